What follows belongs to an exercise in optimizing a design on an open flow for small area; a production flow would make more cautious choices. RTL that was checked went through simulation tests only; none was proved equivalent to the original. Order is by start time. A run may have started before the one above it ended, and the first run may already hold edits. Not every run is shown, and edits may drop behaviour that the tests do not exercise. Only the layout flow was run in run 3; the RTL was not checked for function there. Power and IR drop assume default switching activity.

`design/flow/run.sh`:
```
#!/bin/bash
# synth_recipe.tcl (not shown) runs the flow's synth.tcl, then flattens the netlist and writes it again
# the make line also repeats each setting of config.mk as NAME=value (left out here)
make -C /OpenROAD-flow-scripts/flow DESIGN_CONFIG=/design/flow/config.mk WORK_HOME=/design/flow/orfs CLKGATE_MAP_FILE= SYNTH_SCRIPT=/design/flow/synth_recipe.tcl finish
```
`design/flow/config.mk`:
```
export PLATFORM = sky130hd
export DESIGN_NAME = pc_crtc_top
export DESIGN_NICKNAME = pc_crtc_top
export VERILOG_FILES = /design/flow/design.v
export SDC_FILE = /design/flow/constraint.sdc
export NUM_CORES = 4
export LEC_CHECK = 0
export CAP_MARGIN = 20
export CORE_MARGIN = 2
export CORE_UTILIZATION = 40
export SLEW_MARGIN = 20
```
`design/flow/constraint.sdc`:
```
create_clock -name core_clock -period 4.5 [get_ports {I_CLK}]
set_input_delay 0.9000 -clock core_clock [delete_from_list [all_inputs] [get_ports {I_CLK}]]
set_output_delay 0.9000 -clock core_clock [all_outputs]
set_load 0.01 [all_outputs]
```
`design/flow/design.v`:
```
package crtc_pkg;
   typedef logic [9:0]  hpos_t;
   typedef logic [9:0]  vpos_t;
   typedef logic [6:0]  col_t;
   typedef logic [3:0]  cline_t;
   typedef logic [4:0]  crow_t;
   typedef logic [14:0] vram_adr_t;
   typedef struct packed {
      logic   width80;
      cline_t lpc;
      col_t   xcurs;
      crow_t  ycurs;
   } crtc_cfg_t;
   typedef struct packed {
      hpos_t  hcnt;
      vpos_t  vcnt;
      logic   hdisp;
      logic   vdisp;
      logic   hsync;
      logic   vsync;
      cline_t cline;
      crow_t  crow;
      logic   line_end;
      logic   row_end;
      logic   frame_end;
   } beam_t;
   typedef struct packed {
      logic       we;
      col_t       adr;
      logic [7:0] data;
   } rowbuf_wr_t;
   typedef struct packed {
      logic dot;
      logic hsync;
      logic vsync;
   } pix_t;
endpackage
`timescale 1ns/1ns
module crtc_regs (
   input  logic               I_CLK,
   input  logic               I_RST,
   input  logic               port30_we,
   input  logic               crtc_we,
   input  logic               adr,
   input  logic [7:0]         data,
   input  logic [7:0]         ram_data,
   output logic [7:0]         rdata,
   input  logic               busack,
   output logic               busack_q,
   output crtc_pkg::crtc_cfg_t cfg
);
   logic       p30_we_q;
   logic       crtc_we_q;
   logic       adr_q;
   logic [7:0] data_q;
   logic [2:0] seq_q;
   logic       cmd_we;
   logic       par_we;
   always_ff @(posedge I_CLK or posedge I_RST) begin
      if (I_RST) begin
         p30_we_q  <= 1'b0;
         crtc_we_q <= 1'b0;
         busack_q  <= 1'b0;
      end else begin
         p30_we_q  <= port30_we;
         crtc_we_q <= crtc_we;
         busack_q  <= busack;
      end
   end
   always_ff @(posedge I_CLK) begin
      adr_q  <= adr;
      data_q <= data;
      rdata  <= ram_data;
   end
   assign cmd_we = crtc_we_q && adr_q;
   assign par_we = crtc_we_q && !adr_q;
   always_ff @(posedge I_CLK or posedge I_RST) begin
      if (I_RST) begin
         seq_q <= 3'd0;
         cfg.width80 <= 1'b0;
         cfg.lpc     <= 4'd9;
         cfg.xcurs   <= 7'd0;
         cfg.ycurs   <= 5'd0;
      end else begin
         if (p30_we_q)
            cfg.width80 <= data_q[0];
         if (cmd_we) begin
            if (data_q == 8'h00)
               seq_q <= 3'd5;
            if (data_q == 8'h80)
               cfg.ycurs <= 5'd31;
            if (data_q == 8'h81)
               seq_q <= 3'd7;
         end
         if (par_we) begin
            if (seq_q == 3'd3)
               cfg.lpc <= data_q[3:0];
            if (seq_q == 3'd7)
               cfg.xcurs <= data_q[6:0];
            if (seq_q == 3'd6)
               cfg.ycurs <= data_q[4:0];
            if (seq_q != 3'd0)
               seq_q <= (seq_q == 3'd6) ? 3'd0 : seq_q - 3'd1;
         end
      end
   end
endmodule
`timescale 1ns/1ns
module crt_timing (
   input  logic             I_CLK,
   input  logic             I_RST,
   input  crtc_pkg::cline_t lpc,
   output crtc_pkg::beam_t  beam
);
   crtc_pkg::hpos_t  hcnt_q;
   crtc_pkg::vpos_t  vcnt_q;
   crtc_pkg::cline_t cline_q;
   crtc_pkg::crow_t  crow_q;
   logic   h_last;
   logic   line_end;
   logic   row_end;
   logic   frame_end;
   assign h_last = (hcnt_q == 10'd800 - 10'd1);
   always_ff @(posedge I_CLK or posedge I_RST) begin
      if (I_RST) begin
         hcnt_q <= '0;
         vcnt_q <= '0;
      end else if (h_last) begin
         hcnt_q <= '0;
         vcnt_q <= (vcnt_q == 10'd525 - 10'd1) ? '0 : vcnt_q + 10'd1;
      end else begin
         hcnt_q <= hcnt_q + 10'd1;
      end
   end
   assign line_end  = (hcnt_q == 10'd640 - 10'd1);
   assign frame_end = line_end && (vcnt_q == 10'd525 - 10'd1);
   assign row_end   = line_end && vcnt_q[0] && (cline_q == lpc);
   always_ff @(posedge I_CLK or posedge I_RST) begin
      if (I_RST) begin
         cline_q <= '0;
         crow_q  <= '0;
      end else begin
         if (frame_end || row_end)
            cline_q <= '0;
         else if (line_end && vcnt_q[0])
            cline_q <= cline_q + 4'd1;
         if (frame_end)
            crow_q <= '0;
         else if (row_end)
            crow_q <= crow_q + 5'd1;
      end
   end
   assign beam.hcnt      = hcnt_q;
   assign beam.vcnt      = vcnt_q;
   assign beam.hdisp     = (hcnt_q < 10'd640);
   assign beam.vdisp     = (vcnt_q < 10'd400);
   assign beam.hsync     = !(hcnt_q >= 10'd656 && hcnt_q < 10'd752);
   assign beam.vsync     = !(vcnt_q >= 10'd490 && vcnt_q < 10'd492);
   assign beam.cline     = cline_q;
   assign beam.crow      = crow_q;
   assign beam.line_end  = line_end;
   assign beam.row_end   = row_end;
   assign beam.frame_end = frame_end;
endmodule
`timescale 1ns/1ns
module vram_dma (
   input  logic                 I_CLK,
   input  logic                 I_RST,
   input  crtc_pkg::beam_t      beam,
   input  logic                 busack,
   input  logic [7:0]           rdata,
   output crtc_pkg::vram_adr_t  ram_adr,
   output logic                 busreq,
   output crtc_pkg::rowbuf_wr_t wr
);
   crtc_pkg::vram_adr_t  base_q;
   crtc_pkg::col_t       count_q;
   logic       xfer;
   logic [1:0] we_q;
   crtc_pkg::col_t       adr_d1;
   crtc_pkg::col_t       adr_d2;
   assign xfer = busreq && busack;
   always_ff @(posedge I_CLK or posedge I_RST) begin
      if (I_RST) begin
         busreq  <= 1'b0;
         count_q <= '0;
         base_q  <= 15'h7300;
         ram_adr <= 15'h7300;
      end else if (beam.frame_end) begin
         busreq  <= 1'b1;
         count_q <= '0;
         base_q  <= 15'h7300;
         ram_adr <= 15'h7300;
      end else if (beam.row_end) begin
         busreq  <= 1'b1;
         count_q <= '0;
         base_q  <= base_q + 15'd120;
         ram_adr <= base_q + 15'd120;
      end else if (xfer) begin
         ram_adr <= ram_adr + 15'd1;
         count_q <= count_q + 7'd1;
         if (count_q == 7'd80 - 7'd1)
            busreq <= 1'b0;
      end
   end
   always_ff @(posedge I_CLK or posedge I_RST) begin
      if (I_RST)
         we_q <= 2'b00;
      else
         we_q <= {we_q[0], xfer};
   end
   always_ff @(posedge I_CLK) begin
      adr_d1 <= count_q;
      adr_d2 <= adr_d1;
   end
   assign wr.we   = we_q[1];
   assign wr.adr  = adr_d2;
   assign wr.data = rdata;
endmodule
`timescale 1ns/1ns
module row_buffer (
   input  logic                 I_CLK,
   input  crtc_pkg::rowbuf_wr_t wr,
   input  crtc_pkg::col_t       rd_col,
   output logic [7:0]           rd_data
);
   logic [7:0] mem [0:7'd80-1];
   always_ff @(posedge I_CLK) begin
      if (wr.we)
         mem[wr.adr] <= wr.data;
   end
   always_ff @(posedge I_CLK) begin
      rd_data <= mem[rd_col];
   end
endmodule
`timescale 1ns/1ns
module dot_renderer (
   input  logic                I_CLK,
   input  logic                I_RST,
   input  crtc_pkg::beam_t     beam,
   input  crtc_pkg::crtc_cfg_t cfg,
   output crtc_pkg::col_t      rd_col,
   input  logic [7:0]          rd_data,
   output crtc_pkg::pix_t      pix
);
   crtc_pkg::col_t       col_q;
   logic [7:0] shift_q;
   logic       curs_q;
   logic       load;
   logic       shift_en;
   logic       show;
   logic [1:0] nib_sel;
   logic       dot_l;
   logic       dot_r;
   assign load     = (beam.hcnt[2:0] == 3'd6) && (cfg.width80 || !beam.hcnt[3]);
   assign shift_en = cfg.width80 || !beam.hcnt[0];
   assign show     = beam.hdisp && beam.vdisp;
   always_ff @(posedge I_CLK or posedge I_RST) begin
      if (I_RST)
         col_q <= '0;
      else if (beam.line_end)
         col_q <= '0;
      else if (load && beam.hdisp)
         col_q <= col_q + 7'd1;
   end
   assign rd_col = col_q;
   assign nib_sel = beam.cline[2:1];
   assign dot_l   = rd_data[{1'b0, nib_sel}];
   assign dot_r   = rd_data[{1'b1, nib_sel}];
   always_ff @(posedge I_CLK or posedge I_RST) begin
      if (I_RST) begin
         shift_q <= 8'h00;
         curs_q  <= 1'b0;
      end else if (load) begin
         if (show && !beam.cline[3])
            shift_q <= {{4{dot_l}}, {4{dot_r}}};
         else
            shift_q <= 8'h00;
         curs_q <= show && (col_q == cfg.xcurs) && (beam.crow == cfg.ycurs);
      end else if (shift_en) begin
         shift_q <= {shift_q[6:0], 1'b0};
      end
   end
   always_ff @(posedge I_CLK or posedge I_RST) begin
      if (I_RST) begin
         pix <= '0;
      end else begin
         pix.dot   <= shift_q[7] ^ curs_q;
         pix.hsync <= beam.hsync;
         pix.vsync <= beam.vsync;
      end
   end
endmodule
`timescale 1ns/1ns
module video_out (
   input  logic            I_CLK,
   input  logic            I_RST,
   input  crtc_pkg::beam_t beam,
   input  crtc_pkg::pix_t  pix,
   output logic [3:0]      vga_r,
   output logic [3:0]      vga_g,
   output logic [3:0]      vga_b,
   output logic            vga_hs,
   output logic            vga_vs
);
   localparam int LAT = 8;
   logic [LAT-1:0] hd_q;
   logic [LAT-1:0] vd_q;
   logic [LAT-2:0] hs_q;
   logic [LAT-2:0] vs_q;
   logic [3:0]     lum;
   assign lum = {4{pix.dot && hd_q[LAT-1] && vd_q[LAT-1]}};
   always_ff @(posedge I_CLK or posedge I_RST) begin
      if (I_RST) begin
         hd_q   <= '0;
         vd_q   <= '0;
         hs_q   <= '0;
         vs_q   <= '0;
         vga_r  <= 4'h0;
         vga_g  <= 4'h0;
         vga_b  <= 4'h0;
         vga_hs <= 1'b0;
         vga_vs <= 1'b0;
      end else begin
         hd_q   <= {hd_q[LAT-2:0], beam.hdisp};
         vd_q   <= {vd_q[LAT-2:0], beam.vdisp};
         hs_q   <= {hs_q[LAT-3:0], pix.hsync};
         vs_q   <= {vs_q[LAT-3:0], pix.vsync};
         vga_r  <= lum;
         vga_g  <= lum;
         vga_b  <= lum;
         vga_hs <= hs_q[LAT-2];
         vga_vs <= vs_q[LAT-2];
      end
   end
endmodule
`timescale 1ns/1ns
module pc_crtc_top (
   input  logic                I_CLK,
   input  logic                I_RST,
   input  logic                port30_we,
   input  logic                crtc_we,
   input  logic                adr,
   input  logic [7:0]          data,
   input  logic [7:0]          ram_data,
   input  logic                busack,
   output crtc_pkg::vram_adr_t ram_adr,
   output logic                busreq,
   output logic [3:0]          vga_r,
   output logic [3:0]          vga_g,
   output logic [3:0]          vga_b,
   output logic                vga_hs,
   output logic                vga_vs
);
   crtc_pkg::crtc_cfg_t  cfg;
   crtc_pkg::beam_t      beam;
   crtc_pkg::rowbuf_wr_t wr;
   crtc_pkg::pix_t       pix;
   crtc_pkg::col_t       rd_col;
   logic [7:0] rdata;
   logic [7:0] rd_data;
   logic       busack_q;
   crtc_regs u_regs (
      .I_CLK(I_CLK), .I_RST(I_RST), .port30_we(port30_we), .crtc_we(crtc_we),
      .adr(adr), .data(data), .ram_data(ram_data), .rdata(rdata),
      .busack(busack), .busack_q(busack_q), .cfg(cfg)
   );
   crt_timing u_timing (.I_CLK(I_CLK), .I_RST(I_RST), .lpc(cfg.lpc), .beam(beam));
   vram_dma u_dma (
      .I_CLK(I_CLK), .I_RST(I_RST), .beam(beam), .busack(busack_q), .rdata(rdata),
      .ram_adr(ram_adr), .busreq(busreq), .wr(wr)
   );
   row_buffer u_rowbuf (.I_CLK(I_CLK), .wr(wr), .rd_col(rd_col), .rd_data(rd_data));
   dot_renderer u_render (
      .I_CLK(I_CLK), .I_RST(I_RST), .beam(beam), .cfg(cfg),
      .rd_col(rd_col), .rd_data(rd_data), .pix(pix)
   );
   video_out u_vout (
      .I_CLK(I_CLK), .I_RST(I_RST), .beam(beam), .pix(pix),
      .vga_r(vga_r), .vga_g(vga_g), .vga_b(vga_b), .vga_hs(vga_hs), .vga_vs(vga_vs)
   );
endmodule
```
==> results of run 1 <==
==> cell families (layout without fill, tap and decap cells) <==
family          Yosys count  in the layout  synth area share [%]
flops                   820            820                 73.47
simple gates            408            408                 6.322
mux                     210            210                 13.05
compound gates          156            156                 3.194
buf+inv                 103            256                 1.441
xor+xnor                 72             72                 1.968
fa+ha+maj                14             14                0.5467
==> Yosys cell counts, types with 14 or more instances <==
| library cell | instances | area, um^2 |
|---|---|---|
| sky130_fd_sc_hd__a21oi_1 | 37 | 185.2 |
| sky130_fd_sc_hd__buf_2 | 21 | 105.1 |
| sky130_fd_sc_hd__clkbuf_1 | 43 | 161.4 |
| sky130_fd_sc_hd__dfrtp_1 | 129 | 3228 |
| sky130_fd_sc_hd__dfxtp_1 | 39 | 780.8 |
| sky130_fd_sc_hd__edfxtp_1 | 640 | 19220 |
| sky130_fd_sc_hd__ha_1 | 14 | 175.2 |
| sky130_fd_sc_hd__inv_1 | 19 | 71.32 |
| sky130_fd_sc_hd__mux2i_1 | 32 | 320.3 |
| sky130_fd_sc_hd__mux4_2 | 165 | 3716 |
| sky130_fd_sc_hd__nand2_1 | 70 | 262.8 |
| sky130_fd_sc_hd__nand3_1 | 34 | 170.2 |
| sky130_fd_sc_hd__nand4_1 | 20 | 125.1 |
| sky130_fd_sc_hd__nor2_1 | 148 | 555.5 |
| sky130_fd_sc_hd__nor2b_1 | 23 | 143.9 |
| sky130_fd_sc_hd__nor3_1 | 27 | 135.1 |
| sky130_fd_sc_hd__nor4_1 | 14 | 87.58 |
| sky130_fd_sc_hd__o21ai_0 | 28 | 140.1 |
| sky130_fd_sc_hd__o22ai_1 | 21 | 131.4 |
| sky130_fd_sc_hd__xnor2_1 | 49 | 429.2 |
| sky130_fd_sc_hd__xor2_1 | 23 | 201.4 |
==> how the worst max path moves through the flow <==
stage,startpoint,endpoint,cells after the start
3_3_place_gp,u_render.col_q[0],u_rowbuf.rd_data[3],5
4_1_cts,u_render.col_q[0],u_rowbuf.rd_data[3],5
3_5_place_dp,u_render.col_q[0],u_rowbuf.rd_data[3],5
2_1_floorplan,I_RST,u_dma.base_q[10],1
5_1_grt,u_render.col_q[0],u_rowbuf.rd_data[3],5
6_report,u_render.col_q[0],u_rowbuf.rd_data[3],5
==> per-layer routing <==
metal	track usage (%)	share of wire (%)	up-vias
met1	24.35	43	8644
met4	5.872	2.8	0
met2	27.83	48	513
li1	-	-	7221
met5	0	0	-
met3	3.810	6.5	138
==> worst reg2reg max path: cells and delay by family (launching register included) <==
family / cells / cell delay, ps
compound gates: 2 / 1220
flops: 1 / 990
mux: 1 / 620
simple gates: 2 / 360
==> power by group <==
| group | leakage (nW) | switching (mW) | internal [mW] | total [mW] |
|---|---|---|---|---|
| registers | 7.76 | 0.446 | 8.32 | 8.77 |
| clock network | 1.43 | 2.97 | 4.45 | 7.41 |
| logic | 2.97 | 1.53 | 1.58 | 3.11 |
| total | 12.2 | 4.95 | 14.3 | 19.3 |
==> final cells by class <==
type / instances / area, um^2
fillers: 6663 / 42340
flip-flops and latches: 820 / 23570
multi-input cells: 860 / 8068
clock buffers: 101 / 2238
well taps: 1050 / 1314
repair buffers: 80 / 794.5
clock inverters: 54 / 730.7
inverters: 21 / 82.58
==> flip-flops by register name, summed over array words and instances (netlist names), 4 cells and up <==
name,flops
u_timing.hcnt_q,10
u_rowbuf.mem,640
u_vout.hd_q,8
u_vout.vd_q,8
u_rowbuf.rd_data,8
u_dma.adr_d2,7
u_regs.data_q,8
u_regs.cfg,17
u_timing.crow_q,5
u_dma.ram_adr,15
u_dma.count_q,7
u_vout.hs_q,7
u_regs.rdata,8
u_dma.base_q,12
u_render.col_q,7
u_timing.cline_q,4
u_render.shift_q,8
u_dma.adr_d1,7
u_timing.vcnt_q,10
u_vout.vs_q,7
==> placed cells by master (no fill, tap or decap), drive strengths merged, types with 28 or more instances in the layout <==
cell type and count:
mux4 165, clkdlybuf4s50 51, clkinv 31, nor2 148
xnor2 49, dfrtp 129, a21oi 37, nand2 70
nor3 28, o21ai 28, clkbuf 101, buf 29
mux2i 32, nand3 35, dfxtp 39, edfxtp 640
==> through the flow <==
step	area (um^2)	std cells	utilization, %	power [mW]	worst slack, ps
global placement	33810	2830	42.72	12.05	1220
global route	36790	2986	46.50	19.98	1067
finish	36790	2986	46.50	19.29	1167
detailed placement	33810	2830	42.72	12.08	1151
CTS	36780	2985	46.48	19.47	1108
floorplan	32050	1783	-	11.01	1847
==> flow_results.xml, run 1 <==
<?xml version="1.0" encoding="UTF-8"?>
<metrics>
  <group name="setup_path">
    <metric name="rr_startpoint" unit="">u_render.col_q[0]</metric>
    <metric name="critical_path_class" unit="">flip-flop to flip-flop</metric>
    <metric name="cp_data_arrival_time" unit="ps">3840</metric>
    <metric name="cells_along_the_critical_path" unit="">mux4_2 -&gt; nor2b_1 -&gt; a2111oi_0 -&gt; nor4b_1 -&gt; o41a_1</metric>
    <metric name="critPathMaxStageDelay" unit="ps">990</metric>
    <metric name="worst-path-max-fanout" unit="">38</metric>
    <metric name="rrSetupSlack" unit="ps">1170</metric>
    <metric name="cp.buffers_inverters" unit="">0</metric>
    <metric name="critPathSlowestCell" unit="">sky130_fd_sc_hd__dfrtp_4</metric>
    <metric name="required" unit="ps">5010</metric>
    <metric name="worst-r2r-cell-count" unit="">5</metric>
    <metric name="start_kind" unit="">flip-flop</metric>
    <metric name="cp-end-kind" unit="">flip-flop</metric>
    <metric name="regToRegEndpoint" unit="">u_rowbuf.rd_data[3]</metric>
    <metric name="critical_path.top_delay_family" unit="">compound AO/OA/AOI/OAI gates</metric>
  </group>
  <group name="synth">
    <metric name="syn_area_per_cell" unit="um^2">17.97</metric>
    <metric name="post_synth_inst_count" unit="">1783</metric>
    <metric name="ys_seq_area_share" unit="%">73.47</metric>
    <metric name="synth.distinct_cells" unit="">68</metric>
    <metric name="synth-edff-count" unit="">640</metric>
    <metric name="synth.ff_latch_count" unit="">820</metric>
    <metric name="synth_async_sr_flop_share" unit="%">17.20</metric>
    <metric name="dominantRegCellSynth" unit="">sky130_fd_sc_hd__edfxtp_1</metric>
    <metric name="synth.cell_area" unit="mm^2">0.03204</metric>
    <metric name="synth-warning-count" unit="">6</metric>
    <metric name="synth_fp_nets" unit="">1819</metric>
  </group>
  <group name="die">
    <metric name="core_area" unit="mm^2">0.07913</metric>
    <metric name="dieWidth" unit="um">287.0</metric>
    <metric name="initial_core_utilization" unit="%">40.49</metric>
    <metric name="core.rowCount" unit="">103</metric>
    <metric name="chipHeight" unit="um">287.0</metric>
    <metric name="top_level_ports" unit="">52</metric>
    <metric name="die_area" unit="mm^2">0.08239</metric>
  </group>
  <group name="hold_path">
    <metric name="hold_depth" unit="">0</metric>
    <metric name="min_from" unit="">u_vout.hd_q[4]</metric>
    <metric name="hold-path-endpoint" unit="">u_vout.hd_q[5]</metric>
    <metric name="worst_hold_path_type" unit="">flip-flop to flip-flop</metric>
  </group>
  <group name="placement">
    <metric name="hpwl" unit="mm">43.79</metric>
    <metric name="port-buffer-count" unit="">51</metric>
    <metric name="finalWeightedCongestion" unit="">0.7946</metric>
  </group>
  <group name="routing">
    <metric name="num_vias" unit="">16520</metric>
    <metric name="via_per_inst" unit="">5.531</metric>
    <metric name="drt_first_pass_iters" unit="">5</metric>
    <metric name="antenna_left" unit="">0</metric>
    <metric name="drt_drc_violations_left" unit="">0</metric>
    <metric name="postRouteWirelength" unit="mm">71.55</metric>
    <metric name="wire_per_inst" unit="um">23.96</metric>
    <metric name="drt_iter0_markers" unit="">1561</metric>
  </group>
  <group name="global_routing">
    <metric name="grt_pass1_vias" unit="">16930</metric>
    <metric name="grt_max_degree" unit="">142</metric>
    <metric name="antenna_found_initial" unit="">0</metric>
    <metric name="grt_pass1_wl" unit="mm">108.5</metric>
    <metric name="grtUsageTotal" unit="%">17.61</metric>
    <metric name="grt_overflow_total" unit="">0</metric>
  </group>
  <group name="sta">
    <metric name="maxSlewViolCount" unit="">0</metric>
    <metric name="timing.final.hold_violations" unit="">0</metric>
    <metric name="worst_slew_pin_slew" unit="ps">1125</metric>
    <metric name="fin_worst_skew" unit="ps">45.56</metric>
    <metric name="post-route-period-util" unit="%">74.06</metric>
    <metric name="setup-tns-final" unit="ps">0</metric>
    <metric name="finalHoldWorstSlack" unit="ps">310.0</metric>
    <metric name="setup_violations" unit="">0</metric>
    <metric name="grt_setup_unrepaired" unit="">no</metric>
    <metric name="max_slew_margin" unit="%">24.73</metric>
    <metric name="fin_crit" unit="ps">3333</metric>
    <metric name="max_freq" unit="MHz">300.0</metric>
  </group>
  <group name="clocking">
    <metric name="cts_buffer_depth" unit="">3</metric>
    <metric name="cts.repair.resized" unit="">0</metric>
    <metric name="cts-buffers-inserted" unit="">84</metric>
    <metric name="htree_levels" unit="">3</metric>
    <metric name="clk_latency" unit="ps">640</metric>
    <metric name="cts_hold_buffers" unit="">0</metric>
    <metric name="cts.root.buffer_cell" unit="">sky130_fd_sc_hd__clkbuf_16</metric>
    <metric name="cts.reportedPaths.clkPinSlew" unit="ps">70</metric>
    <metric name="clock_sinks" unit="">820</metric>
    <metric name="postCtsSetupBuffers" unit="">0</metric>
    <metric name="cts_tree" unit="">built</metric>
  </group>
  <group name="pwr">
    <metric name="pwr_density_cell" unit="mW/mm^2">524.3</metric>
    <metric name="worst_ir_drop_vdd" unit="mV">0.3067</metric>
    <metric name="static_leakage_power" unit="nW">12.16</metric>
  </group>
  <group name="layout">
    <metric name="final_layout_size_suffix_gt1_share" unit="%">19.83</metric>
    <metric name="antenna_cells" unit="">0</metric>
    <metric name="layout-area-overhead-vs-synth" unit="%">14.83</metric>
    <metric name="design.final.nets" unit="">1903</metric>
  </group>
  <group name="run">
    <metric name="maxCapViolCount" unit="">0</metric>
  </group>
  <group name="outcome">
    <metric name="run_status" unit="">timing/DRC/antenna clean</metric>
  </group>
</metrics>
==> inputs of run 2 (changes only) <==
==> design/flow/design.v (replaced) <==
package crtc_pkg;
   typedef logic [9:0]  hpos_t;
   typedef logic [9:0]  vpos_t;
   typedef logic [6:0]  col_t;
   typedef logic [3:0]  cline_t;
   typedef logic [4:0]  crow_t;
   typedef logic [14:0] vram_adr_t;
   typedef struct packed {
      logic   width80;
      cline_t lpc;
      col_t   xcurs;
      crow_t  ycurs;
   } crtc_cfg_t;
   typedef struct packed {
      hpos_t  hcnt;
      vpos_t  vcnt;
      logic   hdisp;
      logic   vdisp;
      logic   hsync;
      logic   vsync;
      cline_t cline;
      crow_t  crow;
      logic   line_end;
      logic   row_end;
      logic   frame_end;
   } beam_t;
   typedef struct packed {
      logic       we;
      col_t       adr;
      logic [7:0] data;
   } rowbuf_wr_t;
   typedef struct packed {
      logic dot;
      logic hsync;
      logic vsync;
   } pix_t;
endpackage
`timescale 1ns/1ns
module pc_crtc_top (
   input  logic                I_CLK,
   input  logic                I_RST,
   input  logic                port30_we,
   input  logic                crtc_we,
   input  logic                adr,
   input  logic [7:0]          data,
   input  logic [7:0]          ram_data,
   input  logic                busack,
   output crtc_pkg::vram_adr_t ram_adr,
   output logic                busreq,
   output logic [3:0]          vga_r,
   output logic [3:0]          vga_g,
   output logic [3:0]          vga_b,
   output logic                vga_hs,
   output logic                vga_vs
);
   logic       p30_we_q;
   logic       crtc_we_q;
   logic       busack_q;
   logic       adr_q;
   logic [7:0] data_q;
   logic [7:0] rdata;
   always_ff @(posedge I_CLK or posedge I_RST) begin
      if (I_RST) begin
         p30_we_q  <= 1'b0;
         crtc_we_q <= 1'b0;
         busack_q  <= 1'b0;
      end else begin
         p30_we_q  <= port30_we;
         crtc_we_q <= crtc_we;
         busack_q  <= busack;
      end
   end
   always_ff @(posedge I_CLK) begin
      adr_q  <= adr;
      data_q <= data;
      rdata  <= ram_data;
   end
   logic       cmd_we;
   logic       par_we;
   logic [2:0] seq_q;
   logic       width80;
   logic [3:0] lpc;
   logic [6:0] xcurs;
   logic [4:0] ycurs;
   assign cmd_we = crtc_we_q && adr_q;
   assign par_we = crtc_we_q && !adr_q;
   always_ff @(posedge I_CLK or posedge I_RST) begin
      if (I_RST) begin
         seq_q   <= 3'd0;
         width80 <= 1'b0;
         lpc     <= 4'd9;
         xcurs   <= 7'd0;
         ycurs   <= 5'd0;
      end else begin
         if (p30_we_q)
            width80 <= data_q[0];
         if (cmd_we) begin
            if (data_q == 8'h00)
               seq_q <= 3'd5;
            if (data_q == 8'h80)
               ycurs <= 5'd31;
            if (data_q == 8'h81)
               seq_q <= 3'd7;
         end
         if (par_we) begin
            if (seq_q == 3'd3)
               lpc <= data_q[3:0];
            if (seq_q == 3'd7)
               xcurs <= data_q[6:0];
            if (seq_q == 3'd6)
               ycurs <= data_q[4:0];
            if (seq_q != 3'd0)
               seq_q <= (seq_q == 3'd6) ? 3'd0 : seq_q - 3'd1;
         end
      end
   end
   logic [9:0] hcnt_q;
   logic [9:0] vcnt_q;
   logic [3:0] cline_q;
   logic [4:0] crow_q;
   logic       line_end;
   logic       row_end;
   logic       frame_end;
   logic       hdisp;
   logic       vdisp;
   always_ff @(posedge I_CLK or posedge I_RST) begin
      if (I_RST) begin
         hcnt_q <= '0;
         vcnt_q <= '0;
      end else if (hcnt_q == 10'd800 - 10'd1) begin
         hcnt_q <= '0;
         vcnt_q <= (vcnt_q == 10'd525 - 10'd1) ? '0 : vcnt_q + 10'd1;
      end else begin
         hcnt_q <= hcnt_q + 10'd1;
      end
   end
   assign line_end  = (hcnt_q == 10'd640 - 10'd1);
   assign frame_end = line_end && (vcnt_q == 10'd525 - 10'd1);
   assign row_end   = line_end && vcnt_q[0] && (cline_q == lpc);
   assign hdisp     = (hcnt_q < 10'd640);
   assign vdisp     = (vcnt_q < 10'd400);
   always_ff @(posedge I_CLK or posedge I_RST) begin
      if (I_RST) begin
         cline_q <= '0;
         crow_q  <= '0;
      end else begin
         if (frame_end || row_end)
            cline_q <= '0;
         else if (line_end && vcnt_q[0])
            cline_q <= cline_q + 4'd1;
         if (frame_end)
            crow_q <= '0;
         else if (row_end)
            crow_q <= crow_q + 5'd1;
      end
   end
   logic [11:0] base_q;
   logic [6:0]  count_q;
   logic        xfer;
   assign xfer = busreq && busack_q;
   always_ff @(posedge I_CLK or posedge I_RST) begin
      if (I_RST) begin
         busreq  <= 1'b0;
         count_q <= '0;
         base_q  <= 12'(15'h7300 >> 3);
      end else if (frame_end) begin
         busreq  <= 1'b1;
         count_q <= '0;
         base_q  <= 12'(15'h7300 >> 3);
      end else if (row_end) begin
         busreq  <= 1'b1;
         count_q <= '0;
         base_q  <= base_q + 12'(15'd120 >> 3);
      end else if (xfer) begin
         count_q <= count_q + 7'd1;
         if (count_q == 7'd80 - 7'd1)
            busreq <= 1'b0;
      end
   end
   assign ram_adr = {base_q + {8'd0, count_q[6:3]}, count_q[2:0]};
   logic       early_now;
   logic       ins_v;
   logic       ins_early;
   logic [5:0] ins_g;
   logic       pend_v;
   logic [5:0] pend_g;
   logic [7:0] wd;
   assign early_now = xfer && (count_q[0] != hcnt_q[0]);
   always_ff @(posedge I_CLK or posedge I_RST) begin
      if (I_RST) begin
         ins_v  <= 1'b0;
         pend_v <= 1'b0;
      end else begin
         ins_v  <= early_now || pend_v;
         pend_v <= xfer && !early_now;
      end
   end
   always_ff @(posedge I_CLK) begin
      ins_early <= early_now;
      ins_g     <= early_now ? count_q[6:1] : pend_g;
      pend_g    <= count_q[6:1];
   end
   assign wd = ins_early ? ram_data : rdata;
   logic [39:0][7:0] rx;
   logic [39:0][7:0] ry;
   for (genvar g = 0; g < 40; g++) begin : g_ring
      always_ff @(posedge I_CLK) begin
         rx[g] <= (ins_v && ins_g == 6'(g)) ? wd : ry[g];
         ry[g] <= rx[g];
      end
   end
   logic [6:0] col_q;
   logic [7:0] rbyte;
   logic       bypass;
   logic [7:0] rsel;
   logic [1:0] nib_sel;
   logic       rd_l;
   logic       rd_r;
   assign rbyte   = col_q[0] ? rx[col_q[6:1]] : ry[col_q[6:1]];
   assign bypass  = ins_v && !ins_early && !col_q[0] && (ins_g == col_q[6:1]);
   assign rsel    = bypass ? rdata : rbyte;
   assign nib_sel = cline_q[2:1];
   always_ff @(posedge I_CLK) begin
      if (hcnt_q[2:0] == 3'd4) begin
         rd_l <= rsel[{1'b0, nib_sel}];
         rd_r <= rsel[{1'b1, nib_sel}];
      end
   end
   logic       load;
   logic       shift_en;
   logic       show;
   logic       dot_a;
   logic       dot_b;
   logic [1:0] dot_n;
   logic       curs_q;
   logic       pix_dot;
   assign load     = (hcnt_q[2:0] == 3'd6) && (width80 || !hcnt_q[3]);
   assign shift_en = width80 || !hcnt_q[0];
   assign show     = hdisp && vdisp;
   always_ff @(posedge I_CLK or posedge I_RST) begin
      if (I_RST)
         col_q <= '0;
      else if (line_end)
         col_q <= '0;
      else if (load && hdisp)
         col_q <= col_q + 7'd1;
   end
   always_ff @(posedge I_CLK or posedge I_RST) begin
      if (I_RST) begin
         dot_a  <= 1'b0;
         dot_b  <= 1'b0;
         dot_n  <= 2'd0;
         curs_q <= 1'b0;
      end else if (load) begin
         dot_a  <= show && !cline_q[3] && rd_l;
         dot_b  <= show && !cline_q[3] && rd_r;
         dot_n  <= 2'd0;
         curs_q <= show && (col_q == xcurs) && (crow_q == ycurs);
      end else if (shift_en) begin
         dot_n <= dot_n + 2'd1;
         if (dot_n == 2'd3) begin
            dot_a <= dot_b;
            dot_b <= 1'b0;
         end
      end
   end
   logic lum_q;
   logic started;
   logic hd8;
   logic vs_low;
   assign hd8 = (hcnt_q >= 10'd8) && (hcnt_q < 10'd640 + 10'd8);
   always_ff @(posedge I_CLK or posedge I_RST) begin
      if (I_RST) begin
         pix_dot <= 1'b0;
         lum_q   <= 1'b0;
         started <= 1'b0;
      end else begin
         pix_dot <= dot_a ^ curs_q;
         lum_q   <= pix_dot && hd8 && vdisp;
         if (hcnt_q == 10'd8)
            started <= 1'b1;
      end
   end
   assign vga_r = {4{lum_q}};
   assign vga_g = {4{lum_q}};
   assign vga_b = {4{lum_q}};
   assign vs_low = (hcnt_q >= 10'd9) ?
                   (vcnt_q == 10'd490 || vcnt_q == 10'd490 + 10'd1) :
                   (vcnt_q == 10'd490 + 10'd1 || vcnt_q == 10'd492);
   assign vga_hs = started &&
                   !(hcnt_q >= 10'd656 + 10'd9 && hcnt_q < 10'd752 + 10'd9);
   assign vga_vs = started && !vs_low;
endmodule
==> flow_results.xml, run 2 <==
<?xml version="1.0" encoding="UTF-8"?>
<metrics>
  <group name="outcome">
    <metric name="run_status" unit="">timing/DRC/antenna clean</metric>
  </group>
  <group name="synth">
    <metric name="synth_common_cells" unit="">670 x sky130_fd_sc_hd__dfxtp_1, 284 x sky130_fd_sc_hd__nand2_1, 230 x sky130_fd_sc_hd__o21ai_0</metric>
    <metric name="synth-edff-count" unit="">2</metric>
    <metric name="dominantRegCellSynth" unit="">sky130_fd_sc_hd__dfxtp_1</metric>
    <metric name="synth-warning-count" unit="">1</metric>
    <metric name="post_synth_inst_count" unit="">2410</metric>
    <metric name="synth.distinct_cells" unit="">74</metric>
    <metric name="synth_most_common_cell" unit="">sky130_fd_sc_hd__dfxtp_1</metric>
    <metric name="synth.ff_latch_count" unit="">761</metric>
    <metric name="netlist_top_cells_area" unit="">sky130_fd_sc_hd__dfxtp_1 49%, sky130_fd_sc_hd__mux4_2 11%, sky130_fd_sc_hd__dfrtp_1 7.5%</metric>
    <metric name="synth_async_sr_flop_share" unit="%">11.70</metric>
    <metric name="ys_seq_area_share" unit="%">57.27</metric>
    <metric name="synth_fp_nets" unit="">2453</metric>
    <metric name="synth_largest_type_area_fraction" unit="%">48.90</metric>
    <metric name="synth.cell_area" unit="mm^2">0.02743</metric>
    <metric name="synth.largest_area_cell" unit="">sky130_fd_sc_hd__dfxtp_1</metric>
    <metric name="syn_area_per_cell" unit="um^2">11.38</metric>
  </group>
  <group name="placement">
    <metric name="finalWeightedCongestion" unit="">0.8627</metric>
    <metric name="port-buffer-count" unit="">51</metric>
    <metric name="placed_cell_area" unit="mm^2">0.02866</metric>
    <metric name="hpwl" unit="mm">44.72</metric>
  </group>
  <group name="layout">
    <metric name="multi_input_comb_area" unit="mm^2">0.01086</metric>
    <metric name="antenna_cells" unit="">0</metric>
    <metric name="biggestRegsByFlops" unit="">rx x320, ry x320, base_q x12</metric>
    <metric name="register_area" unit="mm^2">0.01572</metric>
    <metric name="final_layout_size_suffix_gt1_share" unit="%">15.29</metric>
    <metric name="final_cell_area" unit="mm^2">0.03129</metric>
    <metric name="n_fill_cell" unit="">6124</metric>
    <metric name="layout_common_cells" unit="">670 x sky130_fd_sc_hd__dfxtp_1, 284 x sky130_fd_sc_hd__nand2_1, 230 x sky130_fd_sc_hd__o21ai_0</metric>
    <metric name="layout_commonest_cell" unit="">sky130_fd_sc_hd__dfxtp_1</metric>
    <metric name="layout-area-overhead-vs-synth" unit="%">14.09</metric>
    <metric name="design.final.nets" unit="">2463</metric>
  </group>
  <group name="clocking">
    <metric name="cts.root.buffer_cell" unit="">sky130_fd_sc_hd__clkbuf_16</metric>
    <metric name="cts_tree" unit="">built</metric>
    <metric name="cts_buffer_depth" unit="">3</metric>
    <metric name="cts_hold_buffers" unit="">0</metric>
    <metric name="cts.reportedPaths.clkPinSlew" unit="ps">60</metric>
    <metric name="cts-buffers-inserted" unit="">78</metric>
    <metric name="clock_sinks" unit="">761</metric>
    <metric name="cts.repair.resized" unit="">0</metric>
    <metric name="postCtsSetupBuffers" unit="">0</metric>
    <metric name="htree_levels" unit="">3</metric>
    <metric name="clk_latency" unit="ps">630</metric>
  </group>
  <group name="setup_path">
    <metric name="critical_path.top_delay_family" unit="">simple AND/OR/NAND/NOR gates</metric>
    <metric name="worst_setup_path_startpoint" unit="">hcnt_q[5]</metric>
    <metric name="cells_along_the_critical_path" unit="">or3_1 -&gt; or3_1 -&gt; o21bai_1 -&gt; o32a_1 -&gt; o22ai_1 -&gt; a41oi_1 -&gt; clkdlybuf4s50_1</metric>
    <metric name="critPathSlowestCell" unit="">sky130_fd_sc_hd__clkdlybuf4s50_1</metric>
    <metric name="critical_path_class" unit="">flip-flop to output pin</metric>
    <metric name="required" unit="ps">3600</metric>
    <metric name="start_kind" unit="">flip-flop</metric>
    <metric name="rr_startpoint" unit="">col_q[2]</metric>
    <metric name="cp_data_arrival_time" unit="ps">3060</metric>
    <metric name="worst-path-max-fanout" unit="">6</metric>
    <metric name="cp.buffers_inverters" unit="">1</metric>
    <metric name="critPathMostFrequentCell" unit="">sky130_fd_sc_hd__or3_1</metric>
    <metric name="cp-end-kind" unit="">output pin</metric>
    <metric name="critPathMaxStageDelay" unit="ps">570</metric>
  </group>
  <group name="routing">
    <metric name="drt_drc_violations_left" unit="">0</metric>
    <metric name="num_vias" unit="">17870</metric>
    <metric name="postRouteWirelength" unit="mm">67.98</metric>
    <metric name="drt_iter0_markers" unit="">1307</metric>
    <metric name="antenna_left" unit="">0</metric>
    <metric name="wire_per_inst" unit="um">20.23</metric>
    <metric name="drt_first_pass_iters" unit="">6</metric>
    <metric name="via_per_inst" unit="">5.317</metric>
  </group>
  <group name="die">
    <metric name="die_area" unit="mm^2">0.07068</metric>
    <metric name="core.rowCount" unit="">96</metric>
    <metric name="initial_core_utilization" unit="%">40.20</metric>
    <metric name="dieWidth" unit="um">265.9</metric>
    <metric name="top_level_ports" unit="">52</metric>
    <metric name="chipHeight" unit="um">265.9</metric>
    <metric name="core_area" unit="mm^2">0.06823</metric>
  </group>
  <group name="hold_path">
    <metric name="worst_hold_path_type" unit="">flip-flop to flip-flop</metric>
    <metric name="min_from" unit="">rx[134]</metric>
  </group>
  <group name="sta">
    <metric name="setup-tns-final" unit="ps">0</metric>
    <metric name="grt_setup_unrepaired" unit="">no</metric>
    <metric name="fin_crit" unit="ps">3958</metric>
    <metric name="max_freq" unit="MHz">252.6</metric>
    <metric name="post-route-period-util" unit="%">87.97</metric>
    <metric name="worst_slew_pin_slew" unit="ps">908.7</metric>
    <metric name="setup_violations" unit="">0</metric>
    <metric name="timing.final.hold_violations" unit="">0</metric>
    <metric name="fin_worst_skew" unit="ps">27.34</metric>
    <metric name="max_slew_margin" unit="%">38.13</metric>
    <metric name="maxSlewViolCount" unit="">0</metric>
  </group>
  <group name="pwr">
    <metric name="worst_ir_drop_vdd" unit="mV">0.2807</metric>
    <metric name="pwr_density_cell" unit="mW/mm^2">531.3</metric>
    <metric name="static_leakage_power" unit="nW">13.64</metric>
  </group>
  <group name="global_routing">
    <metric name="grt_pass1_vias" unit="">18370</metric>
    <metric name="grt_overflow_total" unit="">0</metric>
    <metric name="grt_max_degree" unit="">54</metric>
    <metric name="grtUsageTotal" unit="%">19.51</metric>
    <metric name="antenna_found_initial" unit="">0</metric>
    <metric name="grt_pass1_wl" unit="mm">106.9</metric>
  </group>
  <group name="run">
    <metric name="maxCapViolCount" unit="">0</metric>
  </group>
</metrics>
-- run 2: layout make-up --
type                       count  share of cell area [%]
sequential                   761                   50.24
multi-input combinational   1459                   34.69
clock buffer                 110                   7.401
tap                          882                   3.526
timing repair buffer         100                   2.911
clock inverter                29                  0.9916
inverter                      20                  0.2439
-- run 2: path summary, 6_finish.rpt --
kind / end / slack, ps / cells after the start
worst max-delay path: vga_vs / 540 / 7
worst min-delay path: ry[134] / 340 / 0
worst max register to register: rd_l / 1140 / 8
worst min register to register: ry[134] / 340 / 0
max in group asynchronous: base_q[11] / 2850 / 3
min in group asynchronous: cline_q[1] / 750 / 2
-- run 2: power breakdown --
group	leakage (nW)	internal, mW	total, mW	switching, mW
combinational	5.28	1.43	2.86	1.42
sequential	7.05	6.89	7.21	0.322
clock	1.31	3.89	6.55	2.67
total	13.6	12.2	16.6	4.41
-- run 2: worst reg2reg max path: cells and delay by family (launching register included) --
kind / cells / cell delay (ps)
multiplexers: 1 / 290
flip-flops: 1 / 850
AND/OR/NAND/NOR: 2 / 750
AO/OA/AOI/OAI: 4 / 860
buffers and inverters: 1 / 460
-- run 2: cells by family (layout without fill, tap and decap cells) --
kind of cell,count (synthesis),count (layout),synth area share [%]
AO/OA/AOI/OAI,483,483,9.949
XOR/XNOR,75,75,2.395
adder cells (fa/ha/maj),21,21,0.9853
buffers and inverters,190,259,3.622
flip-flops,761,761,57.27
multiplexers,227,227,15.44
AND/OR/NAND/NOR,653,653,10.34
-- run 2: per-stage QoR --
stage | power [mW] | worst slack, ps | utilization (%) | hold slack, ps | instances
global route | 17.27 | 258.1 | 45.87 | 332.2 | 3361
global placement | 10.21 | 1114 | 41.95 | 326.7 | 3220
floorplan | 9.518 | 1305 | - | 322.9 | 2410
detailed placement | 10.24 | 1132 | 42.01 | 332.8 | 3222
finish | 16.63 | 541.5 | 45.87 | 336.0 | 3361
CTS | 16.80 | 501.2 | 45.86 | 328.4 | 3361
-- run 2: routing by layer --
layer  vias up  global-route usage [%]  share of wire (%)
met4         0                   6.134                2.2
met2       459                   31.95                 47
met3       106                   3.743                6.4
li1       8504                       -                  -
met5         -                       0                  0
met1      8803                   26.17                 44
==> inputs of run 3 (changes only) <==
--- a/design/flow/design.v
+++ b/design/flow/design.v
@@ -212,16 +212,18 @@
    logic [6:0] col_q;
-   logic [7:0] rbyte;
+   logic [7:0] xbyte;
    logic       bypass;
-   logic [7:0] rsel;
    logic [1:0] nib_sel;
+   logic       rd_at3;
+   logic       rd_at4;
    logic       rd_l;
    logic       rd_r;
-   assign rbyte   = col_q[0] ? rx[col_q[6:1]] : ry[col_q[6:1]];
-   assign bypass  = ins_v && !ins_early && !col_q[0] && (ins_g == col_q[6:1]);
-   assign rsel    = bypass ? rdata : rbyte;
+   assign xbyte   = rx[col_q[6:1]];
+   assign bypass  = (hcnt_q[2:0] == 3'd4) && ins_v && !ins_early && !col_q[0] && (ins_g == col_q[6:1]);
    assign nib_sel = cline_q[2:1];
+   assign rd_at3  = (hcnt_q[2:0] == 3'd3) && !col_q[0];
+   assign rd_at4  = (hcnt_q[2:0] == 3'd4) && (col_q[0] || bypass);
    always_ff @(posedge I_CLK) begin
-      if (hcnt_q[2:0] == 3'd4) begin
-         rd_l <= rsel[{1'b0, nib_sel}];
-         rd_r <= rsel[{1'b1, nib_sel}];
+      if (rd_at3 || rd_at4) begin
+         rd_l <= bypass ? rdata[{1'b0, nib_sel}] : xbyte[{1'b0, nib_sel}];
+         rd_r <= bypass ? rdata[{1'b1, nib_sel}] : xbyte[{1'b1, nib_sel}];
       end
==> flow_results.xml, run 3 <==
<?xml version="1.0" encoding="UTF-8"?>
<metrics>
  <group name="outcome">
    <metric name="run_status" unit="">timing/DRC/antenna clean</metric>
  </group>
  <group name="pwr">
    <metric name="worst_ir_drop_vdd" unit="mV">0.3210</metric>
    <metric name="switching_portion_of_total_power" unit="%">24.36</metric>
    <metric name="power.total" unit="mW">14.79</metric>
    <metric name="p_comb_share" unit="%">7.7</metric>
    <metric name="share_clk_of_total_power" unit="%">43.3</metric>
    <metric name="pwr_density_cell" unit="mW/mm^2">516.1</metric>
    <metric name="cell_internal_pwr" unit="mW">11.19</metric>
    <metric name="static_leakage_power" unit="nW">12.96</metric>
    <metric name="power.switching" unit="mW">3.602</metric>
    <metric name="power_frac_seq" unit="%">49.0</metric>
  </group>
  <group name="clocking">
    <metric name="cts-buffers-inserted" unit="">77</metric>
    <metric name="postCtsSetupBuffers" unit="">0</metric>
    <metric name="cts_hold_buffers" unit="">0</metric>
    <metric name="cts.root.buffer_cell" unit="">sky130_fd_sc_hd__clkbuf_16</metric>
    <metric name="htree_levels" unit="">3</metric>
    <metric name="cts_buffer_depth" unit="">3</metric>
    <metric name="clock_sinks" unit="">761</metric>
    <metric name="cts.repair.resized" unit="">0</metric>
    <metric name="cts_tree" unit="">built</metric>
    <metric name="cts.reportedPaths.clkPinSlew" unit="ps">60</metric>
    <metric name="clk_latency" unit="ps">630</metric>
  </group>
  <group name="setup_path">
    <metric name="required" unit="ps">3600</metric>
    <metric name="critical_path_class" unit="">flip-flop to output pin</metric>
    <metric name="rrSetupSlack" unit="ps">1130</metric>
    <metric name="cp_data_arrival_time" unit="ps">3300</metric>
    <metric name="rr_startpoint" unit="">col_q[1]</metric>
    <metric name="regToRegEndpoint" unit="">rd_l</metric>
    <metric name="worst_setup_path_endpoint" unit="">vga_vs</metric>
    <metric name="critPathSlowestCell" unit="">sky130_fd_sc_hd__clkdlybuf4s50_1</metric>
    <metric name="worst_setup_path_startpoint" unit="">hcnt_q[7]</metric>
    <metric name="worst-r2r-cell-count" unit="">7</metric>
    <metric name="worst-path-max-fanout" unit="">7</metric>
    <metric name="critPathMostFrequentCell" unit="">sky130_fd_sc_hd__a21oi_1</metric>
    <metric name="cp-end-kind" unit="">output pin</metric>
    <metric name="critPathMaxStageDelay" unit="ps">590</metric>
    <metric name="cells_along_the_critical_path" unit="">or2_1 -&gt; or4_1 -&gt; a21oi_1 -&gt; nor3_1 -&gt; a21oi_1 -&gt; o22ai_1 -&gt; a41oi_1 -&gt; clkdlybuf4s50_1</metric>
    <metric name="start_kind" unit="">flip-flop</metric>
  </group>
  <group name="routing">
    <metric name="num_vias" unit="">15600</metric>
    <metric name="drt_iter0_markers" unit="">965</metric>
    <metric name="met3WireLength" unit="mm">2.288</metric>
    <metric name="antenna_left" unit="">0</metric>
    <metric name="drt_first_pass_iters" unit="">5</metric>
    <metric name="via_per_inst" unit="">4.981</metric>
    <metric name="postRouteWirelength" unit="mm">56.71</metric>
    <metric name="wire_per_inst" unit="um">18.10</metric>
    <metric name="drt_drc_violations_left" unit="">0</metric>
    <metric name="met2WireLength" unit="mm">26.51</metric>
    <metric name="met1Wirelength" unit="mm">26.86</metric>
    <metric name="routed.top_layer" unit="">met4</metric>
  </group>
  <group name="synth">
    <metric name="synth-warning-count" unit="">1</metric>
    <metric name="synth_largest_type_area_fraction" unit="%">53.91</metric>
    <metric name="netlist_top_cells_area" unit="">sky130_fd_sc_hd__dfxtp_1 54%, sky130_fd_sc_hd__dfrtp_1 8.2%, sky130_fd_sc_hd__o21ai_0 4.6%</metric>
    <metric name="synth_most_common_cell" unit="">sky130_fd_sc_hd__dfxtp_1</metric>
    <metric name="ys_seq_area_share" unit="%">63.14</metric>
    <metric name="synth.cell_area" unit="mm^2">0.02488</metric>
    <metric name="synth.largest_area_cell" unit="">sky130_fd_sc_hd__dfxtp_1</metric>
    <metric name="syn_area_per_cell" unit="um^2">11.20</metric>
    <metric name="dominantRegCellSynth" unit="">sky130_fd_sc_hd__dfxtp_1</metric>
    <metric name="synth_common_cells" unit="">670 x sky130_fd_sc_hd__dfxtp_1, 286 x sky130_fd_sc_hd__nand2_1, 228 x sky130_fd_sc_hd__o21ai_0</metric>
    <metric name="synth-edff-count" unit="">2</metric>
    <metric name="post_synth_inst_count" unit="">2221</metric>
    <metric name="synth.ff_latch_count" unit="">761</metric>
    <metric name="synth.distinct_cells" unit="">72</metric>
    <metric name="synth_fp_nets" unit="">2265</metric>
    <metric name="synth_async_sr_flop_share" unit="%">11.70</metric>
  </group>
  <group name="sta">
    <metric name="setup_violations" unit="">0</metric>
    <metric name="worst_slew_pin_slew" unit="ps">1024</metric>
    <metric name="fin_crit" unit="ps">4203</metric>
    <metric name="fin_worst_skew" unit="ps">22.41</metric>
    <metric name="setup_slack" unit="ps">297.0</metric>
    <metric name="max_slew_margin" unit="%">31.19</metric>
    <metric name="max_freq" unit="MHz">237.9</metric>
    <metric name="finalHoldWorstSlack" unit="ps">338.6</metric>
    <metric name="timing.final.hold_violations" unit="">0</metric>
    <metric name="grt_setup_unrepaired" unit="">no</metric>
    <metric name="setup-tns-final" unit="ps">0</metric>
    <metric name="maxSlewViolCount" unit="">0</metric>
    <metric name="post-route-period-util" unit="%">93.40</metric>
  </group>
  <group name="die">
    <metric name="dieWidth" unit="um">253.4</metric>
    <metric name="chipHeight" unit="um">253.4</metric>
    <metric name="initial_core_utilization" unit="%">40.39</metric>
    <metric name="core_area" unit="mm^2">0.06160</metric>
    <metric name="core.rowCount" unit="">91</metric>
    <metric name="top_level_ports" unit="">52</metric>
    <metric name="die_area" unit="mm^2">0.06421</metric>
  </group>
  <group name="placement">
    <metric name="hpwl" unit="mm">37.04</metric>
    <metric name="dp_worst_setup_slack" unit="ps">919.9</metric>
    <metric name="finalWeightedCongestion" unit="">0.8422</metric>
    <metric name="port-buffer-count" unit="">51</metric>
    <metric name="placed_cell_area" unit="mm^2">0.02603</metric>
  </group>
  <group name="layout">
    <metric name="layout-area-overhead-vs-synth" unit="%">15.17</metric>
    <metric name="n_fill_cell" unit="">5598</metric>
    <metric name="layout_commonest_cell" unit="">sky130_fd_sc_hd__dfxtp_1</metric>
    <metric name="biggestRegsByFlops" unit="">rx x320, ry x320, base_q x12</metric>
    <metric name="antenna_cells" unit="">0</metric>
    <metric name="final_cell_area" unit="mm^2">0.02865</metric>
    <metric name="design.final.nets" unit="">2279</metric>
    <metric name="final_layout_size_suffix_gt1_share" unit="%">11.72</metric>
    <metric name="layout_common_cells" unit="">670 x sky130_fd_sc_hd__dfxtp_1, 286 x sky130_fd_sc_hd__nand2_1, 228 x sky130_fd_sc_hd__o21ai_0</metric>
  </group>
  <group name="global_routing">
    <metric name="grt_overflow_total" unit="">0</metric>
    <metric name="grt_max_degree" unit="">51</metric>
    <metric name="grt_pass1_wl" unit="mm">90.42</metric>
    <metric name="antenna_found_initial" unit="">1</metric>
    <metric name="grt_pass1_vias" unit="">15900</metric>
    <metric name="grtUsageTotal" unit="%">18.03</metric>
  </group>
  <group name="hold_path">
    <metric name="worst_hold_path_type" unit="">flip-flop to flip-flop</metric>
  </group>
  <group name="run">
    <metric name="maxCapViolCount" unit="">0</metric>
  </group>
</metrics>
-- run 3: per-layer routing --
| layer | track usage [%] | vias to the layer above |
|---|---|---|
| met5 | 0 | - |
| met4 | 4.903 | 0 |
| met3 | 2.909 | 74 |
| met2 | 29.54 | 307 |
| met1 | 24.71 | 7613 |
| li1 | - | 7610 |
-- run 3: cell families (layout without fill, tap and decap cells) --
kind of cell,Yosys count,after routing,share of synthesized area [%]
XOR/XNOR,75,75,2.640
flip-flops,761,761,63.14
buffers and inverters,169,244,3.339
multiplexers,144,144,9.289
AND/OR/NAND/NOR,610,610,10.80
adder cells (fa/ha/maj),22,22,1.137
AO/OA/AOI/OAI,440,440,9.656
-- run 3: final cells by class --
type	count	area, um^2	area share, %
inverters	25	95.09	0.3319
clock inverters	30	321.6	1.122
repair buffers	79	753.2	2.629
clock buffers	110	2253	7.865
multi-input cells	1291	8463	29.54
flip-flops and latches	761	15720	54.86
well taps	837	1047	3.655
-- run 3: worst max-delay path, delay by kind of cell (launching register included) --
kind,cells,cell delay (ps)
buffers and inverters,1,590
DFF,1,450
AOI/OAI and AO/OA,4,720
and+or+nand+nor,3,920
-- run 3: worst min path at each step --
| stage | startpoint | endpoint | slack (ps) | depth (start not counted) |
|---|---|---|---|---|
| global route | rx[36] | ry[36] | 350 | 0 |
| floorplan | rx[10] | ry[10] | 320 | 0 |
| finish | rx[283] | ry[283] | 340 | 0 |
| detailed placement | rx[20] | ry[20] | 330 | 0 |
| CTS | rx[161] | ry[161] | 330 | 0 |
| global placement | rx[61] | ry[61] | 330 | 0 |
-- run 3: stage by stage --
stage,utilization [%],std cells
floorplan,-,2221
global placement,42.25,2992
detailed placement,42.26,2992
CTS,46.44,3132
global route,46.52,3133
finish,46.52,3133
-- run 3: power by group through the flow --
stage                     combinational (mW)  sequential (mW)  clock [mW]
after floorplan                         1.15             7.09           0
final                                   1.14             7.25        6.40
after global routing                    1.23             7.28        6.80
after global placement                  1.12             7.39           0
after CTS                               1.14             7.25        6.51
after detailed placement                1.14             7.40           0
==> inputs of run 4 (changes only) <==
--- a/design/flow/design.v
+++ b/design/flow/design.v
@@ -180,31 +180,44 @@
    assign ram_adr = {base_q + {8'd0, count_q[6:3]}, count_q[2:0]};
-   logic       early_now;
-   logic       ins_v;
-   logic       ins_early;
-   logic [5:0] ins_g;
-   logic       pend_v;
-   logic [5:0] pend_g;
-   logic [7:0] wd;
-   assign early_now = xfer && (count_q[0] != hcnt_q[0]);
+   logic [4:1]      p_v;
+   logic [4:1][6:0] p_col;
+   logic [7:0]      rdata_d1;
+   logic [7:0]      rdata_d2;
+   logic [4:1]      hit;
+   logic            ins_v;
+   logic [4:0]      ins_g;
+   logic [7:0]      wd;
    always_ff @(posedge I_CLK or posedge I_RST) begin
-      if (I_RST) begin
-         ins_v  <= 1'b0;
-         pend_v <= 1'b0;
-      end else begin
-         ins_v  <= early_now || pend_v;
-         pend_v <= xfer && !early_now;
-      end
+      if (I_RST)
+         p_v <= '0;
+      else
+         p_v <= {p_v[3:1], xfer};
    end
    always_ff @(posedge I_CLK) begin
-      ins_early <= early_now;
-      ins_g     <= early_now ? count_q[6:1] : pend_g;
-      pend_g    <= count_q[6:1];
+      p_col    <= {p_col[3:1], count_q};
+      rdata_d1 <= rdata;
+      rdata_d2 <= rdata_d1;
+   end
+   for (genvar a = 1; a <= 4; a++) begin : g_hit
+      assign hit[a] = p_v[a] && (p_col[a][1:0] == hcnt_q[1:0]);
+   end
+   always_comb begin
+      ins_v = |hit;
+      ins_g = 5'd0;
+      wd    = 8'd0;
+      for (int a = 1; a <= 4; a++) begin
+         ins_g = ins_g | ({5{hit[a]}} & p_col[a][6:2]);
+      end
+      wd = ({8{hit[1]}} & ram_data) | ({8{hit[2]}} & rdata) |
+           ({8{hit[3]}} & rdata_d1) | ({8{hit[4]}} & rdata_d2);
    end
-   assign wd = ins_early ? ram_data : rdata;
-   logic [39:0][7:0] rx;
-   logic [39:0][7:0] ry;
-   for (genvar g = 0; g < 40; g++) begin : g_ring
+   logic [19:0][7:0] rs0;
+   logic [19:0][7:0] rs1;
+   logic [19:0][7:0] rs2;
+   logic [19:0][7:0] rs3;
+   for (genvar g = 0; g < 20; g++) begin : g_ring
       always_ff @(posedge I_CLK) begin
-         rx[g] <= (ins_v && ins_g == 6'(g)) ? wd : ry[g];
-         ry[g] <= rx[g];
+         rs3[g] <= (ins_v && ins_g == 5'(g)) ? wd : rs0[g];
+         rs2[g] <= rs3[g];
+         rs1[g] <= rs2[g];
+         rs0[g] <= rs1[g];
       end
@@ -213,17 +226,21 @@
    logic [7:0] xbyte;
-   logic       bypass;
    logic [1:0] nib_sel;
-   logic       rd_at3;
-   logic       rd_at4;
+   logic [2:0] rd_ph;
+   logic       rd_take;
+   logic       rd_snoop;
    logic       rd_l;
    logic       rd_r;
-   assign xbyte   = rx[col_q[6:1]];
-   assign bypass  = (hcnt_q[2:0] == 3'd4) && ins_v && !ins_early && !col_q[0] && (ins_g == col_q[6:1]);
-   assign nib_sel = cline_q[2:1];
-   assign rd_at3  = (hcnt_q[2:0] == 3'd3) && !col_q[0];
-   assign rd_at4  = (hcnt_q[2:0] == 3'd4) && (col_q[0] || bypass);
+   assign xbyte    = rs3[col_q[6:2]];
+   assign nib_sel  = cline_q[2:1];
+   assign rd_ph    = {1'b0, col_q[1:0]} + 3'd1;
+   assign rd_take  = (hcnt_q[2:0] == rd_ph);
+   assign rd_snoop = (hcnt_q[2:0] > rd_ph) && (hcnt_q[2:0] <= 3'd4) &&
+                     p_v[2] && (p_col[2] == col_q);
    always_ff @(posedge I_CLK) begin
-      if (rd_at3 || rd_at4) begin
-         rd_l <= bypass ? rdata[{1'b0, nib_sel}] : xbyte[{1'b0, nib_sel}];
-         rd_r <= bypass ? rdata[{1'b1, nib_sel}] : xbyte[{1'b1, nib_sel}];
+      if (rd_take) begin
+         rd_l <= xbyte[{1'b0, nib_sel}];
+         rd_r <= xbyte[{1'b1, nib_sel}];
+      end else if (rd_snoop) begin
+         rd_l <= rdata[{1'b0, nib_sel}];
+         rd_r <= rdata[{1'b1, nib_sel}];
       end
==> flow_results.xml, run 4 <==
<?xml version="1.0" encoding="UTF-8"?>
<metrics>
  <group name="routing">
    <metric name="drt_drc_violations_left" unit="">0</metric>
    <metric name="met3WireLength" unit="mm">1.817</metric>
    <metric name="antenna_left" unit="">0</metric>
    <metric name="met1Wirelength" unit="mm">21.77</metric>
    <metric name="wire_per_inst" unit="um">17.83</metric>
    <metric name="routed.top_layer" unit="">met4</metric>
    <metric name="drt_iter0_markers" unit="">683</metric>
    <metric name="drt_first_pass_iters" unit="">5</metric>
    <metric name="met2WireLength" unit="mm">20.83</metric>
    <metric name="num_vias" unit="">12140</metric>
    <metric name="postRouteWirelength" unit="mm">45.66</metric>
    <metric name="via_per_inst" unit="">4.739</metric>
  </group>
  <group name="placement">
    <metric name="hpwl" unit="mm">28.99</metric>
    <metric name="finalWeightedCongestion" unit="">0.8396</metric>
    <metric name="port-buffer-count" unit="">51</metric>
  </group>
  <group name="pwr">
    <metric name="static_leakage_power" unit="nW">11.20</metric>
    <metric name="power_frac_seq" unit="%">49.9</metric>
    <metric name="pwr_density_cell" unit="mW/mm^2">544.8</metric>
    <metric name="worst_ir_drop_vdd" unit="mV">0.2887</metric>
    <metric name="share_clk_of_total_power" unit="%">44.9</metric>
    <metric name="power.total" unit="mW">14.76</metric>
    <metric name="power.switching" unit="mW">3.314</metric>
    <metric name="switching_portion_of_total_power" unit="%">22.45</metric>
    <metric name="cell_internal_pwr" unit="mW">11.45</metric>
    <metric name="p_comb_share" unit="%">5.2</metric>
  </group>
  <group name="setup_path">
    <metric name="regToRegEndpoint" unit="">rs3[30]</metric>
    <metric name="worst-r2r-cell-count" unit="">6</metric>
    <metric name="rr_startpoint" unit="">hcnt_q[1]</metric>
    <metric name="rrSetupSlack" unit="ps">1020</metric>
    <metric name="worst_setup_path_startpoint" unit="">hcnt_q[7]</metric>
    <metric name="required" unit="ps">3600</metric>
    <metric name="worst-path-max-fanout" unit="">9</metric>
    <metric name="start_kind" unit="">flip-flop</metric>
    <metric name="critical_path_class" unit="">flip-flop to output pin</metric>
    <metric name="cp-end-kind" unit="">output pin</metric>
    <metric name="worst_setup_path_endpoint" unit="">vga_vs</metric>
    <metric name="cp_data_arrival_time" unit="ps">3140</metric>
  </group>
  <group name="clocking">
    <metric name="postCtsSetupBuffers" unit="">0</metric>
    <metric name="clk_latency" unit="ps">610</metric>
    <metric name="cts_buffer_depth" unit="">3</metric>
    <metric name="cts.reportedPaths.clkPinSlew" unit="ps">60</metric>
    <metric name="cts.root.buffer_cell" unit="">sky130_fd_sc_hd__clkbuf_16</metric>
    <metric name="cts.repair.resized" unit="">0</metric>
    <metric name="cts-buffers-inserted" unit="">78</metric>
    <metric name="cts_tree" unit="">built</metric>
    <metric name="cts_hold_buffers" unit="">0</metric>
    <metric name="htree_levels" unit="">3</metric>
    <metric name="clock_sinks" unit="">794</metric>
  </group>
  <group name="layout">
    <metric name="layout_common_cells" unit="">701 x sky130_fd_sc_hd__dfxtp_1, 168 x sky130_fd_sc_hd__mux2_2, 83 x sky130_fd_sc_hd__dfrtp_1</metric>
    <metric name="antenna_cells" unit="">0</metric>
    <metric name="design.final.nets" unit="">1780</metric>
    <metric name="register_area" unit="mm^2">0.01638</metric>
    <metric name="final_layout_size_suffix_gt1_share" unit="%">21.21</metric>
    <metric name="n_fill_cell" unit="">4889</metric>
    <metric name="layout_commonest_cell" unit="">sky130_fd_sc_hd__dfxtp_1</metric>
    <metric name="layout-area-overhead-vs-synth" unit="%">17.30</metric>
    <metric name="multi_input_comb_area" unit="mm^2">0.006254</metric>
  </group>
  <group name="sta">
    <metric name="grt_setup_unrepaired" unit="">no</metric>
    <metric name="max_slew_margin" unit="%">26.35</metric>
    <metric name="setup-tns-final" unit="ps">0</metric>
    <metric name="fin_crit" unit="ps">4039</metric>
    <metric name="timing.final.hold_violations" unit="">0</metric>
    <metric name="worst_slew_pin_slew" unit="ps">1102</metric>
    <metric name="max_freq" unit="MHz">247.6</metric>
    <metric name="setup_violations" unit="">0</metric>
    <metric name="fin_worst_skew" unit="ps">19.93</metric>
    <metric name="maxSlewViolCount" unit="">0</metric>
    <metric name="finalHoldWorstSlack" unit="ps">318.1</metric>
    <metric name="post-route-period-util" unit="%">89.75</metric>
  </group>
  <group name="global_routing">
    <metric name="grtUsageTotal" unit="%">15.50</metric>
    <metric name="grt_max_degree" unit="">50</metric>
    <metric name="grt_pass1_vias" unit="">12540</metric>
    <metric name="grt_overflow_total" unit="">0</metric>
    <metric name="grt_pass1_wl" unit="mm">71.94</metric>
    <metric name="antenna_found_initial" unit="">0</metric>
  </group>
  <group name="synth">
    <metric name="synth.ff_latch_count" unit="">794</metric>
    <metric name="post_synth_inst_count" unit="">1654</metric>
    <metric name="dominantRegCellSynth" unit="">sky130_fd_sc_hd__dfxtp_1</metric>
    <metric name="ys_seq_area_share" unit="%">70.92</metric>
    <metric name="synth_most_common_cell" unit="">sky130_fd_sc_hd__dfxtp_1</metric>
    <metric name="synth_largest_type_area_fraction" unit="%">60.76</metric>
    <metric name="synth.cell_area" unit="mm^2">0.02309</metric>
    <metric name="netlist_top_cells_area" unit="">sky130_fd_sc_hd__dfxtp_1 61%, sky130_fd_sc_hd__dfrtp_1 9.1%, sky130_fd_sc_hd__mux2_2 8.2%</metric>
    <metric name="synth_async_sr_flop_share" unit="%">11.46</metric>
    <metric name="synth-warning-count" unit="">1</metric>
    <metric name="synth.largest_area_cell" unit="">sky130_fd_sc_hd__dfxtp_1</metric>
    <metric name="synth_fp_nets" unit="">1700</metric>
    <metric name="synth_common_cells" unit="">701 x sky130_fd_sc_hd__dfxtp_1, 168 x sky130_fd_sc_hd__mux2_2, 84 x sky130_fd_sc_hd__dfrtp_1</metric>
    <metric name="syn_area_per_cell" unit="um^2">13.96</metric>
    <metric name="synth.distinct_cells" unit="">63</metric>
    <metric name="synth-edff-count" unit="">2</metric>
  </group>
  <group name="die">
    <metric name="chipHeight" unit="um">244.3</metric>
    <metric name="core.rowCount" unit="">88</metric>
    <metric name="dieWidth" unit="um">244.3</metric>
    <metric name="top_level_ports" unit="">52</metric>
    <metric name="core_area" unit="mm^2">0.05737</metric>
    <metric name="initial_core_utilization" unit="%">40.26</metric>
    <metric name="die_area" unit="mm^2">0.05968</metric>
  </group>
  <group name="hold_path">
    <metric name="worst_hold_path_type" unit="">flip-flop to flip-flop</metric>
  </group>
  <group name="outcome">
    <metric name="run_status" unit="">timing/DRC/antenna clean</metric>
  </group>
  <group name="run">
    <metric name="maxCapViolCount" unit="">0</metric>
  </group>
</metrics>
run 4: routing by layer:
metal / global-route usage (%) / vias up
li1: - / 5827
met1: 21.00 / 5982
met2: 24.60 / 249
met3: 2.799 / 79
met4: 6.169 / 0
met5: 0 / -
run 4: final cells by class:
type                       instances  share of cell area (%)
tap                              765                   3.533
multi-input combinational        756                   23.08
timing repair buffer              78                   2.633
clock buffer                     103                   8.341
clock inverter                    39                   1.566
inverter                          26                  0.3695
sequential                       794                   60.47
run 4: per-stage QoR:
step	instances	instance area, um^2	utilization (%)	setup slack, ps
finish	2561	27090	47.23	461.4
global route	2561	27090	47.23	254.1
CTS	2561	27090	47.23	481.7
detailed placement	2419	24410	42.55	972.9
global placement	2419	24410	42.55	1139
floorplan	1654	23090	-	1248
run 4: cell families after synthesis:
kind of cell	Yosys count	share of synthesized area, %
xor+xnor	82	3.110
compound gates	128	3.592
simple gates	289	6.431
buf+inv	104	1.999
mux	233	12.61
flops	794	70.92
fa+ha+maj	24	1.333
run 4: worst min-delay path by stage:
stage | slack, ps | start | end | cells past startpoint
floorplan | 310 | rs1[0] | rs0[0] | 0
global placement | 310 | rs1[11] | rs0[11] | 0
detailed placement | 310 | rs1[5] | rs0[5] | 0
CTS | 320 | rs1[127] | rs0[127] | 0
global route | 330 | rs2[40] | rs1[40] | 0
finish | 320 | rs1[122] | rs0[122] | 0
run 4: critical path, stage by stage, from the launching register on:
cell,delay [ps]
sky130_fd_sc_hd__dfrtp_1,470
sky130_fd_sc_hd__or2_2,350
sky130_fd_sc_hd__nor4_1,540
sky130_fd_sc_hd__a21oi_1,140
sky130_fd_sc_hd__a21boi_0,200
sky130_fd_sc_hd__o21ai_0,90
sky130_fd_sc_hd__a21boi_0,170
sky130_fd_sc_hd__clkdlybuf4s50_1,560
run 4: power by group through the flow:
stage               sequential, mW  clock, mW  combinational, mW
floorplan                     7.39          0              0.651
global placement              7.52          0              0.771
detailed placement            7.52          0              0.783
CTS                           7.37       6.76              0.786
global route                  7.39       7.04              0.850
finish                        7.37       6.62              0.772
==> inputs of run 5 (changes only) <==
--- a/design/flow/config.mk
+++ b/design/flow/config.mk
@@ -9,3 +9,6 @@
 export CORE_MARGIN = 2
-export CORE_UTILIZATION = 40
+export CORE_UTILIZATION = 60
+export CTS_BUF_LIST = sky130_fd_sc_hd__clkbuf_4
+export CTS_CLUSTER_DIAMETER = 35
+export CTS_CLUSTER_SIZE = 10
 export SLEW_MARGIN = 20
==> flow_results.xml, run 5 <==
<?xml version="1.0" encoding="UTF-8"?>
<metrics>
  <group name="sta">
    <metric name="post-route-period-util" unit="%">92.01</metric>
    <metric name="max_slew_margin" unit="%">26.26</metric>
    <metric name="setup_violations" unit="">0</metric>
    <metric name="fin_worst_skew" unit="ps">68.24</metric>
    <metric name="setup-tns-final" unit="ps">0</metric>
    <metric name="maxSlewViolCount" unit="">0</metric>
    <metric name="timing.final.hold_violations" unit="">0</metric>
    <metric name="max_freq" unit="MHz">241.5</metric>
    <metric name="setup_slack" unit="ps">359.8</metric>
    <metric name="worst_slew_pin_slew" unit="ps">1103</metric>
    <metric name="fin_crit" unit="ps">4140</metric>
    <metric name="grt_setup_unrepaired" unit="">no</metric>
  </group>
  <group name="setup_path">
    <metric name="worst_setup_path_startpoint" unit="">hcnt_q[0]</metric>
    <metric name="critical_path_class" unit="">flip-flop to output pin</metric>
    <metric name="critPathMostFrequentCell" unit="">sky130_fd_sc_hd__o21ai_0</metric>
    <metric name="rrSetupSlack" unit="ps">1100</metric>
    <metric name="start_kind" unit="">flip-flop</metric>
    <metric name="critPathMaxStageDelay" unit="ps">580</metric>
    <metric name="rr_startpoint" unit="">hcnt_q[0]</metric>
    <metric name="required" unit="ps">3600</metric>
    <metric name="worst_setup_path_endpoint" unit="">vga_vs</metric>
    <metric name="cp-end-kind" unit="">output pin</metric>
    <metric name="worst-path-max-fanout" unit="">12</metric>
    <metric name="cp_num_cells" unit="">9</metric>
    <metric name="cp_data_arrival_time" unit="ps">3240</metric>
    <metric name="worst-r2r-cell-count" unit="">6</metric>
    <metric name="cp.buffers_inverters" unit="">2</metric>
    <metric name="critPathSlowestCell" unit="">sky130_fd_sc_hd__clkdlybuf4s50_1</metric>
    <metric name="cells_along_the_critical_path" unit="">inv_1 -&gt; ha_1 -&gt; nand2b_1 -&gt; o21ai_0 -&gt; a21oi_1 -&gt; a21boi_0 -&gt; o21ai_0 -&gt; a21boi_1 -&gt; clkdlybuf4s50_1</metric>
    <metric name="regToRegEndpoint" unit="">rs3[151]</metric>
    <metric name="critical_path.top_delay_family" unit="">compound AO/OA/AOI/OAI gates</metric>
  </group>
  <group name="global_routing">
    <metric name="groute.layer.met3.usage" unit="%">4.523</metric>
    <metric name="grt_pass1_wl" unit="mm">69.88</metric>
    <metric name="gr-usage-met2" unit="%">35.28</metric>
    <metric name="globalRoute.busiestLayer" unit="">met2</metric>
    <metric name="grtUsageTotal" unit="%">22.46</metric>
    <metric name="grt_overflow_total" unit="">0</metric>
    <metric name="antenna_found_initial" unit="">1</metric>
    <metric name="grt_pass1_vias" unit="">12540</metric>
    <metric name="grt_max_degree" unit="">72</metric>
    <metric name="grtUsageMet1" unit="%">31.43</metric>
  </group>
  <group name="routing">
    <metric name="wire_per_inst" unit="um">18.79</metric>
    <metric name="drt_drc_violations_left" unit="">0</metric>
    <metric name="drt_first_pass_iters" unit="">5</metric>
    <metric name="antenna_left" unit="">0</metric>
    <metric name="drt_iter0_markers" unit="">538</metric>
    <metric name="num_vias" unit="">12080</metric>
    <metric name="via_per_inst" unit="">5.158</metric>
    <metric name="postRouteWirelength" unit="mm">44.01</metric>
  </group>
  <group name="layout">
    <metric name="register_area" unit="mm^2">0.01639</metric>
    <metric name="design.final.nets" unit="">1804</metric>
    <metric name="finalCoreUtilization" unit="%">67.59</metric>
    <metric name="n_fill_cell" unit="">2836</metric>
    <metric name="layout_commonest_cell" unit="">sky130_fd_sc_hd__dfxtp_1</metric>
    <metric name="multi_input_comb_area" unit="mm^2">0.006254</metric>
    <metric name="final_layout_size_suffix_gt1_share" unit="%">22.14</metric>
    <metric name="layout_common_cells" unit="">701 x sky130_fd_sc_hd__dfxtp_1, 168 x sky130_fd_sc_hd__mux2_2, 125 x sky130_fd_sc_hd__clkbuf_4</metric>
    <metric name="layout-area-overhead-vs-synth" unit="%">10.49</metric>
  </group>
  <group name="pwr">
    <metric name="pwr_density_cell" unit="mW/mm^2">483.7</metric>
    <metric name="static_leakage_power" unit="nW">10.66</metric>
    <metric name="switching_portion_of_total_power" unit="%">23.49</metric>
    <metric name="power.total" unit="mW">12.34</metric>
    <metric name="cell_internal_pwr" unit="mW">9.444</metric>
    <metric name="p_comb_share" unit="%">6.0</metric>
    <metric name="power_frac_seq" unit="%">59.9</metric>
    <metric name="worst_ir_drop_vdd" unit="mV">0.2865</metric>
    <metric name="share_clk_of_total_power" unit="%">34.1</metric>
    <metric name="power.switching" unit="mW">2.899</metric>
  </group>
  <group name="die">
    <metric name="top_level_ports" unit="">52</metric>
    <metric name="core.rowCount" unit="">71</metric>
    <metric name="chipHeight" unit="um">200.2</metric>
    <metric name="initial_core_utilization" unit="%">61.17</metric>
    <metric name="core_area" unit="mm^2">0.03776</metric>
    <metric name="die_area" unit="mm^2">0.04008</metric>
    <metric name="dieWidth" unit="um">200.2</metric>
  </group>
  <group name="clocking">
    <metric name="clock_sinks" unit="">794</metric>
    <metric name="cts_tree" unit="">built</metric>
    <metric name="cts.root.buffer_cell" unit="">sky130_fd_sc_hd__clkbuf_4</metric>
    <metric name="cts.reportedPaths.clkPinSlew" unit="ps">100</metric>
    <metric name="htree_levels" unit="">3</metric>
    <metric name="cts_buffer_depth" unit="">3</metric>
    <metric name="cts-buffers-inserted" unit="">105</metric>
    <metric name="clk_latency" unit="ps">850</metric>
  </group>
  <group name="placement">
    <metric name="finalWeightedCongestion" unit="">0.8473</metric>
    <metric name="port-buffer-count" unit="">51</metric>
    <metric name="dp_worst_setup_slack" unit="ps">909.7</metric>
    <metric name="hpwl" unit="mm">28.28</metric>
  </group>
  <group name="synth">
    <metric name="synth.cell_area" unit="mm^2">0.02309</metric>
    <metric name="synth_most_common_cell" unit="">sky130_fd_sc_hd__dfxtp_1</metric>
    <metric name="syn_area_per_cell" unit="um^2">13.96</metric>
    <metric name="synth.ff_latch_count" unit="">794</metric>
    <metric name="synth-edff-count" unit="">2</metric>
    <metric name="synth.distinct_cells" unit="">63</metric>
    <metric name="synth-warning-count" unit="">1</metric>
    <metric name="synth_fp_nets" unit="">1700</metric>
    <metric name="netlist_top_cells_area" unit="">sky130_fd_sc_hd__dfxtp_1 61%, sky130_fd_sc_hd__dfrtp_1 9.1%, sky130_fd_sc_hd__mux2_2 8.2%</metric>
    <metric name="synth_common_cells" unit="">701 x sky130_fd_sc_hd__dfxtp_1, 168 x sky130_fd_sc_hd__mux2_2, 84 x sky130_fd_sc_hd__dfrtp_1</metric>
    <metric name="post_synth_inst_count" unit="">1654</metric>
    <metric name="synth_largest_type_area_fraction" unit="%">60.76</metric>
    <metric name="dominantRegCellSynth" unit="">sky130_fd_sc_hd__dfxtp_1</metric>
    <metric name="ys_seq_area_share" unit="%">70.92</metric>
    <metric name="synth_async_sr_flop_share" unit="%">11.46</metric>
    <metric name="synth.largest_area_cell" unit="">sky130_fd_sc_hd__dfxtp_1</metric>
  </group>
  <group name="outcome">
    <metric name="run_status" unit="">timing/DRC/antenna clean</metric>
  </group>
  <group name="hold_path">
    <metric name="worst_hold_path_type" unit="">flip-flop to flip-flop</metric>
  </group>
  <group name="run">
    <metric name="maxCapViolCount" unit="">0</metric>
  </group>
</metrics>
==> run 5: logic make-up (layout without fill, tap and decap cells) <==
group           count (synthesis)  in the layout  synth area share [%]
mux                           233            233                 12.61
buf+inv                       104            279                 1.999
other cells                     0              2                     0
simple gates                  289            289                 6.431
flops                         794            794                 70.92
compound gates                128            128                 3.592
fa+ha+maj                      24             24                 1.333
xor+xnor                       82             82                 3.110
==> run 5: area by class of cell <==
| type | count | share of cell area [%] |
|---|---|---|
| antenna | 2 | 0.01961 |
| clock buffer | 125 | 3.677 |
| clock inverter | 53 | 1.951 |
| inverter | 26 | 0.3923 |
| multi-input combinational | 756 | 24.51 |
| sequential | 794 | 64.21 |
| tap | 511 | 2.506 |
| timing repair buffer | 75 | 2.736 |
==> run 5: worst min path at each step <==
stage / to / cells after the start / startpoint
after global routing: rs1[97] / 0 / rs2[97]
after global placement: rs0[20] / 0 / rs1[20]
after CTS: rs1[109] / 0 / rs2[109]
after floorplan: rs0[0] / 0 / rs1[0]
final: rs1[155] / 0 / rs2[155]
after detailed placement: rs0[112] / 0 / rs1[112]
==> run 5: stage by stage <==
stage                     area (um^2)  cells  hold WS, ps
final                           25520   2342        306.1
after global routing            25520   2341        306.1
after CTS                       25510   2340        292.2
after detailed placement        24070   2162        312.1
after global placement          24060   2161        309.6
after floorplan                 23090   1654        309.6
==> run 5: worst register-to-register path, delay by kind of cell, from the launching register on <==
family,cells,cell delay (ps)
flip-flops,1,540
AND/OR/NAND/NOR,4,1890
multiplexers,1,430
XOR/XNOR,1,420
==> run 5: per-layer routing <==
metal | vias up | share of wire [%]
met5 | - | 0
met4 | 0 | 1.9
met3 | 62 | 3.8
met2 | 225 | 46
met1 | 5880 | 48
li1 | 5913 | -
==> run 5: what timing repair did <==
item,in CTS,in global routing
setup buffers,0,0
pin swaps,0,0
gates resized for setup,1,2
setup endpoints to repair,1,1
hold buffers,0,0
==> run 5: power groups by stage <==
stage | Sequential (mW) | Clock [mW] | Combinational, mW
floorplan | 7.39 | 0 | 0.651
global placement | 7.56 | 0 | 0.732
detailed placement | 7.56 | 0 | 0.752
CTS | 7.40 | 4.34 | 0.755
global route | 7.42 | 4.65 | 0.809
finish | 7.39 | 4.20 | 0.744
==> inputs of run 6 (changes only) <==
==> design/flow/flow/run.sh (new file) <==
#!/bin/bash
set -euo pipefail
export CTS_ARGS="-sink_clustering_enable -repair_clock_nets -sink_clustering_size 10 -sink_clustering_max_diameter 35 -buf_list sky130_fd_sc_hd__clkbuf_4 -dont_use_dummy_load"
bash standard.sh > standard_flow.log 2>&1
==> design/flow/standard.sh (new file) <==
#!/bin/bash
# synth_recipe.tcl (not shown) runs the flow's synth.tcl, then flattens the netlist and writes it again
# the make line also repeats each setting of config.mk as NAME=value (left out here)
make -C /OpenROAD-flow-scripts/flow DESIGN_CONFIG=/design/flow/config.mk WORK_HOME=/design/flow/orfs CLKGATE_MAP_FILE= SYNTH_SCRIPT=/design/flow/synth_recipe.tcl "${@:-finish}"
--- a/design/flow/config.mk
+++ b/design/flow/config.mk
@@ -10,5 +10,2 @@
 export CORE_UTILIZATION = 60
-export CTS_BUF_LIST = sky130_fd_sc_hd__clkbuf_4
-export CTS_CLUSTER_DIAMETER = 35
-export CTS_CLUSTER_SIZE = 10
 export SLEW_MARGIN = 20
removed: design/flow/run.sh
==> flow_results.xml, run 6 <==
<?xml version="1.0" encoding="UTF-8"?>
<metrics>
  <group name="sta">
    <metric name="max_slew_margin" unit="%">26.62</metric>
    <metric name="maxSlewViolCount" unit="">0</metric>
    <metric name="setup-tns-final" unit="ps">0</metric>
    <metric name="timing.final.hold_violations" unit="">0</metric>
    <metric name="max_freq" unit="MHz">242.2</metric>
    <metric name="finalHoldWorstSlack" unit="ps">293.5</metric>
    <metric name="grt_setup_unrepaired" unit="">no</metric>
    <metric name="fin_worst_skew" unit="ps">100.9</metric>
    <metric name="fin_crit" unit="ps">4129</metric>
    <metric name="post-route-period-util" unit="%">91.76</metric>
    <metric name="setup_violations" unit="">0</metric>
    <metric name="worst_slew_pin_slew" unit="ps">1098</metric>
  </group>
  <group name="layout">
    <metric name="layout-area-overhead-vs-synth" unit="%">7.677</metric>
    <metric name="layout_common_cells" unit="">701 x sky130_fd_sc_hd__dfxtp_1, 168 x sky130_fd_sc_hd__mux2_2, 105 x sky130_fd_sc_hd__clkbuf_4</metric>
    <metric name="layout_commonest_cell" unit="">sky130_fd_sc_hd__dfxtp_1</metric>
    <metric name="final_layout_size_suffix_gt1_share" unit="%">19.93</metric>
    <metric name="post_layout_nonfiller_instances" unit="">2268</metric>
    <metric name="design.final.nets" unit="">1804</metric>
    <metric name="finalCoreUtilization" unit="%">65.87</metric>
    <metric name="n_fill_cell" unit="">2913</metric>
  </group>
  <group name="setup_path">
    <metric name="start_kind" unit="">flip-flop</metric>
    <metric name="cp_data_arrival_time" unit="ps">3230</metric>
    <metric name="required" unit="ps">3600</metric>
    <metric name="critical_path_class" unit="">flip-flop to output pin</metric>
    <metric name="cp-end-kind" unit="">output pin</metric>
    <metric name="worst-path-max-fanout" unit="">12</metric>
  </group>
  <group name="die">
    <metric name="chipHeight" unit="um">200.2</metric>
    <metric name="initial_core_utilization" unit="%">61.17</metric>
    <metric name="die_area" unit="mm^2">0.04008</metric>
    <metric name="core_area" unit="mm^2">0.03776</metric>
    <metric name="core.rowCount" unit="">71</metric>
    <metric name="dieWidth" unit="um">200.2</metric>
    <metric name="top_level_ports" unit="">52</metric>
  </group>
  <group name="placement">
    <metric name="finalWeightedCongestion" unit="">0.8473</metric>
    <metric name="hpwl" unit="mm">28.28</metric>
    <metric name="placed_cells_incl_taps" unit="">2162</metric>
    <metric name="port-buffer-count" unit="">51</metric>
  </group>
  <group name="synth">
    <metric name="synth.cell_area" unit="mm^2">0.02309</metric>
    <metric name="ys_seq_area_share" unit="%">70.92</metric>
    <metric name="synth_fp_nets" unit="">1700</metric>
    <metric name="synth_common_cells" unit="">701 x sky130_fd_sc_hd__dfxtp_1, 168 x sky130_fd_sc_hd__mux2_2, 84 x sky130_fd_sc_hd__dfrtp_1</metric>
    <metric name="post_synth_inst_count" unit="">1654</metric>
    <metric name="synth_largest_type_area_fraction" unit="%">60.76</metric>
    <metric name="synth-warning-count" unit="">1</metric>
    <metric name="synth.ff_latch_count" unit="">794</metric>
    <metric name="synth-edff-count" unit="">2</metric>
    <metric name="synth_async_sr_flop_share" unit="%">11.46</metric>
    <metric name="syn_area_per_cell" unit="um^2">13.96</metric>
    <metric name="dominantRegCellSynth" unit="">sky130_fd_sc_hd__dfxtp_1</metric>
    <metric name="synth.largest_area_cell" unit="">sky130_fd_sc_hd__dfxtp_1</metric>
    <metric name="synth_most_common_cell" unit="">sky130_fd_sc_hd__dfxtp_1</metric>
    <metric name="synth.distinct_cells" unit="">63</metric>
    <metric name="netlist_top_cells_area" unit="">sky130_fd_sc_hd__dfxtp_1 61%, sky130_fd_sc_hd__dfrtp_1 9.1%, sky130_fd_sc_hd__mux2_2 8.2%</metric>
  </group>
  <group name="pwr">
    <metric name="worst_ir_drop_vdd" unit="mV">0.3004</metric>
    <metric name="power.total" unit="mW">11.26</metric>
    <metric name="p_comb_share" unit="%">6.6</metric>
    <metric name="pwr_density_cell" unit="mW/mm^2">452.9</metric>
    <metric name="power_frac_seq" unit="%">65.6</metric>
    <metric name="power.switching" unit="mW">2.625</metric>
    <metric name="switching_portion_of_total_power" unit="%">23.30</metric>
    <metric name="cell_internal_pwr" unit="mW">8.638</metric>
    <metric name="share_clk_of_total_power" unit="%">27.7</metric>
    <metric name="static_leakage_power" unit="nW">10.33</metric>
  </group>
  <group name="hold_path">
    <metric name="worst_hold_path_type" unit="">flip-flop to flip-flop</metric>
  </group>
  <group name="clocking">
    <metric name="htree_levels" unit="">3</metric>
    <metric name="cts.reportedPaths.clkPinSlew" unit="ps">100</metric>
    <metric name="clk_latency" unit="ps">840</metric>
    <metric name="cts_tree" unit="">built</metric>
    <metric name="cts_buffer_depth" unit="">3</metric>
    <metric name="postCtsSetupBuffers" unit="">0</metric>
    <metric name="cts.root.buffer_cell" unit="">sky130_fd_sc_hd__clkbuf_4</metric>
    <metric name="clock_sinks" unit="">794</metric>
    <metric name="cts-buffers-inserted" unit="">105</metric>
  </group>
  <group name="routing">
    <metric name="antenna_left" unit="">0</metric>
    <metric name="via_per_inst" unit="">5.299</metric>
    <metric name="drt_drc_violations_left" unit="">0</metric>
    <metric name="wire_per_inst" unit="um">19.30</metric>
    <metric name="drt_first_pass_iters" unit="">4</metric>
    <metric name="drt_iter0_markers" unit="">518</metric>
    <metric name="postRouteWirelength" unit="mm">43.78</metric>
    <metric name="num_vias" unit="">12020</metric>
  </group>
  <group name="global_routing">
    <metric name="grt_pass1_wl" unit="mm">69.41</metric>
    <metric name="grt_max_degree" unit="">72</metric>
    <metric name="grtUsageTotal" unit="%">22.35</metric>
    <metric name="grt_pass1_vias" unit="">12460</metric>
    <metric name="grt_overflow_total" unit="">0</metric>
    <metric name="antenna_found_initial" unit="">1</metric>
  </group>
  <group name="run">
    <metric name="maxCapViolCount" unit="">0</metric>
  </group>
  <group name="outcome">
    <metric name="run_status" unit="">timing/DRC/antenna clean</metric>
  </group>
</metrics>
## run 6: cell counts after synthesis
No cell type changed its count.
## run 6: logic make-up (layout without fill, tap and decap cells)
family	count (synthesis)	count (layout)	synth area share (%)
AND/OR/NAND/NOR	289	289	6.431
XOR/XNOR	82	82	3.110
flip-flops	794	794	70.92
other	0	1	0
multiplexers	233	233	12.61
buffers and inverters	104	206	1.999
AO/OA/AOI/OAI	128	128	3.592
adder cells (fa/ha/maj)	24	24	1.333
## run 6: layout make-up
cell class	instances	area (um^2)	area share, %
Clock buffer	105	788.3	3.170
Tap cell	511	639.4	2.571
Multi-Input combinational cell	756	6254	25.15
Timing Repair Buffer	75	698.2	2.808
Sequential cell	794	16390	65.89
Antenna cell	1	2.502	0.01006
Inverter	26	100.1	0.4025
## run 6: worst paths after layout
path | start | endpoint | slack, ps | cells after the start
worst max register to register | hcnt_q[0] | rs3[149] | 1110 | 6
max in group asynchronous | I_RST | base_q[6] | 2900 | 3
worst max-delay path | hcnt_q[0] | vga_vs | 370 | 9
min in group asynchronous | I_RST | seq_q[2] | 640 | 2
worst min-delay path | rs1[138] | rs0[138] | 290 | 0
worst min register to register | rs1[138] | rs0[138] | 290 | 0
## run 6: worst max-delay path: stages (launching register included)
cell                              delay (ps)
sky130_fd_sc_hd__dfrtp_2                 530
sky130_fd_sc_hd__inv_1                   150
sky130_fd_sc_hd__ha_1                    150
sky130_fd_sc_hd__nand2b_1                 80
sky130_fd_sc_hd__o21ai_0                 310
sky130_fd_sc_hd__a21oi_1                 110
sky130_fd_sc_hd__a21boi_0                180
sky130_fd_sc_hd__o21ai_0                 100
sky130_fd_sc_hd__a21boi_1                240
sky130_fd_sc_hd__clkdlybuf4s50_1         580
## run 6: timing repair
item                       in CTS  in global routing
hold buffers                    0                  0
setup endpoints to repair       1                  1
hold endpoints to repair        0                  0
resized for setup               1                  2
## run 6: layer usage
| layer | up-vias | part of all wire (%) | global-route usage, % |
|---|---|---|---|
| li1 | 5827 | - | - |
| met1 | 5897 | 48 | 31.38 |
| met2 | 212 | 46 | 35.00 |
| met3 | 82 | 3.6 | 4.540 |
| met4 | 0 | 2.5 | 7.223 |
| met5 | - | 0 | 0 |
## run 6: metrics by stage
stage               area, um^2  setup WS (ps)
CTS                      24860          113.8
finish                   24870          370.7
global placement         24060          962.5
detailed placement       24070          909.7
floorplan                23090           1248
global route             24870          56.46
## run 6: power by group through the flow
stage,Combinational [mW],Clock (mW),Sequential [mW]
after detailed placement,0.752,0,7.56
after floorplan,0.651,0,7.39
after CTS,0.754,3.25,7.40
after global placement,0.732,0,7.56
after global routing,0.809,3.54,7.42
final,0.744,3.13,7.39
==> inputs of run 7 (changes only) <==
==> design/flow/run.sh (new file) <==
#!/bin/bash
# synth_recipe.tcl (not shown) runs the flow's synth.tcl, then flattens the netlist and writes it again
# the make line also repeats each setting of config.mk as NAME=value (left out here)
make -C /OpenROAD-flow-scripts/flow DESIGN_CONFIG=/design/flow/config.mk WORK_HOME=/design/flow/orfs CLKGATE_MAP_FILE= SYNTH_SCRIPT=/design/flow/synth_recipe.tcl finish
--- a/design/flow/config.mk
+++ b/design/flow/config.mk
@@ -10,2 +10,5 @@
 export CORE_UTILIZATION = 60
+export CTS_BUF_LIST = sky130_fd_sc_hd__clkbuf_8
+export CTS_CLUSTER_DIAMETER = 50
+export CTS_CLUSTER_SIZE = 20
 export SLEW_MARGIN = 20
removed: design/flow/flow/run.sh
removed: design/flow/standard.sh
==> flow_results.xml, run 7 <==
<?xml version="1.0" encoding="UTF-8"?>
<metrics>
  <group name="setup_path">
    <metric name="critical_path.top_delay_family" unit="">compound AO/OA/AOI/OAI gates</metric>
    <metric name="cp.buffers_inverters" unit="">2</metric>
    <metric name="critPathMaxStageDelay" unit="ps">630</metric>
    <metric name="cp-end-kind" unit="">output pin</metric>
    <metric name="worst-path-max-fanout" unit="">11</metric>
    <metric name="cells_along_the_critical_path" unit="">inv_1 -&gt; ha_1 -&gt; o21ai_0 -&gt; a21oi_1 -&gt; a21boi_0 -&gt; o21ai_0 -&gt; a21boi_0 -&gt; clkdlybuf4s50_1</metric>
    <metric name="required" unit="ps">3600</metric>
    <metric name="start_kind" unit="">flip-flop</metric>
    <metric name="cp_data_arrival_time" unit="ps">3250</metric>
    <metric name="critical_path_class" unit="">flip-flop to output pin</metric>
    <metric name="critPathSlowestCell" unit="">sky130_fd_sc_hd__dfrtp_1</metric>
  </group>
  <group name="layout">
    <metric name="layout-area-overhead-vs-synth" unit="%">8.777</metric>
    <metric name="layout_commonest_cell" unit="">sky130_fd_sc_hd__dfxtp_1</metric>
    <metric name="finalCoreUtilization" unit="%">66.54</metric>
    <metric name="antenna_cells" unit="">0</metric>
    <metric name="design.final.nets" unit="">1751</metric>
    <metric name="final_layout_size_suffix_gt1_share" unit="%">18.35</metric>
    <metric name="layout_common_cells" unit="">701 x sky130_fd_sc_hd__dfxtp_1, 168 x sky130_fd_sc_hd__mux2_2, 82 x sky130_fd_sc_hd__dfrtp_1</metric>
    <metric name="n_fill_cell" unit="">2870</metric>
  </group>
  <group name="synth">
    <metric name="muxShareOfSynthArea" unit="%">12.61</metric>
    <metric name="synth-warning-count" unit="">1</metric>
    <metric name="post_synth_inst_count" unit="">1654</metric>
    <metric name="synth_largest_type_area_fraction" unit="%">60.76</metric>
    <metric name="synth_fp_nets" unit="">1700</metric>
    <metric name="synth_common_cells" unit="">701 x sky130_fd_sc_hd__dfxtp_1, 168 x sky130_fd_sc_hd__mux2_2, 84 x sky130_fd_sc_hd__dfrtp_1</metric>
    <metric name="synth-adder-area-share" unit="%">1.333</metric>
    <metric name="synth.largest_area_cell" unit="">sky130_fd_sc_hd__dfxtp_1</metric>
    <metric name="synth_compound_area_share" unit="%">3.592</metric>
    <metric name="synth_most_common_cell" unit="">sky130_fd_sc_hd__dfxtp_1</metric>
    <metric name="synth.distinct_cells" unit="">63</metric>
    <metric name="synth.ff_latch_count" unit="">794</metric>
    <metric name="synthXorXnorAreaFrac" unit="%">3.110</metric>
    <metric name="ys_seq_area_share" unit="%">70.92</metric>
    <metric name="syn_area_per_cell" unit="um^2">13.96</metric>
    <metric name="synth.cell_area" unit="mm^2">0.02309</metric>
    <metric name="dominantRegCellSynth" unit="">sky130_fd_sc_hd__dfxtp_1</metric>
    <metric name="synth_async_sr_flop_share" unit="%">11.46</metric>
    <metric name="synth_comb_area_leader" unit="">multiplexers</metric>
    <metric name="yosys.area_share.simple" unit="%">6.431</metric>
    <metric name="synth-edff-count" unit="">2</metric>
    <metric name="netlist_top_cells_area" unit="">sky130_fd_sc_hd__dfxtp_1 61%, sky130_fd_sc_hd__dfrtp_1 9.1%, sky130_fd_sc_hd__mux2_2 8.2%</metric>
  </group>
  <group name="placement">
    <metric name="port-buffer-count" unit="">51</metric>
    <metric name="hpwl" unit="mm">28.28</metric>
    <metric name="finalWeightedCongestion" unit="">0.8473</metric>
  </group>
  <group name="die">
    <metric name="core_area" unit="mm^2">0.03776</metric>
    <metric name="core.rowCount" unit="">71</metric>
    <metric name="chipHeight" unit="um">200.2</metric>
    <metric name="initial_core_utilization" unit="%">61.17</metric>
    <metric name="top_level_ports" unit="">52</metric>
    <metric name="dieWidth" unit="um">200.2</metric>
    <metric name="die_area" unit="mm^2">0.04008</metric>
  </group>
  <group name="sta">
    <metric name="max_freq" unit="MHz">241.1</metric>
    <metric name="grt_setup_unrepaired" unit="">no</metric>
    <metric name="fin_crit" unit="ps">4148</metric>
    <metric name="max_slew_margin" unit="%">22.83</metric>
    <metric name="setup-tns-final" unit="ps">0</metric>
    <metric name="maxSlewViolCount" unit="">0</metric>
    <metric name="post-route-period-util" unit="%">92.18</metric>
    <metric name="fin_worst_skew" unit="ps">29.12</metric>
    <metric name="setup_violations" unit="">0</metric>
    <metric name="worst_slew_pin_slew" unit="ps">1155</metric>
    <metric name="timing.final.hold_violations" unit="">0</metric>
  </group>
  <group name="pwr">
    <metric name="power_frac_seq" unit="%">63.2</metric>
    <metric name="worst_ir_drop_vdd" unit="mV">0.3280</metric>
    <metric name="static_leakage_power" unit="nW">10.42</metric>
    <metric name="p_comb_share" unit="%">6.4</metric>
    <metric name="power.switching" unit="mW">2.753</metric>
    <metric name="cell_internal_pwr" unit="mW">8.952</metric>
    <metric name="switching_portion_of_total_power" unit="%">23.52</metric>
    <metric name="pwr_density_cell" unit="mW/mm^2">466.0</metric>
    <metric name="share_clk_of_total_power" unit="%">30.4</metric>
  </group>
  <group name="clocking">
    <metric name="cts.root.buffer_cell" unit="">sky130_fd_sc_hd__clkbuf_8</metric>
    <metric name="cts-buffers-inserted" unit="">52</metric>
    <metric name="clk_latency" unit="ps">670</metric>
    <metric name="htree_levels" unit="">2</metric>
    <metric name="clock_sinks" unit="">794</metric>
    <metric name="cts.repair.resized" unit="">0</metric>
    <metric name="cts_tree" unit="">built</metric>
    <metric name="cts_hold_buffers" unit="">0</metric>
    <metric name="cts_buffer_depth" unit="">3</metric>
    <metric name="cts.reportedPaths.clkPinSlew" unit="ps">110</metric>
    <metric name="postCtsSetupBuffers" unit="">0</metric>
  </group>
  <group name="routing">
    <metric name="num_vias" unit="">11740</metric>
    <metric name="wire_per_inst" unit="um">19.33</metric>
    <metric name="via_per_inst" unit="">5.230</metric>
    <metric name="antenna_left" unit="">0</metric>
    <metric name="drt_iter0_markers" unit="">537</metric>
    <metric name="drt_first_pass_iters" unit="">4</metric>
    <metric name="postRouteWirelength" unit="mm">43.37</metric>
    <metric name="drt_drc_violations_left" unit="">0</metric>
  </group>
  <group name="global_routing">
    <metric name="grtUsageTotal" unit="%">22.11</metric>
    <metric name="grt_pass1_wl" unit="mm">68.69</metric>
    <metric name="grt_overflow_total" unit="">0</metric>
    <metric name="antenna_found_initial" unit="">0</metric>
    <metric name="grt_max_degree" unit="">72</metric>
    <metric name="grt_pass1_vias" unit="">12070</metric>
  </group>
  <group name="outcome">
    <metric name="run_status" unit="">timing/DRC/antenna clean</metric>
  </group>
  <group name="run">
    <metric name="maxCapViolCount" unit="">0</metric>
  </group>
  <group name="hold_path">
    <metric name="worst_hold_path_type" unit="">flip-flop to flip-flop</metric>
  </group>
</metrics>
## run 7: cell counts after synthesis
No cell type changed its count.
## run 7: power by group through the flow
stage | Sequential, mW | Combinational, mW | Clock [mW]
3_5_place_dp | 7.56 | 0.752 | 0
3_3_place_gp | 7.56 | 0.732 | 0
5_1_grt | 7.42 | 0.811 | 3.94
6_report | 7.40 | 0.745 | 3.56
4_1_cts | 7.41 | 0.755 | 3.67
2_1_floorplan | 7.39 | 0.651 | 0
## run 7: logic make-up (layout without fill, tap and decap cells)
group | Yosys count | in the layout
multiplexers | 233 | 233
adder cells (fa/ha/maj) | 24 | 24
buffers and inverters | 104 | 183
XOR/XNOR | 82 | 82
flip-flops | 794 | 794
AND/OR/NAND/NOR | 289 | 289
AO/OA/AOI/OAI | 128 | 128
## run 7: final cells by class
| type | count | area, um^2 | share of cell area [%] |
|---|---|---|---|
| inverter | 26 | 100.1 | 0.3984 |
| tap | 511 | 639.4 | 2.545 |
| clock inverter | 26 | 275.3 | 1.096 |
| timing repair buffer | 75 | 698.2 | 2.779 |
| clock buffer | 56 | 770.7 | 3.068 |
| sequential | 794 | 16380 | 65.22 |
| multi-input combinational | 756 | 6254 | 24.89 |
## run 7: worst paths after layout
check	from	end	slack [ps]	cells after the start
min	rs1[27]	rs0[27]	320	0
max in group asynchronous	I_RST	base_q[6]	2820	3
max	hcnt_q[1]	vga_vs	350	8
min in group asynchronous	I_RST	crow_q[3]	770	2
min reg2reg	rs1[27]	rs0[27]	320	0
max reg2reg	hcnt_q[1]	rs3[151]	970	6
## run 7: stage by stage
step	cell area (um^2)	setup slack (ps)	power, mW	instances	hold WS, ps
detailed placement	24070	909.7	8.315	2162	312.1
floorplan	23090	1248	8.044	1654	309.6
CTS	25120	139.5	11.83	2244	324.6
global placement	24060	962.5	8.291	2161	309.6
global route	25120	2.595	12.17	2244	323.9
finish	25120	351.9	11.71	2244	322.3
## run 7: layer usage
metal,up-vias,track usage [%],share of wire [%]
li1,5721,-,-
met1,5781,31.43,49
met2,162,34.85,46
met3,71,4.100,3.4
met4,0,6.343,2.2
met5,-,0,0
==> inputs of run 8 (changes only) <==
==> design/flow/flow/run.sh (new file) <==
#!/bin/bash
set -euo pipefail
export CTS_ARGS="-sink_clustering_enable -repair_clock_nets -sink_clustering_size 20 -sink_clustering_max_diameter 50 -buf_list sky130_fd_sc_hd__clkbuf_8 -dont_use_dummy_load"
export BUFFER_PORTS_ARGS="-buffer_cell sky130_fd_sc_hd__buf_1"
bash standard.sh > standard_flow.log 2>&1
==> design/flow/standard.sh (new file) <==
#!/bin/bash
# synth_recipe.tcl (not shown) runs the flow's synth.tcl, then flattens the netlist and writes it again
# the make line also repeats each setting of config.mk as NAME=value (left out here)
make -C /OpenROAD-flow-scripts/flow DESIGN_CONFIG=/design/flow/config.mk WORK_HOME=/design/flow/orfs CLKGATE_MAP_FILE= SYNTH_SCRIPT=/design/flow/synth_recipe.tcl "${@:-finish}"
--- a/design/flow/config.mk
+++ b/design/flow/config.mk
@@ -10,5 +10,2 @@
 export CORE_UTILIZATION = 60
-export CTS_BUF_LIST = sky130_fd_sc_hd__clkbuf_8
-export CTS_CLUSTER_DIAMETER = 50
-export CTS_CLUSTER_SIZE = 20
 export SLEW_MARGIN = 20
removed: design/flow/run.sh
==> flow_results.xml, run 8 <==
<?xml version="1.0" encoding="UTF-8"?>
<metrics>
  <group name="outcome">
    <metric name="run_status" unit="">timing/DRC/antenna clean</metric>
  </group>
  <group name="routing">
    <metric name="wire_per_inst" unit="um">20.08</metric>
    <metric name="via_per_inst" unit="">5.291</metric>
    <metric name="num_vias" unit="">11690</metric>
    <metric name="postRouteWirelength" unit="mm">44.37</metric>
    <metric name="drt_drc_violations_left" unit="">0</metric>
    <metric name="drt_first_pass_iters" unit="">5</metric>
    <metric name="antenna_left" unit="">0</metric>
    <metric name="drt_iter0_markers" unit="">587</metric>
  </group>
  <group name="setup_path">
    <metric name="worst-path-max-fanout" unit="">9</metric>
    <metric name="critical_path_class" unit="">flip-flop to output pin</metric>
    <metric name="worst-r2r-cell-count" unit="">6</metric>
    <metric name="worst_setup_path_endpoint" unit="">vga_vs</metric>
    <metric name="required" unit="ps">3600</metric>
    <metric name="cp-end-kind" unit="">output pin</metric>
    <metric name="rrSetupSlack" unit="ps">760</metric>
    <metric name="cp_data_arrival_time" unit="ps">3000</metric>
    <metric name="rr_startpoint" unit="">hcnt_q[1]</metric>
    <metric name="start_kind" unit="">flip-flop</metric>
    <metric name="regToRegEndpoint" unit="">rs3[144]</metric>
    <metric name="worst_setup_path_startpoint" unit="">hcnt_q[7]</metric>
  </group>
  <group name="synth">
    <metric name="synth_async_sr_flop_share" unit="%">11.46</metric>
    <metric name="synth.distinct_cells" unit="">63</metric>
    <metric name="synth_common_cells" unit="">701 x sky130_fd_sc_hd__dfxtp_1, 168 x sky130_fd_sc_hd__mux2_2, 84 x sky130_fd_sc_hd__dfrtp_1</metric>
    <metric name="synth_fp_nets" unit="">1700</metric>
    <metric name="netlist_top_cells_area" unit="">sky130_fd_sc_hd__dfxtp_1 61%, sky130_fd_sc_hd__dfrtp_1 9.1%, sky130_fd_sc_hd__mux2_2 8.2%</metric>
    <metric name="dominantRegCellSynth" unit="">sky130_fd_sc_hd__dfxtp_1</metric>
    <metric name="post_synth_inst_count" unit="">1654</metric>
    <metric name="synth.cell_area" unit="mm^2">0.02309</metric>
    <metric name="synth_most_common_cell" unit="">sky130_fd_sc_hd__dfxtp_1</metric>
    <metric name="syn_area_per_cell" unit="um^2">13.96</metric>
    <metric name="synth-warning-count" unit="">1</metric>
    <metric name="synth.ff_latch_count" unit="">794</metric>
    <metric name="ys_seq_area_share" unit="%">70.92</metric>
    <metric name="synth-edff-count" unit="">2</metric>
    <metric name="synth.largest_area_cell" unit="">sky130_fd_sc_hd__dfxtp_1</metric>
    <metric name="synth_largest_type_area_fraction" unit="%">60.76</metric>
  </group>
  <group name="die">
    <metric name="chipHeight" unit="um">200.2</metric>
    <metric name="dieWidth" unit="um">200.2</metric>
    <metric name="top_level_ports" unit="">52</metric>
    <metric name="core.rowCount" unit="">71</metric>
    <metric name="core_area" unit="mm^2">0.03776</metric>
    <metric name="initial_core_utilization" unit="%">61.17</metric>
    <metric name="die_area" unit="mm^2">0.04008</metric>
  </group>
  <group name="clocking">
    <metric name="cts.reportedPaths.clkPinSlew" unit="ps">100</metric>
    <metric name="cts_hold_buffers" unit="">0</metric>
    <metric name="clock_sinks" unit="">794</metric>
    <metric name="clk_latency" unit="ps">670</metric>
    <metric name="cts.root.buffer_cell" unit="">sky130_fd_sc_hd__clkbuf_8</metric>
    <metric name="cts_tree" unit="">built</metric>
    <metric name="htree_levels" unit="">2</metric>
    <metric name="cts-buffers-inserted" unit="">52</metric>
    <metric name="cts_buffer_depth" unit="">3</metric>
    <metric name="postCtsSetupBuffers" unit="">0</metric>
    <metric name="cts.repair.resized" unit="">0</metric>
  </group>
  <group name="global_routing">
    <metric name="grt_max_degree" unit="">37</metric>
    <metric name="grt_pass1_vias" unit="">11820</metric>
    <metric name="grt_overflow_total" unit="">0</metric>
    <metric name="antenna_found_initial" unit="">0</metric>
    <metric name="grtUsageTotal" unit="%">22.65</metric>
    <metric name="grt_pass1_wl" unit="mm">69.81</metric>
  </group>
  <group name="sta">
    <metric name="worst_slew_pin_slew" unit="ps">1062</metric>
    <metric name="grt_setup_unrepaired" unit="">no</metric>
    <metric name="post-route-period-util" unit="%">86.67</metric>
    <metric name="maxSlewViolCount" unit="">0</metric>
    <metric name="setup-tns-final" unit="ps">0</metric>
    <metric name="fin_crit" unit="ps">3900</metric>
    <metric name="timing.final.hold_violations" unit="">0</metric>
    <metric name="setup_slack" unit="ps">599.9</metric>
    <metric name="fin_worst_skew" unit="ps">72.18</metric>
    <metric name="setup_violations" unit="">0</metric>
    <metric name="max_slew_margin" unit="%">29.00</metric>
    <metric name="max_freq" unit="MHz">256.4</metric>
  </group>
  <group name="run">
    <metric name="maxCapViolCount" unit="">0</metric>
  </group>
  <group name="pwr">
    <metric name="static_leakage_power" unit="nW">10.07</metric>
    <metric name="power.total" unit="mW">11.07</metric>
    <metric name="worst_ir_drop_vdd" unit="mV">0.3100</metric>
    <metric name="pwr_density_cell" unit="mW/mm^2">452.7</metric>
  </group>
  <group name="layout">
    <metric name="n_fill_cell" unit="">2835</metric>
    <metric name="antenna_cells" unit="">0</metric>
    <metric name="layout_commonest_cell" unit="">sky130_fd_sc_hd__dfxtp_1</metric>
    <metric name="layout-area-overhead-vs-synth" unit="%">5.846</metric>
    <metric name="design.final.nets" unit="">1747</metric>
    <metric name="finalCoreUtilization" unit="%">64.75</metric>
    <metric name="layout_common_cells" unit="">701 x sky130_fd_sc_hd__dfxtp_1, 168 x sky130_fd_sc_hd__mux2_2, 83 x sky130_fd_sc_hd__dfrtp_1</metric>
    <metric name="final_cell_area" unit="mm^2">0.02444</metric>
    <metric name="final_layout_size_suffix_gt1_share" unit="%">17.19</metric>
  </group>
  <group name="hold_path">
    <metric name="worst_hold_path_type" unit="">input pin to asynchronous set/reset pin</metric>
  </group>
  <group name="placement">
    <metric name="hpwl" unit="mm">29.02</metric>
    <metric name="placed_cell_area" unit="mm^2">0.02371</metric>
    <metric name="dp_worst_setup_slack" unit="ps">747.8</metric>
    <metric name="finalWeightedCongestion" unit="">0.8140</metric>
    <metric name="port-buffer-count" unit="">51</metric>
  </group>
</metrics>
==> run 8: cell types whose count changed in the layout (fill, tap and decap cells not counted), moves of 2 or more <==
cell                              delta
sky130_fd_sc_hd__clkdlybuf4s50_1    -51
sky130_fd_sc_hd__bufinv_16           -3
sky130_fd_sc_hd__buf_1              +51
sky130_fd_sc_hd__clkinv_8            -2
sky130_fd_sc_hd__buf_4               -4
sky130_fd_sc_hd__clkinv_4            -2
sky130_fd_sc_hd__clkinv_2            -3
sky130_fd_sc_hd__clkbuf_8            -4
sky130_fd_sc_hd__inv_1               -8
sky130_fd_sc_hd__inv_4               -2
sky130_fd_sc_hd__inv_8               -3
==> run 8: critical path: stages, from the launching register on <==
cell and delay [ps]:
sky130_fd_sc_hd__dfrtp_1 470, sky130_fd_sc_hd__or2_2 350, sky130_fd_sc_hd__nor4_1 590, sky130_fd_sc_hd__a21oi_1 120
sky130_fd_sc_hd__a21boi_0 180, sky130_fd_sc_hd__o21ai_0 110, sky130_fd_sc_hd__a21boi_0 340, sky130_fd_sc_hd__buf_1 200
==> run 8: final cells by class <==
| cell class | count | area (um^2) | area share, % |
|---|---|---|---|
| Tap cell | 511 | 639.4 | 2.616 |
| Timing Repair Buffer | 71 | 349.1 | 1.428 |
| Clock buffer | 52 | 715.7 | 2.928 |
| Multi-Input combinational cell | 756 | 6259 | 25.60 |
| Inverter | 26 | 98.84 | 0.4044 |
| Sequential cell | 794 | 16380 | 67.02 |
==> run 8: worst min path at each step <==
stage	start	to	slack, ps	cells past startpoint
after floorplan	rs1[0]	rs0[0]	310	0
after global placement	rs2[5]	rs1[5]	310	0
after detailed placement	rs1[149]	rs0[149]	310	0
after CTS	I_RST	curs_q	200	2
after global routing	I_RST	curs_q	220	2
final	I_RST	curs_q	220	2
==> run 8: layer usage <==
metal / wire length [um] / track usage (%)
met2: 20630 / 37.07
met3: 1580 / 2.978
met1: 21330 / 31.87
met4: 836 / 6.343
met5: 0 / 0
==> run 8: kinds of logic after synthesis <==
group           share of synthesized area [%]
compound gates                          3.592
xor+xnor                                3.110
fa+ha+maj                               1.333
buf+inv                                 1.999
flops                                   70.92
mux                                     12.61
simple gates                            6.431
==> run 8: per-stage QoR <==
stage | hold WS (ps) | cells
after floorplan | 309.6 | 1654
after global placement | 309.6 | 2157
after detailed placement | 312.1 | 2157
after CTS | 196.4 | 2209
after global routing | 222.8 | 2210
final | 218.9 | 2210
==> run 8: power by group <==
group	total (mW)	internal, mW	leakage (nW)	switching (mW)
logic	0.658	0.321	2.75	0.337
clock network	3.03	1.04	0.374	2.00
registers	7.37	7.17	6.94	0.205
==> inputs of run 9 (changes only) <==
--- a/design/flow/config.mk
+++ b/design/flow/config.mk
@@ -9,3 +9,3 @@
 export CORE_MARGIN = 2
-export CORE_UTILIZATION = 60
+export CORE_UTILIZATION = 75
 export SLEW_MARGIN = 20
==> flow_results.xml, run 9 <==
<?xml version="1.0" encoding="UTF-8"?>
<metrics>
  <group name="sta">
    <metric name="post-route-period-util" unit="%">84.69</metric>
    <metric name="worst_slew_pin_slew" unit="ps">1143</metric>
    <metric name="fin_worst_skew" unit="ps">73.00</metric>
    <metric name="timing.final.hold_violations" unit="">0</metric>
    <metric name="max_slew_margin" unit="%">23.62</metric>
    <metric name="setup_violations" unit="">0</metric>
    <metric name="setup-tns-final" unit="ps">0</metric>
    <metric name="max_freq" unit="MHz">262.4</metric>
    <metric name="fin_crit" unit="ps">3811</metric>
    <metric name="maxSlewViolCount" unit="">0</metric>
    <metric name="grt_setup_unrepaired" unit="">no</metric>
  </group>
  <group name="synth">
    <metric name="synth-edff-count" unit="">2</metric>
    <metric name="synth.ff_latch_count" unit="">794</metric>
    <metric name="synth_largest_type_area_fraction" unit="%">60.76</metric>
    <metric name="synth_fp_nets" unit="">1700</metric>
    <metric name="synth.distinct_cells" unit="">63</metric>
    <metric name="ys_seq_area_share" unit="%">70.92</metric>
    <metric name="synth-warning-count" unit="">1</metric>
    <metric name="post_synth_inst_count" unit="">1654</metric>
    <metric name="synth_async_sr_flop_share" unit="%">11.46</metric>
    <metric name="synth_common_cells" unit="">701 x sky130_fd_sc_hd__dfxtp_1, 168 x sky130_fd_sc_hd__mux2_2, 84 x sky130_fd_sc_hd__dfrtp_1</metric>
    <metric name="syn_area_per_cell" unit="um^2">13.96</metric>
    <metric name="synth.largest_area_cell" unit="">sky130_fd_sc_hd__dfxtp_1</metric>
    <metric name="netlist_top_cells_area" unit="">sky130_fd_sc_hd__dfxtp_1 61%, sky130_fd_sc_hd__dfrtp_1 9.1%, sky130_fd_sc_hd__mux2_2 8.2%</metric>
    <metric name="synth_most_common_cell" unit="">sky130_fd_sc_hd__dfxtp_1</metric>
    <metric name="dominantRegCellSynth" unit="">sky130_fd_sc_hd__dfxtp_1</metric>
    <metric name="synth.cell_area" unit="mm^2">0.02309</metric>
  </group>
  <group name="setup_path">
    <metric name="critPathMaxStageDelay" unit="ps">810</metric>
    <metric name="cells_along_the_critical_path" unit="">xor2_1 -&gt; nor4bb_1 -&gt; or4_1 -&gt; nand2b_1 -&gt; or4_1 -&gt; mux2_1</metric>
    <metric name="cp_data_arrival_time" unit="ps">4320</metric>
    <metric name="worst-path-max-fanout" unit="">12</metric>
    <metric name="worst_setup_path_startpoint" unit="">hcnt_q[0]</metric>
    <metric name="required" unit="ps">5000</metric>
    <metric name="cp_num_cells" unit="">6</metric>
    <metric name="cp.buffers_inverters" unit="">0</metric>
    <metric name="cp-end-kind" unit="">flip-flop</metric>
    <metric name="critPathMostFrequentCell" unit="">sky130_fd_sc_hd__or4_1</metric>
    <metric name="critical_path_class" unit="">flip-flop to flip-flop</metric>
    <metric name="regToRegEndpoint" unit="">rs3[144]</metric>
    <metric name="critical_path.top_delay_family" unit="">simple AND/OR/NAND/NOR gates</metric>
    <metric name="worst-r2r-cell-count" unit="">6</metric>
    <metric name="rr_startpoint" unit="">hcnt_q[0]</metric>
    <metric name="start_kind" unit="">flip-flop</metric>
    <metric name="rrSetupSlack" unit="ps">690</metric>
    <metric name="critPathSlowestCell" unit="">sky130_fd_sc_hd__or4_1</metric>
    <metric name="worst_setup_path_endpoint" unit="">rs3[144]</metric>
  </group>
  <group name="global_routing">
    <metric name="antenna_found_initial" unit="">0</metric>
    <metric name="grtUsageMet1" unit="%">37.06</metric>
    <metric name="grt_pass1_wl" unit="mm">68.16</metric>
    <metric name="grt_overflow_total" unit="">0</metric>
    <metric name="grt_max_degree" unit="">58</metric>
    <metric name="grt_pass1_vias" unit="">12280</metric>
    <metric name="grtUsageTotal" unit="%">27.09</metric>
    <metric name="globalRoute.busiestLayer" unit="">met2</metric>
    <metric name="gr-usage-met2" unit="%">44.89</metric>
    <metric name="groute.layer.met3.usage" unit="%">4.538</metric>
  </group>
  <group name="die">
    <metric name="chipHeight" unit="um">179.5</metric>
    <metric name="top_level_ports" unit="">52</metric>
    <metric name="initial_core_utilization" unit="%">75.90</metric>
    <metric name="dieWidth" unit="um">179.5</metric>
    <metric name="core.rowCount" unit="">64</metric>
    <metric name="die_area" unit="mm^2">0.03221</metric>
    <metric name="core_area" unit="mm^2">0.03043</metric>
  </group>
  <group name="clocking">
    <metric name="clock_sinks" unit="">794</metric>
    <metric name="cts_hold_buffers" unit="">0</metric>
    <metric name="htree_levels" unit="">2</metric>
    <metric name="postCtsSetupBuffers" unit="">0</metric>
    <metric name="cts.repair.resized" unit="">0</metric>
    <metric name="cts_buffer_depth" unit="">3</metric>
    <metric name="clk_latency" unit="ps">620</metric>
    <metric name="cts.root.buffer_cell" unit="">sky130_fd_sc_hd__clkbuf_8</metric>
    <metric name="cts.reportedPaths.clkPinSlew" unit="ps">110</metric>
    <metric name="cts_tree" unit="">built</metric>
    <metric name="cts-buffers-inserted" unit="">49</metric>
  </group>
  <group name="pwr">
    <metric name="worst_ir_drop_vdd" unit="mV">0.3547</metric>
    <metric name="static_leakage_power" unit="nW">9.994</metric>
    <metric name="pwr_density_cell" unit="mW/mm^2">452.4</metric>
  </group>
  <group name="routing">
    <metric name="drt_first_pass_iters" unit="">5</metric>
    <metric name="antenna_left" unit="">0</metric>
    <metric name="drt_iter0_markers" unit="">824</metric>
    <metric name="drt_drc_violations_left" unit="">0</metric>
    <metric name="wire_per_inst" unit="um">20.81</metric>
    <metric name="num_vias" unit="">11810</metric>
    <metric name="via_per_inst" unit="">5.665</metric>
    <metric name="postRouteWirelength" unit="mm">43.37</metric>
  </group>
  <group name="layout">
    <metric name="design.final.nets" unit="">1735</metric>
    <metric name="finalCoreUtilization" unit="%">79.49</metric>
    <metric name="final_layout_size_suffix_gt1_share" unit="%">16.66</metric>
    <metric name="n_fill_cell" unit="">1810</metric>
    <metric name="layout_common_cells" unit="">701 x sky130_fd_sc_hd__dfxtp_1, 168 x sky130_fd_sc_hd__mux2_2, 82 x sky130_fd_sc_hd__dfrtp_1</metric>
    <metric name="layout-area-overhead-vs-synth" unit="%">4.740</metric>
    <metric name="layout_commonest_cell" unit="">sky130_fd_sc_hd__dfxtp_1</metric>
  </group>
  <group name="placement">
    <metric name="finalWeightedCongestion" unit="">0.8107</metric>
    <metric name="port-buffer-count" unit="">51</metric>
    <metric name="hpwl" unit="mm">28.81</metric>
  </group>
  <group name="outcome">
    <metric name="run_status" unit="">timing/DRC/antenna clean</metric>
  </group>
  <group name="run">
    <metric name="maxCapViolCount" unit="">0</metric>
  </group>
  <group name="hold_path">
    <metric name="worst_hold_path_type" unit="">flip-flop to flip-flop</metric>
  </group>
</metrics>
run 9: cell families (layout without fill, tap and decap cells):
family,after synthesis,count (layout),share of synthesized area (%)
buffers and inverters,104,137,1.999
and+or+nand+nor,289,289,6.431
xor gates and xnor gates,82,82,3.110
DFF,794,794,70.92
muxes,233,233,12.61
adders and majority gates,24,24,1.333
other,0,1,0
AOI/OAI and AO/OA,128,128,3.592
run 9: area by class of cell:
class                           count  area (um^2)  area share (%)
Antenna cell                        1        2.502         0.01035
Clock buffer                       49        674.4           2.788
Inverter                           26        98.84          0.4086
Multi-Input combinational cell    756         6260           25.88
Sequential cell                   794        16380           67.73
Tap cell                          396        495.5           2.048
Timing Repair Buffer               62        274.0           1.133
run 9: routing by layer:
metal	part of all wire (%)	up-vias
li1	-	5653
met1	45	5803
met2	47	264
met3	4.4	85
met4	2.7	0
met5	0	-
run 9: stage by stage:
stage          setup slack, ps  instance area [um^2]  power [mW]  hold WS (ps)  cells
6_report                 688.9                 24190       10.94         271.8   2084
5_1_grt                  452.1                 24190       11.33         288.3   2083
4_1_cts                  724.6                 24180       11.00         275.3   2083
3_5_place_dp             705.8                 23510       8.201         312.1   2034
3_3_place_gp             713.5                 23510       8.169         309.5   2034
2_1_floorplan             1248                 23090       8.044         309.6   1654
run 9: report_power, final:
group	internal [mW]	total, mW	switching, mW
Clock	0.983	2.91	1.92
Combinational	0.319	0.675	0.357
Sequential	7.17	7.36	0.189
run 9: worst register-to-register path, stage by stage (launching register included):
cell and delay, ps:
sky130_fd_sc_hd__dfrtp_1 620, sky130_fd_sc_hd__xor2_1 470, sky130_fd_sc_hd__nor4bb_1 130, sky130_fd_sc_hd__or4_1 810
sky130_fd_sc_hd__nand2b_1 510, sky130_fd_sc_hd__or4_1 780, sky130_fd_sc_hd__mux2_1 430
run 9: worst min path at each step:
| stage | cells past startpoint | start | end |
|---|---|---|---|
| detailed placement | 0 | rs1[100] | rs0[100] |
| CTS | 0 | rs2[48] | rs1[48] |
| floorplan | 0 | rs1[0] | rs0[0] |
| global placement | 0 | rs1[82] | rs0[82] |
| global route | 0 | rs1[63] | rs0[63] |
| finish | 0 | rs2[48] | rs1[48] |
==> inputs of run 10 (changes only) <==
--- a/design/flow/design.v
+++ b/design/flow/design.v
@@ -65,3 +65,2 @@
          crtc_we_q <= 1'b0;
-         busack_q  <= 1'b0;
       end else begin
@@ -69,3 +68,2 @@
          crtc_we_q <= crtc_we;
-         busack_q  <= busack;
       end
@@ -73,2 +71,3 @@
    always_ff @(posedge I_CLK) begin
+      busack_q <= busack;
       adr_q  <= adr;
@@ -188,9 +187,4 @@
    logic [7:0]      wd;
-   always_ff @(posedge I_CLK or posedge I_RST) begin
-      if (I_RST)
-         p_v <= '0;
-      else
-         p_v <= {p_v[3:1], xfer};
-   end
    always_ff @(posedge I_CLK) begin
+      p_v      <= {p_v[3:1], xfer};
       p_col    <= {p_col[3:1], count_q};
@@ -258,6 +252,4 @@
    assign show     = hdisp && vdisp;
-   always_ff @(posedge I_CLK or posedge I_RST) begin
-      if (I_RST)
-         col_q <= '0;
-      else if (line_end)
+   always_ff @(posedge I_CLK) begin
+      if (line_end)
          col_q <= '0;
@@ -266,9 +258,4 @@
    end
-   always_ff @(posedge I_CLK or posedge I_RST) begin
-      if (I_RST) begin
-         dot_a  <= 1'b0;
-         dot_b  <= 1'b0;
-         dot_n  <= 2'd0;
-         curs_q <= 1'b0;
-      end else if (load) begin
+   always_ff @(posedge I_CLK) begin
+      if (load) begin
          dot_a  <= show && !cline_q[3] && rd_l;
@@ -290,5 +277,6 @@
    assign hd8 = (hcnt_q >= 10'd8) && (hcnt_q < 10'd640 + 10'd8);
+   always_ff @(posedge I_CLK)
+      pix_dot <= dot_a ^ curs_q;
    always_ff @(posedge I_CLK or posedge I_RST) begin
       if (I_RST) begin
-         pix_dot <= 1'b0;
          lum_q   <= 1'b0;
@@ -296,3 +284,2 @@
       end else begin
-         pix_dot <= dot_a ^ curs_q;
          lum_q   <= pix_dot && hd8 && vdisp;
--- a/design/flow/flow/run.sh
+++ b/design/flow/flow/run.sh
@@ -4,2 +4,3 @@
 export BUFFER_PORTS_ARGS="-buffer_cell sky130_fd_sc_hd__buf_1"
+export RECOVER_POWER=100
 bash standard.sh > standard_flow.log 2>&1
==> flow_results.xml, run 10 <==
<?xml version="1.0" encoding="UTF-8"?>
<metrics>
  <group name="layout">
    <metric name="layout_common_cells" unit="">714 x sky130_fd_sc_hd__dfxtp_1, 145 x sky130_fd_sc_hd__mux2_2, 72 x sky130_fd_sc_hd__nand2_1</metric>
    <metric name="antenna_cells" unit="">0</metric>
    <metric name="final_layout_size_suffix_gt1_share" unit="%">16.08</metric>
    <metric name="n_fill_cell" unit="">1830</metric>
    <metric name="design.final.nets" unit="">1721</metric>
    <metric name="layout-area-overhead-vs-synth" unit="%">3.878</metric>
    <metric name="layout_commonest_cell" unit="">sky130_fd_sc_hd__dfxtp_1</metric>
    <metric name="multi_input_comb_area" unit="mm^2">0.006420</metric>
    <metric name="register_area" unit="mm^2">0.01632</metric>
  </group>
  <group name="sta">
    <metric name="max_slew_margin" unit="%">-24.66</metric>
    <metric name="post-route-period-util" unit="%">88.88</metric>
    <metric name="max_freq" unit="MHz">250.0</metric>
    <metric name="setup_violations" unit="">0</metric>
    <metric name="grt_setup_unrepaired" unit="">no</metric>
    <metric name="setup-tns-final" unit="ps">0</metric>
    <metric name="fin_worst_skew" unit="ps">81.94</metric>
    <metric name="fin_crit" unit="ps">4000</metric>
    <metric name="worst_slew_pin_slew" unit="ps">1870</metric>
    <metric name="maxSlewViolCount" unit="">98</metric>
    <metric name="timing.final.hold_violations" unit="">0</metric>
  </group>
  <group name="global_routing">
    <metric name="grt_pass1_vias" unit="">11840</metric>
    <metric name="grt_overflow_total" unit="">0</metric>
    <metric name="grtUsageTotal" unit="%">25.68</metric>
    <metric name="antenna_found_initial" unit="">1</metric>
    <metric name="grt_pass1_wl" unit="mm">65.32</metric>
    <metric name="grt_max_degree" unit="">46</metric>
  </group>
  <group name="clocking">
    <metric name="cts_tree" unit="">built</metric>
    <metric name="cts-buffers-inserted" unit="">51</metric>
    <metric name="cts.root.buffer_cell" unit="">sky130_fd_sc_hd__clkbuf_8</metric>
    <metric name="postCtsSetupBuffers" unit="">0</metric>
    <metric name="cts.repair.resized" unit="">0</metric>
    <metric name="cts.reportedPaths.clkPinSlew" unit="ps">110</metric>
    <metric name="clk_latency" unit="ps">640</metric>
    <metric name="clock_sinks" unit="">794</metric>
    <metric name="htree_levels" unit="">2</metric>
    <metric name="cts_hold_buffers" unit="">0</metric>
    <metric name="cts_buffer_depth" unit="">3</metric>
  </group>
  <group name="outcome">
    <metric name="run_status" unit="">failed layout checks</metric>
    <metric name="so_faults" unit="">capacitance limit, slew limit</metric>
  </group>
  <group name="routing">
    <metric name="antenna_left" unit="">0</metric>
    <metric name="via_per_inst" unit="">5.668</metric>
    <metric name="drt_drc_violations_left" unit="">0</metric>
    <metric name="wire_per_inst" unit="um">20.08</metric>
    <metric name="drt_first_pass_iters" unit="">5</metric>
    <metric name="drt_iter0_markers" unit="">757</metric>
    <metric name="num_vias" unit="">11730</metric>
    <metric name="postRouteWirelength" unit="mm">41.54</metric>
  </group>
  <group name="synth">
    <metric name="netlist_top_cells_area" unit="">sky130_fd_sc_hd__dfxtp_1 61%, sky130_fd_sc_hd__mux2_2 7.2%, sky130_fd_sc_hd__dfrtp_1 7.1%</metric>
    <metric name="synth.distinct_cells" unit="">72</metric>
    <metric name="dominantRegCellSynth" unit="">sky130_fd_sc_hd__dfxtp_1</metric>
    <metric name="synth_common_cells" unit="">716 x sky130_fd_sc_hd__dfxtp_1, 149 x sky130_fd_sc_hd__mux2_2, 72 x sky130_fd_sc_hd__nand2_1</metric>
    <metric name="syn_area_per_cell" unit="um^2">14.33</metric>
    <metric name="synth_largest_type_area_fraction" unit="%">61.20</metric>
    <metric name="post_synth_inst_count" unit="">1635</metric>
    <metric name="ys_seq_area_share" unit="%">69.67</metric>
    <metric name="synth-warning-count" unit="">1</metric>
    <metric name="synth.largest_area_cell" unit="">sky130_fd_sc_hd__dfxtp_1</metric>
    <metric name="synth_async_sr_flop_share" unit="%">9.194</metric>
    <metric name="synth-edff-count" unit="">5</metric>
    <metric name="synth_most_common_cell" unit="">sky130_fd_sc_hd__dfxtp_1</metric>
    <metric name="synth.ff_latch_count" unit="">794</metric>
    <metric name="synth.cell_area" unit="mm^2">0.02342</metric>
    <metric name="synth_fp_nets" unit="">1681</metric>
  </group>
  <group name="pwr">
    <metric name="static_leakage_power" unit="nW">9.986</metric>
    <metric name="power.total" unit="mW">11.03</metric>
    <metric name="worst_ir_drop_vdd" unit="mV">0.4192</metric>
    <metric name="pwr_density_cell" unit="mW/mm^2">453.4</metric>
  </group>
  <group name="setup_path">
    <metric name="cp_data_arrival_time" unit="ps">4510</metric>
    <metric name="required" unit="ps">5010</metric>
    <metric name="worst-path-max-fanout" unit="">11</metric>
    <metric name="start_kind" unit="">flip-flop</metric>
    <metric name="cp-end-kind" unit="">flip-flop</metric>
    <metric name="critical_path_class" unit="">flip-flop to flip-flop</metric>
  </group>
  <group name="die">
    <metric name="top_level_ports" unit="">52</metric>
    <metric name="die_area" unit="mm^2">0.03266</metric>
    <metric name="dieWidth" unit="um">180.7</metric>
    <metric name="initial_core_utilization" unit="%">76.37</metric>
    <metric name="chipHeight" unit="um">180.7</metric>
    <metric name="core_area" unit="mm^2">0.03067</metric>
    <metric name="core.rowCount" unit="">64</metric>
  </group>
  <group name="placement">
    <metric name="hpwl" unit="mm">27.58</metric>
    <metric name="port-buffer-count" unit="">51</metric>
    <metric name="finalWeightedCongestion" unit="">0.8465</metric>
  </group>
  <group name="run">
    <metric name="maxCapViolCount" unit="">8</metric>
  </group>
  <group name="hold_path">
    <metric name="worst_hold_path_type" unit="">input pin to asynchronous set/reset pin</metric>
  </group>
</metrics>
-- run 10: logic make-up after synthesis --
| logic type | share of synthesized area (%) |
|---|---|
| DFF | 69.67 |
| and+or+nand+nor | 7.132 |
| muxes | 13.20 |
| AOI/OAI and AO/OA | 3.098 |
| buffers and inverters | 2.094 |
| xor gates and xnor gates | 3.488 |
| adders and majority gates | 1.314 |
-- run 10: final timing paths --
| check | from | end | slack, ps | depth (start not counted) |
|---|---|---|---|---|
| max in group asynchronous | I_RST | base_q[3] | 1040 | 4 |
| setup / recovery | hcnt_q[1] | rs3[58] | 500 | 6 |
| setup reg to reg | hcnt_q[1] | rs3[58] | 500 | 6 |
| min in group core_clock | rs2[149] | rs1[149] | 290 | 0 |
| hold / removal | I_RST | width80 | 270 | 2 |
| hold reg to reg | rs2[149] | rs1[149] | 290 | 0 |
-- run 10: critical path: stages (launching register included) --
cell	delay (ps)
sky130_fd_sc_hd__dfrtp_1	800
sky130_fd_sc_hd__xor2_1	480
sky130_fd_sc_hd__nor3_1	140
sky130_fd_sc_hd__nor4_1	550
sky130_fd_sc_hd__nand2_1	220
sky130_fd_sc_hd__nor3_1	1280
sky130_fd_sc_hd__mux2_2	430
-- run 10: metal layers --
metal / share of wire [%] / global-route usage (%) / vias up / routed length, um
met3: 4.2 / 3.628 / 84 / 1729
li1: - / - / 5609 / -
met2: 43 / 38.21 / 229 / 18070
met5: 0 / 0 / - / 0
met4: 3.2 / 9.194 / 0 / 1327
met1: 49 / 38.98 / 5805 / 20410
-- run 10: layout make-up --
class                   count  share of cell area (%)
flip-flops and latches    794                   67.08
well taps                 396                   2.036
repair buffers             66                   1.255
clock buffers              51                   2.885
multi-input cells         739                   26.39
inverters                  23                  0.3548
-- run 10: where the power goes --
part           total (mW)  leakage [nW]  internal, mW  switching, mW
Clock                2.96         0.367          1.02           1.94
Combinational       0.687          2.76         0.350          0.336
Sequential           7.39          6.86          7.19          0.201
Total                11.0          9.99          8.56           2.48
-- run 10: metrics by stage --
step / hold slack, ps / std cells / utilization [%] / instance area (um^2) / worst slack (ps)
2_1_floorplan: 309.6 / 1635 / - / 23420 / 1679
3_3_place_gp: 309.7 / 2017 / 77.76 / 23850 / 1121
3_5_place_dp: 312.1 / 2017 / 77.76 / 23850 / 1062
4_1_cts: 294.0 / 2068 / 80.05 / 24550 / 566.3
5_1_grt: 282.4 / 2069 / 79.33 / 24330 / 209.9
6_report: 266.6 / 2069 / 79.33 / 24330 / 500.4
==> inputs of run 11 (changes only) <==
--- a/design/flow/design.v
+++ b/design/flow/design.v
@@ -65,2 +65,3 @@
          crtc_we_q <= 1'b0;
+         busack_q  <= 1'b0;
       end else begin
@@ -68,2 +69,3 @@
          crtc_we_q <= crtc_we;
+         busack_q  <= busack;
       end
@@ -71,3 +73,2 @@
    always_ff @(posedge I_CLK) begin
-      busack_q <= busack;
       adr_q  <= adr;
@@ -187,4 +188,9 @@
    logic [7:0]      wd;
+   always_ff @(posedge I_CLK or posedge I_RST) begin
+      if (I_RST)
+         p_v <= '0;
+      else
+         p_v <= {p_v[3:1], xfer};
+   end
    always_ff @(posedge I_CLK) begin
-      p_v      <= {p_v[3:1], xfer};
       p_col    <= {p_col[3:1], count_q};
@@ -252,4 +258,6 @@
    assign show     = hdisp && vdisp;
-   always_ff @(posedge I_CLK) begin
-      if (line_end)
+   always_ff @(posedge I_CLK or posedge I_RST) begin
+      if (I_RST)
+         col_q <= '0;
+      else if (line_end)
          col_q <= '0;
@@ -258,4 +266,9 @@
    end
-   always_ff @(posedge I_CLK) begin
-      if (load) begin
+   always_ff @(posedge I_CLK or posedge I_RST) begin
+      if (I_RST) begin
+         dot_a  <= 1'b0;
+         dot_b  <= 1'b0;
+         dot_n  <= 2'd0;
+         curs_q <= 1'b0;
+      end else if (load) begin
          dot_a  <= show && !cline_q[3] && rd_l;
@@ -277,6 +290,5 @@
    assign hd8 = (hcnt_q >= 10'd8) && (hcnt_q < 10'd640 + 10'd8);
-   always_ff @(posedge I_CLK)
-      pix_dot <= dot_a ^ curs_q;
    always_ff @(posedge I_CLK or posedge I_RST) begin
       if (I_RST) begin
+         pix_dot <= 1'b0;
          lum_q   <= 1'b0;
@@ -284,2 +296,3 @@
       end else begin
+         pix_dot <= dot_a ^ curs_q;
          lum_q   <= pix_dot && hd8 && vdisp;
==> design/flow/flow/run.sh (replaced) <==
#!/bin/bash
# The standard layout (standard.sh) with these changes:
#  - synthesis: the standard script, but ABC uses flow/area.abc
#  - CTS: no dummy loads for skew balancing, clkbuf_8 clock buffers in
#    sink clusters of at most 20
#  - port buffers: the smallest buffer cell
set -euo pipefail
here=$(pwd)
export FLOW_SYNTH_TCL="$here/synth_recipe.tcl"
export AREA_ABC_SCRIPT="$here/flow/area.abc"
export CTS_ARGS="-sink_clustering_enable -repair_clock_nets -sink_clustering_size 20 -sink_clustering_max_diameter 50 -buf_list sky130_fd_sc_hd__clkbuf_8 -dont_use_dummy_load"
export BUFFER_PORTS_ARGS="-buffer_cell sky130_fd_sc_hd__buf_1"
bash standard.sh SYNTH_SCRIPT="$here/flow/synth_area.tcl" finish > standard_flow.log 2>&1
==> design/flow/flow/area.abc (new file) <==
&get -n
&st
&dch
&nf
&st
&syn2
&if -g -K 6
&synch2
&nf
&st
&syn2
&if -g -K 6
&synch2
&nf
&nf -R 1000 -p
&put
==> design/flow/flow/synth_area.tcl (new file) <==
# The standard synthesis (synth_recipe.tcl, sourced unchanged) with one
# difference: ABC maps the combinational logic with flow/area.abc, an
# area-recovering script, instead of ORFS's speed script.  Flip-flops are
# mapped before ABC runs, so the registers are the standard synthesis's.
proc abc {args} {
  set i [lsearch -exact $args -script]
  if {$i >= 0} { lset args [expr {$i + 1}] $::env(AREA_ABC_SCRIPT) }
  yosys abc {*}$args
}
source $::env(FLOW_SYNTH_TCL)
==> flow_results.xml, run 11 <==
<?xml version="1.0" encoding="UTF-8"?>
<metrics>
  <group name="pwr">
    <metric name="switching_portion_of_total_power" unit="%">22.75</metric>
    <metric name="cell_internal_pwr" unit="mW">8.523</metric>
    <metric name="pwr_density_cell" unit="mW/mm^2">464.3</metric>
    <metric name="power_frac_seq" unit="%">66.9</metric>
    <metric name="worst_ir_drop_vdd" unit="mV">0.4140</metric>
    <metric name="p_comb_share" unit="%">6.3</metric>
    <metric name="power.switching" unit="mW">2.509</metric>
    <metric name="static_leakage_power" unit="nW">9.698</metric>
    <metric name="share_clk_of_total_power" unit="%">26.7</metric>
    <metric name="power.total" unit="mW">11.03</metric>
  </group>
  <group name="synth">
    <metric name="syn_area_per_cell" unit="um^2">13.09</metric>
    <metric name="synth_fp_nets" unit="">1744</metric>
    <metric name="synth.cell_area" unit="mm^2">0.02223</metric>
    <metric name="synth-warning-count" unit="">1</metric>
    <metric name="dominantRegCellSynth" unit="">sky130_fd_sc_hd__dfxtp_1</metric>
    <metric name="synth_async_sr_flop_share" unit="%">11.46</metric>
    <metric name="netlist_top_cells_area" unit="">sky130_fd_sc_hd__dfxtp_1 63%, sky130_fd_sc_hd__dfrtp_1 9.5%, sky130_fd_sc_hd__mux4_2 3.4%</metric>
    <metric name="synth_largest_type_area_fraction" unit="%">63.13</metric>
    <metric name="synth.distinct_cells" unit="">51</metric>
    <metric name="synth.ff_latch_count" unit="">794</metric>
    <metric name="ys_seq_area_share" unit="%">73.69</metric>
    <metric name="post_synth_inst_count" unit="">1698</metric>
    <metric name="synth_most_common_cell" unit="">sky130_fd_sc_hd__dfxtp_1</metric>
    <metric name="synth-edff-count" unit="">2</metric>
    <metric name="synth_common_cells" unit="">701 x sky130_fd_sc_hd__dfxtp_1, 176 x sky130_fd_sc_hd__nor2_1, 129 x sky130_fd_sc_hd__a21oi_1</metric>
    <metric name="synth.largest_area_cell" unit="">sky130_fd_sc_hd__dfxtp_1</metric>
  </group>
  <group name="die">
    <metric name="dieWidth" unit="um">176.2</metric>
    <metric name="die_area" unit="mm^2">0.03103</metric>
    <metric name="chipHeight" unit="um">176.2</metric>
    <metric name="top_level_ports" unit="">52</metric>
    <metric name="core.rowCount" unit="">63</metric>
    <metric name="initial_core_utilization" unit="%">75.60</metric>
    <metric name="core_area" unit="mm^2">0.02940</metric>
  </group>
  <group name="sta">
    <metric name="grt_setup_unrepaired" unit="">no</metric>
    <metric name="timing.final.hold_violations" unit="">0</metric>
    <metric name="setup-tns-final" unit="ps">0</metric>
    <metric name="setup_violations" unit="">0</metric>
    <metric name="max_slew_margin" unit="%">22.23</metric>
    <metric name="fin_worst_skew" unit="ps">88.22</metric>
    <metric name="max_freq" unit="MHz">275.0</metric>
    <metric name="worst_slew_pin_slew" unit="ps">1167</metric>
    <metric name="maxSlewViolCount" unit="">0</metric>
    <metric name="post-route-period-util" unit="%">80.81</metric>
    <metric name="fin_crit" unit="ps">3637</metric>
  </group>
  <group name="routing">
    <metric name="antenna_left" unit="">0</metric>
    <metric name="num_vias" unit="">12490</metric>
    <metric name="wire_per_inst" unit="um">19.73</metric>
    <metric name="drt_drc_violations_left" unit="">0</metric>
    <metric name="drt_iter0_markers" unit="">861</metric>
    <metric name="postRouteWirelength" unit="mm">43.41</metric>
    <metric name="drt_first_pass_iters" unit="">5</metric>
    <metric name="via_per_inst" unit="">5.675</metric>
  </group>
  <group name="clocking">
    <metric name="cts_tree" unit="">built</metric>
    <metric name="cts.root.buffer_cell" unit="">sky130_fd_sc_hd__clkbuf_8</metric>
    <metric name="cts.repair.resized" unit="">0</metric>
    <metric name="cts.reportedPaths.clkPinSlew" unit="ps">110</metric>
    <metric name="clock_sinks" unit="">794</metric>
    <metric name="cts_buffer_depth" unit="">3</metric>
    <metric name="clk_latency" unit="ps">620</metric>
    <metric name="htree_levels" unit="">2</metric>
    <metric name="postCtsSetupBuffers" unit="">0</metric>
    <metric name="cts-buffers-inserted" unit="">50</metric>
    <metric name="cts_hold_buffers" unit="">0</metric>
  </group>
  <group name="placement">
    <metric name="hpwl" unit="mm">27.93</metric>
    <metric name="finalWeightedCongestion" unit="">0.8199</metric>
    <metric name="port-buffer-count" unit="">51</metric>
  </group>
  <group name="layout">
    <metric name="design.final.nets" unit="">1858</metric>
    <metric name="n_fill_cell" unit="">1683</metric>
    <metric name="final_layout_size_suffix_gt1_share" unit="%">7.238</metric>
    <metric name="layout_commonest_cell" unit="">sky130_fd_sc_hd__dfxtp_1</metric>
    <metric name="layout_common_cells" unit="">701 x sky130_fd_sc_hd__dfxtp_1, 174 x sky130_fd_sc_hd__nor2_1, 129 x sky130_fd_sc_hd__a21oi_1</metric>
    <metric name="layout-area-overhead-vs-synth" unit="%">6.884</metric>
    <metric name="antenna_cells" unit="">0</metric>
  </group>
  <group name="global_routing">
    <metric name="grt_overflow_total" unit="">0</metric>
    <metric name="grt_pass1_vias" unit="">12910</metric>
    <metric name="grt_max_degree" unit="">44</metric>
    <metric name="groute.layer.met3.usage" unit="%">3.747</metric>
    <metric name="globalRoute.busiestLayer" unit="">met2</metric>
    <metric name="grtUsageMet1" unit="%">39.27</metric>
    <metric name="grt_pass1_wl" unit="mm">69.19</metric>
    <metric name="antenna_found_initial" unit="">0</metric>
    <metric name="grtUsageTotal" unit="%">28.80</metric>
    <metric name="gr-usage-met2" unit="%">48.97</metric>
  </group>
  <group name="run">
    <metric name="maxCapViolCount" unit="">0</metric>
  </group>
  <group name="setup_path">
    <metric name="start_kind" unit="">flip-flop</metric>
    <metric name="worst-path-max-fanout" unit="">6</metric>
    <metric name="critical_path_class" unit="">flip-flop to output pin</metric>
    <metric name="cp_data_arrival_time" unit="ps">2740</metric>
    <metric name="cp-end-kind" unit="">output pin</metric>
    <metric name="critPathSlowestCell" unit="">sky130_fd_sc_hd__dfrtp_1</metric>
    <metric name="cells_along_the_critical_path" unit="">ha_1 -&gt; a21o_1 -&gt; a21oi_1 -&gt; nor2b_1 -&gt; o21ai_0 -&gt; nand2b_1 -&gt; xnor2_1 -&gt; buf_1</metric>
    <metric name="critPathMaxStageDelay" unit="ps">450</metric>
    <metric name="critical_path.top_delay_family" unit="">compound AO/OA/AOI/OAI gates</metric>
    <metric name="required" unit="ps">3600</metric>
    <metric name="cp.buffers_inverters" unit="">1</metric>
  </group>
  <group name="hold_path">
    <metric name="worst_hold_path_type" unit="">flip-flop to flip-flop</metric>
  </group>
  <group name="outcome">
    <metric name="run_status" unit="">timing/DRC/antenna clean</metric>
  </group>
</metrics>
## run 11: cell types whose count changed after synthesis, moves of 17 or more
cell / delta
sky130_fd_sc_hd__clkbuf_1: -43
sky130_fd_sc_hd__nor3_1: -18
sky130_fd_sc_hd__inv_1: -23
sky130_fd_sc_hd__a22o_1: +17
sky130_fd_sc_hd__mux2_2: -149
sky130_fd_sc_hd__dfrtp_1: +18
sky130_fd_sc_hd__clkinv_1: +19
sky130_fd_sc_hd__a21oi_1: +111
sky130_fd_sc_hd__nand2_1: +43
sky130_fd_sc_hd__o21ai_0: +62
sky130_fd_sc_hd__nor2_1: +122
## run 11: cell families (layout without fill, tap and decap cells)
group | count (synthesis) | in the layout | synth area share, %
simple gates | 404 | 404 | 8.066
flops | 794 | 794 | 73.69
compound gates | 282 | 282 | 7.312
mux | 79 | 79 | 5.533
fa+ha+maj | 24 | 24 | 1.385
xor+xnor | 81 | 81 | 3.191
buf+inv | 34 | 146 | 0.8274
## run 11: power by group through the flow
stage          Sequential [mW]  Combinational, mW  Clock, mW
2_1_floorplan             7.54              0.530          0
3_3_place_gp              7.54              0.668          0
3_5_place_dp              7.54              0.696          0
4_1_cts                   7.39              0.704       2.98
5_1_grt                   7.41              0.765       3.24
6_report                  7.38              0.699       2.95
## run 11: final cells by class
type | count | area (um^2) | share of cell area (%)
Timing Repair Buffer | 77 | 399.1 | 1.680
Multi-Input combinational cell | 870 | 5727 | 24.10
Sequential cell | 794 | 16380 | 68.96
Tap cell | 390 | 488.0 | 2.054
Inverter | 19 | 72.57 | 0.3054
Clock buffer | 50 | 688.2 | 2.896
## run 11: final timing paths
check                           start          end  slack, ps  depth (start not counted)
max                        count_q[4]  ram_adr[12]        860                          8
min                          rs1[112]     rs0[112]        250                          0
max reg2reg                 hcnt_q[0]      rs3[54]        990                          8
min reg2reg                  rs1[112]     rs0[112]        250                          0
max in group asynchronous       I_RST    base_q[6]       3220                          3
min in group asynchronous       I_RST    hcnt_q[6]        370                          2
## run 11: per-stage QoR
stage	hold slack, ps	worst slack [ps]	cells	instance area [um^2]	util (%)
final	252.4	863.4	2200	23760	80.81
after global routing	257.0	650.5	2200	23760	80.81
after CTS	253.1	857.2	2200	23750	80.79
after detailed placement	312.1	1022	2150	23070	78.45
after global placement	309.6	1202	2150	23070	78.45
after floorplan	309.6	672.2	1698	22230	-
## run 11: metal layers
layer,wire length (um),vias up
met5,0,-
met4,1104,0
met3,2012,78
met2,21200,286
met1,19090,6136
li1,-,5985
==> inputs of run 12 (changes only) <==
--- a/design/flow/design.v
+++ b/design/flow/design.v
@@ -65,3 +65,2 @@
          crtc_we_q <= 1'b0;
-         busack_q  <= 1'b0;
       end else begin
@@ -69,3 +68,2 @@
          crtc_we_q <= crtc_we;
-         busack_q  <= busack;
       end
@@ -73,2 +71,3 @@
    always_ff @(posedge I_CLK) begin
+      busack_q <= busack;
       adr_q  <= adr;
@@ -188,9 +187,4 @@
    logic [7:0]      wd;
-   always_ff @(posedge I_CLK or posedge I_RST) begin
-      if (I_RST)
-         p_v <= '0;
-      else
-         p_v <= {p_v[3:1], xfer};
-   end
    always_ff @(posedge I_CLK) begin
+      p_v      <= {p_v[3:1], xfer};
       p_col    <= {p_col[3:1], count_q};
@@ -258,6 +252,4 @@
    assign show     = hdisp && vdisp;
-   always_ff @(posedge I_CLK or posedge I_RST) begin
-      if (I_RST)
-         col_q <= '0;
-      else if (line_end)
+   always_ff @(posedge I_CLK) begin
+      if (line_end)
          col_q <= '0;
@@ -266,9 +258,4 @@
    end
-   always_ff @(posedge I_CLK or posedge I_RST) begin
-      if (I_RST) begin
-         dot_a  <= 1'b0;
-         dot_b  <= 1'b0;
-         dot_n  <= 2'd0;
-         curs_q <= 1'b0;
-      end else if (load) begin
+   always_ff @(posedge I_CLK) begin
+      if (load) begin
          dot_a  <= show && !cline_q[3] && rd_l;
@@ -290,5 +277,6 @@
    assign hd8 = (hcnt_q >= 10'd8) && (hcnt_q < 10'd640 + 10'd8);
+   always_ff @(posedge I_CLK)
+      pix_dot <= dot_a ^ curs_q;
    always_ff @(posedge I_CLK or posedge I_RST) begin
       if (I_RST) begin
-         pix_dot <= 1'b0;
          lum_q   <= 1'b0;
@@ -296,3 +284,2 @@
       end else begin
-         pix_dot <= dot_a ^ curs_q;
          lum_q   <= pix_dot && hd8 && vdisp;
==> design/flow/flow/area.abc (replaced) <==
&get -n
&st
&syn4
&dch -f
&nf -R 1000 -p
&st
&syn4
&dch -f
&nf -R 1000 -p
&put
==> design/flow/flow/synth_area.tcl (replaced) <==
# The standard synthesis (synth_recipe.tcl, sourced unchanged) with two
# differences: ABC maps the combinational logic with flow/area.abc, an
# area-recovering script, instead of ORFS's speed script; and the buffers
# on pass-through wires are buf_1 instead of buf_4.  Flip-flops are mapped
# before ABC runs, so the registers are the standard synthesis's.
set ::env(MIN_BUF_CELL_AND_PORTS) "sky130_fd_sc_hd__buf_1 A X"
proc abc {args} {
  set i [lsearch -exact $args -script]
  if {$i >= 0} { lset args [expr {$i + 1}] $::env(AREA_ABC_SCRIPT) }
  yosys abc {*}$args
}
source $::env(FLOW_SYNTH_TCL)
--- a/design/flow/config.mk
+++ b/design/flow/config.mk
@@ -9,3 +9,3 @@
 export CORE_MARGIN = 2
-export CORE_UTILIZATION = 75
+export CORE_UTILIZATION = 85
 export SLEW_MARGIN = 20
==> flow_results.xml, run 12 <==
<?xml version="1.0" encoding="UTF-8"?>
<metrics>
  <group name="outcome">
    <metric name="run_status" unit="">did not finish</metric>
    <metric name="lastStage" unit="">detailed placement</metric>
    <metric name="run.stop_error" unit="">[ERROR DPL-0033] detailed placement checks failed during check placement.</metric>
  </group>
  <group name="die">
    <metric name="core.rowCount" unit="">58</metric>
    <metric name="initial_core_utilization" unit="%">86.48</metric>
    <metric name="top_level_ports" unit="">52</metric>
    <metric name="chipHeight" unit="um">163.8</metric>
    <metric name="dieWidth" unit="um">163.8</metric>
  </group>
  <group name="synth">
    <metric name="synth_async_sr_flop_share" unit="%">9.194</metric>
    <metric name="synth-warning-count" unit="">1</metric>
    <metric name="synth.distinct_cells" unit="">52</metric>
    <metric name="synth_largest_type_area_fraction" unit="%">66.01</metric>
    <metric name="synth.cell_area" unit="mm^2">0.02171</metric>
    <metric name="synth.ff_latch_count" unit="">794</metric>
    <metric name="synth.largest_area_cell" unit="">sky130_fd_sc_hd__dfxtp_1</metric>
    <metric name="synth_fp_nets" unit="">1805</metric>
    <metric name="synth_most_common_cell" unit="">sky130_fd_sc_hd__dfxtp_1</metric>
    <metric name="syn_area_per_cell" unit="um^2">12.34</metric>
    <metric name="synth-edff-count" unit="">5</metric>
    <metric name="post_synth_inst_count" unit="">1759</metric>
    <metric name="ys_seq_area_share" unit="%">75.15</metric>
    <metric name="dominantRegCellSynth" unit="">sky130_fd_sc_hd__dfxtp_1</metric>
    <metric name="netlist_top_cells_area" unit="">sky130_fd_sc_hd__dfxtp_1 66%, sky130_fd_sc_hd__dfrtp_1 7.6%, sky130_fd_sc_hd__o21ai_0 3.6%</metric>
    <metric name="synth_common_cells" unit="">716 x sky130_fd_sc_hd__dfxtp_1, 194 x sky130_fd_sc_hd__nand2_1, 155 x sky130_fd_sc_hd__o21ai_0</metric>
  </group>
  <group name="placement">
    <metric name="port-buffer-count" unit="">51</metric>
    <metric name="hpwl" unit="mm">37.99</metric>
    <metric name="finalWeightedCongestion" unit="">0.9835</metric>
  </group>
</metrics>
==> run 12: cell types whose count changed after synthesis, sizes merged, moves of 35 or more <==
cell	before	now
o22ai	3	56
nand2	115	194
nor3	5	40
a21oi	129	62
o21ai	84	155
nor2	176	106
==> run 12: cell families after synthesis <==
kind of cell / count (synthesis) / synth area share [%]
buffers and inverters: 41 / 0.7087
adder cells (fa/ha/maj): 24 / 1.417
flip-flops: 794 / 75.15
multiplexers: 15 / 0.7606
AND/OR/NAND/NOR: 467 / 9.692
XOR/XNOR: 64 / 2.581
AO/OA/AOI/OAI: 354 / 9.686
==> run 12: stage by stage <==
stage             setup WS (ps)  hold slack [ps]  std cells  power [mW]  cell area, um^2
floorplan                  1562            309.6       1759       8.074            21710
global placement           1265            309.6       2144       8.326            22410
==> run 12: how the worst min path moves through the flow <==
stage,start,to
after global placement,rs1[135],rs0[135]
after floorplan,rs1[0],rs0[0]
==> run 12: power groups by stage <==
stage / combinational, mW / clock, mW / sequential, mW
2_1_floorplan: 0.648 / 0 / 7.43
3_3_place_gp: 0.844 / 0 / 7.48
==> inputs of run 13 (changes only) <==
--- a/design/flow/config.mk
+++ b/design/flow/config.mk
@@ -9,3 +9,3 @@
 export CORE_MARGIN = 2
-export CORE_UTILIZATION = 85
+export CORE_UTILIZATION = 75
 export SLEW_MARGIN = 20
==> flow_results.xml, run 13 <==
<?xml version="1.0" encoding="UTF-8"?>
<metrics>
  <group name="sta">
    <metric name="post-route-period-util" unit="%">83.98</metric>
    <metric name="fin_worst_skew" unit="ps">68.41</metric>
    <metric name="max_slew_margin" unit="%">42.99</metric>
    <metric name="maxSlewViolCount" unit="">0</metric>
    <metric name="worst_slew_pin_slew" unit="ps">855.2</metric>
    <metric name="fin_crit" unit="ps">3779</metric>
    <metric name="timing.final.hold_violations" unit="">0</metric>
    <metric name="finalHoldWorstSlack" unit="ps">299.5</metric>
    <metric name="setup-tns-final" unit="ps">0</metric>
    <metric name="max_freq" unit="MHz">264.6</metric>
    <metric name="grt_setup_unrepaired" unit="">no</metric>
    <metric name="setup_violations" unit="">0</metric>
  </group>
  <group name="die">
    <metric name="die_area" unit="mm^2">0.03033</metric>
    <metric name="core.rowCount" unit="">62</metric>
    <metric name="top_level_ports" unit="">52</metric>
    <metric name="dieWidth" unit="um">174.2</metric>
    <metric name="initial_core_utilization" unit="%">75.86</metric>
    <metric name="core_area" unit="mm^2">0.02863</metric>
    <metric name="chipHeight" unit="um">174.2</metric>
  </group>
  <group name="setup_path">
    <metric name="cp_data_arrival_time" unit="ps">2880</metric>
    <metric name="cells_along_the_critical_path" unit="">or3_1 -&gt; or4_1 -&gt; a21oi_1 -&gt; nor2_1 -&gt; a21oi_1 -&gt; o22ai_1 -&gt; a31oi_1 -&gt; buf_1</metric>
    <metric name="critical_path_class" unit="">flip-flop to output pin</metric>
    <metric name="critical_path.top_delay_family" unit="">simple AND/OR/NAND/NOR gates</metric>
    <metric name="critPathMostFrequentCell" unit="">sky130_fd_sc_hd__a21oi_1</metric>
    <metric name="required" unit="ps">3600</metric>
    <metric name="worst-path-max-fanout" unit="">9</metric>
    <metric name="critPathMaxStageDelay" unit="ps">490</metric>
    <metric name="rrSetupSlack" unit="ps">830</metric>
    <metric name="cp-end-kind" unit="">output pin</metric>
    <metric name="cp.buffers_inverters" unit="">1</metric>
    <metric name="start_kind" unit="">flip-flop</metric>
    <metric name="critPathSlowestCell" unit="">sky130_fd_sc_hd__or4_1</metric>
  </group>
  <group name="layout">
    <metric name="design.final.nets" unit="">1911</metric>
    <metric name="finalCoreUtilization" unit="%">81.03</metric>
    <metric name="layout_commonest_cell" unit="">sky130_fd_sc_hd__dfxtp_1</metric>
    <metric name="antenna_cells" unit="">0</metric>
    <metric name="final_layout_size_suffix_gt1_share" unit="%">4.455</metric>
    <metric name="layout-area-overhead-vs-synth" unit="%">6.822</metric>
    <metric name="layout_common_cells" unit="">716 x sky130_fd_sc_hd__dfxtp_1, 194 x sky130_fd_sc_hd__nand2_1, 155 x sky130_fd_sc_hd__o21ai_0</metric>
  </group>
  <group name="clocking">
    <metric name="cts.reportedPaths.clkPinSlew" unit="ps">120</metric>
    <metric name="cts_hold_buffers" unit="">0</metric>
    <metric name="postCtsSetupBuffers" unit="">0</metric>
    <metric name="cts_buffer_depth" unit="">3</metric>
    <metric name="cts-buffers-inserted" unit="">50</metric>
    <metric name="clock_sinks" unit="">794</metric>
    <metric name="htree_levels" unit="">2</metric>
    <metric name="cts_tree" unit="">built</metric>
    <metric name="cts.repair.resized" unit="">0</metric>
    <metric name="clk_latency" unit="ps">620</metric>
    <metric name="cts.root.buffer_cell" unit="">sky130_fd_sc_hd__clkbuf_8</metric>
  </group>
  <group name="synth">
    <metric name="synth-warning-count" unit="">1</metric>
    <metric name="ys_seq_area_share" unit="%">75.15</metric>
    <metric name="synth_largest_type_area_fraction" unit="%">66.01</metric>
    <metric name="post_synth_inst_count" unit="">1759</metric>
    <metric name="dominantRegCellSynth" unit="">sky130_fd_sc_hd__dfxtp_1</metric>
    <metric name="synth.largest_area_cell" unit="">sky130_fd_sc_hd__dfxtp_1</metric>
    <metric name="synth.cell_area" unit="mm^2">0.02171</metric>
    <metric name="synth_fp_nets" unit="">1805</metric>
    <metric name="synth.distinct_cells" unit="">52</metric>
    <metric name="netlist_top_cells_area" unit="">sky130_fd_sc_hd__dfxtp_1 66%, sky130_fd_sc_hd__dfrtp_1 7.6%, sky130_fd_sc_hd__o21ai_0 3.6%</metric>
    <metric name="synth.ff_latch_count" unit="">794</metric>
    <metric name="synth_most_common_cell" unit="">sky130_fd_sc_hd__dfxtp_1</metric>
    <metric name="syn_area_per_cell" unit="um^2">12.34</metric>
    <metric name="synth_async_sr_flop_share" unit="%">9.194</metric>
    <metric name="synth-edff-count" unit="">5</metric>
    <metric name="synth_common_cells" unit="">716 x sky130_fd_sc_hd__dfxtp_1, 194 x sky130_fd_sc_hd__nand2_1, 155 x sky130_fd_sc_hd__o21ai_0</metric>
  </group>
  <group name="pwr">
    <metric name="power_frac_seq" unit="%">64.9</metric>
    <metric name="power.switching" unit="mW">2.744</metric>
    <metric name="pwr_density_cell" unit="mW/mm^2">487.2</metric>
    <metric name="static_leakage_power" unit="nW">9.306</metric>
    <metric name="share_clk_of_total_power" unit="%">26.2</metric>
    <metric name="cell_internal_pwr" unit="mW">8.557</metric>
    <metric name="switching_portion_of_total_power" unit="%">24.28</metric>
    <metric name="worst_ir_drop_vdd" unit="mV">0.3491</metric>
    <metric name="p_comb_share" unit="%">8.9</metric>
  </group>
  <group name="routing">
    <metric name="drt_iter0_markers" unit="">1145</metric>
    <metric name="antenna_left" unit="">0</metric>
    <metric name="num_vias" unit="">13030</metric>
    <metric name="via_per_inst" unit="">5.799</metric>
    <metric name="drt_first_pass_iters" unit="">7</metric>
    <metric name="wire_per_inst" unit="um">20.06</metric>
    <metric name="postRouteWirelength" unit="mm">45.07</metric>
    <metric name="drt_drc_violations_left" unit="">0</metric>
  </group>
  <group name="global_routing">
    <metric name="grt_pass1_vias" unit="">12990</metric>
    <metric name="grt_overflow_total" unit="">0</metric>
    <metric name="grt_pass1_wl" unit="mm">70.45</metric>
    <metric name="antenna_found_initial" unit="">1</metric>
    <metric name="grt_max_degree" unit="">48</metric>
    <metric name="grtUsageTotal" unit="%">29.89</metric>
  </group>
  <group name="placement">
    <metric name="port-buffer-count" unit="">51</metric>
    <metric name="hpwl" unit="mm">29.61</metric>
    <metric name="finalWeightedCongestion" unit="">0.8550</metric>
  </group>
  <group name="outcome">
    <metric name="run_status" unit="">timing/DRC/antenna clean</metric>
  </group>
  <group name="run">
    <metric name="maxCapViolCount" unit="">0</metric>
  </group>
  <group name="hold_path">
    <metric name="worst_hold_path_type" unit="">flip-flop to flip-flop</metric>
  </group>
</metrics>
run 13: cell counts after synthesis:
No cell type changed its count.
run 13: cell families after synthesis:
| kind of cell | count (synthesis) | share of synthesized area [%] |
|---|---|---|
| AND/OR/NAND/NOR | 467 | 9.692 |
| XOR/XNOR | 64 | 2.581 |
| multiplexers | 15 | 0.7606 |
| adder cells (fa/ha/maj) | 24 | 1.417 |
| buffers and inverters | 41 | 0.7087 |
| AO/OA/AOI/OAI | 354 | 9.686 |
| flip-flops | 794 | 75.15 |
run 13: per-layer routing:
metal	routed length [um]	global-route usage, %	part of all wire (%)	vias to the layer above
met1	19650	40.91	44	6269
met5	12	0.4808	0.027	-
li1	-	-	-	6233
met4	1714	11.87	3.8	2
met2	21130	48.21	47	414
met3	2561	5.052	5.7	113
run 13: path summary, 6_finish.rpt:
path	start	cells past startpoint	to
hold reg to reg	rdata_d1[4]	0	rdata_d2[4]
min in group asynchronous	I_RST	2	ycurs[1]
setup reg to reg	col_q[3]	8	rd_l
max in group asynchronous	I_RST	3	crow_q[3]
hold / removal	rdata_d1[4]	0	rdata_d2[4]
setup / recovery	hcnt_q[5]	8	vga_vs
run 13: through the flow:
step	cell area [um^2]	setup slack, ps	power, mW	instances
floorplan	21710	1562	8.074	1759
global placement	22490	914.1	8.441	2197
detailed placement	22500	940.7	8.481	2197
CTS	23190	714.9	11.31	2247
global route	23200	590.5	11.65	2247
finish	23200	720.9	11.30	2247
run 13: final cells by class:
cell class	count	area, um^2
well taps	384	480.5
inverters	26	98.84
multi-input cells	924	5283
repair buffers	69	326.6
clock buffers	50	688.2
fillers	1682	5429
flip-flops and latches	794	16320
run 13: power by group through the flow:
stage	logic (mW)	clock network (mW)	registers (mW)
after CTS	1.00	2.98	7.33
after detailed placement	0.993	0	7.49
after global placement	0.958	0	7.48
after floorplan	0.648	0	7.43
after global routing	1.07	3.24	7.35
final	1.01	2.96	7.33
==> inputs of run 14 (changes only) <==
--- a/design/flow/config.mk
+++ b/design/flow/config.mk
@@ -9,3 +9,3 @@
 export CORE_MARGIN = 2
-export CORE_UTILIZATION = 75
+export CORE_UTILIZATION = 80
 export SLEW_MARGIN = 20
==> flow_results.xml, run 14 <==
<?xml version="1.0" encoding="UTF-8"?>
<metrics>
  <group name="placement">
    <metric name="port-buffer-count" unit="">51</metric>
    <metric name="placed_cell_area" unit="mm^2">0.02243</metric>
    <metric name="finalWeightedCongestion" unit="">0.8853</metric>
    <metric name="placed_cells_incl_taps" unit="">2156</metric>
    <metric name="hpwl" unit="mm">31.75</metric>
  </group>
  <group name="global_routing">
    <metric name="grt_overflow_total" unit="">0</metric>
    <metric name="grt_pass1_wl" unit="mm">77.18</metric>
    <metric name="grtUsageTotal" unit="%">35.39</metric>
    <metric name="grt_max_degree" unit="">44</metric>
    <metric name="grt_pass1_vias" unit="">14090</metric>
    <metric name="antenna_found_initial" unit="">0</metric>
  </group>
  <group name="pwr">
    <metric name="worst_ir_drop_vdd" unit="mV">0.3723</metric>
    <metric name="switching_portion_of_total_power" unit="%">24.56</metric>
    <metric name="pwr_density_cell" unit="mW/mm^2">488.2</metric>
    <metric name="cell_internal_pwr" unit="mW">8.498</metric>
    <metric name="p_comb_share" unit="%">9.2</metric>
    <metric name="share_clk_of_total_power" unit="%">25.8</metric>
    <metric name="static_leakage_power" unit="nW">9.266</metric>
    <metric name="power.switching" unit="mW">2.767</metric>
    <metric name="power_frac_seq" unit="%">65.0</metric>
  </group>
  <group name="hold_path">
    <metric name="worst_hold_path_type" unit="">flip-flop to flip-flop</metric>
    <metric name="hold_depth" unit="">0</metric>
  </group>
  <group name="clocking">
    <metric name="cts.reportedPaths.clkPinSlew" unit="ps">110</metric>
    <metric name="cts.repair.resized" unit="">0</metric>
    <metric name="clock_sinks" unit="">794</metric>
    <metric name="cts.root.buffer_cell" unit="">sky130_fd_sc_hd__clkbuf_8</metric>
    <metric name="cts-buffers-inserted" unit="">47</metric>
    <metric name="htree_levels" unit="">2</metric>
    <metric name="postCtsSetupBuffers" unit="">0</metric>
    <metric name="cts_hold_buffers" unit="">0</metric>
    <metric name="cts_tree" unit="">built</metric>
    <metric name="clk_latency" unit="ps">620</metric>
    <metric name="cts_buffer_depth" unit="">3</metric>
  </group>
  <group name="setup_path">
    <metric name="worst-path-max-fanout" unit="">9</metric>
    <metric name="cells_along_the_critical_path" unit="">or3_1 -&gt; or4_1 -&gt; a21oi_1 -&gt; nor2_1 -&gt; a21oi_1 -&gt; o22ai_1 -&gt; a31oi_1 -&gt; buf_1</metric>
    <metric name="start_kind" unit="">flip-flop</metric>
    <metric name="required" unit="ps">3600</metric>
    <metric name="cp-end-kind" unit="">output pin</metric>
    <metric name="critPathMaxStageDelay" unit="ps">480</metric>
    <metric name="cp_data_arrival_time" unit="ps">2920</metric>
    <metric name="worst-r2r-cell-count" unit="">8</metric>
    <metric name="critPathMostFrequentCell" unit="">sky130_fd_sc_hd__a21oi_1</metric>
    <metric name="critPathSlowestCell" unit="">sky130_fd_sc_hd__dfrtp_1</metric>
    <metric name="critical_path_class" unit="">flip-flop to output pin</metric>
  </group>
  <group name="sta">
    <metric name="setup-tns-final" unit="ps">0</metric>
    <metric name="maxSlewViolCount" unit="">0</metric>
    <metric name="fin_crit" unit="ps">3823</metric>
    <metric name="setup_violations" unit="">0</metric>
    <metric name="timing.final.hold_violations" unit="">0</metric>
    <metric name="post-route-period-util" unit="%">84.95</metric>
    <metric name="grt_setup_unrepaired" unit="">no</metric>
    <metric name="fin_worst_skew" unit="ps">77.71</metric>
    <metric name="worst_slew_pin_slew" unit="ps">1274</metric>
    <metric name="max_slew_margin" unit="%">14.88</metric>
    <metric name="max_freq" unit="MHz">261.6</metric>
  </group>
  <group name="outcome">
    <metric name="run_status" unit="">timing/DRC/antenna clean</metric>
  </group>
  <group name="layout">
    <metric name="post_layout_nonfiller_instances" unit="">2203</metric>
    <metric name="final_cell_area" unit="mm^2">0.02308</metric>
    <metric name="final_layout_size_suffix_gt1_share" unit="%">4.082</metric>
    <metric name="n_fill_cell" unit="">1309</metric>
    <metric name="layout_commonest_cell" unit="">sky130_fd_sc_hd__dfxtp_1</metric>
    <metric name="multi_input_comb_area" unit="mm^2">0.005244</metric>
    <metric name="layout_common_cells" unit="">716 x sky130_fd_sc_hd__dfxtp_1, 194 x sky130_fd_sc_hd__nand2_1, 155 x sky130_fd_sc_hd__o21ai_0</metric>
    <metric name="antenna_cells" unit="">0</metric>
    <metric name="layout-area-overhead-vs-synth" unit="%">6.269</metric>
    <metric name="design.final.nets" unit="">1910</metric>
    <metric name="register_area" unit="mm^2">0.01632</metric>
  </group>
  <group name="synth">
    <metric name="synth-warning-count" unit="">1</metric>
    <metric name="post_synth_inst_count" unit="">1759</metric>
    <metric name="ys_seq_area_share" unit="%">75.15</metric>
    <metric name="synth-adder-area-share" unit="%">1.417</metric>
    <metric name="netlist_top_cells_area" unit="">sky130_fd_sc_hd__dfxtp_1 66%, sky130_fd_sc_hd__dfrtp_1 7.6%, sky130_fd_sc_hd__o21ai_0 3.6%</metric>
    <metric name="synth_comb_area_leader" unit="">simple AND/OR/NAND/NOR gates</metric>
    <metric name="synth_fp_nets" unit="">1805</metric>
    <metric name="synth-edff-count" unit="">5</metric>
    <metric name="synth_async_sr_flop_share" unit="%">9.194</metric>
    <metric name="synth_most_common_cell" unit="">sky130_fd_sc_hd__dfxtp_1</metric>
    <metric name="synth.cell_area" unit="mm^2">0.02171</metric>
    <metric name="dominantRegCellSynth" unit="">sky130_fd_sc_hd__dfxtp_1</metric>
    <metric name="synth_largest_type_area_fraction" unit="%">66.01</metric>
    <metric name="synth.distinct_cells" unit="">52</metric>
    <metric name="syn_area_per_cell" unit="um^2">12.34</metric>
    <metric name="synth_common_cells" unit="">716 x sky130_fd_sc_hd__dfxtp_1, 194 x sky130_fd_sc_hd__nand2_1, 155 x sky130_fd_sc_hd__o21ai_0</metric>
    <metric name="synth.ff_latch_count" unit="">794</metric>
    <metric name="synthXorXnorAreaFrac" unit="%">2.581</metric>
    <metric name="yosys.area_share.simple" unit="%">9.692</metric>
    <metric name="synth_compound_area_share" unit="%">9.686</metric>
    <metric name="muxShareOfSynthArea" unit="%">0.7606</metric>
    <metric name="synth.largest_area_cell" unit="">sky130_fd_sc_hd__dfxtp_1</metric>
  </group>
  <group name="die">
    <metric name="core_area" unit="mm^2">0.02680</metric>
    <metric name="dieWidth" unit="um">168.8</metric>
    <metric name="chipHeight" unit="um">168.8</metric>
    <metric name="die_area" unit="mm^2">0.02848</metric>
    <metric name="core.rowCount" unit="">60</metric>
    <metric name="top_level_ports" unit="">52</metric>
    <metric name="initial_core_utilization" unit="%">81.02</metric>
  </group>
  <group name="routing">
    <metric name="drt_iter0_markers" unit="">1369</metric>
    <metric name="drt_drc_violations_left" unit="">0</metric>
    <metric name="drt_first_pass_iters" unit="">6</metric>
    <metric name="postRouteWirelength" unit="mm">49.79</metric>
    <metric name="wire_per_inst" unit="um">22.60</metric>
    <metric name="via_per_inst" unit="">6.176</metric>
    <metric name="antenna_left" unit="">0</metric>
    <metric name="num_vias" unit="">13610</metric>
  </group>
  <group name="run">
    <metric name="maxCapViolCount" unit="">0</metric>
  </group>
</metrics>
-- run 14: cell families (layout without fill, tap and decap cells) --
kind of cell    Yosys count  after routing
flops                   794            794
fa+ha+maj                24             24
simple gates            467            467
compound gates          354            354
mux                      15             15
xor+xnor                 64             64
buf+inv                  41            144
-- run 14: area by class of cell --
class	count	area share [%]
Multi-Input combinational cell	924	22.72
Tap cell	341	1.849
Clock buffer	47	2.803
Timing Repair Buffer	71	1.480
Inverter	26	0.4229
Sequential cell	794	70.72
-- run 14: worst max-delay path: cells and delay by family (launching register included) --
kind                   cells  cell delay (ps)
AO/OA/AOI/OAI              4              710
buffers and inverters      1              170
flip-flops                 1              480
AND/OR/NAND/NOR            3              990
-- run 14: through the flow --
step           setup WS (ps)  hold WS, ps  power (mW)  utilization [%]
4_1_cts                674.0        296.7       11.23            86.09
3_3_place_gp            1270        309.5       8.395            83.68
6_report               677.2        299.3       11.27            86.10
5_1_grt                512.3        309.0       11.59            86.10
3_5_place_dp            1077        312.1       8.455            83.68
2_1_floorplan           1562        309.6       8.074                -
-- run 14: path summary, 6_finish.rpt --
kind                            from    endpoint  slack [ps]
min reg2reg                  rs2[62]     rs1[62]         300
max reg2reg                hcnt_q[0]     rs3[84]         920
min                          rs2[62]     rs1[62]         300
max in group asynchronous      I_RST  base_q[10]        3040
max                        hcnt_q[5]      vga_vs         680
min in group asynchronous      I_RST  cline_q[3]         500
-- run 14: power by group through the flow --
stage	Clock [mW]	Sequential [mW]	Combinational, mW
2_1_floorplan	0	7.43	0.648
3_3_place_gp	0	7.46	0.936
3_5_place_dp	0	7.47	0.984
4_1_cts	2.90	7.32	1.02
5_1_grt	3.15	7.34	1.10
6_report	2.91	7.32	1.04
-- run 14: per-layer routing --
layer	vias to the layer above	wire length, um	GRT usage [%]
met5	-	0	0
met4	0	2330	16.15
met3	146	3276	5.518
met2	565	24040	59.66
met1	6670	20140	45.69
li1	6224	-	-
==> inputs of run 15 (changes only) <==
--- a/design/flow/design.v
+++ b/design/flow/design.v
@@ -162,3 +162,2 @@
          busreq  <= 1'b0;
-         count_q <= '0;
          base_q  <= 12'(15'h7300 >> 3);
@@ -166,3 +165,2 @@
          busreq  <= 1'b1;
-         count_q <= '0;
          base_q  <= 12'(15'h7300 >> 3);
@@ -170,9 +168,12 @@
          busreq  <= 1'b1;
+         base_q  <= base_q + 12'(15'd120 >> 3);
+      end else if (xfer && count_q == 7'd80 - 7'd1) begin
+         busreq  <= 1'b0;
+      end
+   end
+   always_ff @(posedge I_CLK) begin
+      if (frame_end || row_end)
          count_q <= '0;
-         base_q  <= base_q + 12'(15'd120 >> 3);
-      end else if (xfer) begin
+      else if (xfer)
          count_q <= count_q + 7'd1;
-         if (count_q == 7'd80 - 7'd1)
-            busreq <= 1'b0;
-      end
    end
@@ -196,12 +197,7 @@
    end
-   always_comb begin
-      ins_v = |hit;
-      ins_g = 5'd0;
-      wd    = 8'd0;
-      for (int a = 1; a <= 4; a++) begin
-         ins_g = ins_g | ({5{hit[a]}} & p_col[a][6:2]);
-      end
-      wd = ({8{hit[1]}} & ram_data) | ({8{hit[2]}} & rdata) |
-           ({8{hit[3]}} & rdata_d1) | ({8{hit[4]}} & rdata_d2);
-   end
+   assign ins_v = |hit;
+   assign ins_g = ({5{hit[1]}} & p_col[1][6:2]) | ({5{hit[2]}} & p_col[2][6:2]) |
+                  ({5{hit[3]}} & p_col[3][6:2]) | ({5{hit[4]}} & p_col[4][6:2]);
+   assign wd    = ({8{hit[1]}} & ram_data) | ({8{hit[2]}} & rdata) |
+                  ({8{hit[3]}} & rdata_d1) | ({8{hit[4]}} & rdata_d2);
    logic [19:0][7:0] rs0;
--- a/design/flow/config.mk
+++ b/design/flow/config.mk
@@ -9,3 +9,3 @@
 export CORE_MARGIN = 2
-export CORE_UTILIZATION = 80
+export CORE_UTILIZATION = 75
 export SLEW_MARGIN = 20
==> flow_results.xml, run 15 <==
<?xml version="1.0" encoding="UTF-8"?>
<metrics>
  <group name="die">
    <metric name="initial_core_utilization" unit="%">75.96</metric>
    <metric name="core_area" unit="mm^2">0.02855</metric>
    <metric name="top_level_ports" unit="">52</metric>
    <metric name="chipHeight" unit="um">174.0</metric>
    <metric name="core.rowCount" unit="">62</metric>
    <metric name="die_area" unit="mm^2">0.03029</metric>
    <metric name="dieWidth" unit="um">174.0</metric>
  </group>
  <group name="clocking">
    <metric name="cts_hold_buffers" unit="">0</metric>
    <metric name="clk_latency" unit="ps">610</metric>
    <metric name="postCtsSetupBuffers" unit="">0</metric>
    <metric name="clock_sinks" unit="">794</metric>
    <metric name="htree_levels" unit="">2</metric>
    <metric name="cts.root.buffer_cell" unit="">sky130_fd_sc_hd__clkbuf_8</metric>
    <metric name="cts.repair.resized" unit="">0</metric>
    <metric name="cts-buffers-inserted" unit="">49</metric>
    <metric name="cts.reportedPaths.clkPinSlew" unit="ps">110</metric>
    <metric name="cts_tree" unit="">built</metric>
    <metric name="cts_buffer_depth" unit="">3</metric>
  </group>
  <group name="placement">
    <metric name="dp_worst_setup_slack" unit="ps">964.9</metric>
    <metric name="placed_cell_area" unit="mm^2">0.02252</metric>
    <metric name="finalWeightedCongestion" unit="">0.9078</metric>
    <metric name="port-buffer-count" unit="">51</metric>
    <metric name="hpwl" unit="mm">29.59</metric>
    <metric name="placed_cells_incl_taps" unit="">2215</metric>
  </group>
  <group name="setup_path">
    <metric name="critical_path_class" unit="">flip-flop to output pin</metric>
    <metric name="cp-end-kind" unit="">output pin</metric>
    <metric name="start_kind" unit="">flip-flop</metric>
    <metric name="worst-path-max-fanout" unit="">12</metric>
    <metric name="cp_data_arrival_time" unit="ps">2830</metric>
    <metric name="required" unit="ps">3600</metric>
  </group>
  <group name="sta">
    <metric name="grt_setup_unrepaired" unit="">no</metric>
    <metric name="maxSlewViolCount" unit="">0</metric>
    <metric name="timing.final.hold_violations" unit="">0</metric>
    <metric name="post-route-period-util" unit="%">82.79</metric>
    <metric name="max_freq" unit="MHz">268.4</metric>
    <metric name="finalHoldWorstSlack" unit="ps">285.8</metric>
    <metric name="setup_slack" unit="ps">774.4</metric>
    <metric name="fin_crit" unit="ps">3726</metric>
    <metric name="fin_worst_skew" unit="ps">76.87</metric>
    <metric name="setup-tns-final" unit="ps">0</metric>
    <metric name="worst_slew_pin_slew" unit="ps">887.7</metric>
    <metric name="setup_violations" unit="">0</metric>
    <metric name="max_slew_margin" unit="%">40.27</metric>
  </group>
  <group name="pwr">
    <metric name="worst_ir_drop_vdd" unit="mV">0.3739</metric>
    <metric name="cell_internal_pwr" unit="mW">8.717</metric>
    <metric name="p_comb_share" unit="%">11.1</metric>
    <metric name="switching_portion_of_total_power" unit="%">25.06</metric>
    <metric name="power.switching" unit="mW">2.914</metric>
    <metric name="share_clk_of_total_power" unit="%">25.1</metric>
    <metric name="power_frac_seq" unit="%">63.9</metric>
    <metric name="static_leakage_power" unit="nW">9.195</metric>
    <metric name="power.total" unit="mW">11.63</metric>
    <metric name="pwr_density_cell" unit="mW/mm^2">501.5</metric>
  </group>
  <group name="synth">
    <metric name="synth_compound_area_share" unit="%">9.942</metric>
    <metric name="synth-adder-area-share" unit="%">1.419</metric>
    <metric name="synth_largest_type_area_fraction" unit="%">66.75</metric>
    <metric name="synth.ff_latch_count" unit="">794</metric>
    <metric name="synth_most_common_cell" unit="">sky130_fd_sc_hd__dfxtp_1</metric>
    <metric name="synth-warning-count" unit="">1</metric>
    <metric name="synth_async_sr_flop_share" unit="%">8.312</metric>
    <metric name="synth.cell_area" unit="mm^2">0.02168</metric>
    <metric name="synth_common_cells" unit="">723 x sky130_fd_sc_hd__dfxtp_1, 172 x sky130_fd_sc_hd__nand2_1, 132 x sky130_fd_sc_hd__o21ai_0</metric>
    <metric name="syn_area_per_cell" unit="um^2">12.25</metric>
    <metric name="muxShareOfSynthArea" unit="%">0.6693</metric>
    <metric name="synth-edff-count" unit="">5</metric>
    <metric name="synth_fp_nets" unit="">1816</metric>
    <metric name="synthXorXnorAreaFrac" unit="%">2.343</metric>
    <metric name="netlist_top_cells_area" unit="">sky130_fd_sc_hd__dfxtp_1 67%, sky130_fd_sc_hd__dfrtp_1 6.8%, sky130_fd_sc_hd__o21ai_0 3.0%</metric>
    <metric name="dominantRegCellSynth" unit="">sky130_fd_sc_hd__dfxtp_1</metric>
    <metric name="post_synth_inst_count" unit="">1770</metric>
    <metric name="synth.largest_area_cell" unit="">sky130_fd_sc_hd__dfxtp_1</metric>
    <metric name="synth.distinct_cells" unit="">52</metric>
    <metric name="synth_comb_area_leader" unit="">compound AO/OA/AOI/OAI gates</metric>
    <metric name="yosys.area_share.simple" unit="%">9.821</metric>
    <metric name="ys_seq_area_share" unit="%">75.10</metric>
  </group>
  <group name="routing">
    <metric name="num_vias" unit="">13150</metric>
    <metric name="drt_drc_violations_left" unit="">0</metric>
    <metric name="via_per_inst" unit="">5.810</metric>
    <metric name="postRouteWirelength" unit="mm">44.57</metric>
    <metric name="wire_per_inst" unit="um">19.69</metric>
    <metric name="antenna_left" unit="">0</metric>
    <metric name="drt_iter0_markers" unit="">1203</metric>
    <metric name="drt_first_pass_iters" unit="">7</metric>
  </group>
  <group name="layout">
    <metric name="layout-area-overhead-vs-synth" unit="%">6.947</metric>
    <metric name="finalCoreUtilization" unit="%">81.24</metric>
    <metric name="layout_common_cells" unit="">723 x sky130_fd_sc_hd__dfxtp_1, 172 x sky130_fd_sc_hd__nand2_1, 132 x sky130_fd_sc_hd__o21ai_0</metric>
    <metric name="final_cell_area" unit="mm^2">0.02319</metric>
    <metric name="layout_commonest_cell" unit="">sky130_fd_sc_hd__dfxtp_1</metric>
    <metric name="final_layout_size_suffix_gt1_share" unit="%">4.734</metric>
    <metric name="post_layout_nonfiller_instances" unit="">2264</metric>
    <metric name="design.final.nets" unit="">1928</metric>
    <metric name="antenna_cells" unit="">0</metric>
  </group>
  <group name="outcome">
    <metric name="run_status" unit="">timing/DRC/antenna clean</metric>
  </group>
  <group name="global_routing">
    <metric name="grt_max_degree" unit="">43</metric>
    <metric name="grtUsageTotal" unit="%">29.54</metric>
    <metric name="antenna_found_initial" unit="">0</metric>
    <metric name="grt_pass1_vias" unit="">13150</metric>
    <metric name="grt_pass1_wl" unit="mm">69.90</metric>
    <metric name="grt_overflow_total" unit="">0</metric>
  </group>
  <group name="hold_path">
    <metric name="worst_hold_path_type" unit="">flip-flop to flip-flop</metric>
  </group>
  <group name="run">
    <metric name="maxCapViolCount" unit="">0</metric>
  </group>
</metrics>
## run 15: cell count changes in the layout (fill, tap and decap cells not counted), sizes merged, moves of 7 or more
cell / previous run / this run
a21oi: 62 / 88
and3: 20 / 13
o21ai: 155 / 132
a22oi: 18 / 4
nor3: 40 / 52
nor2: 106 / 131
dfrtp: 66 / 59
nand3: 30 / 42
dfxtp: 716 / 723
nand2: 194 / 172
o22ai: 56 / 70
## run 15: kinds of logic after synthesis
kind of cell             Yosys count
AO/OA/AOI/OAI                    364
multiplexers                      13
AND/OR/NAND/NOR                  476
XOR/XNOR                          58
adder cells (fa/ha/maj)           24
flip-flops                       794
buffers and inverters             41
## run 15: metal layers
| metal | GRT usage, % | part of all wire, % | up-vias |
|---|---|---|---|
| met1 | 39.61 | 43 | 6360 |
| li1 | - | - | 6282 |
| met2 | 49.19 | 47 | 406 |
| met3 | 3.959 | 5.5 | 105 |
| met4 | 12.08 | 3.9 | 0 |
| met5 | 0 | 0 | - |
## run 15: worst paths after layout
path | startpoint | to | slack (ps) | cells past startpoint
setup / recovery | hcnt_q[0] | vga_vs | 770 | 10
hold / removal | rs1[138] | rs0[138] | 290 | 0
setup reg to reg | hcnt_q[0] | rs3[0] | 850 | 10
hold reg to reg | rs1[138] | rs0[138] | 290 | 0
max in group asynchronous | I_RST | base_q[9] | 3080 | 3
min in group asynchronous | I_RST | hcnt_q[4] | 490 | 2
## run 15: critical path: stages (launching register included)
cell and delay (ps):
sky130_fd_sc_hd__dfrtp_1 620, sky130_fd_sc_hd__clkinv_1 240, sky130_fd_sc_hd__ha_1 270, sky130_fd_sc_hd__nand2b_1 100
sky130_fd_sc_hd__or2_0 140, sky130_fd_sc_hd__a21oi_1 100, sky130_fd_sc_hd__and3_1 200, sky130_fd_sc_hd__a21oi_1 110
sky130_fd_sc_hd__o22ai_1 90, sky130_fd_sc_hd__a21boi_0 200, sky130_fd_sc_hd__buf_1 180
## run 15: power by group through the flow
| stage | combinational [mW] | clock (mW) | sequential, mW |
|---|---|---|---|
| CTS | 1.28 | 2.94 | 7.42 |
| finish | 1.29 | 2.92 | 7.43 |
| floorplan | 0.870 | 0 | 7.53 |
| global placement | 1.21 | 0 | 7.57 |
| global route | 1.39 | 3.20 | 7.46 |
| detailed placement | 1.27 | 0 | 7.58 |
## run 15: area by class of cell
cell class | instances | area [um^2]
repair buffers | 76 | 379.1
flip-flops and latches | 794 | 16280
clock buffers | 49 | 674.4
multi-input cells | 935 | 5275
fillers | 1717 | 5356
well taps | 384 | 480.5
inverters | 26 | 97.59
==> inputs of run 16 (changes only) <==
--- a/design/flow/design.v
+++ b/design/flow/design.v
@@ -180,4 +180,9 @@
    assign ram_adr = {base_q + {8'd0, count_q[6:3]}, count_q[2:0]};
-   logic [4:1]      p_v;
-   logic [4:1][6:0] p_col;
+   logic [2:1]      p_v;
+   logic [2:1][6:0] p_col;
+   logic            due3;
+   logic            due34;
+   logic            due4;
+   logic [4:0]      g3;
+   logic [4:0]      g4;
    logic [7:0]      rdata_d1;
@@ -189,4 +194,9 @@
    always_ff @(posedge I_CLK) begin
-      p_v      <= {p_v[3:1], xfer};
-      p_col    <= {p_col[3:1], count_q};
+      p_v      <= {p_v[1], xfer};
+      p_col    <= {p_col[1], count_q};
+      due3     <= p_v[2] && (p_col[2][1:0] == hcnt_q[1:0] + 2'd1);
+      due34    <= p_v[2] && (p_col[2][1:0] == hcnt_q[1:0] + 2'd2);
+      due4     <= due34;
+      g3       <= p_col[2][6:2];
+      g4       <= g3;
       rdata_d1 <= rdata;
@@ -194,8 +204,9 @@
    end
-   for (genvar a = 1; a <= 4; a++) begin : g_hit
-      assign hit[a] = p_v[a] && (p_col[a][1:0] == hcnt_q[1:0]);
-   end
+   assign hit[1] = p_v[1] && (p_col[1][1:0] == hcnt_q[1:0]);
+   assign hit[2] = p_v[2] && (p_col[2][1:0] == hcnt_q[1:0]);
+   assign hit[3] = due3;
+   assign hit[4] = due4;
    assign ins_v = |hit;
    assign ins_g = ({5{hit[1]}} & p_col[1][6:2]) | ({5{hit[2]}} & p_col[2][6:2]) |
-                  ({5{hit[3]}} & p_col[3][6:2]) | ({5{hit[4]}} & p_col[4][6:2]);
+                  ({5{hit[3]}} & g3) | ({5{hit[4]}} & g4);
    assign wd    = ({8{hit[1]}} & ram_data) | ({8{hit[2]}} & rdata) |
==> design/flow/flow/area.abc (replaced) <==
&get -n
&st
&syn4
&dch -f
&nf -R 1000 -p
&st
&syn4
&dch -f
&nf -R 1000 -p
&st
&syn4
&dch -f
&nf -R 1000 -p
&put
==> flow_results.xml, run 16 <==
<?xml version="1.0" encoding="UTF-8"?>
<metrics>
  <group name="clocking">
    <metric name="cts_tree" unit="">built</metric>
    <metric name="clock_sinks" unit="">791</metric>
    <metric name="cts_buffer_depth" unit="">3</metric>
    <metric name="cts_hold_buffers" unit="">0</metric>
    <metric name="cts.repair.resized" unit="">0</metric>
    <metric name="cts-buffers-inserted" unit="">50</metric>
    <metric name="htree_levels" unit="">2</metric>
    <metric name="cts.reportedPaths.clkPinSlew" unit="ps">110</metric>
    <metric name="cts.root.buffer_cell" unit="">sky130_fd_sc_hd__clkbuf_8</metric>
    <metric name="clk_latency" unit="ps">610</metric>
    <metric name="postCtsSetupBuffers" unit="">0</metric>
  </group>
  <group name="layout">
    <metric name="layout_common_cells" unit="">720 x sky130_fd_sc_hd__dfxtp_1, 176 x sky130_fd_sc_hd__nand2_1, 159 x sky130_fd_sc_hd__nor2_1</metric>
    <metric name="layout-area-overhead-vs-synth" unit="%">7.135</metric>
    <metric name="antenna_cells" unit="">0</metric>
    <metric name="layout_commonest_cell" unit="">sky130_fd_sc_hd__dfxtp_1</metric>
    <metric name="final_layout_size_suffix_gt1_share" unit="%">4.943</metric>
    <metric name="design.final.nets" unit="">1889</metric>
  </group>
  <group name="synth">
    <metric name="synth.ff_latch_count" unit="">791</metric>
    <metric name="muxShareOfSynthArea" unit="%">0.8192</metric>
    <metric name="dominantRegCellSynth" unit="">sky130_fd_sc_hd__dfxtp_1</metric>
    <metric name="synth_most_common_cell" unit="">sky130_fd_sc_hd__dfxtp_1</metric>
    <metric name="synth_common_cells" unit="">720 x sky130_fd_sc_hd__dfxtp_1, 176 x sky130_fd_sc_hd__nand2_1, 159 x sky130_fd_sc_hd__nor2_1</metric>
    <metric name="synth_compound_area_share" unit="%">9.517</metric>
    <metric name="syn_area_per_cell" unit="um^2">12.44</metric>
    <metric name="netlist_top_cells_area" unit="">sky130_fd_sc_hd__dfxtp_1 67%, sky130_fd_sc_hd__dfrtp_1 6.9%, sky130_fd_sc_hd__nand2_1 3.1%</metric>
    <metric name="synth_largest_type_area_fraction" unit="%">66.93</metric>
    <metric name="ys_seq_area_share" unit="%">75.34</metric>
    <metric name="yosys.area_share.simple" unit="%">9.430</metric>
    <metric name="synth-adder-area-share" unit="%">1.429</metric>
    <metric name="synth_fp_nets" unit="">1777</metric>
    <metric name="synth.cell_area" unit="mm^2">0.02153</metric>
    <metric name="post_synth_inst_count" unit="">1731</metric>
    <metric name="synth-edff-count" unit="">5</metric>
    <metric name="synth-warning-count" unit="">1</metric>
    <metric name="synthXorXnorAreaFrac" unit="%">2.766</metric>
    <metric name="synth_comb_area_leader" unit="">compound AO/OA/AOI/OAI gates</metric>
    <metric name="synth.largest_area_cell" unit="">sky130_fd_sc_hd__dfxtp_1</metric>
    <metric name="synth_async_sr_flop_share" unit="%">8.344</metric>
    <metric name="synth.distinct_cells" unit="">52</metric>
  </group>
  <group name="routing">
    <metric name="postRouteWirelength" unit="mm">46.69</metric>
    <metric name="wire_per_inst" unit="um">20.98</metric>
    <metric name="antenna_left" unit="">0</metric>
    <metric name="drt_first_pass_iters" unit="">6</metric>
    <metric name="drt_iter0_markers" unit="">1157</metric>
    <metric name="via_per_inst" unit="">5.770</metric>
    <metric name="num_vias" unit="">12840</metric>
    <metric name="drt_drc_violations_left" unit="">0</metric>
  </group>
  <group name="setup_path">
    <metric name="critical_path_class" unit="">flip-flop to output pin</metric>
    <metric name="critPathMaxStageDelay" unit="ps">480</metric>
    <metric name="cp_data_arrival_time" unit="ps">2640</metric>
    <metric name="worst_setup_path_startpoint" unit="">count_q[4]</metric>
    <metric name="start_kind" unit="">flip-flop</metric>
    <metric name="required" unit="ps">3600</metric>
    <metric name="critPathSlowestCell" unit="">sky130_fd_sc_hd__dfxtp_1</metric>
    <metric name="cp-end-kind" unit="">output pin</metric>
    <metric name="rr_startpoint" unit="">hcnt_q[0]</metric>
    <metric name="worst-path-max-fanout" unit="">6</metric>
    <metric name="cells_along_the_critical_path" unit="">ha_1 -&gt; a21o_1 -&gt; a21oi_1 -&gt; clkinv_1 -&gt; a21oi_1 -&gt; nor2_1 -&gt; nand3_1 -&gt; xnor2_1 -&gt; buf_1</metric>
    <metric name="critPathMostFrequentCell" unit="">sky130_fd_sc_hd__a21oi_1</metric>
  </group>
  <group name="die">
    <metric name="core_area" unit="mm^2">0.02847</metric>
    <metric name="initial_core_utilization" unit="%">75.64</metric>
    <metric name="core.rowCount" unit="">62</metric>
    <metric name="top_level_ports" unit="">52</metric>
    <metric name="dieWidth" unit="um">173.4</metric>
    <metric name="chipHeight" unit="um">173.4</metric>
    <metric name="die_area" unit="mm^2">0.03008</metric>
  </group>
  <group name="global_routing">
    <metric name="grt_pass1_vias" unit="">12870</metric>
    <metric name="grt_max_degree" unit="">52</metric>
    <metric name="grtUsageTotal" unit="%">31.24</metric>
    <metric name="grt_overflow_total" unit="">0</metric>
    <metric name="antenna_found_initial" unit="">0</metric>
    <metric name="grt_pass1_wl" unit="mm">72.19</metric>
  </group>
  <group name="placement">
    <metric name="port-buffer-count" unit="">51</metric>
    <metric name="hpwl" unit="mm">31.05</metric>
    <metric name="finalWeightedCongestion" unit="">0.9478</metric>
  </group>
  <group name="pwr">
    <metric name="worst_ir_drop_vdd" unit="mV">0.3352</metric>
    <metric name="power.total" unit="mW">10.79</metric>
    <metric name="static_leakage_power" unit="nW">9.266</metric>
    <metric name="pwr_density_cell" unit="mW/mm^2">467.5</metric>
  </group>
  <group name="hold_path">
    <metric name="worst_hold_path_type" unit="">flip-flop to flip-flop</metric>
    <metric name="min_from" unit="">rs2[86]</metric>
  </group>
  <group name="sta">
    <metric name="max_slew_margin" unit="%">24.85</metric>
    <metric name="maxSlewViolCount" unit="">0</metric>
    <metric name="worst_slew_pin_slew" unit="ps">1123</metric>
    <metric name="fin_worst_skew" unit="ps">61.81</metric>
    <metric name="post-route-period-util" unit="%">78.62</metric>
    <metric name="setup_violations" unit="">0</metric>
    <metric name="setup-tns-final" unit="ps">0</metric>
    <metric name="max_freq" unit="MHz">282.7</metric>
    <metric name="timing.final.hold_violations" unit="">0</metric>
    <metric name="fin_crit" unit="ps">3538</metric>
    <metric name="grt_setup_unrepaired" unit="">no</metric>
  </group>
  <group name="run">
    <metric name="maxCapViolCount" unit="">0</metric>
  </group>
  <group name="outcome">
    <metric name="run_status" unit="">timing/DRC/antenna clean</metric>
  </group>
</metrics>
==> run 16: final cells by class <==
| cell class | count | area (um^2) |
|---|---|---|
| timing repair buffer | 75 | 371.6 |
| clock buffer | 50 | 688.2 |
| fill | 1727 | 5399 |
| tap | 384 | 480.5 |
| multi-input combinational | 900 | 5211 |
| sequential | 791 | 16220 |
| inverter | 25 | 95.09 |
==> run 16: logic make-up (layout without fill, tap and decap cells) <==
logic type,count (synthesis),count (layout)
adders and majority gates,24,24
xor gates and xnor gates,68,68
and+or+nand+nor,467,467
muxes,16,16
DFF,791,791
AOI/OAI and AO/OA,325,325
buffers and inverters,40,150
==> run 16: path summary, 6_finish.rpt <==
| kind | slack, ps | end | depth (start not counted) |
|---|---|---|---|
| setup / recovery | 960 | ram_adr[14] | 9 |
| setup reg to reg | 1170 | rs3[89] | 8 |
| hold / removal | 290 | rs1[86] | 0 |
| min in group asynchronous | 460 | vcnt_q[6] | 2 |
| hold reg to reg | 290 | rs1[86] | 0 |
| max in group asynchronous | 3210 | base_q[10] | 3 |
==> run 16: metrics by stage <==
stage               instances  hold slack (ps)  util, %  setup slack (ps)  area [um^2]
floorplan                1731            309.6        -             948.0        21530
global placement         2175            309.7    78.59              1328        22370
detailed placement       2175            312.1    78.61              1174        22380
CTS                      2225            295.9    81.03             914.3        23070
global route             2225            290.8    81.04             682.5        23070
finish                   2225            294.2    81.04             962.2        23070
==> run 16: report_power, final <==
part | switching [mW] | internal (mW) | total, mW | leakage (nW)
Combinational | 0.317 | 0.218 | 0.535 | 1.96
Clock | 1.96 | 1.00 | 2.96 | 0.359
Sequential | 0.133 | 7.16 | 7.29 | 6.95
==> run 16: worst max-delay path, delay by kind of cell, from the launching register on <==
kind / cells / cell delay (ps)
compound gates: 3 / 670
xor+xnor: 1 / 110
fa+ha+maj: 1 / 290
buf+inv: 2 / 260
flops: 1 / 480
simple gates: 2 / 230
==> run 16: routing by layer <==
| layer | up-vias | share of wire (%) | global-route usage, % |
|---|---|---|---|
| met1 | 6166 | 43 | 42.43 |
| met2 | 436 | 46 | 51.03 |
| met3 | 124 | 5.9 | 4.649 |
| li1 | 6112 | - | - |
| met5 | - | 0 | 0 |
| met4 | 0 | 4.4 | 12.85 |
==> inputs of run 17 (changes only) <==
--- a/design/flow/design.v
+++ b/design/flow/design.v
@@ -82,3 +82,3 @@
    logic [6:0] xcurs;
-   logic [4:0] ycurs;
+   logic [4:0] ycurs15;
    assign cmd_we = crtc_we_q && adr_q;
@@ -91,3 +91,3 @@
          xcurs   <= 7'd0;
-         ycurs   <= 5'd0;
+         ycurs15 <= 5'd0;
       end else begin
@@ -99,3 +99,3 @@
             if (data_q == 8'h80)
-               ycurs <= 5'd31;
+               ycurs15 <= 5'(15 * 31);
             if (data_q == 8'h81)
@@ -109,3 +109,3 @@
             if (seq_q == 3'd6)
-               ycurs <= data_q[4:0];
+               ycurs15 <= {data_q[0], 4'd0} - data_q[4:0];
             if (seq_q != 3'd0)
@@ -118,3 +118,2 @@
    logic [3:0] cline_q;
-   logic [4:0] crow_q;
    logic       line_end;
@@ -141,15 +140,8 @@
    always_ff @(posedge I_CLK or posedge I_RST) begin
-      if (I_RST) begin
+      if (I_RST)
          cline_q <= '0;
-         crow_q  <= '0;
-      end else begin
-         if (frame_end || row_end)
-            cline_q <= '0;
-         else if (line_end && vcnt_q[0])
-            cline_q <= cline_q + 4'd1;
-         if (frame_end)
-            crow_q <= '0;
-         else if (row_end)
-            crow_q <= crow_q + 5'd1;
-      end
+      else if (frame_end || row_end)
+         cline_q <= '0;
+      else if (line_end && vcnt_q[0])
+         cline_q <= cline_q + 4'd1;
    end
@@ -270,3 +262,3 @@
          dot_n  <= 2'd0;
-         curs_q <= show && (col_q == xcurs) && (crow_q == ycurs);
+         curs_q <= show && (col_q == xcurs) && (base_q[4:0] == ycurs15);
       end else if (shift_en) begin
==> flow_results.xml, run 17 <==
<?xml version="1.0" encoding="UTF-8"?>
<metrics>
  <group name="routing">
    <metric name="via_per_inst" unit="">5.874</metric>
    <metric name="wire_per_inst" unit="um">21.13</metric>
    <metric name="drt_first_pass_iters" unit="">5</metric>
    <metric name="postRouteWirelength" unit="mm">47.12</metric>
    <metric name="num_vias" unit="">13100</metric>
    <metric name="drt_drc_violations_left" unit="">0</metric>
    <metric name="antenna_left" unit="">0</metric>
    <metric name="drt_iter0_markers" unit="">1255</metric>
  </group>
  <group name="synth">
    <metric name="syn_area_per_cell" unit="um^2">12.26</metric>
    <metric name="synth-warning-count" unit="">1</metric>
    <metric name="synth_fp_nets" unit="">1797</metric>
    <metric name="post_synth_inst_count" unit="">1750</metric>
    <metric name="synth_largest_type_area_fraction" unit="%">67.16</metric>
    <metric name="dominantRegCellSynth" unit="">sky130_fd_sc_hd__dfxtp_1</metric>
    <metric name="synth-edff-count" unit="">5</metric>
    <metric name="ys_seq_area_share" unit="%">75.01</metric>
    <metric name="synth.distinct_cells" unit="">49</metric>
    <metric name="synth.ff_latch_count" unit="">786</metric>
    <metric name="synth.cell_area" unit="mm^2">0.02146</metric>
    <metric name="netlist_top_cells_area" unit="">sky130_fd_sc_hd__dfxtp_1 67%, sky130_fd_sc_hd__dfrtp_1 6.3%, sky130_fd_sc_hd__nand2_1 3.7%</metric>
    <metric name="synth.largest_area_cell" unit="">sky130_fd_sc_hd__dfxtp_1</metric>
    <metric name="synth_async_sr_flop_share" unit="%">7.761</metric>
    <metric name="synth_common_cells" unit="">720 x sky130_fd_sc_hd__dfxtp_1, 209 x sky130_fd_sc_hd__nand2_1, 148 x sky130_fd_sc_hd__o21ai_0</metric>
    <metric name="synth_most_common_cell" unit="">sky130_fd_sc_hd__dfxtp_1</metric>
  </group>
  <group name="global_routing">
    <metric name="antenna_found_initial" unit="">0</metric>
    <metric name="grt_pass1_vias" unit="">13060</metric>
    <metric name="grt_max_degree" unit="">41</metric>
    <metric name="grtUsageTotal" unit="%">31.59</metric>
    <metric name="grt_overflow_total" unit="">0</metric>
    <metric name="grt_pass1_wl" unit="mm">72.84</metric>
  </group>
  <group name="placement">
    <metric name="dp_worst_setup_slack" unit="ps">1220</metric>
    <metric name="port-buffer-count" unit="">51</metric>
    <metric name="finalWeightedCongestion" unit="">0.9209</metric>
    <metric name="placed_cells_incl_taps" unit="">2183</metric>
    <metric name="placed_cell_area" unit="mm^2">0.02225</metric>
    <metric name="hpwl" unit="mm">31.53</metric>
  </group>
  <group name="pwr">
    <metric name="static_leakage_power" unit="nW">9.121</metric>
    <metric name="pwr_density_cell" unit="mW/mm^2">465.3</metric>
    <metric name="power.total" unit="mW">10.65</metric>
    <metric name="worst_ir_drop_vdd" unit="mV">0.3731</metric>
  </group>
  <group name="sta">
    <metric name="timing.final.hold_violations" unit="">0</metric>
    <metric name="max_slew_margin" unit="%">27.20</metric>
    <metric name="setup_violations" unit="">0</metric>
    <metric name="fin_worst_skew" unit="ps">66.50</metric>
    <metric name="fin_crit" unit="ps">3658</metric>
    <metric name="setup_slack" unit="ps">841.9</metric>
    <metric name="setup-tns-final" unit="ps">0</metric>
    <metric name="max_freq" unit="MHz">273.4</metric>
    <metric name="post-route-period-util" unit="%">81.29</metric>
    <metric name="worst_slew_pin_slew" unit="ps">1088</metric>
    <metric name="maxSlewViolCount" unit="">0</metric>
    <metric name="grt_setup_unrepaired" unit="">no</metric>
    <metric name="finalHoldWorstSlack" unit="ps">265.6</metric>
  </group>
  <group name="layout">
    <metric name="antenna_cells" unit="">0</metric>
    <metric name="layout-area-overhead-vs-synth" unit="%">6.686</metric>
    <metric name="post_layout_nonfiller_instances" unit="">2230</metric>
    <metric name="layout_commonest_cell" unit="">sky130_fd_sc_hd__dfxtp_1</metric>
    <metric name="n_fill_cell" unit="">1625</metric>
    <metric name="final_layout_size_suffix_gt1_share" unit="%">4.428</metric>
    <metric name="finalCoreUtilization" unit="%">81.75</metric>
    <metric name="design.final.nets" unit="">1901</metric>
    <metric name="layout_common_cells" unit="">720 x sky130_fd_sc_hd__dfxtp_1, 209 x sky130_fd_sc_hd__nand2_1, 148 x sky130_fd_sc_hd__o21ai_0</metric>
    <metric name="final_cell_area" unit="mm^2">0.02290</metric>
  </group>
  <group name="clocking">
    <metric name="cts.reportedPaths.clkPinSlew" unit="ps">110</metric>
    <metric name="postCtsSetupBuffers" unit="">0</metric>
    <metric name="cts_buffer_depth" unit="">3</metric>
    <metric name="cts-buffers-inserted" unit="">47</metric>
    <metric name="htree_levels" unit="">2</metric>
    <metric name="cts_hold_buffers" unit="">0</metric>
    <metric name="cts_tree" unit="">built</metric>
    <metric name="clk_latency" unit="ps">610</metric>
    <metric name="clock_sinks" unit="">786</metric>
    <metric name="cts.repair.resized" unit="">0</metric>
    <metric name="cts.root.buffer_cell" unit="">sky130_fd_sc_hd__clkbuf_8</metric>
  </group>
  <group name="setup_path">
    <metric name="required" unit="ps">3600</metric>
    <metric name="start_kind" unit="">flip-flop</metric>
    <metric name="critical_path_class" unit="">flip-flop to output pin</metric>
    <metric name="worst-path-max-fanout" unit="">10</metric>
    <metric name="cp_data_arrival_time" unit="ps">2760</metric>
    <metric name="cp-end-kind" unit="">output pin</metric>
  </group>
  <group name="hold_path">
    <metric name="worst_hold_path_type" unit="">input pin to asynchronous set/reset pin</metric>
  </group>
  <group name="die">
    <metric name="chipHeight" unit="um">173.2</metric>
    <metric name="dieWidth" unit="um">173.2</metric>
    <metric name="initial_core_utilization" unit="%">76.62</metric>
    <metric name="top_level_ports" unit="">52</metric>
    <metric name="core_area" unit="mm^2">0.02801</metric>
    <metric name="die_area" unit="mm^2">0.02999</metric>
    <metric name="core.rowCount" unit="">61</metric>
  </group>
  <group name="run">
    <metric name="maxCapViolCount" unit="">0</metric>
  </group>
  <group name="outcome">
    <metric name="run_status" unit="">timing/DRC/antenna clean</metric>
  </group>
</metrics>
run 17: changes by cell type in the layout (fill, tap and decap cells not counted), sizes merged, moves of 6 or more:
cell,before,now
a21oi,84,68
o21ai,115,148
nand3,45,35
and3,6,14
a221oi,13,19
a31oi,3,10
xor2,30,24
nor2,159,137
nand2,176,209
run 17: critical path: stages (launching register included):
cell,delay (ps)
sky130_fd_sc_hd__dfrtp_1,560
sky130_fd_sc_hd__clkinv_1,230
sky130_fd_sc_hd__ha_1,260
sky130_fd_sc_hd__nand2b_1,100
sky130_fd_sc_hd__nor2_1,60
sky130_fd_sc_hd__nor2b_1,110
sky130_fd_sc_hd__nor2_1,60
sky130_fd_sc_hd__and3_1,180
sky130_fd_sc_hd__a21oi_1,130
sky130_fd_sc_hd__o22ai_1,100
sky130_fd_sc_hd__a31oi_1,200
sky130_fd_sc_hd__buf_1,180
run 17: power by group:
part	leakage [nW]	total, mW	internal [mW]	switching, mW
Combinational	1.91	0.539	0.224	0.315
Clock	0.338	2.88	0.945	1.93
Sequential	6.88	7.24	7.11	0.128
Total	9.12	10.7	8.28	2.38
run 17: routing by layer:
metal / GRT usage, % / vias to the layer above / wire length [um]
met2: 53.05 / 461 / 22900
met4: 12.85 / 0 / 1874
met3: 4.661 / 111 / 2878
met1: 41.64 / 6362 / 19470
li1: - / 6165 / -
met5: 0 / - / 0
run 17: cell type report:
type / count / area (um^2) / share of cell area [%]
Inverter: 30 / 112.6 / 0.4918
Tap cell: 378 / 473.0 / 2.065
Multi-Input combinational cell: 919 / 5233 / 22.85
Sequential cell: 786 / 16100 / 70.31
Clock buffer: 47 / 646.9 / 2.825
Timing Repair Buffer: 70 / 334.1 / 1.459
run 17: kinds of logic (layout without fill, tap and decap cells):
| logic type | count (synthesis) | count (layout) | synth area share, % |
|---|---|---|---|
| and+or+nand+nor | 479 | 479 | 9.689 |
| adders and majority gates | 25 | 25 | 1.492 |
| xor gates and xnor gates | 62 | 62 | 2.530 |
| DFF | 786 | 786 | 75.01 |
| AOI/OAI and AO/OA | 341 | 341 | 9.887 |
| muxes | 12 | 12 | 0.6063 |
| buffers and inverters | 45 | 147 | 0.7870 |
run 17: path summary, 6_finish.rpt:
kind / start / to / slack [ps] / cells after the start
setup / recovery: hcnt_q[0] / vga_vs / 840 / 11
hold / removal: I_RST / hcnt_q[5] / 270 / 2
setup reg to reg: hcnt_q[0] / rs3[30] / 1170 / 8
hold reg to reg: rs1[144] / rs0[144] / 300 / 0
max in group asynchronous: I_RST / base_q[11] / 3280 / 3
min in group core_clock: rs1[144] / rs0[144] / 300 / 0

==> static timing again, ports no longer ideal <==
No port has a modelled driver above. Below, the same layouts with a new extraction and two added sets of constraints.
Step 1 sets driving cells, clkbuf_16 on the clock port and buf_2 on the other inputs (assumed; they add their load-dependent delay and slew).
Step 2 adds t to the input delays and takes it off the output delays; t is the mean of the earliest and latest rising clock arrival at the registers after step 1. Input paths then give back, and output paths get back, about the clock's delay inside the block.
Slacks: no drivers / after step 1 / after step 2; pairs: no drivers / after step 1.
run	t, ns	setup slack, ns	worst slew at a driven data input, ns
run 1	0.685	1.167 / 1.167 / 1.167	0.04
run 2	0.677	0.542 / 0.476 / 1.135	0.05
run 3	0.671	0.297 / 0.241 / 0.911	0.04
run 4	0.663	0.461 / 0.405 / 1.025	0.06
run 5	0.857	0.360 / 0.313 / 1.100	0.05
run 6	0.832	0.371 / 0.324 / 1.110	0.05
run 7	0.708	0.352 / 0.298 / 0.974	0.05
run 8	0.689	0.600 / 0.550 / 0.757	0.07
run 9	0.631	0.689 / 0.689 / 0.689	0.06
run 10	0.647	0.500 / 0.500 / 0.424	0.04
run 11	0.623	0.863 / 0.813 / 0.985	0.03
run 13	0.635	0.721 / 0.673 / 0.826	0.06
run 14	0.623	0.677 / 0.627 / 0.924	0.04
run 15	0.623	0.774 / 0.723 / 0.847	0.05
run 16	0.627	0.962 / 0.912 / 1.173	0.04
run 17	0.633	0.842 / 0.793 / 1.167	0.05
For run 10, which loses most, drivers alone change the setup slack by 0.000 ns; drivers and shift together by -0.076 ns. The worst setup slack also covers recovery checks on asynchronous resets.
